Source: an optimization exercise on an open RTL-to-GDS flow (aim: small area, a short achievable clock period and few clock cycles per item). Production flows keep margins and buffers that such runs may drop.
Where RTL was checked, it was by simulation tests only, not by an equivalence proof against the original.
Order is by start time. A run may have started before the one above it ended, and the first run may already hold edits.
Not every run is shown, and edits may drop behaviour that the tests do not exercise.
Function not checked in runs 5 to 10, 28 and 29: the RTL went through the layout flow alone.

**design.v**
```verilog
package rtip_pkg;
  localparam int ACC_WIDTH_DEF    = 64;
  localparam int OFFSET_WIDTH_DEF = 8;
  localparam int BASE_W           = 6;
  localparam int CHAR_W           = 8;
  localparam int DIGIT_W          = 5;
  localparam int PHASE_W          = 3;
  localparam int CFG_INDEX_W      = 8;
  localparam int CFG_DATA_W       = 8;
  localparam logic [CFG_INDEX_W-1:0] CFG_NUMBER_BASE = CFG_INDEX_W'(0);
  localparam logic [CFG_INDEX_W-1:0] CFG_SIGNED_MODE = CFG_INDEX_W'(1);
  localparam logic [CHAR_W-1:0] CH_ZERO    = 8'h30;
  localparam logic [CHAR_W-1:0] CH_NINE    = 8'h39;
  localparam logic [CHAR_W-1:0] CH_MINUS   = 8'h2d;
  localparam logic [CHAR_W-1:0] CH_LOW_X   = 8'h78;
  localparam logic [CHAR_W-1:0] CH_UP_X    = 8'h58;
  localparam logic [CHAR_W-1:0] CH_LOW_A   = 8'h61;
  localparam logic [CHAR_W-1:0] CH_LOW_F   = 8'h66;
  localparam logic [CHAR_W-1:0] CH_UP_A    = 8'h41;
  localparam logic [CHAR_W-1:0] CH_UP_F    = 8'h46;
  localparam logic [BASE_W-1:0] BASE_OCT = BASE_W'(8);
  localparam logic [BASE_W-1:0] BASE_DEC = BASE_W'(10);
  localparam logic [BASE_W-1:0] BASE_HEX = BASE_W'(16);
  localparam logic [DIGIT_W-1:0] DIGIT_NONE = DIGIT_W'(16);
  localparam logic [PHASE_W-1:0] PH_START       = 3'd0;
  localparam logic [PHASE_W-1:0] PH_AFTER_SIGN  = 3'd1;
  localparam logic [PHASE_W-1:0] PH_AUTO_ZERO   = 3'd2;
  localparam logic [PHASE_W-1:0] PH_AUTO_ZERO_X = 3'd3;
  localparam logic [PHASE_W-1:0] PH_HEX_ZERO    = 3'd4;
  localparam logic [PHASE_W-1:0] PH_DIGITS      = 3'd5;
  function automatic logic [DIGIT_W-1:0] hex_val(input logic [CHAR_W-1:0] c);
    logic [DIGIT_W-1:0] v;
    v = DIGIT_NONE;
    if (c >= CH_ZERO && c <= CH_NINE) begin
      v = DIGIT_W'(c - CH_ZERO);
    end else if (c >= CH_LOW_A && c <= CH_LOW_F) begin
      v = DIGIT_W'(c - CH_LOW_A) + DIGIT_W'(10);
    end else if (c >= CH_UP_A && c <= CH_UP_F) begin
      v = DIGIT_W'(c - CH_UP_A) + DIGIT_W'(10);
    end
    hex_val = v;
  endfunction
  function automatic logic is_x(input logic [CHAR_W-1:0] c);
    is_x = (c == CH_LOW_X) || (c == CH_UP_X);
  endfunction
endpackage
import rtip_pkg::*;
module rtip_step #(
  parameter int ACC_WIDTH    = rtip_pkg::ACC_WIDTH_DEF,
  parameter int OFFSET_WIDTH = rtip_pkg::OFFSET_WIDTH_DEF
) (
  input  logic [rtip_pkg::PHASE_W-1:0]     ctrl_phase,
  input  logic [rtip_pkg::BASE_W-1:0]      ctrl_base,
  input  logic                             ctrl_neg,
  input  logic                             ctrl_stopped,
  input  logic [ACC_WIDTH-1:0]             acc,
  input  logic [OFFSET_WIDTH-1:0]          pos,
  input  logic [OFFSET_WIDTH-1:0]          stop_pos,
  input  logic [rtip_pkg::CHAR_W-1:0]      char_code,
  input  logic                             last_char,
  input  logic [rtip_pkg::BASE_W-1:0]      cfg_base,
  input  logic                             cfg_signed,
  output logic [rtip_pkg::PHASE_W-1:0]     next_phase,
  output logic [rtip_pkg::BASE_W-1:0]      next_base,
  output logic                             next_neg,
  output logic                             next_stopped,
  output logic [ACC_WIDTH-1:0]             acc_next,
  output logic [OFFSET_WIDTH-1:0]          pos_next,
  output logic [OFFSET_WIDTH-1:0]          stop_pos_next
);
  localparam logic [OFFSET_WIDTH-1:0] POS_MAX = '1;
  logic [DIGIT_W-1:0]             digit;
  logic [BASE_W-1:0]              begin_base;
  logic [BASE_W-1:0]              mul_base;
  logic                           do_take;
  logic [ACC_WIDTH+BASE_W-1:0]    product;
  assign digit      = rtip_pkg::hex_val(char_code);
  assign begin_base = (ctrl_phase == PH_START) ? cfg_base : ctrl_base;
  assign mul_base   = (ctrl_phase == PH_START || ctrl_phase == PH_AFTER_SIGN) ?
                        ((begin_base == '0) ? BASE_DEC : begin_base) :
                      (ctrl_phase == PH_AUTO_ZERO_X) ? BASE_HEX : ctrl_base;
  assign product    = acc * mul_base;
  assign pos_next   = (pos == POS_MAX) ? POS_MAX : pos + OFFSET_WIDTH'(1);
  always_comb begin
    next_phase    = ctrl_phase;
    next_base     = ctrl_base;
    next_neg      = ctrl_neg;
    next_stopped  = ctrl_stopped;
    acc_next      = acc;
    stop_pos_next = stop_pos;
    do_take       = 1'b0;
    if (!ctrl_stopped) begin
      case (ctrl_phase)
        PH_START, PH_AFTER_SIGN: begin
          next_base = begin_base;
          if (ctrl_phase == PH_START && cfg_signed && char_code == CH_MINUS) begin
            next_neg   = 1'b1;
            next_phase = PH_AFTER_SIGN;
          end else if (begin_base == '0) begin
            if (char_code == CH_ZERO) begin
              next_base  = BASE_OCT;
              next_phase = PH_AUTO_ZERO;
            end else begin
              next_base = BASE_DEC;
              do_take        = 1'b1;
            end
          end else if (begin_base == BASE_HEX && char_code == CH_ZERO) begin
            next_phase = PH_HEX_ZERO;
          end else begin
            do_take = 1'b1;
          end
        end
        PH_AUTO_ZERO: begin
          if (rtip_pkg::is_x(char_code)) begin
            stop_pos_next   = pos;
            next_phase = PH_AUTO_ZERO_X;
          end else begin
            do_take = 1'b1;
          end
        end
        PH_AUTO_ZERO_X: begin
          if (digit != DIGIT_NONE) begin
            next_base = BASE_HEX;
            do_take        = 1'b1;
          end else begin
            next_stopped = 1'b1;   
          end
        end
        PH_HEX_ZERO: begin
          if (rtip_pkg::is_x(char_code)) begin
            next_phase = PH_DIGITS;
          end else begin
            do_take = 1'b1;
          end
        end
        default: begin
          do_take = 1'b1;
        end
      endcase
      if (do_take) begin
        next_phase = PH_DIGITS;
        if (digit != DIGIT_NONE && {1'b0, digit} < mul_base) begin
          acc_next = product[ACC_WIDTH-1:0] + ACC_WIDTH'(digit);
        end else begin
          next_stopped = 1'b1;
          stop_pos_next     = pos;
        end
      end
    end
    if (last_char && !next_stopped) begin
      if (next_phase != PH_AUTO_ZERO_X) begin
        stop_pos_next = pos_next;
      end
      next_stopped = 1'b1;
    end
  end
endmodule
import rtip_pkg::*;
module radix_integer_text_parser #(
  parameter int ACC_WIDTH    = rtip_pkg::ACC_WIDTH_DEF,
  parameter int OFFSET_WIDTH = rtip_pkg::OFFSET_WIDTH_DEF,
  parameter int OUT_W        = ((ACC_WIDTH + OFFSET_WIDTH + 7) / 8) * 8
) (
  input  logic                               clk,
  input  logic                               rst,
  input  logic                               cfg_valid,
  output logic                               cfg_ready,
  input  logic [rtip_pkg::CFG_INDEX_W-1:0]   cfg_index,
  input  logic [rtip_pkg::CFG_DATA_W-1:0]    cfg_data,
  input  logic                               s_axis_tvalid,
  output logic                               s_axis_tready,
  input  logic [rtip_pkg::CHAR_W-1:0]        s_axis_tdata,    
  input  logic                               s_axis_tlast,    
  output logic                               m_axis_tvalid,
  input  logic                               m_axis_tready,
  output logic [OUT_W-1:0]                   m_axis_tdata     
);
  logic [BASE_W-1:0]        number_base;
  logic                     signed_mode;
  logic                     s1_valid;
  logic [CHAR_W-1:0]        s1_char;
  logic                     s1_last;
  logic                     s1_adv;
  logic                     res_free;
  logic [PHASE_W-1:0]       ctrl_phase, next_phase;
  logic [BASE_W-1:0]        ctrl_base, next_base;
  logic                     ctrl_neg, next_neg;
  logic                     ctrl_stopped, next_stopped;
  logic [ACC_WIDTH-1:0]     acc, acc_next;
  logic [OFFSET_WIDTH-1:0]  pos, pos_next;
  logic [OFFSET_WIDTH-1:0]  stop_pos, stop_pos_next;
  logic [ACC_WIDTH-1:0]     res_value;
  logic                     res_neg;
  logic [OFFSET_WIDTH-1:0]  res_stop;
  logic [ACC_WIDTH-1:0]     out_value;
  assign cfg_ready     = 1'b1;
  assign res_free      = !m_axis_tvalid || m_axis_tready;
  assign s1_adv        = s1_valid && (!s1_last || res_free);
  assign s_axis_tready = !s1_valid || s1_adv;
  always_ff @(posedge clk) begin
    if (rst) begin
      number_base <= '0;
      signed_mode <= 1'b0;
    end else if (cfg_valid && cfg_ready) begin
      if (cfg_index == CFG_NUMBER_BASE) begin
        number_base <= cfg_data[BASE_W-1:0];
      end else if (cfg_index == CFG_SIGNED_MODE) begin
        signed_mode <= cfg_data[0];
      end
    end
  end
  always_ff @(posedge clk) begin
    if (rst) begin
      s1_valid <= 1'b0;
    end else if (s_axis_tvalid && s_axis_tready) begin
      s1_valid <= 1'b1;
    end else if (s1_adv) begin
      s1_valid <= 1'b0;
    end
  end
  always_ff @(posedge clk) begin
    if (s_axis_tvalid && s_axis_tready) begin
      s1_char <= s_axis_tdata;
      s1_last <= s_axis_tlast;
    end
  end
  rtip_step #(
    .ACC_WIDTH    (ACC_WIDTH),
    .OFFSET_WIDTH (OFFSET_WIDTH)
  ) u_step (
    .ctrl_phase    (ctrl_phase),
    .ctrl_base     (ctrl_base),
    .ctrl_neg      (ctrl_neg),
    .ctrl_stopped  (ctrl_stopped),
    .acc           (acc),
    .pos           (pos),
    .stop_pos      (stop_pos),
    .char_code     (s1_char),
    .last_char     (s1_last),
    .cfg_base      (number_base),
    .cfg_signed    (signed_mode),
    .next_phase    (next_phase),
    .next_base     (next_base),
    .next_neg      (next_neg),
    .next_stopped  (next_stopped),
    .acc_next      (acc_next),
    .pos_next      (pos_next),
    .stop_pos_next (stop_pos_next)
  );
  always_ff @(posedge clk) begin
    if (rst || (s1_adv && s1_last)) begin
      ctrl_phase   <= PH_START;
      ctrl_base    <= '0;
      ctrl_neg     <= 1'b0;
      ctrl_stopped <= 1'b0;
      acc      <= '0;
      pos      <= '0;
      stop_pos <= '0;
    end else if (s1_adv) begin
      ctrl_phase   <= next_phase;
      ctrl_base    <= next_base;
      ctrl_neg     <= next_neg;
      ctrl_stopped <= next_stopped;
      acc      <= acc_next;
      pos      <= pos_next;
      stop_pos <= stop_pos_next;
    end
  end
  always_ff @(posedge clk) begin
    if (rst) begin
      m_axis_tvalid <= 1'b0;
    end else if (s1_adv && s1_last) begin
      m_axis_tvalid <= 1'b1;
    end else if (m_axis_tready) begin
      m_axis_tvalid <= 1'b0;
    end
  end
  always_ff @(posedge clk) begin
    if (s1_adv && s1_last) begin
      res_value <= acc_next;
      res_neg   <= next_neg;
      res_stop  <= stop_pos_next;
    end
  end
  assign out_value    = res_neg ? (ACC_WIDTH'(0) - res_value) : res_value;
  assign m_axis_tdata = OUT_W'({res_stop, out_value});
endmodule
```
**run.sh**
```bash
#!/bin/bash
# synth_recipe.tcl (not shown) runs the flow's synth.tcl, then flattens the netlist and writes it again
# the make line also repeats each setting of config.mk as NAME=value (left out here)
make -C /OpenROAD-flow-scripts/flow DESIGN_CONFIG=/design/flow/config.mk WORK_HOME=/design/flow/orfs CLKGATE_MAP_FILE= SYNTH_SCRIPT=/design/flow/synth_recipe.tcl finish
```
**config.mk**
```make
export PLATFORM = sky130hd
export DESIGN_NAME = radix_integer_text_parser
export DESIGN_NICKNAME = radix_integer_text_parser
export VERILOG_FILES = /design/flow/design.v
export SDC_FILE = /design/flow/constraint.sdc
export NUM_CORES = 4
export LEC_CHECK = 0
export CAP_MARGIN = 20
export CORE_MARGIN = 2
export CORE_UTILIZATION = 40
export SLEW_MARGIN = 20
```
**constraint.sdc**
```tcl
create_clock -name core_clock -period 9.0 [get_ports {clk}]
set_input_delay 1.8000 -clock core_clock [delete_from_list [all_inputs] [get_ports {clk}]]
set_output_delay 1.8000 -clock core_clock [all_outputs]
set_load 0.01 [all_outputs]
```
==> flow_summary.json, run 1 <==
{
  "max_cap_viol_count": 0,
  "viasPerCell": 5.665,
  "tightest_slew_ns": 1.099,
  "post-dp-hpwl_mm": 46.65,
  "avgRoutedWirePerCell_um": 19.65,
  "core_area_um2": 52660,
  "postCtsHoldBufs": 0,
  "crit_arrival_ns": 8.17,
  "clk_pin_slew_ns": 0.07,
  "synth_seq_cells": 182,
  "cts_resized": 0,
  "cts_made_buffers": 17,
  "finalCritPeriodShare": 0.8844,
  "cts_setup_buffers": 0,
  "syn-instance-count": 2389,
  "die_w_um": 235.1,
  "drt_iter0_markers": 1373,
  "path_class": "reg2reg",
  "synth_most_common_cell": "and2_1",
  "synthDominantCellAreaShare": 0.2240,
  "status": "no timing/DRC/antenna violations",
  "die_area_um2": 55260,
  "clock_latency_ns": 0.46,
  "port_buffers": 101,
  "syn-mean-instance-area_um2": 8.940,
  "via_count": 17613,
  "grt_max_degree": 76,
  "ys_async_sr_fraction": 0,
  "maxSlewViolCount": 0,
  "drive_gt1_frac": 0.03883,
  "die_y_um": 235.1,
  "core.rowCount": 84,
  "maxUsedRoutingLayer": "met4",
  "cts.sinks": 182,
  "synth-main-ff-cell": "dfxtp_1",
  "tritoncts": "built",
  "syn_area_um2": 21360,
  "wl_met3_mm": 3.355,
  "hold_viol": 0,
  "tns_ns": 0,
  "yosysTopAreaCell": "fa_1",
  "antenna_found_initial": 0,
  "synth_common_cells": "and2_1, nand2_1, fa_1",
  "gp_congestion": 0.9214,
  "grt_pass1_vias": 17847,
  "ios": 105,
  "antennaDiodeCount": 0,
  "critPathRequiredTime_ns": 9.21,
  "synthTopCellsByArea": "fa_1, edfxtp_1, and2_1, dfxtp_1, ha_1",
  "setup_viol": 0,
  "wl_met2_mm": 28.25,
  "worstSetupEndpointType": "flop",
  "hold_class": "reg2reg",
  "clockBufferDepth": 2,
  "cts_max_level": 4,
  "synth-seq-area-share": 0.2090,
  "fmax_mhz": 125.6,
  "clock_skew_ns": 0.01547,
  "min_period_ns": 7.959,
  "syn_nets": 2796,
  "rsz0062_at_grt": "false",
  "route.detailed.drc": 0,
  "start_util": 0.4056,
  "detail-route-antenna-nets": 0,
  "final_nets": 2815,
  "gr-total-overflow": 0,
  "grt.total_usage": 0.2241,
  "syn2layout_area_growth_pct": 10.56,
  "synthDistinctLibCells": 81,
  "firstDrtPassIters": 5,
  "clockRootBuffer": "clkbuf_16",
  "timing.slew.headroom": 0.2671,
  "synth_edf_count": 82,
  "synth_warnings": 2,
  "drt-met1-wl_mm": 27.85,
  "wirelength_mm": 61.10,
  "start_kind": "flop",
  "grt_pass1_wl_mm": 99.33,
  "crit_fanout": 62
}
-- placed cells by master, fill, tap and decap left out, types with 19 or more instances in the layout --
cell type,count
a21o_1,36
a21oi_1,134
and2_1,355
and3_1,23
buf_4,21
clkdlybuf4s50_1,101
dfxtp_1,100
edfxtp_1,82
fa_1,239
ha_1,138
inv_1,69
nand2_1,272
nand3_1,56
nand4_1,22
nor2_1,129
nor3_1,52
o211ai_1,21
o21ai_0,127
o31ai_1,23
or4_1,19
xnor2_1,97
xor2_1,20
-- logic make-up after synthesis --
kind of cell	Yosys count	synth area share
xor gates and xnor gates	118	0.04903
buffers and inverters	193	0.03486
DFF	182	0.2090
other	1	0.0001756
muxes	17	0.008143
adders and majority gates	377	0.3049
and+or+nand+nor	1021	0.2511
AOI/OAI and AO/OA	480	0.1428
-- metal layers --
metal	GRT usage	vias up
met5	0	-
met4	0.07442	0
met2	0.3622	481
met3	0.03043	62
met1	0.3095	8790
li1	-	8280
-- worst max-delay path, stage by stage (launching register included) --
cell and delay [ns]:
dfxtp_1 0.82, nor3_1 0.25, nor4_1 0.50, nor3b_1 0.12, nor3_2 0.18, buf_4 0.59, and2_1 0.23, fa_1 0.45
fa_1 0.53, fa_1 0.51, ha_1 0.31, ha_1 0.44, nand4_1 0.22, or3_1 0.40, a2111oi_0 0.67, buf_4 0.26
o2111ai_1 0.29, a21oi_1 0.35, nor2_1 0.10, xnor2_1 0.16, mux2_2 0.28
-- stage by stage --
stage / area [µm²] / setup WS (ns) / util / std cells / hold slack (ns)
3_3_place_gp: 23010 / 1.293 / 0.4371 / 3076 / 0.4430
6_report: 23610 / 1.041 / 0.4485 / 3109 / 0.4683
2_1_floorplan: 21360 / 2.304 / - / 2389 / 0.4371
5_1_grt: 23610 / 0.6174 / 0.4485 / 3109 / 0.5167
3_5_place_dp: 23010 / 1.098 / 0.4371 / 3076 / 0.4619
4_1_cts: 23590 / 1.068 / 0.4480 / 3108 / 0.4710
-- worst paths after layout --
check | startpoint | endpoint | slack, ns | cells past startpoint
min reg2reg | stop_pos[6] | stop_pos[6] | 0.47 | 2
max | ctrl_phase[0] | res_value[61] | 1.04 | 20
min | stop_pos[6] | stop_pos[6] | 0.47 | 2
max reg2reg | ctrl_phase[0] | res_value[61] | 1.04 | 20
-- state kept, by name (all words and copies together) (netlist names) --
| register | cells |
|---|---|
| s1_last | 1 |
| stop_pos | 8 |
| ctrl_neg | 1 |
| s1_valid | 1 |
| res_neg | 1 |
| pos | 8 |
| s1_char | 8 |
| res_stop | 8 |
| signed_mode | 1 |
| res_value | 64 |
| acc | 64 |
| ctrl_phase | 3 |
| ctrl_stopped | 1 |
| number_base | 6 |
| ctrl_base | 6 |
| m_axis_tvalid | 1 |
-- layout make-up --
type                    count  area (µm²)
clock buffers              18       429.2
flip-flops and latches    182        4464
inverters                  69       259.0
repair buffers            124        1209
fillers                  5115       29040
well taps                 688       860.8
multi-input cells        2014       16240
clock inverters            14       148.9
Testbench counts, summed over its fixed seeds: cycles 28,162, chars 28,066.
Power of run 1 is not shown: the default activity estimate is doubtful for this run.
==> inputs of run 2 (changes only) <==
==> design.v (replaced) <==
package rtip_pkg;
  localparam int ACC_WIDTH_DEF    = 64;
  localparam int OFFSET_WIDTH_DEF = 8;
  localparam int BASE_W           = 6;
  localparam int CHAR_W           = 8;
  localparam int CFG_INDEX_W      = 8;
  localparam int CFG_DATA_W       = 8;
  localparam int CODE_W           = 8;
  localparam logic [CFG_INDEX_W-1:0] CFG_NUMBER_BASE = CFG_INDEX_W'(0);
  localparam logic [CFG_INDEX_W-1:0] CFG_SIGNED_MODE = CFG_INDEX_W'(1);
  localparam logic [2:0] PH_START = 3'd0;   
  localparam logic [2:0] PH_SIGN  = 3'd1;   
  localparam logic [2:0] PH_AZ    = 3'd2;   
  localparam logic [2:0] PH_AZX   = 3'd3;   
  localparam logic [2:0] PH_HZ    = 3'd4;   
  localparam logic [2:0] PH_DIG   = 3'd5;   
  localparam logic [2:0] PH_STOP  = 3'd6;   
  localparam logic [1:0] AR_10 = 2'd0;
  localparam logic [1:0] AR_8  = 2'd1;
  localparam logic [1:0] AR_16 = 2'd2;
endpackage
import rtip_pkg::*;
module rtip_step (
  input  logic [rtip_pkg::CHAR_W-1:0] char_code,
  input  logic                        last_char,
  output logic [rtip_pkg::CODE_W-1:0] code
);
  logic       is_dig;
  logic [3:0] dval;
  always_comb begin
    is_dig = 1'b0;
    dval   = char_code[3:0];
    if (char_code >= 8'h30 && char_code <= 8'h39) begin
      is_dig = 1'b1;
    end else if ((char_code >= 8'h61 && char_code <= 8'h66) ||
                 (char_code >= 8'h41 && char_code <= 8'h46)) begin
      is_dig = 1'b1;
      dval   = char_code[3:0] + 4'd9;
    end
  end
  assign code = {last_char,
                 (char_code == 8'h78) || (char_code == 8'h58),
                 char_code == 8'h2d,
                 is_dig,
                 dval};
endmodule
import rtip_pkg::*;
module radix_integer_text_parser #(
  parameter int ACC_WIDTH    = rtip_pkg::ACC_WIDTH_DEF,
  parameter int OFFSET_WIDTH = rtip_pkg::OFFSET_WIDTH_DEF,
  parameter int OUT_W        = ((ACC_WIDTH + OFFSET_WIDTH + 7) / 8) * 8
) (
  input  logic                               clk,
  input  logic                               rst,
  input  logic                               cfg_valid,
  output logic                               cfg_ready,
  input  logic [rtip_pkg::CFG_INDEX_W-1:0]   cfg_index,
  input  logic [rtip_pkg::CFG_DATA_W-1:0]    cfg_data,
  input  logic                               s_axis_tvalid,
  output logic                               s_axis_tready,
  input  logic [rtip_pkg::CHAR_W-1:0]        s_axis_tdata,
  input  logic                               s_axis_tlast,
  output logic                               m_axis_tvalid,
  input  logic                               m_axis_tready,
  output logic [OUT_W-1:0]                   m_axis_tdata
);
  logic [BASE_W-1:0] cfg_base;
  logic              cfg_sgn;
  assign cfg_ready = 1'b1;
  always_ff @(posedge clk) begin
    if (rst) begin
      cfg_base <= '0;
      cfg_sgn  <= 1'b0;
    end else if (cfg_valid) begin
      if (cfg_index == CFG_NUMBER_BASE) cfg_base <= cfg_data[BASE_W-1:0];
      if (cfg_index == CFG_SIGNED_MODE) cfg_sgn  <= cfg_data[0];
    end
  end
  logic [CODE_W-1:0] in_code, s1_c, sk_c;
  logic              s1_v, sk_v, s1_adv, in_hs, s1_load;
  rtip_step u_dec (.char_code(s_axis_tdata), .last_char(s_axis_tlast), .code(in_code));
  assign s_axis_tready = !sk_v;
  assign in_hs         = s_axis_tvalid && !sk_v;
  assign s1_load       = !s1_v || s1_adv;
  always_ff @(posedge clk) begin
    if (rst) begin
      s1_v <= 1'b0;
      sk_v <= 1'b0;
    end else if (s1_load) begin
      s1_v <= sk_v || in_hs;
      sk_v <= 1'b0;
    end else if (in_hs) begin
      sk_v <= 1'b1;
    end
  end
  always_ff @(posedge clk) begin
    if (s1_load) s1_c <= sk_v ? sk_c : in_code;
    if (in_hs)   sk_c <= in_code;
  end
  logic [2:0]              ph, nph;
  logic [1:0]              ar, nar;
  logic                    neg;
  logic [OFFSET_WIDTH-1:0] off;
  logic [ACC_WIDTH-1:0]    acc;
  logic                    m_v;
  logic                    busy;
  logic [5:0]              cnt;
  logic [6:0]              h;
  logic [3:0] d;
  logic       is_dig, is_m, is_x, last, is_0;
  assign d      = s1_c[3:0];
  assign is_dig = s1_c[4];
  assign is_m   = s1_c[5];
  assign is_x   = s1_c[6];
  assign last   = s1_c[7];
  assign is_0   = is_dig && (d == 4'd0);
  logic              start, auto, hexm;
  logic [BASE_W-1:0] radix;
  logic              sel8, sel10, sel16, fast, dlt;
  assign start = (ph == PH_START);
  assign auto  = (cfg_base == '0);
  assign hexm  = (cfg_base == 6'd16);
  assign radix = !auto ? cfg_base : (ar == AR_8) ? 6'd8 : (ar == AR_16) ? 6'd16 : 6'd10;
  assign sel8  = (radix == 6'd8);
  assign sel10 = (radix == 6'd10);
  assign sel16 = (radix == 6'd16);
  assign fast  = sel8 || sel10 || sel16;
  assign dlt   = is_dig && ((radix[5:4] != 2'b00) || (d < radix[3:0]));
  localparam logic [1:0] AM_HOLD = 2'd0, AM_ZERO = 2'd1, AM_ONES = 2'd2, AM_MAC = 2'd3;
  logic [1:0] am;
  logic [1:0] inc;
  logic       take, set_neg;
  always_comb begin
    nph     = ph;
    nar     = ar;
    am      = AM_HOLD;
    inc     = 2'd0;
    take    = 1'b0;
    set_neg = 1'b0;
    case (ph)
      PH_START, PH_SIGN: begin
        if (start && cfg_sgn && is_m) begin
          nph     = PH_SIGN;
          inc     = 2'd1;
          am      = AM_ONES;
          set_neg = 1'b1;
        end else if (auto && is_0) begin
          nph = PH_AZ;
          nar = AR_8;
          inc = 2'd1;
          am  = start ? AM_ZERO : AM_HOLD;
        end else if (hexm && is_0) begin
          nph = PH_HZ;
          inc = 2'd1;
          am  = start ? AM_ZERO : AM_HOLD;
        end else begin
          take = 1'b1;
        end
      end
      PH_AZ: begin
        if (is_x) begin
          nph = PH_AZX;
          nar = AR_16;
        end else begin
          take = 1'b1;
        end
      end
      PH_AZX: begin
        if (is_dig) take = 1'b1;
        else        nph  = PH_STOP;
      end
      PH_HZ: begin
        if (is_x) begin
          nph = PH_DIG;
          inc = 2'd1;
        end else begin
          take = 1'b1;
        end
      end
      PH_DIG: take = 1'b1;
      default: ;
    endcase
    if (take) begin
      if (dlt) begin
        nph = PH_DIG;
        inc = (ph == PH_AZX) ? 2'd2 : 2'd1;
        am  = AM_MAC;
      end else begin
        nph = PH_STOP;
        am  = start ? AM_ZERO : AM_HOLD;
      end
    end
    if (last) begin
      nph = PH_START;
      nar = AR_10;
    end
  end
  logic need_slow, blocked;
  assign need_slow = (am == AM_MAC) && !start && !fast;
  assign blocked   = start && m_v && !m_axis_tready;
  assign s1_adv    = s1_v && !blocked && (!need_slow || (busy && cnt == 6'd63));
  logic       neg_eff;
  logic [6:0] k;
  assign neg_eff = !start && neg;
  assign k       = (neg_eff ? {1'b0, radix - 6'd1} : 7'd0) + {3'b000, d};
  logic [ACC_WIDTH-1:0] xa, ya, sum;
  assign xa  = start ? '0 : (acc << 3);
  assign ya  = start ? '0 : sel10 ? (acc << 1) : sel16 ? (acc << 3) : '0;
  assign sum = xa + ya + ACC_WIDTH'(k);
  logic [7:0] t;
  assign t = {1'b0, h} + (acc[0] ? {2'b00, radix} : 8'd0);
  logic [OFFSET_WIDTH:0] off_sum;
  assign off_sum = (start ? '0 : {1'b0, off}) + (OFFSET_WIDTH+1)'(inc);
  always_ff @(posedge clk) begin
    if (rst) begin
      ph   <= PH_START;
      ar   <= AR_10;
      m_v  <= 1'b0;
      busy <= 1'b0;
    end else begin
      if (s1_adv) begin
        ph <= nph;
        ar <= nar;
      end
      if (s1_adv && last)    m_v <= 1'b1;
      else if (m_axis_tready) m_v <= 1'b0;
      if (busy) begin
        if (cnt == 6'd63) busy <= 1'b0;
      end else if (s1_v && need_slow) begin
        busy <= 1'b1;
      end
    end
  end
  always_ff @(posedge clk) begin
    if (busy) begin
      acc <= {t[0], acc[ACC_WIDTH-1:1]};
      h   <= t[7:1];
      cnt <= cnt + 6'd1;
    end else begin
      h   <= k;
      cnt <= '0;
      if (s1_adv) begin
        case (am)
          AM_ZERO: acc <= '0;
          AM_ONES: acc <= '1;
          AM_MAC:  acc <= sum;
          default: ;
        endcase
      end
    end
    if (s1_adv) begin
      if (start) neg <= set_neg;
      off <= off_sum[OFFSET_WIDTH] ? '1 : off_sum[OFFSET_WIDTH-1:0];
    end
  end
  assign m_axis_tvalid = m_v;
  assign m_axis_tdata  = OUT_W'({off, neg ? ~acc : acc});
endmodule
==> run 2 against run 1 <==
- via count shrank 37%
- clock-buffer cell count shrank 1
- die area decreased by 41%
- utilization rose by 1.8 points
- worst setup slack better by 0.54 ns
- maximum frequency grew 7.3%
- critical endpoint is now acc[60]
==> flow_summary.json, run 2 <==
{
  "status": "no timing/DRC/antenna violations",
  "reg2reg_from": "cfg_base[0]",
  "finalCritPeriodShare": 0.8244,
  "timing.slew.headroom": 0.2775,
  "die_y_um": 180.5,
  "maxSlewViolCount": 0,
  "hold_class": "reg2reg",
  "postCtsHoldBufs": 0,
  "min_period_ns": 7.420,
  "synth-seq-area-share": 0.2611,
  "grt_max_degree": 70,
  "cpPeakStageDelay_ns": 0.85,
  "start_kind": "flop",
  "instances_no_fill": 1931,
  "clk_pin_slew_ns": 0.06,
  "clockBufferDepth": 2,
  "setup_viol": 0,
  "synth-main-ff-cell": "edfxtp_1",
  "clockRootBuffer": "clkbuf_16",
  "ys_async_sr_fraction": 0,
  "design_area_um2": 14310,
  "detail-route-antenna-nets": 0,
  "clock_latency_ns": 0.45,
  "cts.sinks": 118,
  "gp_congestion": 0.8878,
  "synth_edf_count": 89,
  "path_buf_inv": 3,
  "critical-path-top-delay-family": "compound AO/OA/AOI/OAI gates",
  "r2r_end": "acc[60]",
  "placed_cells": 1899,
  "fmax_mhz": 134.8,
  "route.detailed.drc": 0,
  "antenna_found_initial": 0,
  "whs_ns": 0.4507,
  "hold_depth": 1,
  "drt_iter0_markers": 865,
  "wirelength_mm": 33.26,
  "tns_ns": 0,
  "cts_setup_buffers": 0,
  "synthTopCellsByArea": "edfxtp_1, ha_1, xor2_1, a21oi_1, dfxtp_1",
  "largest_reg_flops": 64,
  "path_class": "reg2reg",
  "drive_gt1_frac": 0.05147,
  "grt.total_usage": 0.2023,
  "synth_warnings": 2,
  "port_buffers": 101,
  "synthDistinctLibCells": 78,
  "final_nets": 1703,
  "tritoncts": "built",
  "crit_slowest_cell": "a2111oi_0",
  "final_cell_mix": "ha_1, nor2_1, a21oi_1",
  "rsz0062_at_grt": "false",
  "viasPerCell": 5.742,
  "cts_made_buffers": 17,
  "avgRoutedWirePerCell_um": 17.23,
  "cts_resized": 0,
  "yosysTopAreaCell": "edfxtp_1",
  "synthDominantCellAreaShare": 0.2145,
  "firstDrtPassIters": 5,
  "holdPathEnd": "cnt[0]",
  "grt_pass1_vias": 10702,
  "syn_area_um2": 12460,
  "clock_skew_ns": 0.01797,
  "hold_viol": 0,
  "hold_start": "cnt[0]",
  "regToRegSetupSlack_ns": 1.58,
  "placed_cell_area_um2": 13730,
  "synth_common_cells": "ha_1, nor2_1, a21oi_1",
  "ios": 105,
  "via_count": 11088,
  "post-dp-hpwl_mm": 23.87,
  "crit_fanout": 9,
  "tightest_slew_ns": 1.084,
  "final_common_cell": "ha_1",
  "core_area_um2": 30670,
  "top_register": "acc",
  "start_util": 0.4062,
  "critPathRequiredTime_ns": 9.19,
  "core.rowCount": 64,
  "synth_most_common_cell": "ha_1",
  "synth_seq_cells": 118,
  "crit_arrival_ns": 7.61,
  "worstSetupEndpointType": "flop",
  "cts_max_level": 4,
  "gr-total-overflow": 0,
  "syn-instance-count": 1483,
  "antennaDiodeCount": 0,
  "max_cap_viol_count": 0,
  "die_w_um": 180.5,
  "syn2layout_area_growth_pct": 14.89,
  "syn_nets": 1664,
  "grt_pass1_wl_mm": 54.88,
  "rr_worst_depth": 27,
  "syn-mean-instance-area_um2": 8.401,
  "die_area_um2": 32570
}
==> run 2: logic make-up (layout without fill, tap and decap cells) <==
kind of cell	count (synthesis)	after routing	synth area share
xor gates and xnor gates	143	143	0.1005
other	1	1	0.0003010
DFF	118	118	0.2611
muxes	19	19	0.01617
AOI/OAI and AO/OA	447	447	0.2385
and+or+nand+nor	446	446	0.1776
adders and majority gates	152	152	0.1573
buffers and inverters	157	209	0.04851
==> run 2: per-stage QoR <==
stage          utilization  setup slack (ns)
6_report            0.4667             1.580
3_5_place_dp        0.4478             1.593
5_1_grt             0.4667             1.175
4_1_cts             0.4667             1.531
2_1_floorplan            -             2.528
3_3_place_gp        0.4478             1.669
==> run 2: layout make-up <==
cell class                      instances  area [µm²]
Clock inverter                         15       155.1
Fill cell                            3041       16360
Inverter                               62       232.7
Multi-Input combinational cell       1208        8632
Timing Repair Buffer                  115        1116
Tap cell                              396       495.5
Sequential cell                       118        3257
Clock buffer                           17       425.4
==> run 2: layer usage <==
layer,wire length (µm),part of all wire,track usage
met5,0,0,0
met4,566,0.017,0.05000
met3,1521,0.046,0.02991
met2,15120,0.45,0.3318
met1,16050,0.48,0.2796
==> run 2: how the worst max path moves through the flow <==
stage,from,end,cells after the start
floorplan,cfg_base[0],acc[0],15
global placement,cfg_base[5],acc[60],27
detailed placement,cfg_base[0],acc[60],27
CTS,cfg_base[0],acc[60],27
global route,cfg_base[0],acc[60],27
finish,cfg_base[0],acc[60],27
Testbench counts for the RTL of run 2, summed over its fixed seeds: cycles 28,162, chars 28,066.
Power of run 2 is not shown: the default activity estimate is doubtful for this run.
==> inputs of run 3 (changes only) <==
--- a/config.mk
+++ b/config.mk
@@ -6,6 +6,8 @@
 export NUM_CORES = 4
 export LEC_CHECK = 0
+export ABC_CLOCK_PERIOD_IN_PS = 4000
 export CAP_MARGIN = 20
 export CORE_MARGIN = 2
 export CORE_UTILIZATION = 40
+export SETUP_SLACK_MARGIN = 4
 export SLEW_MARGIN = 20
==> run 3 against run 2 <==
- synthesized cell count unchanged
- utilization rose by 3.4 points
- critical path depth unchanged
- critical path type unchanged
==> flow_summary.json, run 3 <==
{
  "gr-total-overflow": 0,
  "cp-startpoint": "cfg_base[2]",
  "synth_xor_xnor_area_share": 0.1005,
  "largest_reg_flops": 64,
  "max_cap_viol_count": 0,
  "maxSlewViolCount": 0,
  "via_count": 11283,
  "syn2layout_area_growth_pct": 23.35,
  "top_register": "acc",
  "syn_area_um2": 12460,
  "clock_skew_ns": 0.01359,
  "synthSimpleGateAreaFrac": 0.1776,
  "synth_common_cells": "ha_1, nor2_1, a21oi_1",
  "postCtsHoldBufs": 0,
  "nFillCells": 2891,
  "synth-compound-area-share": 0.2385,
  "clockBufferDepth": 2,
  "ios": 105,
  "die_area_um2": 32570,
  "whs_ns": 0.4464,
  "status": "no timing/DRC/antenna violations",
  "viasPerCell": 5.710,
  "clk_pin_slew_ns": 0.07,
  "synthDistinctLibCells": 78,
  "hold_viol": 0,
  "critPathRequiredTime_ns": 9.19,
  "synthDominantCellAreaShare": 0.2145,
  "tritoncts": "built",
  "critical-path-top-delay-family": "compound AO/OA/AOI/OAI gates",
  "tns_ns": 0,
  "synth-main-ff-cell": "edfxtp_1",
  "tightest_slew_ns": 1.035,
  "firstDrtPassIters": 6,
  "syn-instance-count": 1483,
  "path_buf_inv": 3,
  "synth_warnings": 2,
  "wirelength_mm": 34.78,
  "detail-route-antenna-nets": 0,
  "reg2reg_from": "cfg_base[2]",
  "rsz0062_at_grt": "true",
  "cts_made_buffers": 17,
  "synth_most_common_cell": "ha_1",
  "antennaDiodeCount": 0,
  "crit_arrival_ns": 6.26,
  "synthTopCellsByArea": "edfxtp_1, ha_1, xor2_1, a21oi_1, dfxtp_1",
  "final_cell_mix": "ha_1, nor2_1, a21oi_1",
  "cts_max_level": 4,
  "grt_pass1_wl_mm": 57.68,
  "timing.slew.headroom": 0.3097,
  "post-route-util": 0.5011,
  "worst_path_most_repeated_cell": "a21oi_2",
  "cts.sinks": 118,
  "crit_slowest_cell": "fa_1",
  "multiInputGateArea_um2": 9228,
  "core.rowCount": 64,
  "post-dp-hpwl_mm": 23.59,
  "ys_async_sr_fraction": 0,
  "start_util": 0.4062,
  "start_kind": "flop",
  "final_common_cell": "ha_1",
  "avgRoutedWirePerCell_um": 17.60,
  "syn-mean-instance-area_um2": 8.401,
  "die_y_um": 180.5,
  "worstSetupEndpointType": "flop",
  "synth-seq-area-share": 0.2611,
  "drive_gt1_frac": 0.1354,
  "route.detailed.drc": 0,
  "grt_max_degree": 73,
  "antenna_found_initial": 0,
  "muxShareOfSynthArea": 0.01617,
  "hold_start": "cnt[0]",
  "fmax_mhz": 164.9,
  "synth_seq_cells": 118,
  "clock_latency_ns": 0.44,
  "min_period_ns": 6.065,
  "cpPeakStageDelay_ns": 0.56,
  "grt_pass1_vias": 11255,
  "synth_edf_count": 89,
  "yosysTopAreaCell": "edfxtp_1",
  "finalCritPeriodShare": 0.6739,
  "die_w_um": 180.5,
  "gp_congestion": 0.8997,
  "syn_nets": 1664,
  "synth_comb_area_leader": "compound AO/OA/AOI/OAI gates",
  "regArea_um2": 3269,
  "grt.total_usage": 0.2135,
  "drt_iter0_markers": 674,
  "setup_viol": 0,
  "synthAdderAreaFrac": 0.1573,
  "port_buffers": 101,
  "final_nets": 1748,
  "hold_class": "reg2reg",
  "crit_fanout": 3,
  "core_area_um2": 30670,
  "clockRootBuffer": "clkbuf_16",
  "path_class": "reg2reg"
}
-- run 3: per-layer routing --
layer  vias up  track usage  routed length [µm]
met5         -            0                   0
met4         0      0.06065                 599
met3        40      0.03193                1252
met2       294       0.3698               17010
met1      5388       0.2757               15910
li1       5561            -                   -
-- run 3: layout make-up --
class                           count  share of cell area
Multi-Input combinational cell   1208              0.6005
Clock buffer                       17             0.02768
Sequential cell                   118              0.2128
Tap cell                          396             0.03224
Inverter                           62             0.01514
Timing Repair Buffer              160              0.1016
Clock inverter                     15             0.01010
-- run 3: logic make-up (layout without fill, tap and decap cells) --
kind of cell	after synthesis	after routing
DFF	118	118
other	1	1
xor gates and xnor gates	143	143
and+or+nand+nor	446	446
adders and majority gates	152	152
buffers and inverters	157	254
muxes	19	19
AOI/OAI and AO/OA	447	447
-- run 3: timing repair --
item	in CTS	in global routing
pin swaps	73	44
hold endpoints to repair	0	0
setup endpoints to repair	120	128
setup buffers	37	10
resized for setup	85	36
-- run 3: final timing paths --
kind | endpoint | slack (ns) | cells past startpoint
setup / recovery | acc[62] | 2.93 | 27
hold / removal | cnt[0] | 0.45 | 1
setup reg to reg | acc[62] | 2.93 | 27
hold reg to reg | cnt[0] | 0.45 | 1
-- run 3: per-stage QoR --
step	worst slack, ns	std cells	area, µm²
floorplan	3.302	1483	12650
global placement	2.417	1897	13910
detailed placement	2.299	1897	13910
CTS	2.895	1966	15130
global route	2.689	1976	15370
finish	2.935	1976	15370
-- run 3: worst reg2reg max path: cells and delay by family (launching register included) --
family | cells | cell delay, ns
AOI/OAI and AO/OA | 11 | 2.13
xor gates and xnor gates | 2 | 0.25
adders and majority gates | 4 | 1.29
buffers and inverters | 3 | 0.18
DFF | 1 | 0.35
and+or+nand+nor | 7 | 1.63
Power of run 3 is not shown: the default activity estimate is doubtful for this run.
==> inputs of run 4 (changes only) <==
--- a/config.mk
+++ b/config.mk
@@ -6,8 +6,8 @@
 export NUM_CORES = 4
 export LEC_CHECK = 0
-export ABC_CLOCK_PERIOD_IN_PS = 4000
+export ABC_CLOCK_PERIOD_IN_PS = 3000
 export CAP_MARGIN = 20
 export CORE_MARGIN = 2
 export CORE_UTILIZATION = 40
-export SETUP_SLACK_MARGIN = 4
+export SETUP_SLACK_MARGIN = 5
 export SLEW_MARGIN = 20
==> run 4 against run 3 <==
- worst setup slack gained 0.13 ns
- die area is the same
- still clean on timing, DRC and antenna
- worst hold slack gained 0.0018 ns
- register-to-register slack gained 0.13 ns
==> flow_summary.json, run 4 <==
{
  "synth-seq-area-share": 0.2611,
  "grt_pass1_vias": 11311,
  "cts_max_level": 4,
  "synthTopCellsByArea": "edfxtp_1, ha_1, xor2_1, a21oi_1, dfxtp_1",
  "die_area_um2": 32570,
  "regArea_um2": 3271,
  "hold_start": "cnt[0]",
  "syn-instance-count": 1483,
  "hold_viol": 0,
  "ys_async_sr_fraction": 0,
  "synth_edf_count": 89,
  "hold_class": "reg2reg",
  "final_nets": 1763,
  "yosysTopAreaCell": "edfxtp_1",
  "clock_latency_ns": 0.43,
  "synth-main-ff-cell": "edfxtp_1",
  "synth_most_common_cell": "ha_1",
  "crit_fanout": 3,
  "rsz0062_at_grt": "true",
  "ios": 105,
  "drive_gt1_frac": 0.1611,
  "synthDominantCellAreaShare": 0.2145,
  "tritoncts": "built",
  "gr-total-overflow": 0,
  "grt_max_degree": 81,
  "fmax_mhz": 168.4,
  "antennaDiodeCount": 0,
  "syn_area_um2": 12460,
  "syn2layout_area_growth_pct": 26.92,
  "crit_arrival_ns": 6.11,
  "start_util": 0.4062,
  "path_buf_inv": 3,
  "worst_path_most_repeated_cell": "a21oi_2",
  "min_period_ns": 5.939,
  "hold_depth": 1,
  "cpPeakStageDelay_ns": 0.55,
  "placed_cell_area_um2": 13910,
  "multiInputGateArea_um2": 9487,
  "finalCritPeriodShare": 0.6599,
  "antenna_found_initial": 0,
  "design_area_um2": 15810,
  "port_buffers": 101,
  "status": "no timing/DRC/antenna violations",
  "clockRootBuffer": "clkbuf_16",
  "cts_made_buffers": 17,
  "core_area_um2": 30670,
  "die_y_um": 180.5,
  "avgRoutedWirePerCell_um": 18.46,
  "viasPerCell": 5.771,
  "max_cap_viol_count": 0,
  "placed_cells": 1898,
  "final_cell_mix": "ha_1, nor2_1, nand2_1",
  "cts.sinks": 118,
  "synth_warnings": 2,
  "core.rowCount": 64,
  "timing.slew.headroom": 0.4525,
  "clk_pin_slew_ns": 0.07,
  "tightest_slew_ns": 0.8213,
  "tns_ns": 0,
  "synth_common_cells": "ha_1, nor2_1, a21oi_1",
  "grt.total_usage": 0.2266,
  "critical-path-top-delay-family": "compound AO/OA/AOI/OAI gates",
  "largest_reg_flops": 64,
  "syn-mean-instance-area_um2": 8.401,
  "path_class": "reg2reg",
  "drt_iter0_markers": 783,
  "synth_seq_cells": 118,
  "regToRegSetupSlack_ns": 3.06,
  "gp_congestion": 0.8599,
  "wl_met2_mm": 17.07,
  "grt_pass1_wl_mm": 60.48,
  "maxUsedRoutingLayer": "met4",
  "drt-met1-wl_mm": 17.59,
  "start_kind": "flop",
  "detail-route-antenna-nets": 0,
  "critPathRequiredTime_ns": 9.18,
  "syn_nets": 1664,
  "post-dp-hpwl_mm": 24.45,
  "r2r_end": "acc[62]",
  "firstDrtPassIters": 5,
  "setup_viol": 0,
  "via_count": 11491,
  "die_w_um": 180.5,
  "nFillCells": 2825,
  "clockBufferDepth": 2,
  "holdPathEnd": "cnt[0]",
  "crit_slowest_cell": "fa_1",
  "clock_skew_ns": 0.01559,
  "top_register": "acc",
  "rr_worst_depth": 27,
  "worstSetupEndpointType": "flop",
  "whs_ns": 0.4482,
  "instances_no_fill": 1991,
  "reg2reg_from": "cfg_base[2]",
  "final_common_cell": "ha_1",
  "synthDistinctLibCells": 78,
  "maxSlewViolCount": 0,
  "wl_met3_mm": 1.542,
  "route.detailed.drc": 0,
  "wirelength_mm": 36.76
}
[run 4: per-layer routing]
layer,vias up,GRT usage
met5,-,0
met4,0,0.05839
li1,5578,-
met2,298,0.3730
met3,42,0.02930
met1,5573,0.3138
[run 4: kinds of logic after synthesis]
group / synth area share
flip-flops: 0.2611
other: 0.0003010
adder cells (fa/ha/maj): 0.1573
multiplexers: 0.01617
AO/OA/AOI/OAI: 0.2385
XOR/XNOR: 0.1005
AND/OR/NAND/NOR: 0.1776
buffers and inverters: 0.04851
[run 4: through the flow]
step | setup WS, ns | utilization
2_1_floorplan | 3.302 | -
3_3_place_gp | 2.491 | 0.4537
3_5_place_dp | 2.516 | 0.4537
4_1_cts | 3.130 | 0.5068
5_1_grt | 2.850 | 0.5155
6_report | 3.061 | 0.5155
[run 4: what timing repair did]
item                                    in CTS  in global routing
pin swaps                                  104                 39
setup buffers                               50                  9
gates resized for setup                    126                 40
endpoints found under the setup margin     215                171
cloned                                       2                  0
hold buffers                                 0                  0
[run 4: final cells by class]
type | count | area share
Clock inverter | 15 | 0.01108
Multi-Input combinational cell | 1209 | 0.6000
Timing Repair Buffer | 174 | 0.1091
Clock buffer | 17 | 0.02691
Tap cell | 396 | 0.03134
Sequential cell | 118 | 0.2069
Inverter | 62 | 0.01472
[run 4: how the worst max path moves through the flow]
stage           startpoint  endpoint  slack [ns]  cells after the start
6_report       cfg_base[2]   acc[62]        3.06                     27
4_1_cts        cfg_base[0]   acc[62]        3.13                     27
5_1_grt        cfg_base[2]   acc[62]        2.85                     27
2_1_floorplan  cfg_base[5]   acc[62]        3.30                     28
3_3_place_gp           neg   acc[60]        2.49                     25
3_5_place_dp           neg   acc[60]        2.52                     25
Power of run 4 is not shown: the default activity estimate is doubtful for this run.
==> inputs of run 5 (changes only) <==
--- a/design.v
+++ b/design.v
@@ -77,6 +77,10 @@
     end
   end
+  logic auto, hexm, cfast;
+  assign auto  = (cfg_base == '0);
+  assign hexm  = (cfg_base == 6'd16);
+  assign cfast = (cfg_base == 6'd8) || (cfg_base == 6'd10) || hexm;
   logic [CODE_W-1:0] in_code, s1_c, sk_c;
-  logic              s1_v, sk_v, s1_adv, in_hs, s1_load;
+  logic              s1_v, sk_v, s1_adv, in_hs, s1_load, enter_slow;
   rtip_step u_dec (.char_code(s_axis_tdata), .last_char(s_axis_tlast), .code(in_code));
   assign s_axis_tready = !sk_v;
@@ -95,10 +99,11 @@
   end
   always_ff @(posedge clk) begin
-    if (s1_load) s1_c <= sk_v ? sk_c : in_code;
-    if (in_hs)   sk_c <= in_code;
+    if (s1_load)         s1_c      <= sk_v ? sk_c : in_code;
+    else if (enter_slow) s1_c[3:0] <= 4'd0;   
+    if (in_hs)           sk_c      <= in_code;
   end
   logic [2:0]              ph, nph;
   logic [1:0]              ar, nar;
-  logic                    neg;
+  logic                    neg, nneg;
   logic [OFFSET_WIDTH-1:0] off;
   logic [ACC_WIDTH-1:0]    acc;
@@ -107,4 +112,6 @@
   logic [5:0]              cnt;
   logic [6:0]              h;
+  logic                    xen, y10, y16, ysh;
+  logic [BASE_W-1:0]       kb;
   logic [3:0] d;
   logic       is_dig, is_m, is_x, last, is_0;
@@ -115,34 +122,30 @@
   assign last   = s1_c[7];
   assign is_0   = is_dig && (d == 4'd0);
-  logic              start, auto, hexm;
+  logic              start, fast, dlt;
   logic [BASE_W-1:0] radix;
-  logic              sel8, sel10, sel16, fast, dlt;
   assign start = (ph == PH_START);
-  assign auto  = (cfg_base == '0);
-  assign hexm  = (cfg_base == 6'd16);
   assign radix = !auto ? cfg_base : (ar == AR_8) ? 6'd8 : (ar == AR_16) ? 6'd16 : 6'd10;
-  assign sel8  = (radix == 6'd8);
-  assign sel10 = (radix == 6'd10);
-  assign sel16 = (radix == 6'd16);
-  assign fast  = sel8 || sel10 || sel16;
-  assign dlt   = is_dig && ((radix[5:4] != 2'b00) || (d < radix[3:0]));
+  assign fast  = auto || cfast;
+  assign dlt   = is_dig && (auto ? ((ar == AR_16) || (ar == AR_10 && d < 4'd10) || !d[3])
+                                 : ((cfg_base[5:4] != 2'b00) || (d < cfg_base[3:0])));
   localparam logic [1:0] AM_HOLD = 2'd0, AM_ZERO = 2'd1, AM_ONES = 2'd2, AM_MAC = 2'd3;
   logic [1:0] am;
   logic [1:0] inc;
-  logic       take, set_neg;
+  logic       take;
   always_comb begin
-    nph     = ph;
-    nar     = ar;
-    am      = AM_HOLD;
-    inc     = 2'd0;
-    take    = 1'b0;
-    set_neg = 1'b0;
+    nph  = ph;
+    nar  = ar;
+    nneg = neg;
+    am   = AM_HOLD;
+    inc  = 2'd0;
+    take = 1'b0;
     case (ph)
       PH_START, PH_SIGN: begin
+        if (start) nneg = 1'b0;
         if (start && cfg_sgn && is_m) begin
-          nph     = PH_SIGN;
-          inc     = 2'd1;
-          am      = AM_ONES;
-          set_neg = 1'b1;
+          nph  = PH_SIGN;
+          inc  = 2'd1;
+          am   = AM_ONES;
+          nneg = 1'b1;
         end else if (auto && is_0) begin
           nph = PH_AZ;
@@ -196,18 +199,31 @@
     end
   end
-  logic need_slow, blocked;
-  assign need_slow = (am == AM_MAC) && !start && !fast;
-  assign blocked   = start && m_v && !m_axis_tready;
-  assign s1_adv    = s1_v && !blocked && (!need_slow || (busy && cnt == 6'd63));
-  logic       neg_eff;
-  logic [6:0] k;
-  assign neg_eff = !start && neg;
-  assign k       = (neg_eff ? {1'b0, radix - 6'd1} : 7'd0) + {3'b000, d};
+  logic need_slow, blocked, slow_done;
+  assign need_slow  = (am == AM_MAC) && !start && !fast;
+  assign slow_done  = busy && (cnt == 6'd63);
+  assign blocked    = start && m_v && !m_axis_tready;
+  assign s1_adv     = s1_v && !blocked && (!need_slow || slow_done);
+  assign enter_slow = s1_v && need_slow && !busy;
+  logic [7:0]           t;
+  logic [6:0]           k;
   logic [ACC_WIDTH-1:0] xa, ya, sum;
-  assign xa  = start ? '0 : (acc << 3);
-  assign ya  = start ? '0 : sel10 ? (acc << 1) : sel16 ? (acc << 3) : '0;
+  assign t   = {1'b0, h} + (acc[0] ? {2'b00, radix} : 8'd0);
+  assign k   = {1'b0, kb} + {3'b000, d};
+  assign xa  = xen ? (acc << 3) : '0;
+  assign ya  = (y10 ? (acc << 1) : '0) | (y16 ? (acc << 3) : '0) |
+               (ysh ? {t[0], acc[ACC_WIDTH-1:1]} : '0);
   assign sum = xa + ya + ACC_WIDTH'(k);
-  logic [7:0] t;
-  assign t = {1'b0, h} + (acc[0] ? {2'b00, radix} : 8'd0);
+  logic acc_en, acc_ones, acc_hold;
+  assign acc_en   = busy || (s1_adv && am == AM_MAC);
+  assign acc_ones = s1_adv && am == AM_ONES;
+  assign acc_hold = !(s1_adv && am != AM_HOLD) && !busy;
+  logic              ph_n_start, busy_n, neg_n;
+  logic [1:0]        ar_n;
+  logic [BASE_W-1:0] radix_n;
+  assign ph_n_start = s1_adv ? (nph == PH_START) : start;
+  assign ar_n       = s1_adv ? nar : ar;
+  assign neg_n      = s1_adv ? nneg : neg;
+  assign busy_n     = enter_slow || (busy && !slow_done);
+  assign radix_n    = !auto ? cfg_base : (ar_n == AR_8) ? 6'd8 : (ar_n == AR_16) ? 6'd16 : 6'd10;
   logic [OFFSET_WIDTH:0] off_sum;
   assign off_sum = (start ? '0 : {1'b0, off}) + (OFFSET_WIDTH+1)'(inc);
@@ -218,4 +234,9 @@
       m_v  <= 1'b0;
       busy <= 1'b0;
+      xen  <= 1'b0;
+      y10  <= 1'b0;
+      y16  <= 1'b0;
+      ysh  <= 1'b0;
+      kb   <= '0;
     end else begin
       if (s1_adv) begin
@@ -223,16 +244,17 @@
         ar <= nar;
       end
-      if (s1_adv && last)    m_v <= 1'b1;
+      if (s1_adv && last)     m_v <= 1'b1;
       else if (m_axis_tready) m_v <= 1'b0;
-      if (busy) begin
-        if (cnt == 6'd63) busy <= 1'b0;
-      end else if (s1_v && need_slow) begin
-        busy <= 1'b1;
-      end
-    end
-  end
-  always_ff @(posedge clk) begin
+      busy <= busy_n;
+      xen  <= !ph_n_start && !busy_n;
+      y10  <= !ph_n_start && !busy_n && (radix_n == 6'd10);
+      y16  <= !ph_n_start && !busy_n && (radix_n == 6'd16);
+      ysh  <= busy_n;
+      kb   <= (!ph_n_start && !busy_n && neg_n) ? radix_n - 6'd1 : '0;
+    end
+  end
+  always_ff @(posedge clk) begin
+    acc <= (sum & {ACC_WIDTH{acc_en}}) | (acc & {ACC_WIDTH{acc_hold}}) | {ACC_WIDTH{acc_ones}};
     if (busy) begin
-      acc <= {t[0], acc[ACC_WIDTH-1:1]};
       h   <= t[7:1];
       cnt <= cnt + 6'd1;
@@ -240,15 +262,7 @@
       h   <= k;
       cnt <= '0;
-      if (s1_adv) begin
-        case (am)
-          AM_ZERO: acc <= '0;
-          AM_ONES: acc <= '1;
-          AM_MAC:  acc <= sum;
-          default: ;
-        endcase
-      end
     end
     if (s1_adv) begin
-      if (start) neg <= set_neg;
+      neg <= nneg;
       off <= off_sum[OFFSET_WIDTH] ? '1 : off_sum[OFFSET_WIDTH-1:0];
     end
--- a/config.mk
+++ b/config.mk
@@ -6,5 +6,5 @@
 export NUM_CORES = 4
 export LEC_CHECK = 0
-export ABC_CLOCK_PERIOD_IN_PS = 3000
+export ABC_CLOCK_PERIOD_IN_PS = 2000
 export CAP_MARGIN = 20
 export CORE_MARGIN = 2
==> run 5 against run 4 <==
- still clean
- clock skew fell by 0.00063 ns
- synthesized cell count stayed put
- worst setup slack better by 1.3 ns
- synthesized area fell by 0.80%
- critical path depth decreased by 9
- register-to-register slack improved by 1.3 ns
- first-iteration DRC count rose by 41%
- critical endpoint is now acc[63]
- highest routed layer unchanged
==> flow_summary.json, run 5 <==
{
  "detail-route-antenna-nets": 0,
  "grt.total_usage": 0.2121,
  "critPathRequiredTime_ns": 9.32,
  "grt_max_degree": 65,
  "syn-mean-instance-area_um2": 8.333,
  "synth_common_cells": "ha_1, a21oi_1, dfxtp_1",
  "setup_viol": 0,
  "gp_congestion": 0.8608,
  "regToRegSetupSlack_ns": 4.39,
  "ios": 105,
  "tightest_slew_ns": 0.8887,
  "crit_arrival_ns": 4.93,
  "tns_ns": 0,
  "syn_nets": 1669,
  "synth_edf_count": 24,
  "rsz0062_at_grt": "true",
  "core.rowCount": 64,
  "die_w_um": 179.8,
  "post-route-util": 0.4985,
  "r2r_end": "acc[63]",
  "syn-instance-count": 1483,
  "port_buffers": 101,
  "start_util": 0.4051,
  "grt_pass1_wl_mm": 57.26,
  "whs_ns": 0.4602,
  "maxSlewViolCount": 0,
  "finalCritPeriodShare": 0.5120,
  "hold_viol": 0,
  "hold_class": "reg2reg",
  "reg2reg_from": "s1_c[0]",
  "final_cell_mix": "ha_1, a21oi_1, inv_1, clkdlybuf4s50_1, dfxtp_1",
  "final_nets": 1751,
  "clk_pin_slew_ns": 0.07,
  "firstDrtPassIters": 10,
  "path_class": "reg2reg",
  "fmax_mhz": 217.0,
  "clock_skew_ns": 0.01496,
  "clock_latency_ns": 0.44,
  "start_kind": "flop",
  "clockBufferDepth": 2,
  "status": "no timing/DRC/antenna violations",
  "min_period_ns": 4.608,
  "wirelength_mm": 35.47,
  "tritoncts": "built",
  "viasPerCell": 5.868,
  "synth_warnings": 2,
  "final_common_cell": "ha_1",
  "cts_made_buffers": 17,
  "synth_most_common_cell": "ha_1",
  "crit_fanout": 4,
  "drt_iter0_markers": 1104,
  "synth-seq-area-share": 0.2252,
  "synth_seq_cells": 127,
  "post-place-ws_ns": 4.022,
  "yosysTopAreaCell": "dfxtp_1",
  "synthDistinctLibCells": 88,
  "critPathCapture": "acc[63]",
  "core_area_um2": 30510,
  "route.detailed.drc": 0,
  "synthTopCellsByArea": "dfxtp_1, ha_1, xor2_1, edfxtp_1, a222oi_1",
  "antenna_found_initial": 0,
  "grt_pass1_vias": 10973,
  "post-dp-hpwl_mm": 23.94,
  "fin_ws_ns": 4.392,
  "cts_max_level": 4,
  "die_y_um": 179.8,
  "worstSetupEndpointType": "flop",
  "syn_area_um2": 12360,
  "drive_gt1_frac": 0.1369,
  "rr_worst_depth": 18,
  "ys_async_sr_fraction": 0,
  "timing.slew.headroom": 0.4030,
  "gr-total-overflow": 0,
  "max_cap_viol_count": 0,
  "via_count": 11584,
  "syn2layout_area_growth_pct": 23.06,
  "antennaDiodeCount": 0,
  "largest_reg_flops": 64,
  "cts.sinks": 127,
  "cp-startpoint": "s1_c[0]",
  "die_area_um2": 32320,
  "synth-main-ff-cell": "dfxtp_1",
  "avgRoutedWirePerCell_um": 17.97,
  "top_register": "acc",
  "synthDominantCellAreaShare": 0.1669,
  "clockRootBuffer": "clkbuf_16"
}
==> run 5: changes by cell type after synthesis, moves of 9 or more <==
cell      before  now
a211oi_1      19    4
a222oi_1       0   60
dfxtp_1       29  103
a22oi_1       57    3
buf_2          3   12
buf_1         11    1
inv_1         61  102
nand2_1      108   82
nor2_1       124   68
edfxtp_1      89   24
==> run 5: timing repair <==
item | CTS | global route
pin swaps | 39 | 46
setup endpoints to repair | 125 | 84
hold buffers | 0 | 0
gates resized for setup | 78 | 75
setup buffers | 33 | 20
gates cloned | 0 | 0
==> run 5: cells by family (layout without fill, tap and decap cells) <==
kind of cell | count (synthesis) | count (layout) | share of synthesized area
AO/OA/AOI/OAI | 463 | 463 | 0.2674
XOR/XNOR | 136 | 136 | 0.09639
adder cells (fa/ha/maj) | 157 | 157 | 0.1636
buffers and inverters | 204 | 299 | 0.06834
flip-flops | 127 | 127 | 0.2252
multiplexers | 23 | 23 | 0.01924
other | 1 | 1 | 0.0003034
AND/OR/NAND/NOR | 372 | 372 | 0.1596
==> run 5: stage by stage <==
| step | std cells | instance area [µm²] |
|---|---|---|
| final | 1974 | 15210 |
| after floorplan | 1483 | 12400 |
| after detailed placement | 1889 | 13530 |
| after global routing | 1974 | 15210 |
| after global placement | 1889 | 13530 |
| after CTS | 1954 | 14740 |
==> run 5: cell type report <==
| type | count | area (µm²) |
|---|---|---|
| well taps | 396 | 495.5 |
| flip-flops and latches | 127 | 2793 |
| clock buffers | 17 | 425.4 |
| multi-input cells | 1152 | 9298 |
| repair buffers | 162 | 1578 |
| inverters | 105 | 407.9 |
| clock inverters | 15 | 211.5 |
| fillers | 2877 | 15300 |
==> run 5: how the worst min path moves through the flow <==
stage	from	endpoint	slack, ns	cells after the start
after floorplan	cnt[0]	cnt[0]	0.42	1
after global placement	cnt[0]	cnt[0]	0.43	1
after detailed placement	cnt[0]	cnt[0]	0.44	1
after CTS	cnt[0]	cnt[0]	0.45	1
after global routing	cnt[0]	cnt[0]	0.50	1
final	cnt[0]	cnt[0]	0.46	1
==> run 5: metal layers <==
| layer | global-route usage | up-vias | share of wire |
|---|---|---|---|
| met5 | 0 | - | 0 |
| met4 | 0.07154 | 0 | 0.019 |
| met3 | 0.03282 | 50 | 0.051 |
| met2 | 0.3500 | 360 | 0.47 |
| met1 | 0.2821 | 5529 | 0.46 |
| li1 | - | 5645 | - |
==> run 5: worst max-delay path, cell delays in order, from the launching register on <==
cell and delay (ns):
edfxtp_1 0.44, ha_2 0.22, fa_2 0.35, a21o_1 0.17
a21o_1 0.21, xnor2_2 0.16, fa_1 0.55, inv_2 0.05
ha_4 0.27, o21a_1 0.12, o31a_1 0.23, o31ai_4 0.10
a211o_4 0.37, a211oi_4 0.27, o31a_1 0.20, nand2b_1 0.10
a311oi_2 0.26, mux2i_1 0.11, a221o_1 0.29
Power of run 5 is not shown: the default activity estimate is doubtful for this run.
==> inputs of run 6 (changes only) <==
--- a/config.mk
+++ b/config.mk
@@ -6,5 +6,5 @@
 export NUM_CORES = 4
 export LEC_CHECK = 0
-export ABC_CLOCK_PERIOD_IN_PS = 2000
+export ABC_CLOCK_PERIOD_IN_PS = 3000
 export CAP_MARGIN = 20
 export CORE_MARGIN = 2
==> run 6 against run 5 <==
- register-to-register slack barely moved
- global-route usage stayed put
- critical path depth stayed put
- clock skew stayed put
- synthesized area is the same
- via count unchanged
- largest cell class unchanged
==> flow_summary.json, run 6 <==
{
  "ios": 105,
  "clock_latency_ns": 0.44,
  "synthDistinctLibCells": 88,
  "synthTopCellsByArea": "dfxtp_1, ha_1, xor2_1, edfxtp_1, a222oi_1",
  "tns_ns": 0,
  "route.detailed.drc": 0,
  "yosysTopAreaCell": "dfxtp_1",
  "largest_reg_flops": 64,
  "post-dp-hpwl_mm": 23.94,
  "cts_made_buffers": 17,
  "syn2layout_area_growth_pct": 23.06,
  "wirelength_mm": 35.47,
  "critPathRequiredTime_ns": 9.32,
  "cts.sinks": 127,
  "via_count": 11584,
  "maxSlewViolCount": 0,
  "drt_iter0_markers": 1104,
  "synth-main-ff-cell": "dfxtp_1",
  "synth_warnings": 2,
  "final_common_cell": "ha_1",
  "drive_gt1_frac": 0.1369,
  "path_class": "reg2reg",
  "grt_pass1_vias": 10973,
  "firstDrtPassIters": 10,
  "clockBufferDepth": 2,
  "tritoncts": "built",
  "cts_max_level": 4,
  "min_period_ns": 4.608,
  "clk_pin_slew_ns": 0.07,
  "final_nets": 1751,
  "gp_congestion": 0.8608,
  "grt_pass1_wl_mm": 57.26,
  "clock_skew_ns": 0.01496,
  "crit_arrival_ns": 4.93,
  "die_y_um": 179.8,
  "syn-instance-count": 1483,
  "gr-total-overflow": 0,
  "synthDominantCellAreaShare": 0.1669,
  "status": "no timing/DRC/antenna violations",
  "setup_viol": 0,
  "avgRoutedWirePerCell_um": 17.97,
  "finalCritPeriodShare": 0.5120,
  "grt_max_degree": 65,
  "die_w_um": 179.8,
  "core_area_um2": 30510,
  "start_util": 0.4051,
  "hold_class": "reg2reg",
  "syn_area_um2": 12360,
  "core.rowCount": 64,
  "timing.slew.headroom": 0.4030,
  "grt.total_usage": 0.2121,
  "top_register": "acc",
  "port_buffers": 101,
  "syn_nets": 1669,
  "hold_viol": 0,
  "clockRootBuffer": "clkbuf_16",
  "antennaDiodeCount": 0,
  "worstSetupEndpointType": "flop",
  "rsz0062_at_grt": "true",
  "viasPerCell": 5.868,
  "tightest_slew_ns": 0.8887,
  "max_cap_viol_count": 0,
  "synth_edf_count": 24,
  "crit_fanout": 4,
  "syn-mean-instance-area_um2": 8.333,
  "detail-route-antenna-nets": 0,
  "post-route-util": 0.4985,
  "synth_most_common_cell": "ha_1",
  "final_cell_mix": "ha_1, a21oi_1, inv_1, clkdlybuf4s50_1, dfxtp_1",
  "start_kind": "flop",
  "synth_seq_cells": 127,
  "fmax_mhz": 217.0,
  "whs_ns": 0.4602,
  "synth-seq-area-share": 0.2252,
  "antenna_found_initial": 0,
  "die_area_um2": 32320,
  "ys_async_sr_fraction": 0,
  "synth_common_cells": "ha_1, a21oi_1, dfxtp_1"
}
## run 6: cell counts in the layout (fill, tap and decap cells not counted)
No cell type changed its count.
## run 6: cells by family after synthesis
| family | count (synthesis) | synth area share |
|---|---|---|
| muxes | 23 | 0.01924 |
| buffers and inverters | 204 | 0.06834 |
| AOI/OAI and AO/OA | 463 | 0.2674 |
| and+or+nand+nor | 372 | 0.1596 |
| adders and majority gates | 157 | 0.1636 |
| other | 1 | 0.0003034 |
| DFF | 127 | 0.2252 |
| xor gates and xnor gates | 136 | 0.09639 |
## run 6: what timing repair did
item                       in CTS  in global routing
hold buffers                    0                  0
setup buffers                  33                 20
setup endpoints to repair     125                 84
gates resized for setup        78                 75
gates cloned                    0                  0
pin swaps                      39                 46
## run 6: metal layers
layer	global-route usage	vias up	share of wire
li1	-	5645	-
met1	0.2821	5529	0.46
met2	0.3500	360	0.47
met3	0.03282	50	0.051
met4	0.07154	0	0.019
met5	0	-	0
## run 6: cell type report
type | instances | area, µm²
clock buffers | 17 | 425.4
clock inverters | 15 | 211.5
fillers | 2877 | 15300
inverters | 105 | 407.9
multi-input cells | 1152 | 9298
flip-flops and latches | 127 | 2793
well taps | 396 | 495.5
repair buffers | 162 | 1578
## run 6: critical path: stages, from the launching register on
cell and delay, ns:
edfxtp_1 0.44, ha_2 0.22, fa_2 0.35, a21o_1 0.17, a21o_1 0.21, xnor2_2 0.16, fa_1 0.55, inv_2 0.05
ha_4 0.27, o21a_1 0.12, o31a_1 0.23, o31ai_4 0.10, a211o_4 0.37, a211oi_4 0.27, o31a_1 0.20, nand2b_1 0.10
a311oi_2 0.26, mux2i_1 0.11, a221o_1 0.29
## run 6: path summary, 6_finish.rpt
kind	startpoint	slack [ns]	endpoint	cells after the start
hold reg to reg	cnt[0]	0.46	cnt[0]	1
hold / removal	cnt[0]	0.46	cnt[0]	1
setup / recovery	s1_c[0]	4.39	acc[63]	18
setup reg to reg	s1_c[0]	4.39	acc[63]	18
## run 6: through the flow
step | instances | worst slack, ns | cell area [µm²]
after floorplan | 1483 | 4.816 | 12400
after global placement | 1889 | 4.080 | 13530
after detailed placement | 1889 | 4.022 | 13530
after CTS | 1954 | 4.433 | 14740
after global routing | 1974 | 4.183 | 15210
final | 1974 | 4.392 | 15210
Power of run 6 is not shown: the default activity estimate is doubtful for this run.
==> inputs of run 7 (changes only) <==
--- a/design.v
+++ b/design.v
@@ -111,7 +111,6 @@
   logic                    busy;
   logic [5:0]              cnt;
-  logic [6:0]              h;
-  logic                    xen, y10, y16, ysh;
-  logic [BASE_W-1:0]       kb;
+  logic [5:0]              h;
+  logic                    xen, xinv, y10, y16, ysh, c10, fin;
   logic [3:0] d;
   logic       is_dig, is_m, is_x, last, is_0;
@@ -129,22 +128,23 @@
   assign dlt   = is_dig && (auto ? ((ar == AR_16) || (ar == AR_10 && d < 4'd10) || !d[3])
                                  : ((cfg_base[5:4] != 2'b00) || (d < cfg_base[3:0])));
-  localparam logic [1:0] AM_HOLD = 2'd0, AM_ZERO = 2'd1, AM_ONES = 2'd2, AM_MAC = 2'd3;
-  logic [1:0] am;
+  logic take, acc_take, acc_zero;
   logic [1:0] inc;
-  logic       take;
   always_comb begin
-    nph  = ph;
-    nar  = ar;
-    nneg = neg;
-    am   = AM_HOLD;
-    inc  = 2'd0;
-    take = 1'b0;
+    nph      = ph;
+    nar      = ar;
+    nneg     = neg;
+    inc      = 2'd0;
+    take     = 1'b0;
+    acc_take = 1'b0;
+    acc_zero = 1'b0;
     case (ph)
       PH_START, PH_SIGN: begin
-        if (start) nneg = 1'b0;
+        if (start) begin
+          nneg     = 1'b0;
+          acc_zero = 1'b1;
+        end
         if (start && cfg_sgn && is_m) begin
           nph  = PH_SIGN;
           inc  = 2'd1;
-          am   = AM_ONES;
           nneg = 1'b1;
         end else if (auto && is_0) begin
@@ -152,9 +152,7 @@
           nar = AR_8;
           inc = 2'd1;
-          am  = start ? AM_ZERO : AM_HOLD;
         end else if (hexm && is_0) begin
           nph = PH_HZ;
           inc = 2'd1;
-          am  = start ? AM_ZERO : AM_HOLD;
         end else begin
           take = 1'b1;
@@ -186,10 +184,9 @@
     if (take) begin
       if (dlt) begin
-        nph = PH_DIG;
-        inc = (ph == PH_AZX) ? 2'd2 : 2'd1;
-        am  = AM_MAC;
+        nph      = PH_DIG;
+        inc      = (ph == PH_AZX) ? 2'd2 : 2'd1;
+        acc_take = 1'b1;
       end else begin
         nph = PH_STOP;
-        am  = start ? AM_ZERO : AM_HOLD;
       end
     end
@@ -199,31 +196,40 @@
     end
   end
+  logic stop_now, neg_now, mv_now;
+  assign stop_now = (ph != PH_STOP) && (nph == PH_STOP);
+  assign neg_now  = nneg && (stop_now || (last && ph != PH_STOP));
+  assign mv_now   = last && !neg_now;
   logic need_slow, blocked, slow_done;
-  assign need_slow  = (am == AM_MAC) && !start && !fast;
+  assign need_slow  = acc_take && !start && !fast;
   assign slow_done  = busy && (cnt == 6'd63);
-  assign blocked    = start && m_v && !m_axis_tready;
+  assign blocked    = start && ((m_v && !m_axis_tready) || xinv);
   assign s1_adv     = s1_v && !blocked && (!need_slow || slow_done);
   assign enter_slow = s1_v && need_slow && !busy;
-  logic [7:0]           t;
-  logic [6:0]           k;
+  logic [6:0]           t;
+  logic                 dh;
+  logic [2:0]           xs, ys;
+  logic                 cin;
   logic [ACC_WIDTH-1:0] xa, ya, sum;
-  assign t   = {1'b0, h} + (acc[0] ? {2'b00, radix} : 8'd0);
-  assign k   = {1'b0, kb} + {3'b000, d};
-  assign xa  = xen ? (acc << 3) : '0;
+  assign t   = {1'b0, h} + (acc[0] ? {1'b0, radix} : 7'd0);
+  assign dh  = d[3] && !(ysh || xinv);
+  assign xs  = (ysh || xinv) ? 3'd0 : (c10 && d[3]) ? 3'b111 : d[2:0];
+  assign ys  = {dh && !c10, dh && !c10, dh};
+  assign cin = xinv || (c10 ? (dh && d[0]) : dh);
+  assign xa  = (xen  ? {acc[ACC_WIDTH-4:0], xs} : {{(ACC_WIDTH-3){1'b0}}, xs}) |
+               (xinv ? ~acc : '0);
   assign ya  = (y10 ? (acc << 1) : '0) | (y16 ? (acc << 3) : '0) |
-               (ysh ? {t[0], acc[ACC_WIDTH-1:1]} : '0);
-  assign sum = xa + ya + ACC_WIDTH'(k);
-  logic acc_en, acc_ones, acc_hold;
-  assign acc_en   = busy || (s1_adv && am == AM_MAC);
-  assign acc_ones = s1_adv && am == AM_ONES;
-  assign acc_hold = !(s1_adv && am != AM_HOLD) && !busy;
-  logic              ph_n_start, busy_n, neg_n;
-  logic [1:0]        ar_n;
-  logic [BASE_W-1:0] radix_n;
+               (ysh ? {t[0], acc[ACC_WIDTH-1:1]} : '0) | ACC_WIDTH'(ys);
+  assign sum = xa + ya + ACC_WIDTH'(cin);
+  logic acc_en, acc_hold;
+  assign acc_en   = busy || xinv || (s1_adv && acc_take);
+  assign acc_hold = !acc_en && !(s1_adv && acc_zero);
+  logic       ph_n_start, busy_n, xinv_n, cls10_n, cls16_n;
+  logic [1:0] ar_n;
   assign ph_n_start = s1_adv ? (nph == PH_START) : start;
   assign ar_n       = s1_adv ? nar : ar;
-  assign neg_n      = s1_adv ? nneg : neg;
   assign busy_n     = enter_slow || (busy && !slow_done);
-  assign radix_n    = !auto ? cfg_base : (ar_n == AR_8) ? 6'd8 : (ar_n == AR_16) ? 6'd16 : 6'd10;
+  assign xinv_n     = s1_adv && neg_now;
+  assign cls10_n    = auto ? (ar_n == AR_10) : (cfg_base == 6'd10);
+  assign cls16_n    = auto ? (ar_n == AR_16) : hexm;
   logic [OFFSET_WIDTH:0] off_sum;
   assign off_sum = (start ? '0 : {1'b0, off}) + (OFFSET_WIDTH+1)'(inc);
@@ -235,8 +241,10 @@
       busy <= 1'b0;
       xen  <= 1'b0;
+      xinv <= 1'b0;
       y10  <= 1'b0;
       y16  <= 1'b0;
       ysh  <= 1'b0;
-      kb   <= '0;
+      c10  <= 1'b0;
+      fin  <= 1'b0;
     end else begin
       if (s1_adv) begin
@@ -244,21 +252,23 @@
         ar <= nar;
       end
-      if (s1_adv && last)     m_v <= 1'b1;
-      else if (m_axis_tready) m_v <= 1'b0;
+      if ((s1_adv && mv_now) || (xinv && fin)) m_v <= 1'b1;
+      else if (m_axis_tready)                  m_v <= 1'b0;
       busy <= busy_n;
-      xen  <= !ph_n_start && !busy_n;
-      y10  <= !ph_n_start && !busy_n && (radix_n == 6'd10);
-      y16  <= !ph_n_start && !busy_n && (radix_n == 6'd16);
+      xinv <= xinv_n;
+      fin  <= s1_adv && neg_now && last;
+      xen  <= !ph_n_start && !busy_n && !xinv_n;
+      y10  <= !ph_n_start && !busy_n && !xinv_n && cls10_n;
+      y16  <= !ph_n_start && !busy_n && !xinv_n && cls16_n;
       ysh  <= busy_n;
-      kb   <= (!ph_n_start && !busy_n && neg_n) ? radix_n - 6'd1 : '0;
-    end
-  end
-  always_ff @(posedge clk) begin
-    acc <= (sum & {ACC_WIDTH{acc_en}}) | (acc & {ACC_WIDTH{acc_hold}}) | {ACC_WIDTH{acc_ones}};
+      c10  <= cls10_n;
+    end
+  end
+  always_ff @(posedge clk) begin
+    acc <= (sum & {ACC_WIDTH{acc_en}}) | (acc & {ACC_WIDTH{acc_hold}});
     if (busy) begin
-      h   <= t[7:1];
+      h   <= t[6:1];
       cnt <= cnt + 6'd1;
     end else begin
-      h   <= k;
+      h   <= {2'b00, d};
       cnt <= '0;
     end
@@ -269,4 +279,4 @@
   end
   assign m_axis_tvalid = m_v;
-  assign m_axis_tdata  = OUT_W'({off, neg ? ~acc : acc});
+  assign m_axis_tdata  = OUT_W'({off, acc});
 endmodule
--- a/config.mk
+++ b/config.mk
@@ -6,5 +6,4 @@
 export NUM_CORES = 4
 export LEC_CHECK = 0
-export ABC_CLOCK_PERIOD_IN_PS = 3000
 export CAP_MARGIN = 20
 export CORE_MARGIN = 2
==> run 7 against run 6 <==
- register-to-register slack improved by 0.69 ns
- critical endpoint is now acc[52]
- non-clock buffer count decreased by 44
- first-iteration DRC count increased by 7.7%
- largest cell class unchanged
- flip-flop and latch count decreased by 4
- final cell count decreased by 10%
- via count decreased by 9.9%
- die area decreased by 15%
- highest routed layer unchanged
- maximum frequency increased by 18%
- clock skew increased by 0.0024 ns
- synthesized cell count decreased by 7.2%
- critical path type unchanged
- synthesized area decreased by 15%
- clock-buffer cell count increased by 1
==> flow_summary.json, run 7 <==
{
  "cts.sinks": 123,
  "top_register": "acc",
  "crit_arrival_ns": 4.29,
  "worstSetupEndpointType": "flop",
  "final_common_cell": "nand2_1",
  "firstDrtPassIters": 8,
  "core_area_um2": 25910,
  "cp-startpoint": "s1_c[3]",
  "status": "no timing/DRC/antenna violations",
  "reg2reg_from": "s1_c[3]",
  "route.detailed.drc": 0,
  "synth_seq_cells": 123,
  "synth-main-ff-cell": "dfxtp_1",
  "synth_most_common_cell": "nand2_1",
  "grt_pass1_vias": 9873,
  "drive_gt1_frac": 0.07237,
  "synth_common_cells": "nand2_1, o21ai_0, dfxtp_1",
  "post-dp-hpwl_mm": 20.68,
  "detail-route-antenna-nets": 0,
  "start_util": 0.4055,
  "port_buffers": 101,
  "syn_nets": 1491,
  "clockBufferDepth": 2,
  "r2r_end": "acc[52]",
  "fmax_mhz": 255.4,
  "tns_ns": 0,
  "setup_viol": 0,
  "tightest_slew_ns": 0.8012,
  "whs_ns": 0.4506,
  "syn2layout_area_growth_pct": 20.15,
  "antennaDiodeCount": 0,
  "synth-seq-area-share": 0.2582,
  "drt_iter0_markers": 1189,
  "via_count": 10435,
  "synth_edf_count": 25,
  "synthDominantCellAreaShare": 0.1867,
  "hold_class": "reg2reg",
  "antenna_found_initial": 0,
  "viasPerCell": 5.889,
  "hold_start": "cnt[0]",
  "hold_viol": 0,
  "rr_worst_depth": 15,
  "path_class": "reg2reg",
  "final_cell_mix": "nand2_1, o21ai_0, clkdlybuf4s50_1",
  "wirelength_mm": 30.51,
  "avgRoutedWirePerCell_um": 17.22,
  "timing.slew.headroom": 0.4642,
  "die_w_um": 166.1,
  "die_area_um2": 27580,
  "rsz0062_at_grt": "true",
  "gp_congestion": 0.8551,
  "cts_max_level": 4,
  "core.rowCount": 59,
  "tritoncts": "built",
  "yosysTopAreaCell": "dfxtp_1",
  "syn-instance-count": 1376,
  "largest_reg_flops": 64,
  "critPathCapture": "acc[52]",
  "final_nets": 1539,
  "grt.total_usage": 0.2195,
  "min_period_ns": 3.915,
  "ios": 105,
  "cts_made_buffers": 17,
  "ys_async_sr_fraction": 0,
  "fin_ws_ns": 5.085,
  "post-place-ws_ns": 3.894,
  "regToRegSetupSlack_ns": 5.08,
  "grt_max_degree": 65,
  "maxSlewViolCount": 0,
  "critPathRequiredTime_ns": 9.37,
  "finalCritPeriodShare": 0.4350,
  "syn-mean-instance-area_um2": 7.636,
  "synth_warnings": 2,
  "synthDistinctLibCells": 82,
  "grt_pass1_wl_mm": 50.89,
  "die_y_um": 166.1,
  "synthTopCellsByArea": "dfxtp_1, ha_1, edfxtp_1, o21ai_0, nand2_1",
  "max_cap_viol_count": 0,
  "crit_fanout": 5,
  "clk_pin_slew_ns": 0.07,
  "post-route-util": 0.4872,
  "clockRootBuffer": "clkbuf_16",
  "start_kind": "flop",
  "clock_skew_ns": 0.01732,
  "clock_latency_ns": 0.44,
  "syn_area_um2": 10510,
  "gr-total-overflow": 0
}
-- run 7: kinds of logic (layout without fill, tap and decap cells) --
group | count (synthesis) | count (layout) | share of synthesized area
other | 1 | 1 | 0.0003569
xor gates and xnor gates | 71 | 71 | 0.05918
muxes | 19 | 19 | 0.01881
and+or+nand+nor | 408 | 408 | 0.1866
buffers and inverters | 187 | 248 | 0.06871
adders and majority gates | 85 | 85 | 0.1041
DFF | 123 | 123 | 0.2582
AOI/OAI and AO/OA | 482 | 482 | 0.3041
-- run 7: critical path, cell delays in order, from the launching register on --
cell and delay [ns]:
edfxtp_1 0.45, a21oi_1 0.09, nor3_1 0.14, a21oi_1 0.09, fa_1 0.48, fa_1 0.42
nor2b_1 0.17, o211ai_1 0.15, a21oi_2 0.24, o2111ai_1 0.18, a21oi_2 0.27, o22ai_4 0.15
o31ai_4 0.29, a21oi_1 0.16, or4_1 0.49, nand3_1 0.09
-- run 7: layer usage --
layer | global-route usage | vias up | routed length (µm) | part of all wire
met5 | 0 | - | 0 | 0
met4 | 0.05520 | 0 | 334 | 0.011
met3 | 0.03098 | 29 | 1825 | 0.060
met2 | 0.3563 | 323 | 14220 | 0.47
met1 | 0.3074 | 4930 | 14140 | 0.46
li1 | - | 5153 | - | -
-- run 7: worst min path at each step --
| stage | end | slack [ns] | cells after the start |
|---|---|---|---|
| 2_1_floorplan | cnt[0] | 0.41 | 1 |
| 3_3_place_gp | cnt[0] | 0.43 | 1 |
| 3_5_place_dp | cnt[0] | 0.43 | 1 |
| 4_1_cts | cnt[0] | 0.44 | 1 |
| 5_1_grt | cnt[0] | 0.45 | 1 |
| 6_report | cnt[0] | 0.45 | 1 |
-- run 7: what timing repair did --
item / in CTS / in global routing
setup buffers: 4 / 6
setup endpoints to repair: 64 / 24
gates cloned: 1 / 0
gates resized for setup: 28 / 26
pin swaps: 2 / 6
hold buffers: 0 / 0
-- run 7: stage by stage --
stage	area (µm²)	instances
detailed placement	11650	1729
finish	12620	1772
CTS	12450	1766
global placement	11650	1729
global route	12620	1772
floorplan	10510	1376
-- run 7: cell type report --
cell class	instances	area (µm²)
Clock inverter	14	185.2
Inverter	97	367.9
Multi-Input combinational cell	1066	7297
Timing Repair Buffer	118	1176
Timing Repair inverter	1	5.005
Sequential cell	123	2724
Clock buffer	18	450.4
Tap cell	335	419.2
Fill cell	2561	13290
Power of run 7 is not shown: the default activity estimate is doubtful for this run.
==> inputs of run 8 (changes only) <==
--- a/design.v
+++ b/design.v
@@ -45,4 +45,112 @@
                  dval};
 endmodule
+module rtip_add #(
+  parameter int W    = 64,
+  parameter int KIND = 1
+) (
+  input  logic [W-1:0] a,
+  input  logic [W-1:0] b,
+  input  logic         ci,
+  output logic [W-1:0] s
+);
+  localparam int L = $clog2(W);
+  logic [W-1:0] p, g0;
+  logic [W-1:0] gg [0:2*L];
+  logic [W-1:0] pp [0:2*L];
+  assign p  = a ^ b;
+  assign g0 = (a & b) | {{(W-1){1'b0}}, p[0] & ci};
+  assign gg[0] = g0;
+  assign pp[0] = p;
+  genvar l, i;
+  generate
+    if (KIND == 0) begin : g_ks
+      for (l = 0; l < L; l++) begin : lv
+        for (i = 0; i < W; i++) begin : bt
+          if (i >= (1 << l)) begin : op
+            assign gg[l+1][i] = gg[l][i] | (pp[l][i] & gg[l][i-(1<<l)]);
+            assign pp[l+1][i] = pp[l][i] & pp[l][i-(1<<l)];
+          end else begin : pass
+            assign gg[l+1][i] = gg[l][i];
+            assign pp[l+1][i] = pp[l][i];
+          end
+        end
+      end
+      for (l = L + 1; l <= 2*L; l++) begin : rest
+        assign gg[l] = gg[L];
+        assign pp[l] = pp[L];
+      end
+    end else if (KIND == 1) begin : g_sk
+      for (l = 0; l < L; l++) begin : lv
+        for (i = 0; i < W; i++) begin : bt
+          if ((i >> l) % 2 == 1) begin : op
+            assign gg[l+1][i] = gg[l][i] | (pp[l][i] & gg[l][((i >> l) << l) - 1]);
+            assign pp[l+1][i] = pp[l][i] & pp[l][((i >> l) << l) - 1];
+          end else begin : pass
+            assign gg[l+1][i] = gg[l][i];
+            assign pp[l+1][i] = pp[l][i];
+          end
+        end
+      end
+      for (l = L + 1; l <= 2*L; l++) begin : rest
+        assign gg[l] = gg[L];
+        assign pp[l] = pp[L];
+      end
+    end else if (KIND == 2) begin : g_bk
+      for (l = 0; l < L; l++) begin : up
+        for (i = 0; i < W; i++) begin : bt
+          if ((i % (2 << l)) == (2 << l) - 1) begin : op
+            assign gg[l+1][i] = gg[l][i] | (pp[l][i] & gg[l][i-(1<<l)]);
+            assign pp[l+1][i] = pp[l][i] & pp[l][i-(1<<l)];
+          end else begin : pass
+            assign gg[l+1][i] = gg[l][i];
+            assign pp[l+1][i] = pp[l][i];
+          end
+        end
+      end
+      for (l = L - 1; l >= 1; l--) begin : dn
+        for (i = 0; i < W; i++) begin : bt
+          if ((i % (1 << l)) == (1 << (l-1)) - 1 && i >= (1 << l)) begin : op
+            assign gg[2*L-l][i] = gg[2*L-l-1][i] | (pp[2*L-l-1][i] & gg[2*L-l-1][i-(1<<(l-1))]);
+            assign pp[2*L-l][i] = pp[2*L-l-1][i] & pp[2*L-l-1][i-(1<<(l-1))];
+          end else begin : pass
+            assign gg[2*L-l][i] = gg[2*L-l-1][i];
+            assign pp[2*L-l][i] = pp[2*L-l-1][i];
+          end
+        end
+      end
+      assign gg[2*L] = gg[2*L-1];
+      assign pp[2*L] = pp[2*L-1];
+    end else begin : g_hc
+      for (l = 0; l < L; l++) begin : lv
+        for (i = 0; i < W; i++) begin : bt
+          if (l == 0 && i % 2 == 1) begin : op0
+            assign gg[l+1][i] = gg[l][i] | (pp[l][i] & gg[l][i-1]);
+            assign pp[l+1][i] = pp[l][i] & pp[l][i-1];
+          end else if (l > 0 && i % 2 == 1 && i >= (1 << l) + 1) begin : op
+            assign gg[l+1][i] = gg[l][i] | (pp[l][i] & gg[l][i-(1<<l)]);
+            assign pp[l+1][i] = pp[l][i] & pp[l][i-(1<<l)];
+          end else begin : pass
+            assign gg[l+1][i] = gg[l][i];
+            assign pp[l+1][i] = pp[l][i];
+          end
+        end
+      end
+      for (i = 0; i < W; i++) begin : fix
+        if (i % 2 == 0 && i > 0) begin : op
+          assign gg[L+1][i] = gg[L][i] | (pp[L][i] & gg[L][i-1]);
+          assign pp[L+1][i] = pp[L][i] & pp[L][i-1];
+        end else begin : pass
+          assign gg[L+1][i] = gg[L][i];
+          assign pp[L+1][i] = pp[L][i];
+        end
+      end
+      for (l = L + 2; l <= 2*L; l++) begin : rest
+        assign gg[l] = gg[L+1];
+        assign pp[l] = pp[L+1];
+      end
+    end
+  endgenerate
+  assign s = p ^ {gg[2*L][W-2:0], ci};
+endmodule
 import rtip_pkg::*;
 module radix_integer_text_parser #(
@@ -220,5 +328,5 @@
   assign ya  = (y10 ? (acc << 1) : '0) | (y16 ? (acc << 3) : '0) |
                (ysh ? {t[0], acc[ACC_WIDTH-1:1]} : '0) | ACC_WIDTH'(ys);
-  assign sum = xa + ya + ACC_WIDTH'(cin);
+  rtip_add #(.W(ACC_WIDTH), .KIND(2)) u_add (.a(xa), .b(ya), .ci(cin), .s(sum));
   logic acc_en, acc_hold;
   assign acc_en   = busy || xinv || (s1_adv && acc_take);
==> run 8 against run 7 <==
- global-route usage grew 0.21 points
- synthesized cell count down 23%
- sequential share of layout area increased by 0.66 points
- worst setup slack worse by 0.25 ns
- cell area is 2.9% lower
- non-clock buffer count is 38 higher
- critical path depth grew 4
- synthesized area decreased by 10%
- critical path type unchanged
- largest cell class unchanged
- highest routed layer unchanged
==> flow_summary.json, run 8 <==
{
  "status": "no timing/DRC/antenna violations",
  "setup_viol": 0,
  "syn-instance-count": 1065,
  "maxUsedRoutingLayer": "met4",
  "postCtsHoldBufs": 0,
  "maxSlewViolCount": 0,
  "via_count": 8670,
  "synth_edf_count": 25,
  "critPathRequiredTime_ns": 9.31,
  "cts.sinks": 123,
  "hold_start": "cnt[0]",
  "ios": 105,
  "worstSetupEndpointType": "flop",
  "route.detailed.drc": 0,
  "path_class": "reg2reg",
  "start_util": 0.4039,
  "synth_common_cells": "nand2_1, inv_1, dfxtp_1",
  "crit_arrival_ns": 4.47,
  "clock_latency_ns": 0.42,
  "hold_viol": 0,
  "viasPerCell": 5.727,
  "yosysTopAreaCell": "dfxtp_1",
  "largest_reg_flops": 64,
  "syn-mean-instance-area_um2": 8.848,
  "timing.slew.headroom": 0.5269,
  "holdPathEnd": "cnt[0]",
  "r2r_end": "acc[52]",
  "synth_warnings": 5,
  "die_y_um": 157.5,
  "synth-main-ff-cell": "dfxtp_1",
  "gp_congestion": 0.8292,
  "min_period_ns": 4.162,
  "syn_area_um2": 9423,
  "top_register": "acc",
  "antennaDiodeCount": 0,
  "synth-seq-area-share": 0.2879,
  "core.rowCount": 56,
  "drive_gt1_frac": 0.1347,
  "final_common_cell": "nand2_1",
  "synth_most_common_cell": "nand2_1",
  "die_area_um2": 24800,
  "ys_async_sr_fraction": 0,
  "final_nets": 1326,
  "detail-route-antenna-nets": 0,
  "hold_class": "reg2reg",
  "final_cell_mix": "nand2_1, inv_1, clkdlybuf4s50_1",
  "syn2layout_area_growth_pct": 30.09,
  "cts_max_level": 4,
  "start_kind": "flop",
  "synthTopCellsByArea": "dfxtp_1, ha_1, edfxtp_1, fa_1, a222oi_1",
  "grt.total_usage": 0.2216,
  "synthDominantCellAreaShare": 0.2082,
  "tns_ns": 0,
  "reg2reg_from": "ysh",
  "max_cap_viol_count": 0,
  "nFillCells": 2174,
  "clockBufferDepth": 2,
  "cts_made_buffers": 17,
  "port_buffers": 101,
  "clockRootBuffer": "clkbuf_16",
  "wl_met3_mm": 1.474,
  "grt_pass1_vias": 8449,
  "post-dp-hpwl_mm": 16.21,
  "tritoncts": "built",
  "grt_max_degree": 65,
  "core_area_um2": 23330,
  "tightest_slew_ns": 0.7058,
  "regToRegSetupSlack_ns": 4.84,
  "grt_pass1_wl_mm": 44.20,
  "rr_worst_depth": 19,
  "clk_pin_slew_ns": 0.06,
  "hold_depth": 1,
  "avgRoutedWirePerCell_um": 17.68,
  "syn_nets": 1209,
  "synthDistinctLibCells": 71,
  "finalCritPeriodShare": 0.4625,
  "drt_iter0_markers": 950,
  "drt-met1-wl_mm": 12.25,
  "clock_skew_ns": 0.01083,
  "firstDrtPassIters": 9,
  "rsz0062_at_grt": "true",
  "cp-startpoint": "ysh",
  "wl_met2_mm": 12.61,
  "gr-total-overflow": 0,
  "antenna_found_initial": 0,
  "fmax_mhz": 240.2,
  "crit_fanout": 7,
  "wirelength_mm": 26.77,
  "die_w_um": 157.5,
  "synth_seq_cells": 123
}
-- run 8: worst max path at each step --
stage,slack [ns],to,depth (start not counted)
CTS,4.85,acc[63],18
finish,4.84,acc[52],19
floorplan,5.02,acc[50],17
global placement,3.87,acc[63],19
detailed placement,3.89,acc[63],19
global route,4.66,acc[50],17
-- run 8: routing by layer --
layer  track usage  vias up
met4       0.06407        0
li1              -     4178
met5             0        -
met3       0.03744       30
met2        0.3585      273
met1        0.3042     4189
-- run 8: timing repair --
item	CTS	global route
setup buffers	22	17
pin swaps	28	34
setup endpoints to repair	64	64
resized for setup	73	29
gates cloned	6	1
-- run 8: worst max-delay path, cell delays in order, from the launching register on --
cell      delay (ns)
dfxtp_4         0.35
buf_12          0.15
buf_16          0.15
nor3_2          0.18
a21oi_2         0.07
fa_2            0.39
fa_2            0.34
nand2b_4        0.16
a21oi_4         0.15
o31a_1          0.21
o211ai_1        0.10
buf_4           0.16
a21oi_4         0.18
o21ai_4         0.11
buf_6           0.13
o41ai_4         0.26
a21boi_2        0.14
o21ai_2         0.18
fa_1            0.43
a22o_1          0.21
-- run 8: final cells by class --
class                   count  area [µm²]  area share
clock buffers              20       436.7     0.03562
clock inverters            12       172.7     0.01409
inverters                 105       400.4     0.03266
multi-input cells         778        6477      0.5284
flip-flops and latches    123        2725      0.2223
well taps                 319       399.1     0.03256
repair buffers            156        1639      0.1337
repair inverters            1       7.507   0.0006124
-- run 8: stage by stage --
step / std cells / hold slack, ns / setup slack, ns / utilization / area (µm²)
2_1_floorplan: 1065 / 0.4135 / 5.024 / - / 9458
3_3_place_gp: 1436 / 0.4373 / 3.873 / 0.4583 / 10690
3_5_place_dp: 1436 / 0.4446 / 3.893 / 0.4583 / 10690
4_1_cts: 1496 / 0.4534 / 4.852 / 0.5126 / 11960
5_1_grt: 1514 / 0.4970 / 4.661 / 0.5254 / 12260
6_report: 1514 / 0.4553 / 4.838 / 0.5254 / 12260
-- run 8: kinds of logic after synthesis --
| kind of cell | synth area share |
|---|---|
| compound gates | 0.2686 |
| buf+inv | 0.06825 |
| simple gates | 0.1330 |
| other cells | 0.0003980 |
| flops | 0.2879 |
| xor+xnor | 0.04369 |
| mux | 0.01886 |
| fa+ha+maj | 0.1793 |
Power of run 8 is not shown: the default activity estimate is doubtful for this run.
==> inputs of run 9 (changes only) <==
--- a/design.v
+++ b/design.v
@@ -328,5 +328,5 @@
   assign ya  = (y10 ? (acc << 1) : '0) | (y16 ? (acc << 3) : '0) |
                (ysh ? {t[0], acc[ACC_WIDTH-1:1]} : '0) | ACC_WIDTH'(ys);
-  rtip_add #(.W(ACC_WIDTH), .KIND(2)) u_add (.a(xa), .b(ya), .ci(cin), .s(sum));
+  rtip_add #(.W(ACC_WIDTH), .KIND(1)) u_add (.a(xa), .b(ya), .ci(cin), .s(sum));
   logic acc_en, acc_hold;
   assign acc_en   = busy || xinv || (s1_adv && acc_take);
==> run 9 against run 8 <==
- still clean
- wire length is 0.88% lower
- sequential share of layout area up 1.3 points
- global-route usage is 1.4 points lower
- register-to-register slack better by 0.32 ns
- die area increased by 2.4%
- maximum frequency increased by 8.2%
- flip-flop and latch count did not move
==> flow_summary.json, run 9 <==
{
  "clock_skew_ns": 0.02037,
  "max_cap_viol_count": 0,
  "core_area_um2": 23610,
  "timing.slew.headroom": 0.4531,
  "synth_warnings": 5,
  "route.detailed.drc": 0,
  "synth_most_common_cell": "nand2_1",
  "nFillCells": 2339,
  "gr-total-overflow": 0,
  "final_common_cell": "nand2_1",
  "reg2reg_from": "s1_c[3]",
  "fmax_mhz": 260.0,
  "syn2layout_area_growth_pct": 19.94,
  "clockBufferDepth": 2,
  "detail-route-antenna-nets": 0,
  "cts.sinks": 123,
  "cts_made_buffers": 17,
  "crit_fanout": 7,
  "grt_pass1_vias": 8675,
  "avgRoutedWirePerCell_um": 16.65,
  "drive_gt1_frac": 0.07294,
  "yosysTopAreaCell": "dfxtp_1",
  "finalCritPeriodShare": 0.4274,
  "final_cell_mix": "nand2_1, o21ai_0, inv_1",
  "ys_async_sr_fraction": 0,
  "cts_max_level": 4,
  "firstDrtPassIters": 9,
  "top_register": "acc",
  "multiInputGateArea_um2": 6284,
  "holdPathEnd": "cnt[0]",
  "start_kind": "flop",
  "hold_depth": 1,
  "hold_viol": 0,
  "via_count": 9242,
  "hold_class": "reg2reg",
  "syn_nets": 1307,
  "grt_pass1_wl_mm": 44.20,
  "antenna_found_initial": 0,
  "die_area_um2": 25390,
  "rsz0062_at_grt": "true",
  "syn-mean-instance-area_um2": 8.124,
  "setup_viol": 0,
  "die_w_um": 159.3,
  "maxSlewViolCount": 0,
  "synth_edf_count": 25,
  "port_buffers": 101,
  "start_util": 0.4088,
  "tritoncts": "built",
  "die_y_um": 159.3,
  "status": "no timing/DRC/antenna violations",
  "synth-main-ff-cell": "dfxtp_1",
  "synthDistinctLibCells": 85,
  "worstSetupEndpointType": "flop",
  "clk_pin_slew_ns": 0.06,
  "gp_congestion": 0.8283,
  "largest_reg_flops": 64,
  "synth-seq-area-share": 0.2810,
  "drt_iter0_markers": 1091,
  "syn_area_um2": 9652,
  "final_nets": 1381,
  "critPathRequiredTime_ns": 9.31,
  "hold_start": "cnt[0]",
  "syn-instance-count": 1188,
  "regArea_um2": 2721,
  "regToRegSetupSlack_ns": 5.15,
  "post-dp-hpwl_mm": 17.58,
  "clockRootBuffer": "clkbuf_16",
  "synthTopCellsByArea": "dfxtp_1, ha_1, edfxtp_1, o21ai_0, a222oi_1",
  "rr_worst_depth": 14,
  "tns_ns": 0,
  "antennaDiodeCount": 0,
  "grt_max_degree": 65,
  "synth_seq_cells": 123,
  "min_period_ns": 3.847,
  "tightest_slew_ns": 0.8204,
  "postCtsHoldBufs": 0,
  "clock_latency_ns": 0.43,
  "core.rowCount": 56,
  "crit_arrival_ns": 4.15,
  "grt.total_usage": 0.2074,
  "synthDominantCellAreaShare": 0.2033,
  "viasPerCell": 5.798,
  "synth_common_cells": "nand2_1, o21ai_0, inv_1",
  "wirelength_mm": 26.54,
  "path_class": "reg2reg",
  "ios": 105,
  "r2r_end": "acc[58]"
}
## run 9: layer usage
metal | GRT usage | up-vias | share of wire
met5 | 0 | - | 0
met4 | 0.04959 | 0 | 0.010
met3 | 0.03100 | 24 | 0.061
met2 | 0.3433 | 308 | 0.46
met1 | 0.2851 | 4376 | 0.47
li1 | - | 4534 | -
## run 9: worst max path at each step
| stage | endpoint | startpoint | depth (start not counted) |
|---|---|---|---|
| CTS | acc[58] | ysh | 13 |
| detailed placement | acc[58] | ysh | 13 |
| global route | acc[38] | y10 | 13 |
| finish | acc[58] | s1_c[3] | 14 |
| floorplan | acc[42] | ysh | 15 |
| global placement | acc[58] | ysh | 13 |
## run 9: kinds of logic after synthesis
family,count (synthesis),share of synthesized area
simple gates,345,0.1754
buf+inv,174,0.07013
mux,16,0.01750
fa+ha+maj,89,0.1224
xor+xnor,49,0.04446
compound gates,391,0.2887
flops,123,0.2810
other cells,1,0.0003885
## run 9: per-stage QoR
| stage | instances | cell area (µm²) | utilization | setup slack, ns | hold slack [ns] |
|---|---|---|---|---|---|
| 6_report | 1594 | 11580 | 0.4903 | 5.154 | 0.4433 |
| 5_1_grt | 1594 | 11580 | 0.4903 | 4.942 | 0.4875 |
| 4_1_cts | 1591 | 11540 | 0.4889 | 4.998 | 0.4502 |
| 3_5_place_dp | 1556 | 10890 | 0.4614 | 4.491 | 0.4420 |
| 3_3_place_gp | 1556 | 10890 | 0.4614 | 4.477 | 0.4377 |
| 2_1_floorplan | 1188 | 9653 | - | 5.069 | 0.4209 |
## run 9: timing repair
action,4_1_cts,5_1_grt
pin swaps,2,5
resized for setup,6,4
gates cloned,1,0
setup endpoints to repair,50,24
setup buffers,2,3
## run 9: final cells by class
type                       instances  area share
clock buffer                      17     0.03675
clock inverter                    15     0.01308
inverter                         114     0.03696
multi-input combinational        891      0.5428
sequential                       123      0.2351
tap                              319     0.03448
timing repair buffer             115      0.1008
## run 9: worst max-delay path, cell delays in order, from the launching register on
cell	delay [ns]
edfxtp_1	0.49
a21oi_1	0.11
nor3_1	0.15
a21oi_1	0.09
fa_1	0.46
fa_2	0.36
nand2b_1	0.19
a21o_1	0.22
a211o_2	0.36
a211oi_4	0.40
o31ai_2	0.16
a21oi_2	0.21
o31ai_1	0.13
a21o_1	0.19
a32o_1	0.24
Power of run 9 is not shown: the default activity estimate is doubtful for this run.
==> inputs of run 10 (changes only) <==
--- a/design.v
+++ b/design.v
@@ -6,5 +6,5 @@
   localparam int CFG_INDEX_W      = 8;
   localparam int CFG_DATA_W       = 8;
-  localparam int CODE_W           = 8;
+  localparam int CODE_W           = 7;
   localparam logic [CFG_INDEX_W-1:0] CFG_NUMBER_BASE = CFG_INDEX_W'(0);
   localparam logic [CFG_INDEX_W-1:0] CFG_SIGNED_MODE = CFG_INDEX_W'(1);
@@ -30,7 +30,8 @@
   always_comb begin
     is_dig = 1'b0;
-    dval   = char_code[3:0];
+    dval   = {3'b000, (char_code == 8'h78) || (char_code == 8'h58)};
     if (char_code >= 8'h30 && char_code <= 8'h39) begin
       is_dig = 1'b1;
+      dval   = char_code[3:0];
     end else if ((char_code >= 8'h61 && char_code <= 8'h66) ||
                  (char_code >= 8'h41 && char_code <= 8'h46)) begin
@@ -39,13 +40,8 @@
     end
   end
-  assign code = {last_char,
-                 (char_code == 8'h78) || (char_code == 8'h58),
-                 char_code == 8'h2d,
-                 is_dig,
-                 dval};
+  assign code = {last_char, char_code == 8'h2d, is_dig, dval};
 endmodule
 module rtip_add #(
-  parameter int W    = 64,
-  parameter int KIND = 1
+  parameter int W = 64
 ) (
   input  logic [W-1:0] a,
@@ -56,6 +52,6 @@
   localparam int L = $clog2(W);
   logic [W-1:0] p, g0;
-  logic [W-1:0] gg [0:2*L];
-  logic [W-1:0] pp [0:2*L];
+  logic [W-1:0] gg [0:L];
+  logic [W-1:0] pp [0:L];
   assign p  = a ^ b;
   assign g0 = (a & b) | {{(W-1){1'b0}}, p[0] & ci};
@@ -64,92 +60,17 @@
   genvar l, i;
   generate
-    if (KIND == 0) begin : g_ks
-      for (l = 0; l < L; l++) begin : lv
-        for (i = 0; i < W; i++) begin : bt
-          if (i >= (1 << l)) begin : op
-            assign gg[l+1][i] = gg[l][i] | (pp[l][i] & gg[l][i-(1<<l)]);
-            assign pp[l+1][i] = pp[l][i] & pp[l][i-(1<<l)];
-          end else begin : pass
-            assign gg[l+1][i] = gg[l][i];
-            assign pp[l+1][i] = pp[l][i];
-          end
-        end
-      end
-      for (l = L + 1; l <= 2*L; l++) begin : rest
-        assign gg[l] = gg[L];
-        assign pp[l] = pp[L];
-      end
-    end else if (KIND == 1) begin : g_sk
-      for (l = 0; l < L; l++) begin : lv
-        for (i = 0; i < W; i++) begin : bt
-          if ((i >> l) % 2 == 1) begin : op
-            assign gg[l+1][i] = gg[l][i] | (pp[l][i] & gg[l][((i >> l) << l) - 1]);
-            assign pp[l+1][i] = pp[l][i] & pp[l][((i >> l) << l) - 1];
-          end else begin : pass
-            assign gg[l+1][i] = gg[l][i];
-            assign pp[l+1][i] = pp[l][i];
-          end
-        end
-      end
-      for (l = L + 1; l <= 2*L; l++) begin : rest
-        assign gg[l] = gg[L];
-        assign pp[l] = pp[L];
-      end
-    end else if (KIND == 2) begin : g_bk
-      for (l = 0; l < L; l++) begin : up
-        for (i = 0; i < W; i++) begin : bt
-          if ((i % (2 << l)) == (2 << l) - 1) begin : op
-            assign gg[l+1][i] = gg[l][i] | (pp[l][i] & gg[l][i-(1<<l)]);
-            assign pp[l+1][i] = pp[l][i] & pp[l][i-(1<<l)];
-          end else begin : pass
-            assign gg[l+1][i] = gg[l][i];
-            assign pp[l+1][i] = pp[l][i];
-          end
-        end
-      end
-      for (l = L - 1; l >= 1; l--) begin : dn
-        for (i = 0; i < W; i++) begin : bt
-          if ((i % (1 << l)) == (1 << (l-1)) - 1 && i >= (1 << l)) begin : op
-            assign gg[2*L-l][i] = gg[2*L-l-1][i] | (pp[2*L-l-1][i] & gg[2*L-l-1][i-(1<<(l-1))]);
-            assign pp[2*L-l][i] = pp[2*L-l-1][i] & pp[2*L-l-1][i-(1<<(l-1))];
-          end else begin : pass
-            assign gg[2*L-l][i] = gg[2*L-l-1][i];
-            assign pp[2*L-l][i] = pp[2*L-l-1][i];
-          end
-        end
-      end
-      assign gg[2*L] = gg[2*L-1];
-      assign pp[2*L] = pp[2*L-1];
-    end else begin : g_hc
-      for (l = 0; l < L; l++) begin : lv
-        for (i = 0; i < W; i++) begin : bt
-          if (l == 0 && i % 2 == 1) begin : op0
-            assign gg[l+1][i] = gg[l][i] | (pp[l][i] & gg[l][i-1]);
-            assign pp[l+1][i] = pp[l][i] & pp[l][i-1];
-          end else if (l > 0 && i % 2 == 1 && i >= (1 << l) + 1) begin : op
-            assign gg[l+1][i] = gg[l][i] | (pp[l][i] & gg[l][i-(1<<l)]);
-            assign pp[l+1][i] = pp[l][i] & pp[l][i-(1<<l)];
-          end else begin : pass
-            assign gg[l+1][i] = gg[l][i];
-            assign pp[l+1][i] = pp[l][i];
-          end
-        end
-      end
-      for (i = 0; i < W; i++) begin : fix
-        if (i % 2 == 0 && i > 0) begin : op
-          assign gg[L+1][i] = gg[L][i] | (pp[L][i] & gg[L][i-1]);
-          assign pp[L+1][i] = pp[L][i] & pp[L][i-1];
+    for (l = 0; l < L; l++) begin : lv
+      for (i = 0; i < W; i++) begin : bt
+        if ((i >> l) % 2 == 1) begin : op
+          assign gg[l+1][i] = gg[l][i] | (pp[l][i] & gg[l][((i >> l) << l) - 1]);
+          assign pp[l+1][i] = pp[l][i] & pp[l][((i >> l) << l) - 1];
         end else begin : pass
-          assign gg[L+1][i] = gg[L][i];
-          assign pp[L+1][i] = pp[L][i];
+          assign gg[l+1][i] = gg[l][i];
+          assign pp[l+1][i] = pp[l][i];
         end
       end
-      for (l = L + 2; l <= 2*L; l++) begin : rest
-        assign gg[l] = gg[L+1];
-        assign pp[l] = pp[L+1];
-      end
     end
   endgenerate
-  assign s = p ^ {gg[2*L][W-2:0], ci};
+  assign s = p ^ {gg[L][W-2:0], ci};
 endmodule
 import rtip_pkg::*;
@@ -226,6 +147,6 @@
   assign is_dig = s1_c[4];
   assign is_m   = s1_c[5];
-  assign is_x   = s1_c[6];
-  assign last   = s1_c[7];
+  assign last   = s1_c[6];
+  assign is_x   = !is_dig && d[0];
   assign is_0   = is_dig && (d == 4'd0);
   logic              start, fast, dlt;
@@ -315,18 +236,25 @@
   assign enter_slow = s1_v && need_slow && !busy;
   logic [6:0]           t;
-  logic                 dh;
-  logic [2:0]           xs, ys;
-  logic                 cin;
+  logic                 sg, dh;
   logic [ACC_WIDTH-1:0] xa, ya, sum;
+  logic                 c1;
   assign t   = {1'b0, h} + (acc[0] ? {1'b0, radix} : 7'd0);
-  assign dh  = d[3] && !(ysh || xinv);
-  assign xs  = (ysh || xinv) ? 3'd0 : (c10 && d[3]) ? 3'b111 : d[2:0];
-  assign ys  = {dh && !c10, dh && !c10, dh};
-  assign cin = xinv || (c10 ? (dh && d[0]) : dh);
-  assign xa  = (xen  ? {acc[ACC_WIDTH-4:0], xs} : {{(ACC_WIDTH-3){1'b0}}, xs}) |
-               (xinv ? ~acc : '0);
+  assign sg  = !(ysh || xinv);
+  assign dh  = sg && d[3];
+  assign xa  = (xen  ? {acc[ACC_WIDTH-4:0], 3'b000} : '0) |
+               (xinv ? ~acc : '0) |
+               {{(ACC_WIDTH-3){1'b0}}, dh && c10, dh && c10, 1'b0} |
+               {{(ACC_WIDTH-3){1'b0}}, sg ? d[2:1] : 2'b00, 1'b0};
   assign ya  = (y10 ? (acc << 1) : '0) | (y16 ? (acc << 3) : '0) |
-               (ysh ? {t[0], acc[ACC_WIDTH-1:1]} : '0) | ACC_WIDTH'(ys);
-  rtip_add #(.W(ACC_WIDTH), .KIND(1)) u_add (.a(xa), .b(ya), .ci(cin), .s(sum));
+               (ysh ? {t[0], acc[ACC_WIDTH-1:1]} : '0) |
+               {{(ACC_WIDTH-3){1'b0}}, dh && !c10, dh && !c10, 1'b0};
+  assign c1  = dh || (xinv && !acc[0]);
+  assign sum[0] = (sg && d[0]) || (xinv && acc[0]) || (ysh && acc[1]);
+  rtip_add #(.W(ACC_WIDTH-1)) u_add (
+    .a  (xa[ACC_WIDTH-1:1]),
+    .b  (ya[ACC_WIDTH-1:1]),
+    .ci (c1),
+    .s  (sum[ACC_WIDTH-1:1])
+  );
   logic acc_en, acc_hold;
   assign acc_en   = busy || xinv || (s1_adv && acc_take);
==> run 10 against run 9 <==
- critical endpoint is now acc[32]
- final cell count rose by 1.1%
- flip-flop and latch count decreased by 2
- clock skew down 0.0093 ns
- register-to-register slack about the same
- critical path type is now in2reg
- die area down 0.67%
- sequential share of layout area down 1.1 points
- synthesized area is 0.69% lower
- worst setup slack got worse by 0.0047 ns
- via count rose by 1.2%
- non-clock buffer count grew 18
==> flow_summary.json, run 10 <==
{
  "status": "no timing/DRC/antenna violations",
  "rsz0062_at_grt": "true",
  "critPathRequiredTime_ns": 9.31,
  "tightest_slew_ns": 0.7256,
  "via_count": 9350,
  "synth_warnings": 5,
  "start_kind": "primary input",
  "final_common_cell": "nand2_1",
  "synth_most_common_cell": "nand2_1",
  "timing.slew.headroom": 0.5147,
  "synthDistinctLibCells": 86,
  "setup_viol": 0,
  "clock_latency_ns": 0.43,
  "wirelength_mm": 27.48,
  "synthDominantCellAreaShare": 0.2047,
  "min_period_ns": 3.851,
  "reg.largest.list": "acc x64, off x8",
  "viasPerCell": 5.804,
  "hold_start": "cnt[0]",
  "grt_pass1_vias": 8854,
  "worstSetupEndpointType": "flop",
  "synth-main-ff-cell": "dfxtp_1",
  "largest_reg_flops": 64,
  "die_area_um2": 25220,
  "cts_max_level": 4,
  "ios": 105,
  "synth_common_cells": "nand2_1, o21ai_0, inv_1",
  "top_register": "acc",
  "grt_pass1_wl_mm": 44.95,
  "avgRoutedWirePerCell_um": 17.06,
  "route.detailed.drc": 0,
  "synth-seq-area-share": 0.2767,
  "syn2layout_area_growth_pct": 23.97,
  "max_cap_viol_count": 0,
  "fmax_mhz": 259.7,
  "clockBufferDepth": 2,
  "gr-total-overflow": 0,
  "path_class": "in2reg",
  "final_cell_mix": "nand2_1, o21ai_0, inv_1",
  "grt.total_usage": 0.2132,
  "hold_depth": 1,
  "rr_worst_depth": 16,
  "r2r_end": "acc[45]",
  "cts.sinks": 121,
  "core.rowCount": 56,
  "synthTopCellsByArea": "dfxtp_1, ha_1, edfxtp_1, o21ai_0, a222oi_1",
  "reg2reg_from": "ysh",
  "firstDrtPassIters": 9,
  "hold_class": "reg2reg",
  "clockRootBuffer": "clkbuf_16",
  "crit_fanout": 51,
  "gp_congestion": 0.8411,
  "syn-instance-count": 1190,
  "regToRegSetupSlack_ns": 5.16,
  "antennaDiodeCount": 0,
  "drt_iter0_markers": 943,
  "die_y_um": 158.8,
  "syn-mean-instance-area_um2": 8.055,
  "die_w_um": 158.8,
  "start_util": 0.4084,
  "synth_seq_cells": 121,
  "synth_edf_count": 23,
  "final_nets": 1398,
  "tritoncts": "built",
  "drive_gt1_frac": 0.09133,
  "tns_ns": 0,
  "yosysTopAreaCell": "dfxtp_1",
  "hold_viol": 0,
  "post-dp-hpwl_mm": 17.70,
  "syn_area_um2": 9585,
  "core_area_um2": 23470,
  "cts_made_buffers": 17,
  "grt_max_degree": 68,
  "crit_arrival_ns": 4.16,
  "maxSlewViolCount": 0,
  "clk_pin_slew_ns": 0.07,
  "port_buffers": 101,
  "antenna_found_initial": 0,
  "clock_skew_ns": 0.01109,
  "holdPathEnd": "cnt[0]",
  "finalCritPeriodShare": 0.4279,
  "syn_nets": 1309,
  "ys_async_sr_fraction": 0,
  "detail-route-antenna-nets": 0
}
==> run 10: worst max-delay path by stage <==
stage,to,start,cells past startpoint
2_1_floorplan,acc[57],ysh,14
3_3_place_gp,acc[62],m_axis_tready,11
3_5_place_dp,acc[57],xinv,13
4_1_cts,acc[48],s1_c[3],16
5_1_grt,acc[46],s1_c[3],15
6_report,acc[32],m_axis_tready,9
==> run 10: worst max-delay path: stages <==
cell	delay, ns
clkdlybuf4s50_1	0.40
nor2b_1	0.19
o21ai_2	0.10
nand2_1	0.25
nor2_4	0.08
a211oi_4	0.40
buf_6	0.41
a2111oi_0	0.12
or3_1	0.38
==> run 10: repair_timing <==
item | in CTS | in global routing
resized for setup | 31 | 24
hold buffers | 0 | 0
setup buffers | 11 | 12
endpoints found under the setup margin | 67 | 41
gates cloned | 1 | 1
pin swaps | 5 | 12
==> run 10: cell type report <==
cell class                 instances  area [µm²]
clock buffer                      18       450.4
clock inverter                    14       148.9
fill                            2220       11590
inverter                         105       397.9
multi-input combinational        900        6462
sequential                       121        2666
tap                              319       399.1
timing repair buffer             133        1353
timing repair inverter             1       5.005
==> run 10: cells by family after synthesis <==
family / synth area share
buf+inv: 0.06761
mux: 0.02010
simple gates: 0.1801
fa+ha+maj: 0.1232
flops: 0.2767
compound gates: 0.2907
other cells: 0.0003912
xor+xnor: 0.04112
==> run 10: layer usage <==
| layer | track usage | part of all wire | up-vias |
|---|---|---|---|
| met5 | 0 | 0 | - |
| met4 | 0.05963 | 0.0070 | 0 |
| met3 | 0.03370 | 0.056 | 18 |
| met2 | 0.3573 | 0.48 | 278 |
| met1 | 0.2840 | 0.46 | 4459 |
| li1 | - | - | 4595 |
==> run 10: metrics by stage <==
step | setup WS [ns] | hold WS [ns] | utilization | std cells | instance area [µm²]
floorplan | 5.109 | 0.4135 | - | 1190 | 9585
global placement | 4.111 | 0.4374 | 0.4613 | 1554 | 10830
detailed placement | 4.075 | 0.4372 | 0.4613 | 1554 | 10830
CTS | 4.981 | 0.4491 | 0.4967 | 1598 | 11660
global route | 4.964 | 0.4862 | 0.5062 | 1611 | 11880
finish | 5.149 | 0.4494 | 0.5062 | 1611 | 11880
Power of run 10 is not shown: the default activity estimate is doubtful for this run.
==> inputs of run 11 (changes only) <==
--- a/design.v
+++ b/design.v
@@ -50,11 +50,10 @@
   output logic [W-1:0] s
 );
-  localparam int L = $clog2(W);
-  logic [W-1:0] p, g0;
+  localparam int L = 6;   
+  logic [W-1:0] p;
   logic [W-1:0] gg [0:L];
   logic [W-1:0] pp [0:L];
-  assign p  = a ^ b;
-  assign g0 = (a & b) | {{(W-1){1'b0}}, p[0] & ci};
-  assign gg[0] = g0;
+  assign p     = a ^ b;
+  assign gg[0] = a & b;
   assign pp[0] = p;
   genvar l, i;
@@ -72,5 +71,5 @@
     end
   endgenerate
-  assign s = p ^ {gg[L][W-2:0], ci};
+  assign s = p ^ {gg[L][W-2:0] | (pp[L][W-2:0] & {(W-1){ci}}), ci};
 endmodule
 import rtip_pkg::*;
==> run 11 against run 10 <==
- critical path depth increased by 5
- die area decreased by 0.63%
- worst hold slack got worse by 0.0021 ns
- highest routed layer unchanged
==> flow_summary.json, run 11 <==
{
  "post-dp-hpwl_mm": 16.80,
  "synth-main-ff-cell": "dfxtp_1",
  "synth_most_common_cell": "nand2_1",
  "rsz0062_at_grt": "false",
  "worstSetupEndpointType": "flop",
  "clock_latency_ns": 0.42,
  "port_buffers": 101,
  "crit_slowest_cell": "a2111o_1",
  "setup_viol": 0,
  "syn-mean-instance-area_um2": 8.029,
  "synth_edf_count": 23,
  "drive_gt1_frac": 0.06840,
  "core.rowCount": 56,
  "drt-met1-wl_mm": 12.12,
  "start_kind": "flop",
  "syn-instance-count": 1186,
  "start_util": 0.4069,
  "synth-seq-area-share": 0.2785,
  "cp_cell_sequence": "buf_16, a222oi_1, inv_1, ha_4, nand2_1, or3_1, or3_4, a21oi_4, nor4_4, buf_4, a2111o_1, a311oi_2, nor3_1, o31ai_2",
  "fmax_mhz": 262.7,
  "postCtsHoldBufs": 0,
  "synthDistinctLibCells": 83,
  "clock_skew_ns": 0.01063,
  "ios": 105,
  "path_buf_inv": 3,
  "finalCritPeriodShare": 0.4230,
  "max_cap_viol_count": 0,
  "yosysTopAreaCell": "dfxtp_1",
  "grt_pass1_wl_mm": 42.77,
  "final_cell_mix": "nand2_1, o21ai_0, clkdlybuf4s50_1",
  "hold_depth": 1,
  "synth_common_cells": "nand2_1, o21ai_0, dfxtp_1",
  "gr-total-overflow": 0,
  "detail-route-antenna-nets": 0,
  "cts_max_level": 4,
  "viasPerCell": 5.724,
  "rr_worst_depth": 14,
  "tritoncts": "built",
  "crit_arrival_ns": 4.14,
  "die_w_um": 158.3,
  "synth_warnings": 5,
  "synthDominantCellAreaShare": 0.2060,
  "clockBufferDepth": 2,
  "multiInputGateArea_um2": 6345,
  "synthTopCellsByArea": "dfxtp_1, ha_1, o21ai_0, edfxtp_1, a222oi_1",
  "final_nets": 1374,
  "final_common_cell": "nand2_1",
  "clockRootBuffer": "clkbuf_16",
  "firstDrtPassIters": 7,
  "timing.slew.headroom": 0.4615,
  "die_y_um": 158.3,
  "top_register": "acc",
  "wirelength_mm": 26.38,
  "cts_made_buffers": 17,
  "clk_pin_slew_ns": 0.06,
  "grt.total_usage": 0.2097,
  "tightest_slew_ns": 0.8077,
  "grt_max_degree": 80,
  "maxUsedRoutingLayer": "met4",
  "largest_reg_flops": 64,
  "route.detailed.drc": 0,
  "via_count": 9107,
  "gp_congestion": 0.8272,
  "cpPeakStageDelay_ns": 0.41,
  "path_depth": 14,
  "regArea_um2": 2661,
  "cts.sinks": 121,
  "nFillCells": 2247,
  "hold_class": "reg2reg",
  "ys_async_sr_fraction": 0,
  "tns_ns": 0,
  "post-route-util": 0.4973,
  "status": "no timing/DRC/antenna violations",
  "wl_met3_mm": 1.645,
  "syn_area_um2": 9523,
  "synth_seq_cells": 121,
  "avgRoutedWirePerCell_um": 16.58,
  "hold_viol": 0,
  "antenna_found_initial": 0,
  "wl_met2_mm": 12.25,
  "die_area_um2": 25060,
  "core_area_um2": 23400,
  "syn_nets": 1301,
  "drt_iter0_markers": 1037,
  "critPathRequiredTime_ns": 9.34,
  "antennaDiodeCount": 0,
  "maxSlewViolCount": 0,
  "crit_fanout": 20,
  "critical-path-top-delay-family": "compound AO/OA/AOI/OAI gates",
  "reg.largest.list": "acc x64, off x8",
  "grt_pass1_vias": 8497,
  "min_period_ns": 3.807,
  "path_class": "reg2reg",
  "syn2layout_area_growth_pct": 22.20
}
==> run 11: changes by cell type after synthesis, moves of 8 or more <==
| cell | previous run | this run |
|---|---|---|
| a21oi_1 | 50 | 59 |
| nor2_1 | 57 | 49 |
| inv_1 | 104 | 96 |
| o21ai_0 | 131 | 148 |
| xor2_1 | 19 | 34 |
==> run 11: what timing repair did <==
action / CTS / global route
gates resized for setup: 3 / 23
pin swaps: 2 / 6
cloned: 0 / 2
setup buffers: 1 / 4
endpoints found under the setup margin: 64 / 29
==> run 11: through the flow <==
stage | cells | instance area [µm²] | hold slack (ns) | setup WS [ns]
3_3_place_gp | 1552 | 10770 | 0.4397 | 4.298
6_report | 1591 | 11640 | 0.4473 | 5.193
3_5_place_dp | 1552 | 10770 | 0.4458 | 4.270
4_1_cts | 1585 | 11440 | 0.4537 | 4.974
5_1_grt | 1591 | 11640 | 0.4658 | 5.011
2_1_floorplan | 1186 | 9523 | 0.4209 | 5.277
==> run 11: kinds of logic (layout without fill, tap and decap cells) <==
group                    count (synthesis)  in the layout  synth area share
AO/OA/AOI/OAI                          394            394            0.2873
AND/OR/NAND/NOR                        343            343            0.1761
buffers and inverters                  159            245           0.06399
flip-flops                             121            121            0.2785
adder cells (fa/ha/maj)                 85             85            0.1140
XOR/XNOR                                64             64           0.05886
multiplexers                            19             19           0.02076
other                                    1              1         0.0003938
==> run 11: layer usage <==
layer / global-route usage / vias to the layer above
met5: 0 / -
met4: 0.05792 / 0
met3: 0.03293 / 23
met2: 0.3509 / 298
met1: 0.2810 / 4257
li1: - / 4529
==> run 11: final cells by class <==
type,instances,area share
multi-input cells,906,0.5452
flip-flops and latches,121,0.2287
well taps,319,0.03430
clock inverters,13,0.01645
clock buffers,19,0.03892
repair buffers,116,0.1051
inverters,97,0.03129
==> run 11: final timing paths <==
path	startpoint	slack (ns)	end
hold reg to reg	cnt[0]	0.45	cnt[0]
hold / removal	cnt[0]	0.45	cnt[0]
setup / recovery	ysh	5.19	acc[59]
setup reg to reg	ysh	5.19	acc[59]
==> run 11: worst reg2reg max path: stages, from the launching register on <==
cell      delay (ns)
dfxtp_4         0.37
buf_16          0.17
a222oi_1        0.38
inv_1           0.14
ha_4            0.30
nand2_1         0.07
or3_1           0.37
or3_4           0.37
a21oi_4         0.20
nor4_4          0.07
buf_4           0.18
a2111o_1        0.41
a311oi_2        0.36
nor3_1          0.11
o31ai_2         0.22
Testbench counts for the RTL of run 11, summed over its fixed seeds: cycles 28,666, chars 28,066.
Power of run 11 is not shown: the default activity estimate is doubtful for this run.
==> inputs of run 12 (changes only) <==
--- a/design.v
+++ b/design.v
@@ -52,6 +52,6 @@
   localparam int L = 6;   
   logic [W-1:0] p;
-  logic [W-1:0] gg [0:L];
-  logic [W-1:0] pp [0:L];
+  logic [W-1:0] gg [0:2*L-1];
+  logic [W-1:0] pp [0:2*L-1];
   assign p     = a ^ b;
   assign gg[0] = a & b;
@@ -59,9 +59,9 @@
   genvar l, i;
   generate
-    for (l = 0; l < L; l++) begin : lv
+    for (l = 0; l < L; l++) begin : up
       for (i = 0; i < W; i++) begin : bt
-        if ((i >> l) % 2 == 1) begin : op
-          assign gg[l+1][i] = gg[l][i] | (pp[l][i] & gg[l][((i >> l) << l) - 1]);
-          assign pp[l+1][i] = pp[l][i] & pp[l][((i >> l) << l) - 1];
+        if ((i % (2 << l)) == (2 << l) - 1) begin : op
+          assign gg[l+1][i] = gg[l][i] | (pp[l][i] & gg[l][i-(1<<l)]);
+          assign pp[l+1][i] = pp[l][i] & pp[l][i-(1<<l)];
         end else begin : pass
           assign gg[l+1][i] = gg[l][i];
@@ -70,6 +70,17 @@
       end
     end
+    for (l = L - 1; l >= 1; l--) begin : dn
+      for (i = 0; i < W; i++) begin : bt
+        if ((i % (1 << l)) == (1 << (l-1)) - 1 && i >= (1 << l)) begin : op
+          assign gg[2*L-l][i] = gg[2*L-l-1][i] | (pp[2*L-l-1][i] & gg[2*L-l-1][i-(1<<(l-1))]);
+          assign pp[2*L-l][i] = pp[2*L-l-1][i] & pp[2*L-l-1][i-(1<<(l-1))];
+        end else begin : pass
+          assign gg[2*L-l][i] = gg[2*L-l-1][i];
+          assign pp[2*L-l][i] = pp[2*L-l-1][i];
+        end
+      end
+    end
   endgenerate
-  assign s = p ^ {gg[L][W-2:0] | (pp[L][W-2:0] & {(W-1){ci}}), ci};
+  assign s = p ^ {gg[2*L-1][W-2:0] | (pp[2*L-1][W-2:0] & {(W-1){ci}}), ci};
 endmodule
 import rtip_pkg::*;
==> run 12 against run 11 <==
- highest routed layer unchanged
- global-route usage increased by 0.64 points
- register-to-register slack hardly changed
- maximum frequency increased by 0.30%
- still clean
- die area fell by 1.7%
- worst setup slack improved by 0.011 ns
- final cell count is 1.4% lower
==> flow_summary.json, run 12 <==
{
  "status": "no timing/DRC/antenna violations",
  "grt_max_degree": 74,
  "synthDominantCellAreaShare": 0.2096,
  "rr_worst_depth": 14,
  "syn-mean-instance-area_um2": 8.022,
  "clk_pin_slew_ns": 0.06,
  "wl_met2_mm": 12.19,
  "firstDrtPassIters": 8,
  "crit_arrival_ns": 4.11,
  "synth_most_common_cell": "nand2_1",
  "fmax_mhz": 263.4,
  "drive_gt1_frac": 0.07649,
  "die_y_um": 157.0,
  "timing.slew.headroom": 0.3806,
  "hold_class": "reg2reg",
  "syn_area_um2": 9361,
  "start_util": 0.4110,
  "grt_pass1_wl_mm": 43.48,
  "detail-route-antenna-nets": 0,
  "wl_met3_mm": 1.418,
  "path_class": "reg2reg",
  "maxUsedRoutingLayer": "met4",
  "synth_common_cells": "nand2_1, o21ai_0, dfxtp_1",
  "synth_warnings": 5,
  "tritoncts": "built",
  "post-route-util": 0.5025,
  "rsz0062_at_grt": "true",
  "gp_congestion": 0.8598,
  "worstSetupEndpointType": "flop",
  "ios": 105,
  "largest_reg_flops": 64,
  "synth_seq_cells": 121,
  "syn_nets": 1282,
  "die_w_um": 157.0,
  "final_nets": 1357,
  "ys_async_sr_fraction": 0,
  "synth_edf_count": 23,
  "clock_skew_ns": 0.01107,
  "start_kind": "flop",
  "yosysTopAreaCell": "dfxtp_1",
  "clockBufferDepth": 2,
  "drt_iter0_markers": 929,
  "die_area_um2": 24640,
  "core_area_um2": 22780,
  "wirelength_mm": 26.52,
  "viasPerCell": 5.763,
  "instances_no_fill": 1568,
  "grt.total_usage": 0.2161,
  "synthTopCellsByArea": "dfxtp_1, ha_1, edfxtp_1, o21ai_0, a222oi_1",
  "post-dp-hpwl_mm": 16.91,
  "synthDistinctLibCells": 78,
  "hold_depth": 1,
  "antennaDiodeCount": 0,
  "placed_cells": 1531,
  "tns_ns": 0,
  "finalCritPeriodShare": 0.4218,
  "min_period_ns": 3.796,
  "setup_viol": 0,
  "synth-main-ff-cell": "dfxtp_1",
  "port_buffers": 101,
  "regToRegSetupSlack_ns": 5.20,
  "top_register": "acc",
  "critPathRequiredTime_ns": 9.31,
  "gr-total-overflow": 0,
  "clockRootBuffer": "clkbuf_16",
  "core.rowCount": 55,
  "syn-instance-count": 1167,
  "avgRoutedWirePerCell_um": 16.91,
  "cts_max_level": 4,
  "synth-seq-area-share": 0.2833,
  "drt-met1-wl_mm": 12.65,
  "final_cell_mix": "nand2_1, o21ai_0, clkdlybuf4s50_1",
  "clock_latency_ns": 0.42,
  "maxSlewViolCount": 0,
  "route.detailed.drc": 0,
  "antenna_found_initial": 0,
  "tightest_slew_ns": 0.9219,
  "via_count": 9037,
  "cts_made_buffers": 17,
  "final_common_cell": "nand2_1",
  "max_cap_viol_count": 0,
  "hold_viol": 0,
  "crit_fanout": 37,
  "syn2layout_area_growth_pct": 22.27,
  "reg.largest.list": "acc x64, off x8",
  "grt_pass1_vias": 8510,
  "cts.sinks": 121
}
## run 12: cell count changes in the layout (fill, tap and decap cells not counted), moves of 7 or more
cell,previous run,this run
o21ai_1,2,17
nand4_1,7,14
o21a_1,12,4
xor2_1,34,24
o21ai_0,147,120
o21bai_1,2,13
## run 12: routing by layer
| metal | GRT usage | vias up |
|---|---|---|
| met4 | 0.05330 | 0 |
| met3 | 0.03139 | 18 |
| met5 | 0 | - |
| met2 | 0.3536 | 265 |
| li1 | - | 4454 |
| met1 | 0.2994 | 4300 |
## run 12: cells by family after synthesis
group	synth area share
compound gates	0.2796
xor+xnor	0.05426
fa+ha+maj	0.1160
buf+inv	0.06589
flops	0.2833
mux	0.02005
other cells	0.0004006
simple gates	0.1804
## run 12: path summary, 6_finish.rpt
kind	startpoint	endpoint
min	cnt[0]	cnt[0]
min reg2reg	cnt[0]	cnt[0]
max reg2reg	ysh	acc[63]
max	ysh	acc[63]
## run 12: area by class of cell
cell class	instances	area, µm²
flip-flops and latches	121	2661
well taps	313	391.6
clock buffers	17	425.4
repair buffers	115	1172
multi-input cells	888	6233
inverters	99	371.6
clock inverters	15	190.2
fillers	2191	11330
## run 12: worst max-delay path: stages, from the launching register on
cell	delay (ns)
dfxtp_4	0.41
buf_16	0.20
a222oi_1	0.33
inv_1	0.08
ha_1	0.33
a21oi_1	0.15
o21ai_1	0.12
a221oi_2	0.34
o311ai_0	0.26
a21oi_4	0.27
a21oi_4	0.10
o21ai_2	0.22
a21oi_2	0.11
or4_1	0.50
a32o_1	0.25
## run 12: repair_timing
item,CTS,global route
gates resized for setup,6,32
hold buffers,0,0
cloned,0,1
setup buffers,1,3
pin swaps,1,10
setup endpoints to repair,67,27
## run 12: through the flow
step                      worst slack [ns]  hold slack (ns)  area, µm²
after floorplan                      5.218           0.4135       9361
after detailed placement             4.376           0.4335      10610
after global routing                 4.923           0.4652      11450
after CTS                            4.904           0.4437      11260
after global placement               4.401           0.4321      10610
final                                5.204           0.4410      11450
Testbench counts for the RTL of run 12, summed over its fixed seeds: cycles 28,666, chars 28,066.
Power of run 12 is not shown: the default activity estimate is doubtful for this run.
==> inputs of run 13 (changes only) <==
--- a/design.v
+++ b/design.v
@@ -52,6 +52,6 @@
   localparam int L = 6;   
   logic [W-1:0] p;
-  logic [W-1:0] gg [0:2*L-1];
-  logic [W-1:0] pp [0:2*L-1];
+  logic [W-1:0] gg [0:L];
+  logic [W-1:0] pp [0:L];
   assign p     = a ^ b;
   assign gg[0] = a & b;
@@ -59,9 +59,9 @@
   genvar l, i;
   generate
-    for (l = 0; l < L; l++) begin : up
+    for (l = 0; l < L; l++) begin : lv
       for (i = 0; i < W; i++) begin : bt
-        if ((i % (2 << l)) == (2 << l) - 1) begin : op
-          assign gg[l+1][i] = gg[l][i] | (pp[l][i] & gg[l][i-(1<<l)]);
-          assign pp[l+1][i] = pp[l][i] & pp[l][i-(1<<l)];
+        if ((i >> l) % 2 == 1) begin : op
+          assign gg[l+1][i] = gg[l][i] | (pp[l][i] & gg[l][((i >> l) << l) - 1]);
+          assign pp[l+1][i] = pp[l][i] & pp[l][((i >> l) << l) - 1];
         end else begin : pass
           assign gg[l+1][i] = gg[l][i];
@@ -70,17 +70,6 @@
       end
     end
-    for (l = L - 1; l >= 1; l--) begin : dn
-      for (i = 0; i < W; i++) begin : bt
-        if ((i % (1 << l)) == (1 << (l-1)) - 1 && i >= (1 << l)) begin : op
-          assign gg[2*L-l][i] = gg[2*L-l-1][i] | (pp[2*L-l-1][i] & gg[2*L-l-1][i-(1<<(l-1))]);
-          assign pp[2*L-l][i] = pp[2*L-l-1][i] & pp[2*L-l-1][i-(1<<(l-1))];
-        end else begin : pass
-          assign gg[2*L-l][i] = gg[2*L-l-1][i];
-          assign pp[2*L-l][i] = pp[2*L-l-1][i];
-        end
-      end
-    end
   endgenerate
-  assign s = p ^ {gg[2*L-1][W-2:0] | (pp[2*L-1][W-2:0] & {(W-1){ci}}), ci};
+  assign s = p ^ {gg[L][W-2:0] | (pp[L][W-2:0] & {(W-1){ci}}), ci};
 endmodule
 import rtip_pkg::*;
==> flow/run.sh (new file) <==
#!/bin/bash
# The standard layout, with the smallest buffer on the ports and a tighter setup repair
# target. Each make step keeps its own log under orfs/logs; make's output goes to make.log.
set -euo pipefail
bash standard.sh \
  "BUFFER_PORTS_ARGS=-buffer_cell sky130_fd_sc_hd__buf_1" \
  SETUP_SLACK_MARGIN=6 \
  finish > make.log 2>&1
==> standard.sh (new file) <==
#!/bin/bash
# synth_recipe.tcl (not shown) runs the flow's synth.tcl, then flattens the netlist and writes it again
# the make line also repeats each setting of config.mk as NAME=value (left out here)
make -C /OpenROAD-flow-scripts/flow DESIGN_CONFIG=/design/flow/config.mk WORK_HOME=/design/flow/orfs CLKGATE_MAP_FILE= SYNTH_SCRIPT=/design/flow/synth_recipe.tcl "${@:-finish}"
removed: run.sh
==> run 13 against run 12 <==
- maximum frequency increased by 4.2%
- clock skew grew 0.0048 ns
- sequential share of layout area fell by 2.4 points
- still clean
- register-to-register slack improved by 0.15 ns
- utilization up 4.6 points
- synthesized cell count grew 1.6%
- first-iteration DRC count grew 10%
- non-clock buffer count up 80
==> flow_summary.json, run 13 <==
{
  "status": "no timing/DRC/antenna violations",
  "start_util": 0.4069,
  "cts.sinks": 121,
  "clk_pin_slew_ns": 0.07,
  "grt_pass1_wl_mm": 46.40,
  "crit_arrival_ns": 4.00,
  "viasPerCell": 5.876,
  "gp_congestion": 0.8309,
  "cts_made_buffers": 17,
  "firstDrtPassIters": 9,
  "gr-total-overflow": 0,
  "route.detailed.drc": 0,
  "post-route-util": 0.5489,
  "synth_comb_area_leader": "compound AO/OA/AOI/OAI gates",
  "synth-compound-area-share": 0.2873,
  "min_period_ns": 3.641,
  "syn-mean-instance-area_um2": 8.029,
  "synthSimpleGateAreaFrac": 0.1761,
  "hold_start": "cnt[0]",
  "ios": 105,
  "grt.total_usage": 0.2284,
  "core.rowCount": 56,
  "drt_iter0_markers": 1024,
  "port_buffers": 101,
  "hold_class": "reg2reg",
  "final_nets": 1453,
  "synth-seq-area-share": 0.2785,
  "path_class": "reg2reg",
  "yosysTopAreaCell": "dfxtp_1",
  "maxSlewViolCount": 0,
  "syn2layout_area_growth_pct": 34.90,
  "antennaDiodeCount": 0,
  "r2r_end": "acc[59]",
  "clock_latency_ns": 0.44,
  "top_register": "acc",
  "cts_max_level": 4,
  "grt_pass1_vias": 9232,
  "cp-startpoint": "ysh",
  "max_cap_viol_count": 0,
  "hold_depth": 1,
  "die_y_um": 158.3,
  "syn_nets": 1301,
  "synth-main-ff-cell": "dfxtp_1",
  "tns_ns": 0,
  "avgRoutedWirePerCell_um": 17.55,
  "drive_gt1_frac": 0.2309,
  "antenna_found_initial": 0,
  "reg2reg_from": "ysh",
  "syn_area_um2": 9523,
  "finalCritPeriodShare": 0.4046,
  "final_cell_mix": "nand2_1, buf_1, inv_1",
  "grt_max_degree": 65,
  "reg.largest.list": "acc x64, off x8",
  "synth_xor_xnor_area_share": 0.05886,
  "hold_viol": 0,
  "die_w_um": 158.3,
  "ys_async_sr_fraction": 0,
  "detail-route-antenna-nets": 0,
  "critPathRequiredTime_ns": 9.35,
  "synth_edf_count": 23,
  "fmax_mhz": 274.6,
  "synth_seq_cells": 121,
  "timing.slew.headroom": 0.3904,
  "rr_worst_depth": 14,
  "synth_warnings": 5,
  "crit_fanout": 8,
  "worstSetupEndpointType": "flop",
  "final_common_cell": "nand2_1",
  "holdPathEnd": "cnt[0]",
  "core_area_um2": 23400,
  "regToRegSetupSlack_ns": 5.36,
  "synthDistinctLibCells": 83,
  "die_area_um2": 25060,
  "placed_cells": 1552,
  "whs_ns": 0.4459,
  "post-dp-hpwl_mm": 17.20,
  "instances_no_fill": 1670,
  "synth_most_common_cell": "nand2_1",
  "muxShareOfSynthArea": 0.02076,
  "syn-instance-count": 1186,
  "via_count": 9813,
  "synthTopCellsByArea": "dfxtp_1, ha_1, o21ai_0, edfxtp_1, a222oi_1",
  "setup_viol": 0,
  "clockRootBuffer": "clkbuf_16",
  "synthAdderAreaFrac": 0.1140,
  "clock_skew_ns": 0.01591,
  "synthDominantCellAreaShare": 0.2060,
  "start_kind": "flop",
  "synth_common_cells": "nand2_1, o21ai_0, dfxtp_1",
  "rsz0062_at_grt": "true",
  "tritoncts": "built",
  "largest_reg_flops": 64,
  "clockBufferDepth": 2,
  "tightest_slew_ns": 0.9144,
  "wirelength_mm": 29.31
}
-- run 13: cell families after synthesis --
| group | Yosys count |
|---|---|
| multiplexers | 19 |
| buffers and inverters | 159 |
| XOR/XNOR | 64 |
| other | 1 |
| AND/OR/NAND/NOR | 343 |
| flip-flops | 121 |
| AO/OA/AOI/OAI | 394 |
| adder cells (fa/ha/maj) | 85 |
-- run 13: metrics by stage --
step	area [µm²]	setup WS, ns
floorplan	9926	5.497
global placement	10420	4.641
detailed placement	10420	4.618
CTS	12290	5.374
global route	12850	5.223
finish	12850	5.359
-- run 13: worst max-delay path, stage by stage (launching register included) --
cell and delay (ns):
dfxtp_4 0.41, buf_16 0.16, a222oi_1 0.31, inv_1 0.12, ha_4 0.30, nand2_4 0.05
or3_1 0.37, or3_4 0.37, a21oi_4 0.19, nor4_4 0.08, buf_4 0.15, a2111o_1 0.45
a311oi_4 0.31, nor3_2 0.08, o31ai_2 0.21
-- run 13: layer usage --
metal  up-vias  GRT usage  share of wire
li1       4702          -              -
met1      4756     0.2872           0.44
met2       322     0.4054           0.49
met3        33    0.03266          0.059
met4         0    0.06778          0.013
met5         -          0              0
-- run 13: layout make-up --
class | instances | area (µm²)
repair buffers | 195 | 1423
clock inverters | 15 | 172.7
inverters | 97 | 386.6
multi-input cells | 906 | 7362
flip-flops and latches | 121 | 2678
fillers | 2139 | 10560
well taps | 319 | 399.1
clock buffers | 17 | 425.4
-- run 13: worst max-delay path by stage --
| stage | end | slack [ns] | cells past startpoint |
|---|---|---|---|
| 2_1_floorplan | acc[59] | 5.50 | 15 |
| 5_1_grt | acc[59] | 5.22 | 14 |
| 4_1_cts | acc[59] | 5.37 | 14 |
| 3_5_place_dp | acc[61] | 4.62 | 14 |
| 3_3_place_gp | acc[61] | 4.64 | 14 |
| 6_report | acc[59] | 5.36 | 14 |
-- run 13: timing repair --
item | 4_1_cts | 5_1_grt
gates cloned | 5 | 1
hold buffers | 0 | 0
pin swaps | 42 | 66
endpoints found under the setup margin | 88 | 82
resized for setup | 154 | 87
setup buffers | 59 | 21
Testbench counts for the RTL of run 13, summed over its fixed seeds: cycles 28,666, chars 28,066.
Power of run 13 is not shown: the default activity estimate is doubtful for this run.
==> inputs of run 14 (changes only) <==
--- a/design.v
+++ b/design.v
@@ -52,6 +52,6 @@
   localparam int L = 6;   
   logic [W-1:0] p;
-  logic [W-1:0] gg [0:L];
-  logic [W-1:0] pp [0:L];
+  logic [W-1:0] gg [0:2*L-1];
+  logic [W-1:0] pp [0:2*L-1];
   assign p     = a ^ b;
   assign gg[0] = a & b;
@@ -59,9 +59,9 @@
   genvar l, i;
   generate
-    for (l = 0; l < L; l++) begin : lv
+    for (l = 0; l < L; l++) begin : up
       for (i = 0; i < W; i++) begin : bt
-        if ((i >> l) % 2 == 1) begin : op
-          assign gg[l+1][i] = gg[l][i] | (pp[l][i] & gg[l][((i >> l) << l) - 1]);
-          assign pp[l+1][i] = pp[l][i] & pp[l][((i >> l) << l) - 1];
+        if ((i % (2 << l)) == (2 << l) - 1) begin : op
+          assign gg[l+1][i] = gg[l][i] | (pp[l][i] & gg[l][i-(1<<l)]);
+          assign pp[l+1][i] = pp[l][i] & pp[l][i-(1<<l)];
         end else begin : pass
           assign gg[l+1][i] = gg[l][i];
@@ -70,6 +70,17 @@
       end
     end
+    for (l = L - 1; l >= 1; l--) begin : dn
+      for (i = 0; i < W; i++) begin : bt
+        if ((i % (1 << l)) == (1 << (l-1)) - 1 && i >= (1 << l)) begin : op
+          assign gg[2*L-l][i] = gg[2*L-l-1][i] | (pp[2*L-l-1][i] & gg[2*L-l-1][i-(1<<(l-1))]);
+          assign pp[2*L-l][i] = pp[2*L-l-1][i] & pp[2*L-l-1][i-(1<<(l-1))];
+        end else begin : pass
+          assign gg[2*L-l][i] = gg[2*L-l-1][i];
+          assign pp[2*L-l][i] = pp[2*L-l-1][i];
+        end
+      end
+    end
   endgenerate
-  assign s = p ^ {gg[L][W-2:0] | (pp[L][W-2:0] & {(W-1){ci}}), ci};
+  assign s = p ^ {gg[2*L-1][W-2:0] | (pp[2*L-1][W-2:0] & {(W-1){ci}}), ci};
 endmodule
 import rtip_pkg::*;
--- a/flow/run.sh
+++ b/flow/run.sh
@@ -5,4 +5,4 @@
 bash standard.sh \
   "BUFFER_PORTS_ARGS=-buffer_cell sky130_fd_sc_hd__buf_1" \
-  SETUP_SLACK_MARGIN=6 \
+  SETUP_SLACK_MARGIN=5 \
   finish > make.log 2>&1
==> run 14 against run 13 <==
- worst setup slack lost 0.21 ns
- utilization decreased by 7.8 points
- synthesized cell count down 1.6%
- die area fell by 1.7%
- flip-flop and latch count unchanged
- non-clock buffer count decreased by 83
- synthesized area shrank 1.7%
- maximum frequency down 5.6%
- cell area shrank 17%
- worst hold slack worse by 0.0054 ns
- critical path type unchanged
- largest cell class unchanged
- highest routed layer unchanged
==> flow_summary.json, run 14 <==
{
  "firstDrtPassIters": 8,
  "synth_warnings": 5,
  "maxSlewViolCount": 0,
  "r2r_end": "acc[63]",
  "nFillCells": 2259,
  "cts_max_level": 4,
  "largest_reg_flops": 64,
  "maxUsedRoutingLayer": "met4",
  "syn_area_um2": 9361,
  "final_cell_mix": "nand2_1, o21ai_0, buf_1",
  "cp_cell_sequence": "buf_16, a222oi_1, inv_1, ha_1, a21oi_1, nor2_1, a211oi_2, o2111ai_2, a21oi_2, a21oi_4, o21ai_2, a21oi_2, or4_1, a32o_1",
  "worstSetupEndpointType": "flop",
  "timing.slew.headroom": 0.3041,
  "grt_pass1_wl_mm": 42.77,
  "reg2reg_from": "ysh",
  "grt.total_usage": 0.2108,
  "finalCritPeriodShare": 0.4284,
  "via_count": 9083,
  "rsz0062_at_grt": "true",
  "synth_common_cells": "nand2_1, o21ai_0, dfxtp_1",
  "tns_ns": 0,
  "regToRegSetupSlack_ns": 5.14,
  "cts.sinks": 121,
  "synthTopCellsByArea": "dfxtp_1, ha_1, edfxtp_1, o21ai_0, a222oi_1",
  "hold_depth": 1,
  "wl_met2_mm": 11.70,
  "grt_pass1_vias": 8454,
  "syn2layout_area_growth_pct": 14.52,
  "start_kind": "flop",
  "hold_start": "cnt[0]",
  "avgRoutedWirePerCell_um": 16.38,
  "clockBufferDepth": 2,
  "wl_met3_mm": 1.604,
  "synthDistinctLibCells": 78,
  "path_buf_inv": 2,
  "drive_gt1_frac": 0.06869,
  "cpPeakStageDelay_ns": 0.52,
  "critical-path-top-delay-family": "compound AO/OA/AOI/OAI gates",
  "start_util": 0.4110,
  "detail-route-antenna-nets": 0,
  "ys_async_sr_fraction": 0,
  "yosysTopAreaCell": "dfxtp_1",
  "synth_most_common_cell": "nand2_1",
  "route.detailed.drc": 0,
  "clockRootBuffer": "clkbuf_16",
  "clk_pin_slew_ns": 0.06,
  "die_w_um": 157.0,
  "clock_latency_ns": 0.42,
  "viasPerCell": 5.804,
  "crit_arrival_ns": 4.16,
  "cts_made_buffers": 17,
  "core.rowCount": 55,
  "path_class": "reg2reg",
  "syn-mean-instance-area_um2": 8.022,
  "final_common_cell": "nand2_1",
  "postCtsHoldBufs": 0,
  "max_cap_viol_count": 0,
  "min_period_ns": 3.856,
  "fin_ws_ns": 5.144,
  "synth_seq_cells": 121,
  "setup_viol": 0,
  "worst_path_most_repeated_cell": "a21oi_2",
  "antenna_found_initial": 0,
  "synth-seq-area-share": 0.2833,
  "drt_iter0_markers": 1047,
  "gp_congestion": 0.8679,
  "fmax_mhz": 259.3,
  "grt_max_degree": 66,
  "tritoncts": "built",
  "top_register": "acc",
  "clock_skew_ns": 0.01083,
  "gr-total-overflow": 0,
  "wirelength_mm": 25.63,
  "synth_edf_count": 23,
  "port_buffers": 101,
  "synth-main-ff-cell": "dfxtp_1",
  "syn-instance-count": 1167,
  "post-place-ws_ns": 4.414,
  "hold_class": "reg2reg",
  "tightest_slew_ns": 1.036,
  "syn_nets": 1282,
  "critPathRequiredTime_ns": 9.31,
  "drt-met1-wl_mm": 12.07,
  "die_area_um2": 24640,
  "ios": 105,
  "core_area_um2": 22780,
  "hold_viol": 0,
  "antennaDiodeCount": 0,
  "holdPathEnd": "cnt[0]",
  "reg.largest.list": "acc x64, off x8",
  "crit_fanout": 54,
  "final_nets": 1354,
  "post-dp-hpwl_mm": 16.67,
  "die_y_um": 157.0,
  "status": "no timing/DRC/antenna violations",
  "synthDominantCellAreaShare": 0.2096,
  "crit_slowest_cell": "or4_1",
  "rr_worst_depth": 14
}
==> run 14: changes by cell type after synthesis, moves of 7 or more <==
| cell | delta |
|---|---|
| o21ai_0 | -26 |
| o21ai_1 | +15 |
| clkbuf_1 | -13 |
| o21a_1 | -7 |
| a21oi_1 | +8 |
| buf_2 | +9 |
| xor2_1 | -10 |
| o21bai_1 | +12 |
| nand4_1 | +7 |
==> run 14: per-layer routing <==
metal,GRT usage,vias to the layer above
li1,-,4444
met5,0,-
met1,0.2968,4307
met3,0.02974,20
met4,0.06247,0
met2,0.3348,312
==> run 14: how the worst max path moves through the flow <==
stage               from  cells past startpoint  slack [ns]       to
global route         ysh                     14        4.95  acc[44]
global placement     ysh                     14        4.44  acc[63]
CTS                  ysh                     14        5.01  acc[63]
floorplan            ysh                     16        5.22  acc[63]
detailed placement   ysh                     14        4.41  acc[63]
finish               ysh                     14        5.14  acc[63]
==> run 14: kinds of logic after synthesis <==
logic type / share of synthesized area
multiplexers: 0.02005
AO/OA/AOI/OAI: 0.2796
buffers and inverters: 0.06589
XOR/XNOR: 0.05426
AND/OR/NAND/NOR: 0.1804
other: 0.0004006
flip-flops: 0.2833
adder cells (fa/ha/maj): 0.1160
==> run 14: area by class of cell <==
type / count / area (µm²) / share of cell area
clock inverters: 15 / 177.7 / 0.01657
multi-input cells: 888 / 6188 / 0.5773
clock buffers: 17 / 425.4 / 0.03968
repair buffers: 112 / 504.2 / 0.04704
inverters: 99 / 371.6 / 0.03466
well taps: 313 / 391.6 / 0.03653
flip-flops and latches: 121 / 2661 / 0.2482
==> run 14: metrics by stage <==
| stage | instance area [µm²] | std cells | utilization | hold WS [ns] |
|---|---|---|---|---|
| after floorplan | 9361 | 1167 | - | 0.4135 |
| after global placement | 9973 | 1530 | 0.4378 | 0.4348 |
| after detailed placement | 9973 | 1530 | 0.4378 | 0.4360 |
| after CTS | 10610 | 1562 | 0.4659 | 0.4446 |
| after global routing | 10720 | 1565 | 0.4706 | 0.4764 |
| final | 10720 | 1565 | 0.4706 | 0.4406 |
==> run 14: timing repair <==
| item | CTS | global route |
|---|---|---|
| resized for setup | 8 | 20 |
| setup buffers | 0 | 3 |
| endpoints found under the setup margin | 30 | 37 |
| pin swaps | 0 | 5 |
Testbench counts for the RTL of run 14, summed over its fixed seeds: cycles 28,666, chars 28,066.
Power of run 14 is not shown: the default activity estimate is doubtful for this run.
==> inputs of run 15 (changes only) <==
--- a/flow/run.sh
+++ b/flow/run.sh
@@ -5,4 +5,4 @@
 bash standard.sh \
   "BUFFER_PORTS_ARGS=-buffer_cell sky130_fd_sc_hd__buf_1" \
-  SETUP_SLACK_MARGIN=5 \
+  SETUP_SLACK_MARGIN=5.5 \
   finish > make.log 2>&1
==> run 15 against run 14 <==
- still clean on timing, DRC and antenna
- critical path depth unchanged
- final cell count up 3.2%
- via count up 3.7%
- die area unchanged
- critical path type unchanged
==> flow_summary.json, run 15 <==
{
  "status": "no timing/DRC/antenna violations",
  "grt_max_degree": 66,
  "clock_skew_ns": 0.01140,
  "grt.total_usage": 0.2247,
  "grt_pass1_vias": 8730,
  "cts.sinks": 121,
  "synth_seq_cells": 121,
  "antennaDiodeCount": 0,
  "cts_made_buffers": 17,
  "syn-mean-instance-area_um2": 8.022,
  "regToRegSetupSlack_ns": 5.33,
  "syn2layout_area_growth_pct": 25.77,
  "reg.largest.list": "acc x64, off x8",
  "finalCritPeriodShare": 0.4075,
  "placed_cell_area_um2": 9992,
  "largest_reg_flops": 64,
  "ios": 105,
  "syn_nets": 1282,
  "drive_gt1_frac": 0.1505,
  "synth_most_common_cell": "nand2_1",
  "tritoncts": "built",
  "critPathRequiredTime_ns": 9.31,
  "tightest_slew_ns": 0.9342,
  "avgRoutedWirePerCell_um": 17.65,
  "gr-total-overflow": 0,
  "rsz0062_at_grt": "true",
  "clockBufferDepth": 2,
  "synth_warnings": 5,
  "rr_worst_depth": 14,
  "start_kind": "flop",
  "clock_latency_ns": 0.42,
  "r2r_end": "acc[63]",
  "antenna_found_initial": 0,
  "die_y_um": 157.0,
  "max_cap_viol_count": 0,
  "synthTopCellsByArea": "dfxtp_1, ha_1, edfxtp_1, o21ai_0, a222oi_1",
  "cp-startpoint": "ysh",
  "fmax_mhz": 272.7,
  "drt_iter0_markers": 974,
  "route.detailed.drc": 0,
  "postCtsHoldBufs": 0,
  "viasPerCell": 5.830,
  "setup_viol": 0,
  "die_w_um": 157.0,
  "hold_viol": 0,
  "via_count": 9415,
  "critPathCapture": "acc[63]",
  "post-dp-hpwl_mm": 17.03,
  "wirelength_mm": 28.51,
  "path_class": "reg2reg",
  "core_area_um2": 22780,
  "worstSetupEndpointType": "flop",
  "gp_congestion": 0.8634,
  "synth-seq-area-share": 0.2833,
  "die_area_um2": 24640,
  "syn_area_um2": 9361,
  "timing.slew.headroom": 0.3724,
  "grt_pass1_wl_mm": 45.09,
  "hold_start": "cnt[0]",
  "top_register": "acc",
  "cts_max_level": 4,
  "syn-instance-count": 1167,
  "yosysTopAreaCell": "dfxtp_1",
  "maxSlewViolCount": 0,
  "final_nets": 1404,
  "synth_common_cells": "nand2_1, o21ai_0, dfxtp_1",
  "final_cell_mix": "nand2_1, o21ai_0, buf_1",
  "min_period_ns": 3.668,
  "design_area_um2": 11770,
  "synthDominantCellAreaShare": 0.2096,
  "detail-route-antenna-nets": 0,
  "synthDistinctLibCells": 78,
  "synth_edf_count": 23,
  "port_buffers": 101,
  "ys_async_sr_fraction": 0,
  "core.rowCount": 55,
  "clockRootBuffer": "clkbuf_16",
  "synth-main-ff-cell": "dfxtp_1",
  "crit_arrival_ns": 3.98,
  "firstDrtPassIters": 8,
  "clk_pin_slew_ns": 0.06,
  "start_util": 0.4110,
  "hold_class": "reg2reg",
  "tns_ns": 0,
  "final_common_cell": "nand2_1",
  "reg2reg_from": "ysh",
  "crit_fanout": 9
}
==> run 15: final cells by class <==
type                            count  area [µm²]
Timing Repair Buffer              162        1030
Inverter                           99       384.1
Multi-Input combinational cell    888        6720
Fill cell                        2144       11000
Clock buffer                       17       425.4
Clock inverter                     15       155.1
Tap cell                          313       391.6
Sequential cell                   121        2668
==> run 15: stage by stage <==
stage                     setup WS, ns  hold slack (ns)  std cells  utilization
final                            5.332           0.4455       1615       0.5169
after global routing             5.232           0.4700       1615       0.5169
after CTS                        5.390           0.4487       1579       0.4863
after detailed placement         4.446           0.4414       1528       0.4387
after global placement           4.523           0.4322       1528       0.4387
after floorplan                  5.506           0.4135       1167            -
==> run 15: worst min-delay path by stage <==
stage / end / slack [ns] / depth (start not counted)
floorplan: cnt[0] / 0.41 / 1
global placement: cnt[0] / 0.43 / 1
detailed placement: cnt[0] / 0.44 / 1
CTS: cnt[0] / 0.45 / 1
global route: cnt[0] / 0.47 / 1
finish: cnt[0] / 0.45 / 1
==> run 15: per-layer routing <==
layer	wire, µm	global-route usage	up-vias
li1	-	-	4554
met1	12890	0.3064	4492
met2	13310	0.3699	334
met3	1873	0.03359	35
met4	434	0.06204	0
met5	0	0	-
==> run 15: cells by family (layout without fill, tap and decap cells) <==
logic type	count (synthesis)	after routing	share of synthesized area
compound gates	384	384	0.2796
xor+xnor	58	58	0.05426
fa+ha+maj	85	85	0.1160
buf+inv	158	293	0.06589
flops	121	121	0.2833
mux	18	18	0.02005
other cells	1	1	0.0004006
simple gates	342	342	0.1804
==> run 15: critical path, stage by stage, from the launching register on <==
cell       delay, ns
dfxtp_4         0.43
clkbuf_16       0.19
a222oi_1        0.30
inv_1           0.09
ha_1            0.33
a21oi_1         0.20
o21ai_2         0.10
a221oi_4        0.36
o311ai_2        0.17
a21oi_4         0.20
a21oi_4         0.11
o21ai_4         0.22
a21oi_4         0.09
or4_4           0.51
a32o_1          0.25
==> run 15: timing repair <==
action,4_1_cts,5_1_grt
gates cloned,3,4
setup endpoints to repair,88,46
pin swaps,19,48
hold endpoints to repair,0,0
setup buffers,16,32
gates resized for setup,65,62
Power of run 15 is not shown: the default activity estimate is doubtful for this run.
==> inputs of run 16 (changes only) <==
--- a/flow/run.sh
+++ b/flow/run.sh
@@ -5,4 +5,4 @@
 bash standard.sh \
   "BUFFER_PORTS_ARGS=-buffer_cell sky130_fd_sc_hd__buf_1" \
-  SETUP_SLACK_MARGIN=5.5 \
+  SETUP_SLACK_MARGIN=5 \
   finish > make.log 2>&1
--- a/config.mk
+++ b/config.mk
@@ -11,2 +11,3 @@
 export SETUP_SLACK_MARGIN = 5
 export SLEW_MARGIN = 20
+export TNS_END_PERCENT = 0
==> run 16 against run 15 <==
- critical path depth did not move
- clock-buffer cell count unchanged
- die area unchanged
- first-iteration DRC count grew 11%
==> flow_summary.json, run 16 <==
{
  "status": "no timing/DRC/antenna violations",
  "clk_pin_slew_ns": 0.06,
  "grt_max_degree": 66,
  "detail-route-antenna-nets": 0,
  "grt_pass1_wl_mm": 42.77,
  "largest_reg_flops": 64,
  "rr_worst_depth": 14,
  "clock_latency_ns": 0.41,
  "cts.sinks": 121,
  "regArea_um2": 2661,
  "die_area_um2": 24640,
  "max_cap_viol_count": 0,
  "cts_made_buffers": 17,
  "finalCritPeriodShare": 0.4359,
  "syn-mean-instance-area_um2": 8.022,
  "via_count": 9047,
  "final_cell_mix": "nand2_1, o21ai_0, buf_1",
  "wirelength_mm": 25.54,
  "final_nets": 1354,
  "fmax_mhz": 254.9,
  "synth_seq_cells": 121,
  "path_class": "reg2reg",
  "tritoncts": "built",
  "worstSetupEndpointType": "flop",
  "multiInputGateArea_um2": 6176,
  "ys_async_sr_fraction": 0,
  "maxSlewViolCount": 0,
  "antenna_found_initial": 0,
  "clockRootBuffer": "clkbuf_16",
  "synth_warnings": 5,
  "timing.slew.headroom": 0.2995,
  "hold_viol": 0,
  "synth_common_cells": "nand2_1, o21ai_0, dfxtp_1",
  "syn_nets": 1282,
  "reg.largest.list": "acc x64, off x8",
  "r2r_end": "acc[63]",
  "grt_pass1_vias": 8454,
  "nFillCells": 2261,
  "synthAdderAreaFrac": 0.1160,
  "postCtsHoldBufs": 0,
  "start_kind": "flop",
  "gr-total-overflow": 0,
  "synth_edf_count": 23,
  "crit_fanout": 54,
  "synthDominantCellAreaShare": 0.2096,
  "cts_max_level": 4,
  "crit_arrival_ns": 4.23,
  "syn2layout_area_growth_pct": 14.38,
  "rsz0062_at_grt": "true",
  "avgRoutedWirePerCell_um": 16.32,
  "top_register": "acc",
  "whs_ns": 0.4398,
  "core_area_um2": 22780,
  "reg2reg_from": "ysh",
  "clockBufferDepth": 2,
  "hold_class": "reg2reg",
  "viasPerCell": 5.781,
  "drt_iter0_markers": 1083,
  "grt.total_usage": 0.2108,
  "cp-startpoint": "ysh",
  "die_y_um": 157.0,
  "regToRegSetupSlack_ns": 5.08,
  "synthDistinctLibCells": 78,
  "clock_skew_ns": 0.01145,
  "syn_area_um2": 9361,
  "synth_comb_area_leader": "compound AO/OA/AOI/OAI gates",
  "synthTopCellsByArea": "dfxtp_1, ha_1, edfxtp_1, o21ai_0, a222oi_1",
  "firstDrtPassIters": 8,
  "synth-seq-area-share": 0.2833,
  "synthSimpleGateAreaFrac": 0.1804,
  "start_util": 0.4110,
  "antennaDiodeCount": 0,
  "setup_viol": 0,
  "die_w_um": 157.0,
  "final_common_cell": "nand2_1",
  "drive_gt1_frac": 0.06709,
  "synth_most_common_cell": "nand2_1",
  "synth-compound-area-share": 0.2796,
  "syn-instance-count": 1167,
  "synth-main-ff-cell": "dfxtp_1",
  "tightest_slew_ns": 1.043,
  "post-dp-hpwl_mm": 16.67,
  "synth_xor_xnor_area_share": 0.05426,
  "yosysTopAreaCell": "dfxtp_1",
  "min_period_ns": 3.923,
  "tns_ns": 0,
  "critPathCapture": "acc[63]",
  "port_buffers": 101,
  "gp_congestion": 0.8679,
  "route.detailed.drc": 0,
  "muxShareOfSynthArea": 0.02005,
  "core.rowCount": 55,
  "ios": 105,
  "critPathRequiredTime_ns": 9.31
}
## run 16: cell counts after synthesis
Identical to the previous run, type by type.
## run 16: repair_timing
action	CTS	global route
setup endpoints to repair	30	37
gates resized for setup	8	16
pin swaps	0	4
setup buffers	0	3
## run 16: final cells by class
cell class	instances	area share
multi-input cells	888	0.5768
flip-flops and latches	121	0.2485
repair buffers	112	0.04709
clock buffers	17	0.03973
well taps	313	0.03657
inverters	99	0.03470
clock inverters	15	0.01659
## run 16: metrics by stage
stage	cell area [µm²]	setup slack, ns	util	instances
finish	10710	5.077	0.4701	1565
global placement	9973	4.441	0.4378	1530
CTS	10610	5.013	0.4659	1562
global route	10710	4.895	0.4701	1565
floorplan	9361	5.218	-	1167
detailed placement	9973	4.414	0.4378	1530
## run 16: worst min path at each step
| stage | start | endpoint | slack [ns] | cells past startpoint |
|---|---|---|---|---|
| floorplan | cnt[0] | cnt[0] | 0.41 | 1 |
| finish | cnt[0] | cnt[0] | 0.44 | 1 |
| detailed placement | cnt[0] | cnt[0] | 0.44 | 1 |
| global placement | cnt[0] | cnt[0] | 0.43 | 1 |
| global route | cnt[0] | cnt[0] | 0.48 | 1 |
| CTS | cnt[0] | cnt[0] | 0.44 | 1 |
## run 16: cells by family after synthesis
logic type / Yosys count
compound gates: 384
flops: 121
simple gates: 342
buf+inv: 158
other cells: 1
fa+ha+maj: 85
xor+xnor: 58
mux: 18
## run 16: worst max-delay path: stages, from the launching register on
cell	delay (ns)
dfxtp_4	0.42
buf_16	0.23
a222oi_1	0.37
inv_1	0.08
ha_1	0.34
a21oi_1	0.17
o21ai_1	0.11
a221oi_2	0.35
o311ai_0	0.21
a21oi_2	0.22
a21oi_2	0.11
o21ai_1	0.28
a21oi_2	0.12
or4_1	0.52
a32o_1	0.25
## run 16: routing by layer
layer | share of wire | GRT usage
met1 | 0.47 | 0.2968
met5 | 0 | 0
met2 | 0.46 | 0.3348
met3 | 0.059 | 0.02974
met4 | 0.010 | 0.06247
Power of run 16 is not shown: the default activity estimate is doubtful for this run.
==> inputs of run 17 (changes only) <==
--- a/config.mk
+++ b/config.mk
@@ -9,5 +9,5 @@
 export CORE_MARGIN = 2
 export CORE_UTILIZATION = 40
+export CTS_BUF_LIST = sky130_fd_sc_hd__clkbuf_4 sky130_fd_sc_hd__clkbuf_8
 export SETUP_SLACK_MARGIN = 5
 export SLEW_MARGIN = 20
-export TNS_END_PERCENT = 0
==> run 17 against run 16 <==
- still clean on timing, DRC and antenna
- first-iteration DRC count down 8.5%
- final cell count is the same
- die area did not move
- worst setup slack gained 0.043 ns
- non-clock buffer count did not move
- critical path type unchanged
- highest routed layer unchanged
==> flow_summary.json, run 17 <==
{
  "status": "no timing/DRC/antenna violations",
  "crit_fanout": 54,
  "synth_edf_count": 23,
  "route.detailed.drc": 0,
  "largest_reg_flops": 64,
  "synthTopCellsByArea": "dfxtp_1, ha_1, edfxtp_1, o21ai_0, a222oi_1",
  "clock_skew_ns": 0.01213,
  "grt_pass1_vias": 8458,
  "worstSetupEndpointType": "flop",
  "synthDominantCellAreaShare": 0.2096,
  "timing.slew.headroom": 0.3025,
  "clk_pin_slew_ns": 0.08,
  "synth_common_cells": "nand2_1, o21ai_0, dfxtp_1",
  "die_w_um": 157.0,
  "nFillCells": 2271,
  "final_common_cell": "nand2_1",
  "grt_pass1_wl_mm": 42.63,
  "crit_arrival_ns": 4.22,
  "syn2layout_area_growth_pct": 12.59,
  "r2r_end": "acc[63]",
  "cpPeakStageDelay_ns": 0.51,
  "postCtsHoldBufs": 0,
  "fmax_mhz": 257.7,
  "syn_nets": 1282,
  "grt_max_degree": 66,
  "gr-total-overflow": 0,
  "hold_viol": 0,
  "ys_async_sr_fraction": 0,
  "hold_depth": 1,
  "finalCritPeriodShare": 0.4311,
  "syn-instance-count": 1167,
  "hold_start": "cnt[0]",
  "final_nets": 1354,
  "reg.largest.list": "acc x64, off x8",
  "min_period_ns": 3.880,
  "detail-route-antenna-nets": 0,
  "cts_made_buffers": 17,
  "antennaDiodeCount": 0,
  "setup_viol": 0,
  "maxSlewViolCount": 0,
  "cp-startpoint": "ysh",
  "port_buffers": 101,
  "synth_warnings": 5,
  "final_cell_mix": "nand2_1, o21ai_0, buf_1",
  "yosysTopAreaCell": "dfxtp_1",
  "syn_area_um2": 9361,
  "grt.total_usage": 0.2099,
  "synth-seq-area-share": 0.2833,
  "avgRoutedWirePerCell_um": 16.26,
  "synth_seq_cells": 121,
  "cp_cell_sequence": "buf_12, a222oi_1, inv_1, ha_1, a21oi_1, o21ai_1, a221oi_2, o311ai_0, a21oi_2, a21oi_4, o21ai_2, a21oi_2, or4_1, a32o_1",
  "max_cap_viol_count": 0,
  "holdPathEnd": "cnt[0]",
  "drt_iter0_markers": 991,
  "top_register": "acc",
  "die_area_um2": 24640,
  "drive_gt1_frac": 0.07029,
  "reg2reg_from": "ysh",
  "die_y_um": 157.0,
  "cts_max_level": 4,
  "firstDrtPassIters": 10,
  "path_class": "reg2reg",
  "tritoncts": "built",
  "post-dp-hpwl_mm": 16.67,
  "hold_class": "reg2reg",
  "gp_congestion": 0.8679,
  "rr_worst_depth": 14,
  "tns_ns": 0,
  "crit_slowest_cell": "or4_1",
  "clock_latency_ns": 0.44,
  "regToRegSetupSlack_ns": 5.12,
  "tightest_slew_ns": 1.038,
  "viasPerCell": 5.783,
  "worst_path_most_repeated_cell": "a21oi_2",
  "clockRootBuffer": "clkbuf_8",
  "synth_most_common_cell": "nand2_1",
  "instances_no_fill": 1565,
  "via_count": 9051,
  "core.rowCount": 55,
  "clockBufferDepth": 2,
  "ios": 105,
  "start_kind": "flop",
  "placed_cells": 1530,
  "syn-mean-instance-area_um2": 8.022,
  "wirelength_mm": 25.44,
  "antenna_found_initial": 0,
  "rsz0062_at_grt": "true",
  "start_util": 0.4110,
  "critPathRequiredTime_ns": 9.34,
  "core_area_um2": 22780,
  "synth-main-ff-cell": "dfxtp_1",
  "synthDistinctLibCells": 78,
  "cts.sinks": 121
}
## run 17: worst max path at each step
stage,slack [ns],end
floorplan,5.22,acc[63]
global placement,4.44,acc[63]
detailed placement,4.41,acc[63]
CTS,5.02,acc[44]
global route,4.95,acc[63]
finish,5.12,acc[63]
## run 17: cell families after synthesis
group,Yosys count,share of synthesized area
adder cells (fa/ha/maj),85,0.1160
AO/OA/AOI/OAI,384,0.2796
buffers and inverters,158,0.06589
flip-flops,121,0.2833
other,1,0.0004006
multiplexers,18,0.02005
XOR/XNOR,58,0.05426
AND/OR/NAND/NOR,342,0.1804
## run 17: metrics by stage
stage | hold slack, ns | util | setup slack [ns] | instance area [µm²]
final | 0.4433 | 0.4627 | 5.120 | 10540
after global routing | 0.4792 | 0.4627 | 4.953 | 10540
after CTS | 0.4473 | 0.4575 | 5.017 | 10420
after detailed placement | 0.4360 | 0.4378 | 4.414 | 9973
after global placement | 0.4348 | 0.4378 | 4.441 | 9973
after floorplan | 0.4135 | - | 5.218 | 9361
## run 17: area by class of cell
class / instances / area (µm²) / area share
Multi-Input combinational cell: 888 / 6207 / 0.5889
Inverter: 99 / 371.6 / 0.03526
Sequential cell: 121 / 2661 / 0.2525
Clock inverter: 15 / 177.7 / 0.01686
Tap cell: 313 / 391.6 / 0.03716
Timing Repair Buffer: 112 / 496.7 / 0.04713
Clock buffer: 17 / 234.0 / 0.02220
## run 17: critical path: cells and delay by family, from the launching register on
kind / cells / cell delay [ns]
and+or+nand+nor: 1 / 0.51
AOI/OAI and AO/OA: 10 / 2.16
DFF: 1 / 0.43
buffers and inverters: 2 / 0.30
adders and majority gates: 1 / 0.34
## run 17: what timing repair did
action,CTS,global route
setup buffers,0,3
setup endpoints to repair,28,30
resized for setup,8,21
pin swaps,0,5
hold endpoints to repair,0,0
## run 17: routing by layer
layer,GRT usage,share of wire,wire [µm]
met5,0,0,0
met4,0.06291,0.015,386
met3,0.03001,0.056,1423
met2,0.3327,0.46,11620
met1,0.2956,0.47,12010
Power of run 17 is not shown: the default activity estimate is doubtful for this run.
==> inputs of run 18 (changes only) <==
--- a/config.mk
+++ b/config.mk
@@ -8,6 +8,7 @@
 export CAP_MARGIN = 20
 export CORE_MARGIN = 2
-export CORE_UTILIZATION = 40
-export CTS_BUF_LIST = sky130_fd_sc_hd__clkbuf_4 sky130_fd_sc_hd__clkbuf_8
+export CORE_UTILIZATION = 55
+export CTS_BUF_LIST = sky130_fd_sc_hd__clkbuf_8
+export PLACE_DENSITY = 0.75
 export SETUP_SLACK_MARGIN = 5
 export SLEW_MARGIN = 20
==> run 18 against run 17 <==
- register-to-register slack better by 0.07 ns
- wire length down 5.4%
- critical endpoint unchanged
- non-clock buffer count down 2
- still clean on timing, DRC and antenna
- global-route usage up 6.1 points
- worst setup slack better by 0.067 ns
- maximum frequency up 1.8%
==> flow_summary.json, run 18 <==
{
  "maxSlewViolCount": 0,
  "tritoncts": "built",
  "firstDrtPassIters": 10,
  "via_count": 9106,
  "max_cap_viol_count": 0,
  "synth-compound-area-share": 0.2796,
  "viasPerCell": 6.195,
  "muxShareOfSynthArea": 0.02005,
  "hold_viol": 0,
  "syn-instance-count": 1167,
  "fmax_mhz": 262.3,
  "final_common_cell": "nand2_1",
  "path_class": "reg2reg",
  "cts.sinks": 121,
  "drive_gt1_frac": 0.06320,
  "syn2layout_area_growth_pct": 10.12,
  "final_nets": 1352,
  "port_buffers": 101,
  "post-route-util": 0.6216,
  "synthSimpleGateAreaFrac": 0.1804,
  "reg.largest.list": "acc x64, off x8",
  "cts_max_level": 4,
  "synth_seq_cells": 121,
  "postCtsHoldBufs": 0,
  "crit_arrival_ns": 4.17,
  "grt_pass1_wl_mm": 40.58,
  "clock_latency_ns": 0.46,
  "start_util": 0.5645,
  "ys_async_sr_fraction": 0,
  "synthAdderAreaFrac": 0.1160,
  "status": "no timing/DRC/antenna violations",
  "wirelength_mm": 24.07,
  "instances_no_fill": 1470,
  "core.rowCount": 47,
  "largest_reg_flops": 64,
  "clk_pin_slew_ns": 0.08,
  "synthDominantCellAreaShare": 0.2096,
  "antenna_found_initial": 0,
  "core_area_um2": 16580,
  "synth_most_common_cell": "nand2_1",
  "syn-mean-instance-area_um2": 8.022,
  "syn_area_um2": 9361,
  "placed_cells": 1437,
  "start_kind": "flop",
  "finalCritPeriodShare": 0.4237,
  "synth_xor_xnor_area_share": 0.05426,
  "rsz0062_at_grt": "true",
  "yosysTopAreaCell": "dfxtp_1",
  "hold_class": "reg2reg",
  "top_register": "acc",
  "grt_max_degree": 83,
  "antennaDiodeCount": 0,
  "route.detailed.drc": 0,
  "post-dp-hpwl_mm": 15.94,
  "synth_common_cells": "nand2_1, o21ai_0, dfxtp_1",
  "gp_congestion": 0.9113,
  "synth_comb_area_leader": "compound AO/OA/AOI/OAI gates",
  "drt_iter0_markers": 1104,
  "grt.total_usage": 0.2709,
  "worstSetupEndpointType": "flop",
  "die_area_um2": 18080,
  "min_period_ns": 3.813,
  "tns_ns": 0,
  "final_cell_mix": "nand2_1, o21ai_0, buf_1",
  "synth_edf_count": 23,
  "gr-total-overflow": 0,
  "clockRootBuffer": "clkbuf_8",
  "synthTopCellsByArea": "dfxtp_1, ha_1, edfxtp_1, o21ai_0, a222oi_1",
  "tightest_slew_ns": 1.074,
  "avgRoutedWirePerCell_um": 16.37,
  "detail-route-antenna-nets": 0,
  "syn_nets": 1282,
  "ios": 105,
  "clock_skew_ns": 0.01126,
  "synth-seq-area-share": 0.2833,
  "timing.slew.headroom": 0.2842,
  "synth-main-ff-cell": "dfxtp_1",
  "die_y_um": 134.5,
  "grt_pass1_vias": 8430,
  "crit_fanout": 38,
  "critPathRequiredTime_ns": 9.35,
  "synthDistinctLibCells": 78,
  "cts_made_buffers": 17,
  "clockBufferDepth": 2,
  "die_w_um": 134.5,
  "setup_viol": 0,
  "synth_warnings": 5
}
-- run 18: area by class of cell --
type | instances | area, µm²
Clock inverter | 15 | 130.1
Inverter | 99 | 379.1
Timing Repair Buffer | 110 | 474.2
Multi-Input combinational cell | 888 | 6157
Tap cell | 220 | 275.3
Fill cell | 1519 | 6275
Clock buffer | 17 | 234.0
Sequential cell | 121 | 2659
-- run 18: through the flow --
step                instance area, µm²  hold WS, ns  setup WS (ns)
floorplan                         9361       0.4135          5.218
global placement                  9857       0.4298          4.235
detailed placement                9857       0.4356          4.220
CTS                              10240       0.4479          5.005
global route                     10310       0.5052          4.961
finish                           10310       0.4475          5.187
-- run 18: what timing repair did --
| item | in CTS | in global routing |
|---|---|---|
| resized for setup | 7 | 11 |
| setup endpoints to repair | 46 | 20 |
| pin swaps | 1 | 7 |
| setup buffers | 0 | 1 |
| hold endpoints to repair | 0 | 0 |
-- run 18: critical path, cell delays in order, from the launching register on --
cell and delay [ns]:
dfxtp_2 0.40, inv_8 0.17, buf_6 0.28, o21ai_0 0.14
ha_1 0.36, a21oi_1 0.16, nor2_1 0.07, a211oi_2 0.33
o2111ai_2 0.26, a21oi_2 0.31, a21oi_4 0.11, o21ai_1 0.23
a21oi_2 0.11, or4_1 0.50, a32o_1 0.25
-- run 18: worst paths after layout --
path | startpoint | to | slack [ns] | cells past startpoint
hold / removal | cnt[0] | cnt[0] | 0.45 | 1
setup reg to reg | xinv | acc[63] | 5.19 | 14
hold reg to reg | cnt[0] | cnt[0] | 0.45 | 1
setup / recovery | xinv | acc[63] | 5.19 | 14
-- run 18: kinds of logic after synthesis --
kind of cell,after synthesis
flops,121
buf+inv,158
simple gates,342
mux,18
other cells,1
fa+ha+maj,85
compound gates,384
xor+xnor,58
-- run 18: metal layers --
layer	vias to the layer above	routed length, µm	track usage
li1	4436	-	-
met1	4238	10690	0.3721
met2	390	10870	0.4266
met3	42	1979	0.04692
met4	0	531	0.1041
met5	-	0	0
Power of run 18 is not shown: the default activity estimate is doubtful for this run.
==> inputs of run 19 (changes only) <==
--- a/config.mk
+++ b/config.mk
@@ -8,7 +8,6 @@
 export CAP_MARGIN = 20
 export CORE_MARGIN = 2
-export CORE_UTILIZATION = 55
+export CORE_UTILIZATION = 40
 export CTS_BUF_LIST = sky130_fd_sc_hd__clkbuf_8
-export PLACE_DENSITY = 0.75
 export SETUP_SLACK_MARGIN = 5
 export SLEW_MARGIN = 20
==> run 19 against run 18 <==
- still clean on timing, DRC and antenna
- via count fell by 0.60%
- worst setup slack got worse by 0.067 ns
- clock-buffer cell count unchanged
- die area up 36%
==> flow_summary.json, run 19 <==
{
  "grt_pass1_vias": 8458,
  "max_cap_viol_count": 0,
  "reg2reg_from": "ysh",
  "die_y_um": 157.0,
  "gr-total-overflow": 0,
  "hold_viol": 0,
  "synth_edf_count": 23,
  "multiInputGateArea_um2": 6207,
  "critPathRequiredTime_ns": 9.34,
  "crit_fanout": 54,
  "ys_async_sr_fraction": 0,
  "reg.largest.list": "acc x64, off x8",
  "top_register": "acc",
  "min_period_ns": 3.880,
  "detail-route-antenna-nets": 0,
  "grt_max_degree": 66,
  "clock_skew_ns": 0.01213,
  "cts_made_buffers": 17,
  "gp_congestion": 0.8679,
  "core.rowCount": 55,
  "hold_depth": 1,
  "tns_ns": 0,
  "ios": 105,
  "worst_path_most_repeated_cell": "a21oi_2",
  "rsz0062_at_grt": "true",
  "final_nets": 1354,
  "clock_latency_ns": 0.44,
  "path_buf_inv": 2,
  "firstDrtPassIters": 10,
  "nFillCells": 2271,
  "synth_seq_cells": 121,
  "antenna_found_initial": 0,
  "syn-instance-count": 1167,
  "core_area_um2": 22780,
  "synth-seq-area-share": 0.2833,
  "synth-main-ff-cell": "dfxtp_1",
  "whs_ns": 0.4433,
  "clk_pin_slew_ns": 0.08,
  "timing.slew.headroom": 0.3025,
  "yosysTopAreaCell": "dfxtp_1",
  "final_cell_mix": "nand2_1, o21ai_0, buf_1",
  "regToRegSetupSlack_ns": 5.12,
  "status": "no timing/DRC/antenna violations",
  "clockRootBuffer": "clkbuf_8",
  "drive_gt1_frac": 0.07029,
  "tightest_slew_ns": 1.038,
  "die_area_um2": 24640,
  "synthDominantCellAreaShare": 0.2096,
  "wirelength_mm": 25.44,
  "hold_start": "cnt[0]",
  "synth_warnings": 5,
  "setup_viol": 0,
  "regArea_um2": 2661,
  "start_util": 0.4110,
  "path_class": "reg2reg",
  "grt_pass1_wl_mm": 42.63,
  "critical-path-top-delay-family": "compound AO/OA/AOI/OAI gates",
  "clockBufferDepth": 2,
  "crit_slowest_cell": "or4_1",
  "die_w_um": 157.0,
  "cp_cell_sequence": "buf_12, a222oi_1, inv_1, ha_1, a21oi_1, o21ai_1, a221oi_2, o311ai_0, a21oi_2, a21oi_4, o21ai_2, a21oi_2, or4_1, a32o_1",
  "syn_area_um2": 9361,
  "tritoncts": "built",
  "post-dp-hpwl_mm": 16.67,
  "synth_most_common_cell": "nand2_1",
  "synth_common_cells": "nand2_1, o21ai_0, dfxtp_1",
  "avgRoutedWirePerCell_um": 16.26,
  "final_common_cell": "nand2_1",
  "antennaDiodeCount": 0,
  "cpPeakStageDelay_ns": 0.51,
  "fmax_mhz": 257.7,
  "r2r_end": "acc[63]",
  "port_buffers": 101,
  "syn2layout_area_growth_pct": 12.59,
  "maxSlewViolCount": 0,
  "start_kind": "flop",
  "synthDistinctLibCells": 78,
  "cts_max_level": 4,
  "crit_arrival_ns": 4.22,
  "holdPathEnd": "cnt[0]",
  "synthTopCellsByArea": "dfxtp_1, ha_1, edfxtp_1, o21ai_0, a222oi_1",
  "syn-mean-instance-area_um2": 8.022,
  "post-route-util": 0.4627,
  "cp-startpoint": "ysh",
  "hold_class": "reg2reg",
  "drt_iter0_markers": 991,
  "worstSetupEndpointType": "flop",
  "rr_worst_depth": 14,
  "route.detailed.drc": 0,
  "largest_reg_flops": 64,
  "via_count": 9051,
  "finalCritPeriodShare": 0.4311,
  "syn_nets": 1282,
  "cts.sinks": 121,
  "viasPerCell": 5.783,
  "grt.total_usage": 0.2099
}
## run 19: routing by layer
| layer | track usage | vias up | wire [µm] |
|---|---|---|---|
| met5 | 0 | - | 0 |
| met4 | 0.06291 | 0 | 386 |
| li1 | - | 4438 | - |
| met1 | 0.2956 | 4316 | 12010 |
| met2 | 0.3327 | 268 | 11620 |
| met3 | 0.03001 | 29 | 1423 |
## run 19: worst max path at each step
stage | endpoint | slack [ns] | depth (start not counted)
finish | acc[63] | 5.12 | 14
global route | acc[63] | 4.95 | 14
CTS | acc[44] | 5.02 | 14
detailed placement | acc[63] | 4.41 | 14
global placement | acc[63] | 4.44 | 14
floorplan | acc[63] | 5.22 | 16
## run 19: final cells by class
cell class                      count  share of cell area
Clock inverter                     15             0.01686
Sequential cell                   121              0.2525
Clock buffer                       17             0.02220
Timing Repair Buffer              112             0.04713
Inverter                           99             0.03526
Multi-Input combinational cell    888              0.5889
Tap cell                          313             0.03716
## run 19: through the flow
stage                     std cells  instance area, µm²  setup slack, ns
final                          1565               10540            5.120
after floorplan                1167                9361            5.218
after global placement         1530                9973            4.441
after global routing           1565               10540            4.953
after CTS                      1562               10420            5.017
after detailed placement       1530                9973            4.414
## run 19: repair_timing
| item | CTS | global route |
|---|---|---|
| hold endpoints to repair | 0 | 0 |
| hold buffers | 0 | 0 |
| setup buffers | 0 | 3 |
| pin swaps | 0 | 5 |
| gates cloned | 0 | 0 |
| setup endpoints to repair | 28 | 30 |
| resized for setup | 8 | 21 |
## run 19: cells by family (layout without fill, tap and decap cells)
kind of cell               after synthesis  in the layout  share of synthesized area
AOI/OAI and AO/OA                      384            384                     0.2796
and+or+nand+nor                        342            342                     0.1804
buffers and inverters                  158            243                    0.06589
DFF                                    121            121                     0.2833
adders and majority gates               85             85                     0.1160
xor gates and xnor gates                58             58                    0.05426
muxes                                   18             18                    0.02005
other                                    1              1                  0.0004006
Power of run 19 is not shown: the default activity estimate is doubtful for this run.
==> inputs of run 20 (changes only) <==
==> run.sh (new file) <==
#!/bin/bash
# synth_recipe.tcl (not shown) runs the flow's synth.tcl, then flattens the netlist and writes it again
# the make line also repeats each setting of config.mk as NAME=value (left out here)
make -C /OpenROAD-flow-scripts/flow DESIGN_CONFIG=/design/flow/config.mk WORK_HOME=/design/flow/orfs CLKGATE_MAP_FILE= SYNTH_SCRIPT=/design/flow/synth_recipe.tcl finish
--- a/config.mk
+++ b/config.mk
@@ -8,6 +8,7 @@
 export CAP_MARGIN = 20
 export CORE_MARGIN = 2
-export CORE_UTILIZATION = 40
+export CORE_UTILIZATION = 55
 export CTS_BUF_LIST = sky130_fd_sc_hd__clkbuf_8
+export PLACE_DENSITY = 0.75
 export SETUP_SLACK_MARGIN = 5
 export SLEW_MARGIN = 20
removed: flow/run.sh
removed: standard.sh
==> run 20 against run 19 <==
- worst hold slack about the same
- maximum frequency down 2.2%
- critical path depth unchanged
- cell area up 4.7%
- critical endpoint unchanged
- largest cell class unchanged
==> flow_summary.json, run 20 <==
{
  "fmax_mhz": 252.1,
  "synth_comb_area_leader": "compound AO/OA/AOI/OAI gates",
  "wirelength_mm": 24.55,
  "fin_ws_ns": 5.034,
  "die_y_um": 134.5,
  "synth_seq_cells": 121,
  "syn-mean-instance-area_um2": 8.022,
  "antennaDiodeCount": 0,
  "grt_pass1_wl_mm": 40.90,
  "drt_iter0_markers": 798,
  "syn_nets": 1282,
  "synth_xor_xnor_area_share": 0.05426,
  "gp_congestion": 0.8617,
  "reg.largest.list": "acc x64, off x8",
  "firstDrtPassIters": 9,
  "start_kind": "flop",
  "clock_latency_ns": 0.46,
  "synthDistinctLibCells": 78,
  "synth-main-ff-cell": "dfxtp_1",
  "synth_most_common_cell": "nand2_1",
  "antenna_found_initial": 0,
  "tns_ns": 0,
  "tightest_slew_ns": 1.044,
  "syn_area_um2": 9361,
  "ios": 105,
  "route.detailed.drc": 0,
  "post-place-ws_ns": 4.078,
  "clk_pin_slew_ns": 0.09,
  "top_register": "acc",
  "clockRootBuffer": "clkbuf_8",
  "gr-total-overflow": 0,
  "cts_max_level": 4,
  "avgRoutedWirePerCell_um": 16.65,
  "synthTopCellsByArea": "dfxtp_1, ha_1, edfxtp_1, o21ai_0, a222oi_1",
  "min_period_ns": 3.966,
  "ys_async_sr_fraction": 0,
  "design_area_um2": 11040,
  "drive_gt1_frac": 0.06858,
  "grt_pass1_vias": 8504,
  "path_class": "reg2reg",
  "final_common_cell": "nand2_1",
  "synthSimpleGateAreaFrac": 0.1804,
  "detail-route-antenna-nets": 0,
  "synth_warnings": 5,
  "syn-instance-count": 1167,
  "timing.slew.headroom": 0.3041,
  "status": "no timing/DRC/antenna violations",
  "port_buffers": 101,
  "yosysTopAreaCell": "dfxtp_1",
  "syn2layout_area_growth_pct": 17.94,
  "final_nets": 1356,
  "rr_worst_depth": 14,
  "clock_skew_ns": 0.01577,
  "worstSetupEndpointType": "flop",
  "finalCritPeriodShare": 0.4407,
  "crit_fanout": 39,
  "synthAdderAreaFrac": 0.1160,
  "hold_class": "reg2reg",
  "largest_reg_flops": 64,
  "muxShareOfSynthArea": 0.02005,
  "grt.total_usage": 0.2729,
  "die_area_um2": 18080,
  "placed_cell_area_um2": 10480,
  "synthDominantCellAreaShare": 0.2096,
  "synth-seq-area-share": 0.2833,
  "synth_edf_count": 23,
  "start_util": 0.5645,
  "die_w_um": 134.5,
  "post-dp-hpwl_mm": 16.00,
  "grt_max_degree": 66,
  "synth-compound-area-share": 0.2796,
  "core.rowCount": 47,
  "tritoncts": "built",
  "core_area_um2": 16580,
  "cts.sinks": 121,
  "via_count": 9181,
  "setup_viol": 0,
  "critPathRequiredTime_ns": 9.35,
  "final_cell_mix": "nand2_1, o21ai_0, clkdlybuf4s50_1",
  "maxSlewViolCount": 0,
  "hold_depth": 1,
  "postCtsHoldBufs": 0,
  "rsz0062_at_grt": "true",
  "crit_arrival_ns": 4.32,
  "hold_viol": 0,
  "max_cap_viol_count": 0,
  "clockBufferDepth": 2,
  "cts_made_buffers": 17,
  "viasPerCell": 6.229,
  "synth_common_cells": "nand2_1, o21ai_0, dfxtp_1"
}
[run 20: cell types whose count changed in the layout (fill, tap and decap cells not counted), sizes merged]
cell | previous run | this run
clkinv | 10 | 6
clkdlybuf4s50 | 0 | 101
clkinvlp | 4 | 3
buf | 112 | 13
inv | 97 | 101
bufinv | 3 | 4
[run 20: final timing paths]
kind	start	to	slack [ns]
worst min register to register	cnt[0]	cnt[0]	0.44
worst min-delay path	cnt[0]	cnt[0]	0.44
worst max-delay path	xinv	acc[63]	5.03
worst max register to register	xinv	acc[63]	5.03
[run 20: through the flow]
stage | instances | hold WS (ns) | utilization
global route | 1474 | 0.4797 | 0.6658
detailed placement | 1436 | 0.4364 | 0.6320
finish | 1474 | 0.4429 | 0.6658
CTS | 1471 | 0.4486 | 0.6609
global placement | 1436 | 0.4304 | 0.6320
floorplan | 1167 | 0.4135 | -
[run 20: per-layer routing]
metal	share of wire	GRT usage	vias up
met3	0.067	0.04767	43
met1	0.46	0.3738	4363
met4	0.019	0.1000	0
met2	0.46	0.4337	316
met5	0	0	-
li1	-	-	4459
[run 20: final cells by class]
cell class                 count  area [µm²]
clock buffer                  17       234.0
clock inverter                15       198.9
fill                        1441        5543
inverter                      99       379.1
multi-input combinational    888        6156
sequential                   121        2661
tap                          220       275.3
timing repair buffer         114        1136
[run 20: cell families (layout without fill, tap and decap cells)]
| logic type | count (synthesis) | count (layout) |
|---|---|---|
| AND/OR/NAND/NOR | 342 | 342 |
| multiplexers | 18 | 18 |
| flip-flops | 121 | 121 |
| AO/OA/AOI/OAI | 384 | 384 |
| other | 1 | 1 |
| XOR/XNOR | 58 | 58 |
| adder cells (fa/ha/maj) | 85 | 85 |
| buffers and inverters | 158 | 245 |
[run 20: timing repair]
action,CTS,global route
gates cloned,0,0
endpoints found under the setup margin,49,37
pin swaps,3,6
setup buffers,3,3
gates resized for setup,8,16
[run 20: critical path, cell delays in order (launching register included)]
cell       delay (ns)
dfxtp_2          0.41
inv_8            0.17
buf_6            0.29
o21ai_0          0.16
ha_1             0.38
a21oi_1          0.18
nor2_1           0.08
a211oi_2         0.27
o2111ai_1        0.33
a21oi_2          0.33
a21oi_2          0.12
o21ai_1          0.25
a21oi_2          0.12
or4_1            0.51
a32o_1           0.25
Power of run 20 is not shown: the default activity estimate is doubtful for this run.
==> inputs of run 21 (changes only) <==
==> flow/run.sh (new file) <==
#!/bin/bash
# The standard layout, with the smallest buffer on the ports and a tighter setup repair
# target. Each make step keeps its own log under orfs/logs; make's output goes to make.log.
set -euo pipefail
bash standard.sh \
  "BUFFER_PORTS_ARGS=-buffer_cell sky130_fd_sc_hd__buf_1" \
  SETUP_SLACK_MARGIN=5 \
  finish > make.log 2>&1
==> standard.sh (new file) <==
#!/bin/bash
# synth_recipe.tcl (not shown) runs the flow's synth.tcl, then flattens the netlist and writes it again
# the make line also repeats each setting of config.mk as NAME=value (left out here)
make -C /OpenROAD-flow-scripts/flow DESIGN_CONFIG=/design/flow/config.mk WORK_HOME=/design/flow/orfs CLKGATE_MAP_FILE= SYNTH_SCRIPT=/design/flow/synth_recipe.tcl "${@:-finish}"
--- a/config.mk
+++ b/config.mk
@@ -8,7 +8,7 @@
 export CAP_MARGIN = 20
 export CORE_MARGIN = 2
-export CORE_UTILIZATION = 55
+export CORE_UTILIZATION = 65
 export CTS_BUF_LIST = sky130_fd_sc_hd__clkbuf_8
-export PLACE_DENSITY = 0.75
+export PLACE_DENSITY = 0.85
 export SETUP_SLACK_MARGIN = 5
 export SLEW_MARGIN = 20
removed: run.sh
==> run 21 against run 20 <==
- utilization is 7.6 points higher
- register-to-register slack gained 0.15 ns
- global-route usage is 4.2 points higher
- critical path type unchanged
==> flow_summary.json, run 21 <==
{
  "drt_iter0_markers": 1022,
  "synthAdderAreaFrac": 0.1160,
  "critPathRequiredTime_ns": 9.32,
  "grt_max_degree": 66,
  "synth_comb_area_leader": "compound AO/OA/AOI/OAI gates",
  "timing.slew.headroom": 0.3119,
  "synth_xor_xnor_area_share": 0.05426,
  "synth_edf_count": 23,
  "clockBufferDepth": 2,
  "synth_warnings": 5,
  "drt-met1-wl_mm": 10.35,
  "firstDrtPassIters": 8,
  "synth-compound-area-share": 0.2796,
  "cts.sinks": 121,
  "crit_arrival_ns": 4.13,
  "synth_seq_cells": 121,
  "maxUsedRoutingLayer": "met4",
  "min_period_ns": 3.816,
  "max_cap_viol_count": 0,
  "gp_congestion": 0.9347,
  "placed_cells": 1397,
  "route.detailed.drc": 0,
  "avgRoutedWirePerCell_um": 17.10,
  "largest_reg_flops": 64,
  "instances_no_fill": 1434,
  "synth-seq-area-share": 0.2833,
  "grt.total_usage": 0.3151,
  "die_w_um": 124.0,
  "synthDominantCellAreaShare": 0.2096,
  "antenna_found_initial": 0,
  "maxSlewViolCount": 0,
  "detail-route-antenna-nets": 0,
  "final_common_cell": "nand2_1",
  "final_cell_mix": "nand2_1, o21ai_0, buf_1",
  "clockRootBuffer": "clkbuf_8",
  "tritoncts": "built",
  "antennaDiodeCount": 0,
  "setup_viol": 0,
  "fin_ws_ns": 5.184,
  "post-place-ws_ns": 4.622,
  "synthSimpleGateAreaFrac": 0.1804,
  "synth_common_cells": "nand2_1, o21ai_0, dfxtp_1",
  "finalCritPeriodShare": 0.4240,
  "syn_area_um2": 9361,
  "port_buffers": 101,
  "ys_async_sr_fraction": 0,
  "wl_met2_mm": 11.60,
  "tns_ns": 0,
  "grt_pass1_vias": 8472,
  "drive_gt1_frac": 0.07097,
  "start_util": 0.6692,
  "hold_viol": 0,
  "ios": 105,
  "final_nets": 1356,
  "crit_fanout": 32,
  "whs_ns": 0.4487,
  "die_y_um": 124.0,
  "tightest_slew_ns": 1.032,
  "core.rowCount": 43,
  "start_kind": "flop",
  "muxShareOfSynthArea": 0.02005,
  "rsz0062_at_grt": "false",
  "path_class": "reg2reg",
  "hold_class": "reg2reg",
  "clock_skew_ns": 0.01010,
  "yosysTopAreaCell": "dfxtp_1",
  "post-dp-hpwl_mm": 15.70,
  "grt_pass1_wl_mm": 39.45,
  "synth_most_common_cell": "nand2_1",
  "clk_pin_slew_ns": 0.08,
  "cts_max_level": 4,
  "syn2layout_area_growth_pct": 10.88,
  "syn-instance-count": 1167,
  "wirelength_mm": 24.53,
  "synthTopCellsByArea": "dfxtp_1, ha_1, edfxtp_1, o21ai_0, a222oi_1",
  "syn-mean-instance-area_um2": 8.022,
  "die_area_um2": 15380,
  "gr-total-overflow": 0,
  "synth-main-ff-cell": "dfxtp_1",
  "core_area_um2": 13990,
  "top_register": "acc",
  "syn_nets": 1282,
  "worstSetupEndpointType": "flop",
  "synthDistinctLibCells": 78,
  "reg.largest.list": "acc x64, off x8",
  "clock_latency_ns": 0.45,
  "fmax_mhz": 262.0,
  "cts_made_buffers": 17,
  "via_count": 9311,
  "status": "no timing/DRC/antenna violations",
  "viasPerCell": 6.493,
  "wl_met3_mm": 2.200
}
## run 21: stage by stage
| stage | util | instance area (µm²) |
|---|---|---|
| CTS | 0.7309 | 10220 |
| detailed placement | 0.7010 | 9806 |
| global placement | 0.7010 | 9806 |
| global route | 0.7420 | 10380 |
| floorplan | - | 9361 |
| finish | 0.7420 | 10380 |
## run 21: area by class of cell
class | instances | area, µm²
Clock buffer | 18 | 247.7
Sequential cell | 121 | 2661
Timing Repair Buffer | 114 | 533.0
Clock inverter | 14 | 148.9
Inverter | 99 | 371.6
Fill cell | 1090 | 3608
Multi-Input combinational cell | 888 | 6192
Tap cell | 180 | 225.2
## run 21: per-layer routing
layer | GRT usage | up-vias
met5 | 0 | -
met4 | 0.1131 | 0
met3 | 0.05540 | 40
met2 | 0.5237 | 442
met1 | 0.4114 | 4379
li1 | - | 4450
## run 21: final timing paths
check                             from      end  slack (ns)  depth (start not counted)
worst max-delay path               ysh  acc[44]        5.18                         14
worst min-delay path            cnt[0]   cnt[0]        0.45                          1
worst max register to register     ysh  acc[44]        5.18                         14
worst min register to register  cnt[0]   cnt[0]        0.45                          1
## run 21: cells by family after synthesis
| group | Yosys count |
|---|---|
| compound gates | 384 |
| xor+xnor | 58 |
| fa+ha+maj | 85 |
| buf+inv | 158 |
| flops | 121 |
| mux | 18 |
| other cells | 1 |
| simple gates | 342 |
## run 21: what timing repair did
action	CTS	global route
setup buffers	0	4
pin swaps	0	8
endpoints found under the setup margin	25	36
gates resized for setup	6	23
hold buffers	0	0
gates cloned	0	1
## run 21: critical path: stages (launching register included)
cell      delay (ns)
dfxtp_4         0.42
buf_16          0.20
a222oi_1        0.43
inv_1           0.14
ha_4            0.31
and4_4          0.24
nand3_1         0.15
or4_4           0.57
a21oi_2         0.19
nor3_2          0.11
o21a_2          0.29
o21bai_2        0.17
a21oi_1         0.13
a211oi_1        0.20
o21ai_0         0.10
Power of run 21 is not shown: the default activity estimate is doubtful for this run.
==> inputs of run 22 (changes only) <==
--- a/config.mk
+++ b/config.mk
@@ -9,5 +9,5 @@
 export CORE_MARGIN = 2
 export CORE_UTILIZATION = 65
-export CTS_BUF_LIST = sky130_fd_sc_hd__clkbuf_8
+export CTS_BUF_LIST = sky130_fd_sc_hd__clkbuf_4
 export PLACE_DENSITY = 0.85
 export SETUP_SLACK_MARGIN = 5
==> run 22 against run 21 <==
- clock skew up 0.0068 ns
- cell area down 1.1%
- maximum frequency down 0.10%
- die area unchanged
- utilization down 0.81 points
- sequential share of layout area up 0.28 points
- global-route usage up 0.10 points
- final cell count unchanged
- wire length down 0.28%
==> flow_summary.json, run 22 <==
{
  "post-dp-hpwl_mm": 15.70,
  "worstSetupEndpointType": "flop",
  "drt_iter0_markers": 1158,
  "tritoncts": "built",
  "synth-main-ff-cell": "dfxtp_1",
  "avgRoutedWirePerCell_um": 17.06,
  "rsz0062_at_grt": "false",
  "yosysTopAreaCell": "dfxtp_1",
  "cts_made_buffers": 17,
  "grt_pass1_wl_mm": 39.36,
  "crit_arrival_ns": 4.29,
  "top_register": "acc",
  "fmax_mhz": 261.8,
  "clockRootBuffer": "clkbuf_4",
  "crit_fanout": 32,
  "route.detailed.drc": 0,
  "syn_area_um2": 9361,
  "tightest_slew_ns": 1.028,
  "port_buffers": 101,
  "regArea_um2": 2661,
  "clock_latency_ns": 0.57,
  "die_area_um2": 15380,
  "max_cap_viol_count": 0,
  "synthDominantCellAreaShare": 0.2096,
  "synthDistinctLibCells": 78,
  "core.rowCount": 43,
  "synth_warnings": 5,
  "detail-route-antenna-nets": 0,
  "synth_edf_count": 23,
  "die_y_um": 124.0,
  "synthTopCellsByArea": "dfxtp_1, ha_1, edfxtp_1, o21ai_0, a222oi_1",
  "core_area_um2": 13990,
  "viasPerCell": 6.492,
  "status": "no timing/DRC/antenna violations",
  "grt.total_usage": 0.3161,
  "gr-total-overflow": 0,
  "final_common_cell": "nand2_1",
  "drive_gt1_frac": 0.07103,
  "postCtsHoldBufs": 0,
  "final_cell_mix": "nand2_1, o21ai_0, buf_1",
  "min_period_ns": 3.820,
  "syn_nets": 1282,
  "clockBufferDepth": 2,
  "clock_skew_ns": 0.01689,
  "synth_seq_cells": 121,
  "nFillCells": 1112,
  "firstDrtPassIters": 10,
  "cts.sinks": 121,
  "hold_class": "reg2reg",
  "finalCritPeriodShare": 0.4245,
  "antenna_found_initial": 1,
  "syn-mean-instance-area_um2": 8.022,
  "clk_pin_slew_ns": 0.11,
  "ys_async_sr_fraction": 0,
  "gp_congestion": 0.9347,
  "start_kind": "flop",
  "path_class": "reg2reg",
  "syn-instance-count": 1167,
  "synth-seq-area-share": 0.2833,
  "die_w_um": 124.0,
  "start_util": 0.6692,
  "final_nets": 1355,
  "multiInputGateArea_um2": 6200,
  "hold_viol": 0,
  "maxSlewViolCount": 0,
  "ios": 105,
  "synth_most_common_cell": "nand2_1",
  "largest_reg_flops": 64,
  "reg.largest.list": "acc x64, off x8",
  "wirelength_mm": 24.46,
  "grt_max_degree": 66,
  "grt_pass1_vias": 8435,
  "cts_max_level": 4,
  "syn2layout_area_growth_pct": 9.663,
  "synth_common_cells": "nand2_1, o21ai_0, dfxtp_1",
  "timing.slew.headroom": 0.3144,
  "setup_viol": 0,
  "critPathRequiredTime_ns": 9.47,
  "tns_ns": 0,
  "via_count": 9310
}
-- run 22: worst paths after layout --
kind	startpoint	end	slack [ns]	depth (start not counted)
worst max register to register	ysh	acc[63]	5.18	14
worst min-delay path	cnt[0]	cnt[0]	0.45	1
worst min register to register	cnt[0]	cnt[0]	0.45	1
worst max-delay path	ysh	acc[63]	5.18	14
-- run 22: kinds of logic (layout without fill, tap and decap cells) --
kind of cell | after synthesis | after routing | share of synthesized area
xor gates and xnor gates | 58 | 58 | 0.05426
other | 1 | 2 | 0.0004006
AOI/OAI and AO/OA | 384 | 384 | 0.2796
DFF | 121 | 121 | 0.2833
muxes | 18 | 18 | 0.02005
buffers and inverters | 158 | 244 | 0.06589
and+or+nand+nor | 342 | 342 | 0.1804
adders and majority gates | 85 | 85 | 0.1160
-- run 22: what timing repair did --
item | 4_1_cts | 5_1_grt
cloned | 0 | 1
gates resized for setup | 6 | 23
endpoints found under the setup margin | 27 | 36
setup buffers | 0 | 3
pin swaps | 0 | 8
hold endpoints to repair | 0 | 0
-- run 22: metal layers --
metal	track usage	wire, µm	vias to the layer above
li1	-	-	4456
met5	0	0	-
met3	0.06136	2118	54
met2	0.5240	11540	466
met4	0.1243	509	0
met1	0.4058	10290	4334
-- run 22: critical path: stages, from the launching register on --
cell	delay, ns
dfxtp_4	0.44
buf_16	0.20
a222oi_1	0.34
inv_1	0.09
ha_1	0.34
a21oi_1	0.18
o21ai_1	0.11
a221oi_2	0.32
o311ai_0	0.19
a21oi_2	0.28
a21oi_4	0.12
o21ai_2	0.21
a21oi_2	0.10
or4_1	0.50
a32o_1	0.25
-- run 22: metrics by stage --
step	setup WS [ns]	cells	area [µm²]	utilization	hold slack, ns
finish	5.180	1434	10270	0.7339	0.4532
detailed placement	4.622	1397	9806	0.7010	0.4439
CTS	5.008	1429	10110	0.7229	0.4602
global placement	4.657	1397	9806	0.7010	0.4318
global route	4.967	1434	10270	0.7339	0.4772
floorplan	5.218	1167	9361	-	0.4135
-- run 22: final cells by class --
| cell class | instances | share of cell area |
|---|---|---|
| multi-input cells | 888 | 0.6039 |
| flip-flops and latches | 121 | 0.2592 |
| repair buffers | 113 | 0.05082 |
| inverters | 99 | 0.03620 |
| well taps | 180 | 0.02194 |
| clock inverters | 14 | 0.01450 |
| clock buffers | 18 | 0.01316 |
| diodes | 1 | 0.0002438 |
Power of run 22 is not shown: the default activity estimate is doubtful for this run.
==> inputs of run 23 (changes only) <==
--- a/design.v
+++ b/design.v
@@ -52,6 +52,6 @@
   localparam int L = 6;   
   logic [W-1:0] p;
-  logic [W-1:0] gg [0:2*L-1];
-  logic [W-1:0] pp [0:2*L-1];
+  logic [W-1:0] gg [0:L];
+  logic [W-1:0] pp [0:L];
   assign p     = a ^ b;
   assign gg[0] = a & b;
@@ -59,9 +59,9 @@
   genvar l, i;
   generate
-    for (l = 0; l < L; l++) begin : up
+    for (l = 0; l < L; l++) begin : lv
       for (i = 0; i < W; i++) begin : bt
-        if ((i % (2 << l)) == (2 << l) - 1) begin : op
-          assign gg[l+1][i] = gg[l][i] | (pp[l][i] & gg[l][i-(1<<l)]);
-          assign pp[l+1][i] = pp[l][i] & pp[l][i-(1<<l)];
+        if ((i >> l) % 2 == 1) begin : op
+          assign gg[l+1][i] = gg[l][i] | (pp[l][i] & gg[l][((i >> l) << l) - 1]);
+          assign pp[l+1][i] = pp[l][i] & pp[l][((i >> l) << l) - 1];
         end else begin : pass
           assign gg[l+1][i] = gg[l][i];
@@ -70,17 +70,6 @@
       end
     end
-    for (l = L - 1; l >= 1; l--) begin : dn
-      for (i = 0; i < W; i++) begin : bt
-        if ((i % (1 << l)) == (1 << (l-1)) - 1 && i >= (1 << l)) begin : op
-          assign gg[2*L-l][i] = gg[2*L-l-1][i] | (pp[2*L-l-1][i] & gg[2*L-l-1][i-(1<<(l-1))]);
-          assign pp[2*L-l][i] = pp[2*L-l-1][i] & pp[2*L-l-1][i-(1<<(l-1))];
-        end else begin : pass
-          assign gg[2*L-l][i] = gg[2*L-l-1][i];
-          assign pp[2*L-l][i] = pp[2*L-l-1][i];
-        end
-      end
-    end
   endgenerate
-  assign s = p ^ {gg[2*L-1][W-2:0] | (pp[2*L-1][W-2:0] & {(W-1){ci}}), ci};
+  assign s = p ^ {gg[L][W-2:0] | (pp[L][W-2:0] & {(W-1){ci}}), ci};
 endmodule
 import rtip_pkg::*;
--- a/config.mk
+++ b/config.mk
@@ -8,7 +8,7 @@
 export CAP_MARGIN = 20
 export CORE_MARGIN = 2
-export CORE_UTILIZATION = 65
-export CTS_BUF_LIST = sky130_fd_sc_hd__clkbuf_4
-export PLACE_DENSITY = 0.85
+export CORE_UTILIZATION = 55
+export CTS_BUF_LIST = sky130_fd_sc_hd__clkbuf_8
+export PLACE_DENSITY = 0.75
 export SETUP_SLACK_MARGIN = 5
 export SLEW_MARGIN = 20
==> run 23 against run 22 <==
- still clean
- via count fell by 0.44%
- worst hold slack improved by 0.0097 ns
- maximum frequency fell by 1.1%
- die area rose by 20%
- critical path type unchanged
==> flow_summary.json, run 23 <==
{
  "top_register": "acc",
  "synth-seq-area-share": 0.2785,
  "antenna_found_initial": 0,
  "synth-main-ff-cell": "dfxtp_1",
  "cts_max_level": 4,
  "die_area_um2": 18380,
  "grt_pass1_vias": 8504,
  "rsz0062_at_grt": "true",
  "crit_fanout": 30,
  "crit_arrival_ns": 4.21,
  "post-dp-hpwl_mm": 16.05,
  "critPathRequiredTime_ns": 9.35,
  "tns_ns": 0,
  "tritoncts": "built",
  "grt_use_met1": 0.3534,
  "via_count": 9269,
  "syn-instance-count": 1186,
  "nFillCells": 1534,
  "critical-path-top-delay-family": "compound AO/OA/AOI/OAI gates",
  "postCtsHoldBufs": 0,
  "worst_path_most_repeated_cell": "buf_4",
  "core.rowCount": 48,
  "final_common_cell": "nand2_1",
  "min_period_ns": 3.864,
  "clockRootBuffer": "clkbuf_8",
  "antennaDiodeCount": 0,
  "synth_most_common_cell": "nand2_1",
  "path_class": "reg2reg",
  "regToRegSetupSlack_ns": 5.14,
  "cts.sinks": 121,
  "tightest_slew_ns": 1.064,
  "gr-max-usage-layer": "met2",
  "ys_async_sr_fraction": 0,
  "worstSetupEndpointType": "flop",
  "multiInputGateArea_um2": 6379,
  "max_cap_viol_count": 0,
  "grt_max_degree": 66,
  "synthDistinctLibCells": 83,
  "clock_latency_ns": 0.46,
  "clock_skew_ns": 0.01219,
  "syn2layout_area_growth_pct": 11.54,
  "gp_congestion": 0.8560,
  "drive_gt1_frac": 0.06777,
  "firstDrtPassIters": 10,
  "ios": 105,
  "timing.slew.headroom": 0.2910,
  "met3_usage": 0.04639,
  "use_met2": 0.4402,
  "gr-total-overflow": 0,
  "drt_iter0_markers": 1021,
  "cpPeakStageDelay_ns": 0.42,
  "reg.largest.list": "acc x64, off x8",
  "clockBufferDepth": 2,
  "synth_common_cells": "nand2_1, o21ai_0, dfxtp_1",
  "syn_area_um2": 9523,
  "finalCritPeriodShare": 0.4294,
  "cp_cell_sequence": "buf_16, a222oi_1, inv_1, ha_4, nand3_1, or3_1, or3_4, a21oi_4, nor4_4, buf_4, buf_4, o31ai_4, a211oi_2, mux2i_1, a211o_1",
  "regArea_um2": 2661,
  "port_buffers": 101,
  "hold_class": "reg2reg",
  "largest_reg_flops": 64,
  "path_buf_inv": 4,
  "grt_pass1_wl_mm": 40.65,
  "viasPerCell": 6.204,
  "crit_slowest_cell": "dfxtp_4",
  "placed_cell_area_um2": 10010,
  "avgRoutedWirePerCell_um": 16.53,
  "detail-route-antenna-nets": 0,
  "die_y_um": 135.6,
  "synth_edf_count": 23,
  "hold_viol": 0,
  "core_area_um2": 17120,
  "fmax_mhz": 258.8,
  "syn-mean-instance-area_um2": 8.029,
  "synthDominantCellAreaShare": 0.2060,
  "synth_seq_cells": 121,
  "start_kind": "flop",
  "die_w_um": 135.6,
  "cts_made_buffers": 17,
  "clk_pin_slew_ns": 0.08,
  "start_util": 0.5564,
  "yosysTopAreaCell": "dfxtp_1",
  "grt.total_usage": 0.2665,
  "maxSlewViolCount": 0,
  "setup_viol": 0,
  "wirelength_mm": 24.69,
  "synthTopCellsByArea": "dfxtp_1, ha_1, o21ai_0, edfxtp_1, a222oi_1",
  "synth_warnings": 5,
  "final_cell_mix": "nand2_1, o21ai_0, buf_1",
  "syn_nets": 1301,
  "status": "no timing/DRC/antenna violations",
  "route.detailed.drc": 0,
  "design_area_um2": 10620,
  "final_nets": 1371
}
==> run 23: cell count changes in the layout (fill, tap and decap cells not counted), moves of 6 or more <==
cell,before,now
o21bai_1,14,2
o21ai_1,15,2
a31oi_1,5,11
xor2_1,24,34
nor3_1,18,12
nand4_1,14,7
clkbuf_4,18,0
o21ai_0,122,147
clkbuf_8,0,17
o21a_1,4,12
==> run 23: metal layers <==
| layer | part of all wire | vias to the layer above |
|---|---|---|
| li1 | - | 4519 |
| met1 | 0.45 | 4357 |
| met2 | 0.47 | 357 |
| met3 | 0.067 | 36 |
| met4 | 0.016 | 0 |
| met5 | 0 | - |
==> run 23: worst reg2reg max path: cells and delay by family, from the launching register on <==
kind	cells	cell delay [ns]
muxes	1	0.14
adders and majority gates	1	0.30
DFF	1	0.42
and+or+nand+nor	4	0.91
buffers and inverters	4	0.64
AOI/OAI and AO/OA	5	1.36
==> run 23: stage by stage <==
step	setup WS, ns	cells	hold slack (ns)	util
3_5_place_dp	4.762	1456	0.4552	0.5846
2_1_floorplan	5.277	1186	0.4209	-
6_report	5.136	1494	0.4630	0.6205
5_1_grt	4.978	1494	0.5095	0.6205
3_3_place_gp	4.755	1456	0.4383	0.5846
4_1_cts	5.018	1488	0.4679	0.6088
==> run 23: repair_timing <==
action	in CTS	in global routing
gates cloned	0	1
setup buffers	0	5
pin swaps	1	7
endpoints found under the setup margin	22	26
resized for setup	6	24
==> run 23: worst paths after layout <==
| kind | from | cells after the start | end |
|---|---|---|---|
| hold reg to reg | cnt[0] | 1 | cnt[0] |
| setup / recovery | ysh | 15 | acc[46] |
| hold / removal | cnt[0] | 1 | cnt[0] |
| setup reg to reg | ysh | 15 | acc[46] |
==> run 23: cell families after synthesis <==
logic type | after synthesis | share of synthesized area
and+or+nand+nor | 343 | 0.1761
buffers and inverters | 159 | 0.06399
DFF | 121 | 0.2785
muxes | 19 | 0.02076
adders and majority gates | 85 | 0.1140
AOI/OAI and AO/OA | 394 | 0.2873
xor gates and xnor gates | 64 | 0.05886
other | 1 | 0.0003938
==> run 23: cell type report <==
| class | instances | share of cell area |
|---|---|---|
| inverters | 97 | 0.03428 |
| clock buffers | 17 | 0.02203 |
| clock inverters | 15 | 0.01461 |
| flip-flops and latches | 121 | 0.2506 |
| repair buffers | 113 | 0.05148 |
| multi-input cells | 906 | 0.6005 |
| well taps | 225 | 0.02650 |
Testbench counts for the RTL of run 23, summed over its fixed seeds: cycles 28,666, chars 28,066.
Power of run 23 is not shown: the default activity estimate is doubtful for this run.
==> inputs of run 24 (changes only) <==
--- a/design.v
+++ b/design.v
@@ -52,6 +52,6 @@
   localparam int L = 6;   
   logic [W-1:0] p;
-  logic [W-1:0] gg [0:L];
-  logic [W-1:0] pp [0:L];
+  logic [W-1:0] gg [0:2*L-1];
+  logic [W-1:0] pp [0:2*L-1];
   assign p     = a ^ b;
   assign gg[0] = a & b;
@@ -59,9 +59,9 @@
   genvar l, i;
   generate
-    for (l = 0; l < L; l++) begin : lv
+    for (l = 0; l < L; l++) begin : up
       for (i = 0; i < W; i++) begin : bt
-        if ((i >> l) % 2 == 1) begin : op
-          assign gg[l+1][i] = gg[l][i] | (pp[l][i] & gg[l][((i >> l) << l) - 1]);
-          assign pp[l+1][i] = pp[l][i] & pp[l][((i >> l) << l) - 1];
+        if ((i % (2 << l)) == (2 << l) - 1) begin : op
+          assign gg[l+1][i] = gg[l][i] | (pp[l][i] & gg[l][i-(1<<l)]);
+          assign pp[l+1][i] = pp[l][i] & pp[l][i-(1<<l)];
         end else begin : pass
           assign gg[l+1][i] = gg[l][i];
@@ -70,6 +70,17 @@
       end
     end
+    for (l = L - 1; l >= 1; l--) begin : dn
+      for (i = 0; i < W; i++) begin : bt
+        if ((i % (1 << l)) == (1 << (l-1)) - 1 && i >= (1 << l)) begin : op
+          assign gg[2*L-l][i] = gg[2*L-l-1][i] | (pp[2*L-l-1][i] & gg[2*L-l-1][i-(1<<(l-1))]);
+          assign pp[2*L-l][i] = pp[2*L-l-1][i] & pp[2*L-l-1][i-(1<<(l-1))];
+        end else begin : pass
+          assign gg[2*L-l][i] = gg[2*L-l-1][i];
+          assign pp[2*L-l][i] = pp[2*L-l-1][i];
+        end
+      end
+    end
   endgenerate
-  assign s = p ^ {gg[L][W-2:0] | (pp[L][W-2:0] & {(W-1){ci}}), ci};
+  assign s = p ^ {gg[2*L-1][W-2:0] | (pp[2*L-1][W-2:0] & {(W-1){ci}}), ci};
 endmodule
 import rtip_pkg::*;
==> flow/run.sh (replaced) <==
#!/bin/bash
set -euo pipefail
bash standard.sh \
  "BUFFER_PORTS_ARGS=-buffer_cell sky130_fd_sc_hd__buf_1" \
  finish > make.log 2>&1
==> run 24 against run 23 <==
- critical path depth shrank 1
- final cell count shrank 1.6%
- non-clock buffer count shrank 3
- synthesized cell count shrank 1.6%
- highest routed layer unchanged
- clock-buffer cell count is the same
- clock skew shrank 0.00093 ns
- critical endpoint is now acc[63]
- maximum frequency grew 1.3%
==> flow_summary.json, run 24 <==
{
  "grt_pass1_wl_mm": 40.58,
  "path_class": "reg2reg",
  "syn_area_um2": 9361,
  "die_y_um": 134.5,
  "drt_iter0_markers": 1104,
  "clock_skew_ns": 0.01126,
  "clk_pin_slew_ns": 0.08,
  "die_area_um2": 18080,
  "timing.slew.headroom": 0.2842,
  "final_nets": 1352,
  "hold_viol": 0,
  "grt_max_degree": 83,
  "start_util": 0.5645,
  "ys_async_sr_fraction": 0,
  "syn_nets": 1282,
  "antennaDiodeCount": 0,
  "yosysTopAreaCell": "dfxtp_1",
  "min_period_ns": 3.813,
  "gr-total-overflow": 0,
  "tightest_slew_ns": 1.074,
  "clock_latency_ns": 0.46,
  "synth_warnings": 5,
  "setup_viol": 0,
  "largest_reg_flops": 64,
  "antenna_found_initial": 0,
  "worst_path_most_repeated_cell": "a21oi_2",
  "die_w_um": 134.5,
  "max_cap_viol_count": 0,
  "synthTopCellsByArea": "dfxtp_1, ha_1, edfxtp_1, o21ai_0, a222oi_1",
  "tns_ns": 0,
  "critPathRequiredTime_ns": 9.35,
  "synth_seq_cells": 121,
  "post-dp-hpwl_mm": 15.94,
  "syn-mean-instance-area_um2": 8.022,
  "nFillCells": 1519,
  "status": "no timing/DRC/antenna violations",
  "top_register": "acc",
  "syn-instance-count": 1167,
  "synthDistinctLibCells": 78,
  "synth-main-ff-cell": "dfxtp_1",
  "gp_congestion": 0.9113,
  "grt_pass1_vias": 8430,
  "maxSlewViolCount": 0,
  "reg.largest.list": "acc x64, off x8",
  "postCtsHoldBufs": 0,
  "avgRoutedWirePerCell_um": 16.37,
  "cts.sinks": 121,
  "firstDrtPassIters": 10,
  "cts_max_level": 4,
  "synth_edf_count": 23,
  "wirelength_mm": 24.07,
  "viasPerCell": 6.195,
  "cp_cell_sequence": "inv_8, buf_6, o21ai_0, ha_1, a21oi_1, nor2_1, a211oi_2, o2111ai_2, a21oi_2, a21oi_4, o21ai_1, a21oi_2, or4_1, a32o_1",
  "core_area_um2": 16580,
  "fmax_mhz": 262.3,
  "tritoncts": "built",
  "port_buffers": 101,
  "drive_gt1_frac": 0.06320,
  "crit_slowest_cell": "or4_1",
  "cpPeakStageDelay_ns": 0.50,
  "final_cell_mix": "nand2_1, o21ai_0, buf_1",
  "synth-seq-area-share": 0.2833,
  "crit_arrival_ns": 4.17,
  "ios": 105,
  "final_common_cell": "nand2_1",
  "finalCritPeriodShare": 0.4237,
  "core.rowCount": 47,
  "hold_class": "reg2reg",
  "clockRootBuffer": "clkbuf_8",
  "synthDominantCellAreaShare": 0.2096,
  "synth_most_common_cell": "nand2_1",
  "clockBufferDepth": 2,
  "start_kind": "flop",
  "via_count": 9106,
  "worstSetupEndpointType": "flop",
  "detail-route-antenna-nets": 0,
  "route.detailed.drc": 0,
  "syn2layout_area_growth_pct": 10.12,
  "rsz0062_at_grt": "true",
  "crit_fanout": 38,
  "cts_made_buffers": 17,
  "grt.total_usage": 0.2709,
  "synth_common_cells": "nand2_1, o21ai_0, dfxtp_1"
}
run 24: cell types whose count changed after synthesis, sizes merged, moves of 7 or more:
cell and change:
buf +10, xor2 -10, a21oi +7, o21ai -11
o21bai +13, nand4 +7, nor3 +8, o21a -7
clkbuf -13
run 24: worst paths after layout:
kind          start  endpoint  slack [ns]  cells past startpoint
max            xinv   acc[63]        5.19                     14
max reg2reg    xinv   acc[63]        5.19                     14
min reg2reg  cnt[0]    cnt[0]        0.45                      1
min          cnt[0]    cnt[0]        0.45                      1
run 24: through the flow:
step / utilization / setup WS (ns) / instances / area [µm²] / hold WS (ns)
global route: 0.6216 / 4.961 / 1470 / 10310 / 0.5052
global placement: 0.5944 / 4.235 / 1437 / 9857 / 0.4298
finish: 0.6216 / 5.187 / 1470 / 10310 / 0.4475
CTS: 0.6178 / 5.005 / 1469 / 10240 / 0.4479
detailed placement: 0.5944 / 4.220 / 1437 / 9857 / 0.4356
floorplan: - / 5.218 / 1167 / 9361 / 0.4135
run 24: cell families after synthesis:
logic type      Yosys count  share of synthesized area
buf+inv                 158                    0.06589
simple gates            342                     0.1804
xor+xnor                 58                    0.05426
other cells               1                  0.0004006
fa+ha+maj                85                     0.1160
flops                   121                     0.2833
compound gates          384                     0.2796
mux                      18                    0.02005
run 24: repair_timing:
item | in CTS | in global routing
gates resized for setup | 7 | 11
setup endpoints to repair | 46 | 20
setup buffers | 0 | 1
endpoints found under the hold margin | 0 | 0
pin swaps | 1 | 7
run 24: routing by layer:
| metal | track usage | wire length (µm) | up-vias |
|---|---|---|---|
| met5 | 0 | 0 | - |
| met4 | 0.1041 | 531 | 0 |
| met3 | 0.04692 | 1979 | 42 |
| met2 | 0.4266 | 10870 | 390 |
| met1 | 0.3721 | 10690 | 4238 |
| li1 | - | - | 4436 |
run 24: layout make-up:
| class | count | area, µm² | area share |
|---|---|---|---|
| clock buffers | 17 | 234.0 | 0.02270 |
| clock inverters | 15 | 130.1 | 0.01262 |
| inverters | 99 | 379.1 | 0.03678 |
| multi-input cells | 888 | 6157 | 0.5973 |
| flip-flops and latches | 121 | 2659 | 0.2579 |
| well taps | 220 | 275.3 | 0.02670 |
| repair buffers | 110 | 474.2 | 0.04600 |
run 24: worst max-delay path, delay by kind of cell (launching register included):
| kind | cells | cell delay, ns |
|---|---|---|
| AO/OA/AOI/OAI | 9 | 1.90 |
| adder cells (fa/ha/maj) | 1 | 0.36 |
| buffers and inverters | 2 | 0.45 |
| flip-flops | 1 | 0.40 |
| AND/OR/NAND/NOR | 2 | 0.57 |
Testbench counts for the RTL of run 24, summed over its fixed seeds: cycles 28,666, chars 28,066.
Power of run 24 is not shown: the default activity estimate is doubtful for this run.
==> inputs of run 25 (changes only) <==
--- a/config.mk
+++ b/config.mk
@@ -10,4 +10,5 @@
 export CORE_UTILIZATION = 55
 export CTS_BUF_LIST = sky130_fd_sc_hd__clkbuf_8
+export GPL_TIMING_DRIVEN = 0
 export PLACE_DENSITY = 0.75
 export SETUP_SLACK_MARGIN = 5
==> run 25 against run 24 <==
- synthesized cell count unchanged
- non-clock buffer count grew 61
- still clean on timing, DRC and antenna
- highest routed layer unchanged
- synthesized area stayed put
==> flow_summary.json, run 25 <==
{
  "syn2layout_area_growth_pct": 15.42,
  "detail-route-antenna-nets": 0,
  "antenna_found_initial": 0,
  "synth_edf_count": 23,
  "avgRoutedWirePerCell_um": 17.25,
  "synthTopCellsByArea": "dfxtp_1, ha_1, edfxtp_1, o21ai_0, a222oi_1",
  "top_register": "acc",
  "antennaDiodeCount": 0,
  "cts_made_buffers": 17,
  "reg.largest.list": "acc x64, off x8",
  "crit_arrival_ns": 4.25,
  "path_buf_inv": 5,
  "postCtsHoldBufs": 0,
  "critical-path-top-delay-family": "compound AO/OA/AOI/OAI gates",
  "synth_most_common_cell": "nand2_1",
  "worst_path_most_repeated_cell": "buf_4",
  "path_class": "reg2reg",
  "post-dp-hpwl_mm": 18.76,
  "min_period_ns": 3.887,
  "cts.sinks": 121,
  "synth-main-ff-cell": "dfxtp_1",
  "largest_reg_flops": 64,
  "synthDominantCellAreaShare": 0.2096,
  "final_nets": 1413,
  "crit_fanout": 10,
  "grt_pass1_wl_mm": 42.71,
  "tritoncts": "built",
  "via_count": 9426,
  "core.rowCount": 47,
  "hold_class": "reg2reg",
  "syn-instance-count": 1167,
  "synth-seq-area-share": 0.2833,
  "status": "no timing/DRC/antenna violations",
  "viasPerCell": 6.157,
  "die_w_um": 134.5,
  "crit_slowest_cell": "or4_4",
  "grt_pass1_vias": 8639,
  "port_buffers": 100,
  "core_area_um2": 16580,
  "die_area_um2": 18080,
  "cpPeakStageDelay_ns": 0.56,
  "drive_gt1_frac": 0.1053,
  "critPathRequiredTime_ns": 9.37,
  "grt.total_usage": 0.2899,
  "route.detailed.drc": 0,
  "clock_skew_ns": 0.01297,
  "synthDistinctLibCells": 78,
  "hold_viol": 0,
  "ys_async_sr_fraction": 0,
  "finalCritPeriodShare": 0.4319,
  "tightest_slew_ns": 1.023,
  "synth_seq_cells": 121,
  "die_y_um": 134.5,
  "gr-total-overflow": 0,
  "ios": 105,
  "start_kind": "flop",
  "syn-mean-instance-area_um2": 8.022,
  "yosysTopAreaCell": "dfxtp_1",
  "gp_congestion": 0.9267,
  "final_common_cell": "nand2_1",
  "start_util": 0.5645,
  "syn_nets": 1282,
  "synth_common_cells": "nand2_1, o21ai_0, dfxtp_1",
  "synth_warnings": 5,
  "instances_no_fill": 1531,
  "maxSlewViolCount": 0,
  "final_cell_mix": "nand2_1, o21ai_0, buf_1",
  "clockRootBuffer": "clkbuf_8",
  "wirelength_mm": 26.41,
  "clk_pin_slew_ns": 0.09,
  "cts_max_level": 4,
  "max_cap_viol_count": 0,
  "worstSetupEndpointType": "flop",
  "fmax_mhz": 257.3,
  "timing.slew.headroom": 0.3139,
  "firstDrtPassIters": 9,
  "syn_area_um2": 9361,
  "tns_ns": 0,
  "grt_max_degree": 19,
  "placed_cells": 1487,
  "rsz0062_at_grt": "true",
  "setup_viol": 0,
  "drt_iter0_markers": 1198,
  "cp_cell_sequence": "buf_6, clkbuf_4, a222oi_1, inv_1, ha_2, and4_4, nand3_4, or4_4, a21oi_4, o21ai_4, buf_4, buf_4, a21boi_2, o21a_1, o21ai_0, a32o_1",
  "clockBufferDepth": 2,
  "clock_latency_ns": 0.47
}
run 25: worst paths after layout:
kind,startpoint,endpoint,slack (ns),cells past startpoint
setup / recovery,ysh,acc[51],5.11,16
hold / removal,cnt[0],cnt[0],0.44,1
setup reg to reg,ysh,acc[51],5.11,16
hold reg to reg,cnt[0],cnt[0],0.44,1
run 25: what timing repair did:
| action | 4_1_cts | 5_1_grt |
|---|---|---|
| setup endpoints to repair | 46 | 36 |
| gates resized for setup | 26 | 88 |
| pin swaps | 7 | 18 |
| endpoints found under the hold margin | 0 | 0 |
| setup buffers | 5 | 7 |
run 25: layer usage:
layer / up-vias / wire [µm] / track usage
met1: 4428 / 11650 / 0.4037
met5: - / 0 / 0
met4: 0 / 461 / 0.08772
met2: 392 / 12250 / 0.4592
li1: 4571 / - / -
met3: 35 / 2056 / 0.05368
run 25: kinds of logic (layout without fill, tap and decap cells):
| family | count (synthesis) | in the layout | synth area share |
|---|---|---|---|
| AOI/OAI and AO/OA | 384 | 384 | 0.2796 |
| xor gates and xnor gates | 58 | 58 | 0.05426 |
| DFF | 121 | 121 | 0.2833 |
| and+or+nand+nor | 342 | 342 | 0.1804 |
| buffers and inverters | 158 | 302 | 0.06589 |
| adders and majority gates | 85 | 85 | 0.1160 |
| muxes | 18 | 18 | 0.02005 |
| other | 1 | 1 | 0.0004006 |
run 25: cell type report:
cell class	instances	area [µm²]
multi-input cells	888	6320
fillers	1449	5778
flip-flops and latches	121	2654
repair buffers	112	465.4
inverters	99	374.1
plain buffers	59	304.0
well taps	220	275.3
clock buffers	17	234.0
clock inverters	15	178.9
run 25: stage by stage:
step                      worst slack (ns)    util  hold slack [ns]  cell area, µm²
final                                5.113  0.6516           0.4439           10810
after global routing                 4.975  0.6516           0.4815           10810
after CTS                            4.959  0.6352           0.4496           10530
after detailed placement             4.112  0.6037           0.4377           10010
after global placement               4.124  0.6037           0.4320           10010
after floorplan                      5.218       -           0.4135            9361
Power of run 25 is not shown: the default activity estimate is doubtful for this run.
==> inputs of run 26 (changes only) <==
==> flow/run.sh (replaced) <==
#!/bin/bash
set -euo pipefail
bash standard.sh \
  "BUFFER_PORTS_ARGS=-buffer_cell sky130_fd_sc_hd__buf_1" \
  SETUP_SLACK_MARGIN=5.2 \
  finish > make.log 2>&1
--- a/config.mk
+++ b/config.mk
@@ -10,5 +10,4 @@
 export CORE_UTILIZATION = 55
 export CTS_BUF_LIST = sky130_fd_sc_hd__clkbuf_8
-export GPL_TIMING_DRIVEN = 0
 export PLACE_DENSITY = 0.75
 export SETUP_SLACK_MARGIN = 5
==> run 26 against run 25 <==
- via count is 2.2% lower
- sequential share of layout area is 0.52 points higher
- final cell count is 3.3% lower
- first-iteration DRC count is 9.5% lower
- flip-flop and latch count stayed put
- die area stayed put
- clock-buffer cell count stayed put
- largest cell class unchanged
- non-clock buffer count is 51 lower
- highest routed layer unchanged
- critical path depth is 3 lower
==> flow_summary.json, run 26 <==
{
  "status": "no timing/DRC/antenna violations",
  "start_util": 0.5645,
  "grt_pass1_wl_mm": 40.60,
  "top_register": "acc",
  "wl_met3_mm": 1.983,
  "wirelength_mm": 24.88,
  "detail-route-antenna-nets": 0,
  "reg.largest.list": "acc x64, off x8",
  "core_area_um2": 16580,
  "ios": 105,
  "synthDominantCellAreaShare": 0.2096,
  "cts.sinks": 121,
  "final_nets": 1362,
  "cts_max_level": 4,
  "synthDistinctLibCells": 78,
  "post-dp-hpwl_mm": 15.94,
  "largest_reg_flops": 64,
  "avgRoutedWirePerCell_um": 16.81,
  "max_cap_viol_count": 0,
  "clock_skew_ns": 0.007993,
  "crit_fanout": 8,
  "clock_latency_ns": 0.46,
  "route.detailed.drc": 0,
  "crit_arrival_ns": 4.08,
  "syn2layout_area_growth_pct": 13.45,
  "final_common_cell": "nand2_1",
  "grt.total_usage": 0.2709,
  "gr-total-overflow": 0,
  "antennaDiodeCount": 0,
  "synth_seq_cells": 121,
  "ys_async_sr_fraction": 0,
  "tightest_slew_ns": 0.8494,
  "drt_iter0_markers": 1084,
  "die_y_um": 134.5,
  "finalCritPeriodShare": 0.4132,
  "worstSetupEndpointType": "flop",
  "start_kind": "flop",
  "hold_viol": 0,
  "drt-met1-wl_mm": 11.05,
  "via_count": 9221,
  "final_cell_mix": "nand2_1, o21ai_0, buf_1",
  "fmax_mhz": 268.9,
  "drive_gt1_frac": 0.08810,
  "synth_edf_count": 23,
  "clockBufferDepth": 2,
  "synth-seq-area-share": 0.2833,
  "tns_ns": 0,
  "syn_nets": 1282,
  "tritoncts": "built",
  "timing.slew.headroom": 0.4263,
  "min_period_ns": 3.718,
  "core.rowCount": 47,
  "die_area_um2": 18080,
  "antenna_found_initial": 0,
  "syn_area_um2": 9361,
  "port_buffers": 101,
  "clockRootBuffer": "clkbuf_8",
  "wl_met2_mm": 11.43,
  "rsz0062_at_grt": "true",
  "clk_pin_slew_ns": 0.08,
  "synthTopCellsByArea": "dfxtp_1, ha_1, edfxtp_1, o21ai_0, a222oi_1",
  "maxSlewViolCount": 0,
  "synth_warnings": 5,
  "cts_made_buffers": 17,
  "synth_most_common_cell": "nand2_1",
  "hold_class": "reg2reg",
  "gp_congestion": 0.9113,
  "grt_max_degree": 83,
  "synth_common_cells": "nand2_1, o21ai_0, dfxtp_1",
  "grt_pass1_vias": 8431,
  "synth-main-ff-cell": "dfxtp_1",
  "syn-instance-count": 1167,
  "die_w_um": 134.5,
  "firstDrtPassIters": 9,
  "path_class": "reg2reg",
  "yosysTopAreaCell": "dfxtp_1",
  "setup_viol": 0,
  "syn-mean-instance-area_um2": 8.022,
  "viasPerCell": 6.230,
  "critPathRequiredTime_ns": 9.36,
  "maxUsedRoutingLayer": "met4"
}
==> run 26: worst max-delay path, cell delays in order, from the launching register on <==
cell and delay [ns]:
edfxtp_1 0.54, nor4b_2 0.23, a221o_1 0.27, ha_1 0.34, a21oi_1 0.18, o21ai_0 0.15
a21oi_2 0.35, a21oi_4 0.12, o21ai_4 0.26, a21oi_4 0.11, o21ai_2 0.21, a21oi_2 0.10
or4_1 0.50, a32o_1 0.25
==> run 26: worst paths after layout <==
| check | end | slack, ns | from | cells past startpoint |
|---|---|---|---|---|
| setup reg to reg | acc[63] | 5.28 | s1_c[3] | 13 |
| hold / removal | cnt[0] | 0.45 | cnt[0] | 1 |
| setup / recovery | acc[63] | 5.28 | s1_c[3] | 13 |
| hold reg to reg | cnt[0] | 0.45 | cnt[0] | 1 |
==> run 26: cell type report <==
| type | instances | area [µm²] |
|---|---|---|
| clock inverter | 15 | 130.1 |
| tap | 220 | 275.3 |
| timing repair buffer | 120 | 599.3 |
| fill | 1476 | 5963 |
| clock buffer | 17 | 234.0 |
| sequential | 121 | 2664 |
| inverter | 99 | 379.1 |
| multi-input combinational | 888 | 6339 |
==> run 26: what timing repair did <==
item,in CTS,in global routing
gates resized for setup,15,40
setup buffers,1,8
hold buffers,0,0
pin swaps,1,21
setup endpoints to repair,61,37
gates cloned,0,2
endpoints found under the hold margin,0,0
==> run 26: metrics by stage <==
step | area (µm²) | worst slack (ns) | hold WS [ns] | util | cells
2_1_floorplan | 9361 | 5.218 | 0.4135 | - | 1167
3_3_place_gp | 9857 | 4.235 | 0.4298 | 0.5944 | 1437
3_5_place_dp | 9857 | 4.220 | 0.4356 | 0.5944 | 1437
4_1_cts | 10290 | 5.116 | 0.4474 | 0.6206 | 1470
5_1_grt | 10620 | 5.107 | 0.5049 | 0.6404 | 1480
6_report | 10620 | 5.282 | 0.4495 | 0.6404 | 1480
==> run 26: cell families (layout without fill, tap and decap cells) <==
| kind of cell | after synthesis | after routing | share of synthesized area |
|---|---|---|---|
| buffers and inverters | 158 | 251 | 0.06589 |
| AO/OA/AOI/OAI | 384 | 384 | 0.2796 |
| XOR/XNOR | 58 | 58 | 0.05426 |
| other | 1 | 1 | 0.0004006 |
| adder cells (fa/ha/maj) | 85 | 85 | 0.1160 |
| flip-flops | 121 | 121 | 0.2833 |
| AND/OR/NAND/NOR | 342 | 342 | 0.1804 |
| multiplexers | 18 | 18 | 0.02005 |
==> run 26: routing by layer <==
layer  GRT usage  up-vias
li1            -     4463
met1      0.3728     4349
met2      0.4289      370
met3     0.04580       39
met4      0.1000        0
met5           0        -
Power of run 26 is not shown: the default activity estimate is doubtful for this run.
==> inputs of run 27 (changes only) <==
==> flow/run.sh (replaced) <==
#!/bin/bash
set -euo pipefail
bash standard.sh \
  "BUFFER_PORTS_ARGS=-buffer_cell sky130_fd_sc_hd__buf_1" \
  finish > make.log 2>&1
--- a/config.mk
+++ b/config.mk
@@ -9,5 +9,5 @@
 export CORE_MARGIN = 2
 export CORE_UTILIZATION = 55
-export CTS_BUF_LIST = sky130_fd_sc_hd__clkbuf_8
+export CTS_BUF_LIST = sky130_fd_sc_hd__clkbuf_4
 export PLACE_DENSITY = 0.75
 export SETUP_SLACK_MARGIN = 5
==> run 27 against run 26 <==
- still clean
- clock-buffer cell count is 1 higher
- clock skew increased by 0.0066 ns
- cell area down 3.7%
- utilization shrank 2.4 points
- non-clock buffer count shrank 9
- maximum frequency is 3.1% lower
- critical path depth up 1
- global-route usage fell by 0.19 points
- highest routed layer unchanged
==> flow_summary.json, run 27 <==
{
  "viasPerCell": 6.200,
  "clockRootBuffer": "clkbuf_4",
  "start_util": 0.5645,
  "final_common_cell": "nand2_1",
  "syn_nets": 1282,
  "wirelength_mm": 23.99,
  "gp_congestion": 0.9113,
  "cts_max_level": 4,
  "critical-path-top-delay-family": "compound AO/OA/AOI/OAI gates",
  "clock_latency_ns": 0.56,
  "core.rowCount": 47,
  "largest_reg_flops": 64,
  "synth-main-ff-cell": "dfxtp_1",
  "synthTopCellsByArea": "dfxtp_1, ha_1, edfxtp_1, o21ai_0, a222oi_1",
  "via_count": 9139,
  "finalCritPeriodShare": 0.4262,
  "crit_arrival_ns": 4.30,
  "syn-mean-instance-area_um2": 8.022,
  "final_cell_mix": "nand2_1, o21ai_0, buf_1",
  "cp-startpoint": "xinv",
  "regArea_um2": 2659,
  "instances_no_fill": 1474,
  "die_area_um2": 18080,
  "crit_fanout": 38,
  "antenna_found_initial": 1,
  "rr_worst_depth": 14,
  "holdPathEnd": "cnt[0]",
  "synth_warnings": 5,
  "fmax_mhz": 260.7,
  "ys_async_sr_fraction": 0,
  "hold_start": "cnt[0]",
  "syn2layout_area_growth_pct": 9.263,
  "port_buffers": 101,
  "worst_path_most_repeated_cell": "a21oi_2",
  "timing.slew.headroom": 0.2800,
  "post-dp-hpwl_mm": 15.94,
  "synth_edf_count": 23,
  "ios": 105,
  "rsz0062_at_grt": "true",
  "hold_viol": 0,
  "cts.sinks": 121,
  "route.detailed.drc": 0,
  "drt_iter0_markers": 1058,
  "multiInputGateArea_um2": 6167,
  "start_kind": "flop",
  "critPathRequiredTime_ns": 9.46,
  "grt.total_usage": 0.2690,
  "r2r_end": "acc[63]",
  "drive_gt1_frac": 0.06715,
  "max_cap_viol_count": 0,
  "status": "no timing/DRC/antenna violations",
  "worstSetupEndpointType": "flop",
  "cpPeakStageDelay_ns": 0.50,
  "synthDominantCellAreaShare": 0.2096,
  "detail-route-antenna-nets": 0,
  "clockBufferDepth": 2,
  "regToRegSetupSlack_ns": 5.16,
  "hold_class": "reg2reg",
  "setup_viol": 0,
  "gr-total-overflow": 0,
  "path_class": "reg2reg",
  "die_w_um": 134.5,
  "grt_pass1_wl_mm": 40.34,
  "clock_skew_ns": 0.01456,
  "die_y_um": 134.5,
  "min_period_ns": 3.836,
  "synth_most_common_cell": "nand2_1",
  "synth_common_cells": "nand2_1, o21ai_0, dfxtp_1",
  "top_register": "acc",
  "synthDistinctLibCells": 78,
  "avgRoutedWirePerCell_um": 16.28,
  "placed_cells": 1437,
  "tritoncts": "built",
  "reg2reg_from": "xinv",
  "syn_area_um2": 9361,
  "tightest_slew_ns": 1.080,
  "firstDrtPassIters": 12,
  "tns_ns": 0,
  "grt_max_degree": 83,
  "grt_pass1_vias": 8395,
  "cts_made_buffers": 17,
  "yosysTopAreaCell": "dfxtp_1",
  "hold_depth": 1,
  "core_area_um2": 16580,
  "final_nets": 1353,
  "maxSlewViolCount": 0,
  "synth-seq-area-share": 0.2833,
  "crit_slowest_cell": "or4_1",
  "clk_pin_slew_ns": 0.12,
  "cp_cell_sequence": "inv_8, buf_6, o21ai_0, ha_1, a21oi_1, nor2_1, a211oi_2, o2111ai_2, a21oi_2, a21oi_4, o21ai_1, a21oi_2, or4_1, a32o_1",
  "synth_seq_cells": 121,
  "whs_ns": 0.4529,
  "path_buf_inv": 2,
  "reg.largest.list": "acc x64, off x8",
  "nFillCells": 1533,
  "syn-instance-count": 1167
}
==> run 27: cell counts after synthesis <==
No cell type changed its count.
==> run 27: worst max path at each step <==
stage	depth (start not counted)	endpoint
after global placement	14	acc[63]
after floorplan	16	acc[63]
after detailed placement	14	acc[63]
after CTS	14	acc[63]
final	14	acc[63]
after global routing	14	acc[63]
==> run 27: logic make-up (layout without fill, tap and decap cells) <==
kind of cell / after synthesis / in the layout / synth area share
flip-flops: 121 / 121 / 0.2833
AO/OA/AOI/OAI: 384 / 384 / 0.2796
adder cells (fa/ha/maj): 85 / 85 / 0.1160
buffers and inverters: 158 / 242 / 0.06589
AND/OR/NAND/NOR: 342 / 342 / 0.1804
other: 1 / 4 / 0.0004006
multiplexers: 18 / 18 / 0.02005
XOR/XNOR: 58 / 58 / 0.05426
==> run 27: final cells by class <==
class | count | share of cell area
Clock buffer | 18 | 0.01321
Sequential cell | 121 | 0.2599
Tap cell | 220 | 0.02691
Inverter | 99 | 0.03706
Antenna cell | 3 | 0.0007339
Clock inverter | 14 | 0.01235
Multi-Input combinational cell | 888 | 0.6029
Timing Repair Buffer | 111 | 0.04685
==> run 27: per-layer routing <==
layer  part of all wire  GRT usage  vias up
li1                   -          -     4449
met1               0.44     0.3676     4256
met2               0.45     0.4243      391
met3              0.087    0.05180       43
met4              0.020    0.09883        0
met5                  0          0        -
==> run 27: metrics by stage <==
step / worst slack, ns / area, µm² / utilization
detailed placement: 4.220 / 9857 / 0.5944
CTS: 4.999 / 10140 / 0.6116
global route: 4.932 / 10230 / 0.6168
finish: 5.164 / 10230 / 0.6168
floorplan: 5.218 / 9361 / -
global placement: 4.235 / 9857 / 0.5944
==> run 27: worst reg2reg max path: cells and delay by family, from the launching register on <==
kind	cells	cell delay (ns)
AO/OA/AOI/OAI	9	1.93
adder cells (fa/ha/maj)	1	0.36
buffers and inverters	2	0.46
flip-flops	1	0.42
AND/OR/NAND/NOR	2	0.57
==> run 27: timing repair <==
item,4_1_cts,5_1_grt
endpoints found under the setup margin,46,23
hold endpoints to repair,0,0
setup buffers,0,1
pin swaps,1,7
resized for setup,7,15
hold buffers,0,0
Power of run 27 is not shown: the default activity estimate is doubtful for this run.
==> inputs of run 28 (changes only) <==
--- a/design.v
+++ b/design.v
@@ -151,5 +151,5 @@
   logic [5:0]              cnt;
   logic [5:0]              h;
-  logic                    xen, xinv, y10, y16, ysh, c10, fin;
+  logic                    xen, xinv, fix, y10, y16, ysh, c10, fin;
   logic [3:0] d;
   logic       is_dig, is_m, is_x, last, is_0;
@@ -167,5 +167,5 @@
   assign dlt   = is_dig && (auto ? ((ar == AR_16) || (ar == AR_10 && d < 4'd10) || !d[3])
                                  : ((cfg_base[5:4] != 2'b00) || (d < cfg_base[3:0])));
-  logic take, acc_take, acc_zero;
+  logic take, acc_take;
   logic [1:0] inc;
   always_comb begin
@@ -176,11 +176,7 @@
     take     = 1'b0;
     acc_take = 1'b0;
-    acc_zero = 1'b0;
     case (ph)
       PH_START, PH_SIGN: begin
-        if (start) begin
-          nneg     = 1'b0;
-          acc_zero = 1'b1;
-        end
+        if (start) nneg = 1'b0;
         if (start && cfg_sgn && is_m) begin
           nph  = PH_SIGN;
@@ -235,12 +231,14 @@
     end
   end
-  logic stop_now, neg_now, mv_now;
+  logic stop_now, neg_now, clr_now, fix_now, mv_now;
   assign stop_now = (ph != PH_STOP) && (nph == PH_STOP);
   assign neg_now  = nneg && (stop_now || (last && ph != PH_STOP));
-  assign mv_now   = last && !neg_now;
+  assign clr_now  = start && (is_x || (is_dig && !dlt));
+  assign fix_now  = neg_now || clr_now;
+  assign mv_now   = last && !fix_now;
   logic need_slow, blocked, slow_done;
   assign need_slow  = acc_take && !start && !fast;
   assign slow_done  = busy && (cnt == 6'd63);
-  assign blocked    = start && ((m_v && !m_axis_tready) || xinv);
+  assign blocked    = start && ((m_v && !m_axis_tready) || fix);
   assign s1_adv     = s1_v && !blocked && (!need_slow || slow_done);
   assign enter_slow = s1_v && need_slow && !busy;
@@ -250,5 +248,5 @@
   logic                 c1;
   assign t   = {1'b0, h} + (acc[0] ? {1'b0, radix} : 7'd0);
-  assign sg  = !(ysh || xinv);
+  assign sg  = !(ysh || fix);
   assign dh  = sg && d[3];
   assign xa  = (xen  ? {acc[ACC_WIDTH-4:0], 3'b000} : '0) |
@@ -267,8 +265,9 @@
     .s  (sum[ACC_WIDTH-1:1])
   );
-  logic acc_en, acc_hold;
-  assign acc_en   = busy || xinv || (s1_adv && acc_take);
-  assign acc_hold = !acc_en && !(s1_adv && acc_zero);
-  logic       ph_n_start, busy_n, xinv_n, cls10_n, cls16_n;
+  logic acc_en, en_ns, en_s;
+  assign en_ns  = busy || fix || (s1_v && !start && acc_take && (!need_slow || slow_done));
+  assign en_s   = s1_v && start && !fix;
+  assign acc_en = en_ns || (en_s && (!m_v || m_axis_tready));
+  logic       ph_n_start, busy_n, xinv_n, fix_n, cls10_n, cls16_n;
   logic [1:0] ar_n;
   assign ph_n_start = s1_adv ? (nph == PH_START) : start;
@@ -276,4 +275,5 @@
   assign busy_n     = enter_slow || (busy && !slow_done);
   assign xinv_n     = s1_adv && neg_now;
+  assign fix_n      = s1_adv && fix_now;
   assign cls10_n    = auto ? (ar_n == AR_10) : (cfg_base == 6'd10);
   assign cls16_n    = auto ? (ar_n == AR_16) : hexm;
@@ -288,4 +288,5 @@
       xen  <= 1'b0;
       xinv <= 1'b0;
+      fix  <= 1'b0;
       y10  <= 1'b0;
       y16  <= 1'b0;
@@ -298,12 +299,13 @@
         ar <= nar;
       end
-      if ((s1_adv && mv_now) || (xinv && fin)) m_v <= 1'b1;
+      if ((s1_adv && mv_now) || (fix && fin)) m_v <= 1'b1;
       else if (m_axis_tready)                  m_v <= 1'b0;
       busy <= busy_n;
       xinv <= xinv_n;
-      fin  <= s1_adv && neg_now && last;
-      xen  <= !ph_n_start && !busy_n && !xinv_n;
-      y10  <= !ph_n_start && !busy_n && !xinv_n && cls10_n;
-      y16  <= !ph_n_start && !busy_n && !xinv_n && cls16_n;
+      fix  <= fix_n;
+      fin  <= s1_adv && fix_now && last;
+      xen  <= !ph_n_start && !busy_n && !fix_n;
+      y10  <= !ph_n_start && !busy_n && !fix_n && cls10_n;
+      y16  <= !ph_n_start && !busy_n && !fix_n && cls16_n;
       ysh  <= busy_n;
       c10  <= cls10_n;
@@ -311,5 +313,5 @@
   end
   always_ff @(posedge clk) begin
-    acc <= (sum & {ACC_WIDTH{acc_en}}) | (acc & {ACC_WIDTH{acc_hold}});
+    if (acc_en) acc <= sum;
     if (busy) begin
       h   <= t[6:1];
--- a/config.mk
+++ b/config.mk
@@ -9,5 +9,5 @@
 export CORE_MARGIN = 2
 export CORE_UTILIZATION = 55
-export CTS_BUF_LIST = sky130_fd_sc_hd__clkbuf_4
+export CTS_BUF_LIST = sky130_fd_sc_hd__clkbuf_8
 export PLACE_DENSITY = 0.75
 export SETUP_SLACK_MARGIN = 5
==> run 28 against run 27 <==
- critical path depth unchanged
- final cell count is 6.7% lower
- worst setup slack gained 0.051 ns
- via count shrank 8.0%
==> flow_summary.json, run 28 <==
{
  "status": "no timing/DRC/antenna violations",
  "largest_reg_flops": 64,
  "synthTopCellsByArea": "edfxtp_1, ha_1, dfxtp_1, a222oi_1, o21ai_0",
  "maxSlewViolCount": 0,
  "antenna_found_initial": 0,
  "synthDistinctLibCells": 81,
  "ios": 105,
  "clock_latency_ns": 0.45,
  "port_buffers": 101,
  "clock_skew_ns": 0.01174,
  "gr-max-usage-layer": "met2",
  "grt_pass1_vias": 7821,
  "final_cell_mix": "nand2_1, buf_1, inv_1",
  "synth_warnings": 5,
  "cp_cell_sequence": "buf_8, a222oi_1, inv_1, ha_1, nand4_1, a2111oi_4, a31oi_2, o221ai_2, a32oi_2, o211ai_2, nor4_4, o31ai_4, a21oi_2, xnor2_1",
  "viasPerCell": 6.118,
  "drive_gt1_frac": 0.08571,
  "grt_use_met1": 0.3190,
  "use_met2": 0.4287,
  "synth_edf_count": 87,
  "worstSetupEndpointType": "flop",
  "hold_depth": 1,
  "min_period_ns": 3.784,
  "critPathRequiredTime_ns": 9.21,
  "final_nets": 1257,
  "regToRegSetupSlack_ns": 5.22,
  "top_register": "acc",
  "critical-path-top-delay-family": "compound AO/OA/AOI/OAI gates",
  "hold_class": "reg2reg",
  "syn_nets": 1166,
  "start_util": 0.5656,
  "crit_slowest_cell": "a2111oi_4",
  "holdPathEnd": "cnt[0]",
  "syn2layout_area_growth_pct": 12.08,
  "yosysTopAreaCell": "edfxtp_1",
  "reg.largest.list": "acc x64, off x8",
  "tightest_slew_ns": 0.9017,
  "finalCritPeriodShare": 0.4205,
  "synth_common_cells": "nand2_1, inv_1, o21ai_0",
  "grt_max_degree": 65,
  "avgRoutedWirePerCell_um": 16.54,
  "cpPeakStageDelay_ns": 0.46,
  "hold_start": "cnt[0]",
  "rsz0062_at_grt": "true",
  "fmax_mhz": 264.3,
  "crit_arrival_ns": 3.99,
  "cts_max_level": 4,
  "gp_congestion": 0.8709,
  "drt_iter0_markers": 980,
  "post-place-ws_ns": 4.294,
  "cts.sinks": 122,
  "ys_async_sr_fraction": 0,
  "post-dp-hpwl_mm": 15.20,
  "final_common_cell": "nand2_1",
  "clockRootBuffer": "clkbuf_8",
  "path_buf_inv": 2,
  "max_cap_viol_count": 0,
  "wirelength_mm": 22.75,
  "via_count": 8412,
  "synth_seq_cells": 122,
  "die_w_um": 135.0,
  "clk_pin_slew_ns": 0.08,
  "setup_viol": 0,
  "firstDrtPassIters": 8,
  "timing.slew.headroom": 0.3989,
  "core_area_um2": 16700,
  "path_class": "reg2reg",
  "met3_usage": 0.04204,
  "postCtsHoldBufs": 0,
  "clockBufferDepth": 2,
  "syn-instance-count": 1051,
  "hold_viol": 0,
  "crit_fanout": 63,
  "r2r_end": "acc[62]",
  "syn_area_um2": 9445,
  "start_kind": "flop",
  "fin_ws_ns": 5.216,
  "synth-main-ff-cell": "edfxtp_1",
  "reg2reg_from": "y10",
  "grt.total_usage": 0.2512,
  "die_area_um2": 18240,
  "detail-route-antenna-nets": 0,
  "die_y_um": 135.0,
  "synthDominantCellAreaShare": 0.2766,
  "gr-total-overflow": 0,
  "syn-mean-instance-area_um2": 8.987,
  "core.rowCount": 47,
  "antennaDiodeCount": 0,
  "tns_ns": 0,
  "tritoncts": "built",
  "synth-seq-area-share": 0.3508,
  "rr_worst_depth": 14,
  "grt_pass1_wl_mm": 37.30,
  "cts_made_buffers": 17,
  "synth_most_common_cell": "nand2_1",
  "route.detailed.drc": 0
}
[run 28: cell count changes after synthesis, sizes merged, moves of 10 or more]
cell    before  now
nand2      148  105
dfxtp       98   35
edfxtp      23   87
a21oi       69   59
a22o        11    1
nor2        50   70
o21ai      139   89
[run 28: per-stage QoR]
stage	cell area, µm²	hold WS, ns	utilization	instances
after floorplan	9463	0.4210	-	1051
after global placement	9983	0.4412	0.5978	1330
after detailed placement	9983	0.4516	0.5978	1330
after CTS	10460	0.4635	0.6264	1366
after global routing	10590	0.4995	0.6339	1375
final	10590	0.4583	0.6339	1375
[run 28: how the worst max path moves through the flow]
stage | from | to | slack [ns] | cells past startpoint
6_report | y10 | acc[62] | 5.22 | 14
5_1_grt | y10 | acc[63] | 4.97 | 14
4_1_cts | y10 | acc[43] | 5.03 | 14
3_5_place_dp | ysh | acc[55] | 4.29 | 15
3_3_place_gp | ysh | acc[55] | 4.35 | 15
2_1_floorplan | s1_c[1] | acc[0] | 5.25 | 6
[run 28: routing by layer]
metal  vias to the layer above  part of all wire
met4                         0             0.015
met2                       319              0.49
met1                      3978              0.43
li1                       4083                 -
met5                         -                 0
met3                        32             0.067
[run 28: layout make-up]
cell class	instances	area, µm²
Fill cell	1420	6115
Multi-Input combinational cell	780	5639
Sequential cell	122	3322
Timing Repair Buffer	120	581.8
Inverter	100	379.1
Tap cell	220	275.3
Clock buffer	18	247.7
Clock inverter	14	133.9
Timing Repair inverter	1	7.507
[run 28: cells by family after synthesis]
logic type,after synthesis,synth area share
AOI/OAI and AO/OA,309,0.2390
xor gates and xnor gates,61,0.05656
adders and majority gates,85,0.1150
buffers and inverters,149,0.06001
DFF,122,0.3508
muxes,16,0.01775
other,1,0.0003970
and+or+nand+nor,308,0.1606
[run 28: repair_timing]
item | in CTS | in global routing
gates resized for setup | 9 | 17
setup endpoints to repair | 44 | 17
pin swaps | 1 | 11
setup buffers | 2 | 9
gates cloned | 2 | 0
Power of run 28 is not shown: the default activity estimate is doubtful for this run.
==> inputs of run 29 (changes only) <==
--- a/design.v
+++ b/design.v
@@ -116,13 +116,15 @@
     end
   end
-  logic auto, hexm, cfast;
+  logic auto, hexm, cfast, fast;
   assign auto  = (cfg_base == '0);
   assign hexm  = (cfg_base == 6'd16);
   assign cfast = (cfg_base == 6'd8) || (cfg_base == 6'd10) || hexm;
   logic [CODE_W-1:0] in_code, s1_c, sk_c;
+  logic [5:0]        h, cnt;
   logic              s1_v, sk_v, s1_adv, in_hs, s1_load, enter_slow;
   rtip_step u_dec (.char_code(s_axis_tdata), .last_char(s_axis_tlast), .code(in_code));
-  assign s_axis_tready = !sk_v;
-  assign in_hs         = s_axis_tvalid && !sk_v;
+  assign s_axis_tready = !sk_v && !(!fast && s1_v);
+  assign in_hs         = s_axis_tvalid && s_axis_tready;
+  assign sk_c          = {cnt[0], h};
   assign s1_load       = !s1_v || s1_adv;
   always_ff @(posedge clk) begin
@@ -140,5 +142,4 @@
     if (s1_load)         s1_c      <= sk_v ? sk_c : in_code;
     else if (enter_slow) s1_c[3:0] <= 4'd0;   
-    if (in_hs)           sk_c      <= in_code;
   end
   logic [2:0]              ph, nph;
@@ -149,7 +150,5 @@
   logic                    m_v;
   logic                    busy;
-  logic [5:0]              cnt;
-  logic [5:0]              h;
-  logic                    xen, xinv, fix, y10, y16, ysh, c10, fin;
+  logic                    xen, xinv, y10, y16, ysh, c10, fin;
   logic [3:0] d;
   logic       is_dig, is_m, is_x, last, is_0;
@@ -160,5 +159,5 @@
   assign is_x   = !is_dig && d[0];
   assign is_0   = is_dig && (d == 4'd0);
-  logic              start, fast, dlt;
+  logic              start, dlt;
   logic [BASE_W-1:0] radix;
   assign start = (ph == PH_START);
@@ -167,5 +166,5 @@
   assign dlt   = is_dig && (auto ? ((ar == AR_16) || (ar == AR_10 && d < 4'd10) || !d[3])
                                  : ((cfg_base[5:4] != 2'b00) || (d < cfg_base[3:0])));
-  logic take, acc_take;
+  logic take, acc_take, acc_zero;
   logic [1:0] inc;
   always_comb begin
@@ -176,7 +175,11 @@
     take     = 1'b0;
     acc_take = 1'b0;
+    acc_zero = 1'b0;
     case (ph)
       PH_START, PH_SIGN: begin
-        if (start) nneg = 1'b0;
+        if (start) begin
+          nneg     = 1'b0;
+          acc_zero = 1'b1;
+        end
         if (start && cfg_sgn && is_m) begin
           nph  = PH_SIGN;
@@ -231,14 +234,12 @@
     end
   end
-  logic stop_now, neg_now, clr_now, fix_now, mv_now;
+  logic stop_now, neg_now, mv_now;
   assign stop_now = (ph != PH_STOP) && (nph == PH_STOP);
   assign neg_now  = nneg && (stop_now || (last && ph != PH_STOP));
-  assign clr_now  = start && (is_x || (is_dig && !dlt));
-  assign fix_now  = neg_now || clr_now;
-  assign mv_now   = last && !fix_now;
+  assign mv_now   = last && !neg_now;
   logic need_slow, blocked, slow_done;
   assign need_slow  = acc_take && !start && !fast;
   assign slow_done  = busy && (cnt == 6'd63);
-  assign blocked    = start && ((m_v && !m_axis_tready) || fix);
+  assign blocked    = start && ((m_v && !m_axis_tready) || xinv);
   assign s1_adv     = s1_v && !blocked && (!need_slow || slow_done);
   assign enter_slow = s1_v && need_slow && !busy;
@@ -248,5 +249,5 @@
   logic                 c1;
   assign t   = {1'b0, h} + (acc[0] ? {1'b0, radix} : 7'd0);
-  assign sg  = !(ysh || fix);
+  assign sg  = !(ysh || xinv);
   assign dh  = sg && d[3];
   assign xa  = (xen  ? {acc[ACC_WIDTH-4:0], 3'b000} : '0) |
@@ -265,9 +266,8 @@
     .s  (sum[ACC_WIDTH-1:1])
   );
-  logic acc_en, en_ns, en_s;
-  assign en_ns  = busy || fix || (s1_v && !start && acc_take && (!need_slow || slow_done));
-  assign en_s   = s1_v && start && !fix;
-  assign acc_en = en_ns || (en_s && (!m_v || m_axis_tready));
-  logic       ph_n_start, busy_n, xinv_n, fix_n, cls10_n, cls16_n;
+  logic acc_en, acc_hold;
+  assign acc_en   = busy || xinv || (s1_adv && acc_take);
+  assign acc_hold = !acc_en && !(s1_adv && acc_zero);
+  logic       ph_n_start, busy_n, xinv_n, cls10_n, cls16_n;
   logic [1:0] ar_n;
   assign ph_n_start = s1_adv ? (nph == PH_START) : start;
@@ -275,5 +275,4 @@
   assign busy_n     = enter_slow || (busy && !slow_done);
   assign xinv_n     = s1_adv && neg_now;
-  assign fix_n      = s1_adv && fix_now;
   assign cls10_n    = auto ? (ar_n == AR_10) : (cfg_base == 6'd10);
   assign cls16_n    = auto ? (ar_n == AR_16) : hexm;
@@ -288,5 +287,4 @@
       xen  <= 1'b0;
       xinv <= 1'b0;
-      fix  <= 1'b0;
       y10  <= 1'b0;
       y16  <= 1'b0;
@@ -299,13 +297,12 @@
         ar <= nar;
       end
-      if ((s1_adv && mv_now) || (fix && fin)) m_v <= 1'b1;
+      if ((s1_adv && mv_now) || (xinv && fin)) m_v <= 1'b1;
       else if (m_axis_tready)                  m_v <= 1'b0;
       busy <= busy_n;
       xinv <= xinv_n;
-      fix  <= fix_n;
-      fin  <= s1_adv && fix_now && last;
-      xen  <= !ph_n_start && !busy_n && !fix_n;
-      y10  <= !ph_n_start && !busy_n && !fix_n && cls10_n;
-      y16  <= !ph_n_start && !busy_n && !fix_n && cls16_n;
+      fin  <= s1_adv && neg_now && last;
+      xen  <= !ph_n_start && !busy_n && !xinv_n;
+      y10  <= !ph_n_start && !busy_n && !xinv_n && cls10_n;
+      y16  <= !ph_n_start && !busy_n && !xinv_n && cls16_n;
       ysh  <= busy_n;
       c10  <= cls10_n;
@@ -313,9 +310,11 @@
   end
   always_ff @(posedge clk) begin
-    if (acc_en) acc <= sum;
+    acc <= (sum & {ACC_WIDTH{acc_en}}) | (acc & {ACC_WIDTH{acc_hold}});
     if (busy) begin
       h   <= t[6:1];
       cnt <= cnt + 6'd1;
-    end else begin
+    end else if (in_hs && !s1_load) begin
+      {cnt[0], h} <= in_code;
+    end else if (!sk_v) begin
       h   <= {2'b00, d};
       cnt <= '0;
==> flow/run.sh (replaced) <==
#!/bin/bash
# The standard layout, with the smallest buffer on the ports and a tighter setup repair
# target. Each make step keeps its own log under orfs/logs; make's output goes to make.log.
set -euo pipefail
bash standard.sh \
  "BUFFER_PORTS_ARGS=-buffer_cell sky130_fd_sc_hd__buf_1" \
  SETUP_SLACK_MARGIN=5 \
  finish > make.log 2>&1
==> run 29 against run 28 <==
- clock skew up 0.00068 ns
- largest cell class unchanged
- cell area down 1.2%
- die area up 0.76%
- maximum frequency about the same
- worst hold slack better by 0.067 ns
- still clean on timing, DRC and antenna
==> flow_summary.json, run 29 <==
{
  "antenna_found_initial": 0,
  "grt_max_degree": 83,
  "syn-instance-count": 1206,
  "clockBufferDepth": 2,
  "clock_skew_ns": 0.01242,
  "tightest_slew_ns": 0.9040,
  "die_w_um": 135.6,
  "tns_ns": 0,
  "worstSetupEndpointType": "flop",
  "wirelength_mm": 25.36,
  "hold_viol": 0,
  "ys_async_sr_fraction": 0,
  "grt_pass1_vias": 8647,
  "synthDistinctLibCells": 92,
  "crit_arrival_ns": 4.16,
  "synth_warnings": 5,
  "cts.sinks": 114,
  "largest_reg_flops": 64,
  "start_kind": "flop",
  "timing.slew.headroom": 0.3973,
  "port_buffers": 101,
  "synth_seq_cells": 114,
  "postCtsHoldBufs": 0,
  "syn_nets": 1321,
  "detail-route-antenna-nets": 0,
  "synth-seq-area-share": 0.2692,
  "final_common_cell": "nand2_1",
  "post-dp-hpwl_mm": 16.77,
  "cpPeakStageDelay_ns": 0.44,
  "via_count": 9510,
  "synth_most_common_cell": "nand2_1",
  "cts_made_buffers": 17,
  "top_register": "acc",
  "instances_no_fill": 1510,
  "fmax_mhz": 264.2,
  "gr-total-overflow": 0,
  "status": "no timing/DRC/antenna violations",
  "syn2layout_area_growth_pct": 9.898,
  "yosysTopAreaCell": "dfxtp_1",
  "avgRoutedWirePerCell_um": 16.79,
  "tritoncts": "built",
  "finalCritPeriodShare": 0.4205,
  "synth_common_cells": "nand2_1, o21ai_0, inv_1",
  "grt_pass1_wl_mm": 41.79,
  "syn-mean-instance-area_um2": 7.893,
  "reg.largest.list": "acc x64, off x8, s1_c x7",
  "synthDominantCellAreaShare": 0.1809,
  "die_y_um": 135.6,
  "drt_iter0_markers": 1170,
  "core_area_um2": 17120,
  "min_period_ns": 3.785,
  "rsz0062_at_grt": "false",
  "crit_fanout": 82,
  "ios": 105,
  "final_cell_mix": "nand2_1, o21ai_0, inv_1",
  "regToRegSetupSlack_ns": 5.22,
  "gp_congestion": 0.8703,
  "critPathRequiredTime_ns": 9.38,
  "synthTopCellsByArea": "dfxtp_1, ha_1, edfxtp_1, nand2_1, a222oi_1",
  "cp_cell_sequence": "buf_8, a222oi_1, inv_1, ha_1, a21o_1, a21o_1, a221oi_2, a21oi_1, o21ai_1, a21boi_1, o21a_1, or3_1, a32o_1",
  "max_cap_viol_count": 0,
  "grt.total_usage": 0.2765,
  "hold_class": "reg2reg",
  "fin_ws_ns": 5.215,
  "start_util": 0.5561,
  "path_class": "reg2reg",
  "worst_path_most_repeated_cell": "a21o_1",
  "placed_cells": 1477,
  "antennaDiodeCount": 0,
  "cts_max_level": 4,
  "synth-main-ff-cell": "dfxtp_1",
  "die_area_um2": 18380,
  "synth_edf_count": 28,
  "maxSlewViolCount": 0,
  "whs_ns": 0.5253,
  "clk_pin_slew_ns": 0.08,
  "crit_slowest_cell": "a221oi_2",
  "route.detailed.drc": 0,
  "core.rowCount": 48,
  "post-place-ws_ns": 4.458,
  "clockRootBuffer": "clkbuf_8",
  "nFillCells": 1587,
  "viasPerCell": 6.298,
  "syn_area_um2": 9519,
  "setup_viol": 0,
  "final_nets": 1387,
  "firstDrtPassIters": 9,
  "drive_gt1_frac": 0.06070,
  "clock_latency_ns": 0.48
}
## run 29: changes by cell type after synthesis, sizes merged, moves of 8 or more
cell    change
o21ai      +42
o31ai      +15
nand2      +65
or3        +11
a32o       +13
buf        +16
dfxtp      +51
xnor2      -21
edfxtp     -59
a21o        +8
nor2b      -11
a21oi       +9
## run 29: cell families after synthesis
family | Yosys count | share of synthesized area
xor+xnor | 40 | 0.03680
simple gates | 370 | 0.1848
mux | 16 | 0.01696
buf+inv | 170 | 0.07190
fa+ha+maj | 85 | 0.1141
flops | 114 | 0.2692
compound gates | 410 | 0.3059
other cells | 1 | 0.0003939
## run 29: worst paths after layout
path / startpoint / to / depth (start not counted)
worst min register to register: acc[63] / acc[63] / 2
worst max register to register: ysh / acc[27] / 13
worst min-delay path: acc[63] / acc[63] / 2
worst max-delay path: ysh / acc[27] / 13
## run 29: layer usage
layer / track usage / vias up / wire (µm)
li1: - / 4615 / -
met1: 0.3724 / 4501 / 11340
met2: 0.4481 / 354 / 11840
met3: 0.04938 / 40 / 1799
met4: 0.09259 / 0 / 378
met5: 0 / - / 0
## run 29: cell type report
cell class | instances | area [µm²] | area share
clock inverters | 15 | 183.9 | 0.01758
clock buffers | 17 | 234.0 | 0.02237
flip-flops and latches | 114 | 2569 | 0.2455
multi-input cells | 922 | 6311 | 0.6033
repair buffers | 111 | 476.7 | 0.04557
well taps | 225 | 281.5 | 0.02691
inverters | 106 | 405.4 | 0.03875
## run 29: worst max-delay path: cells and delay by family, from the launching register on
kind | cells | cell delay (ns)
and+or+nand+nor | 1 | 0.32
adders and majority gates | 1 | 0.35
AOI/OAI and AO/OA | 9 | 2.36
DFF | 1 | 0.32
buffers and inverters | 2 | 0.32
## run 29: what timing repair did
action                                  in CTS  in global routing
resized for setup                            5                 12
pin swaps                                    0                  2
endpoints found under the setup margin      31                 15
setup buffers                                0                  1
## run 29: per-stage QoR
step / utilization / cell area [µm²]
after floorplan: - / 9519
after global placement: 0.5827 / 9973
after detailed placement: 0.5827 / 9973
after CTS: 0.6081 / 10410
after global routing: 0.6112 / 10460
final: 0.6112 / 10460
Power of run 29 is not shown: the default activity estimate is doubtful for this run.

afterwards: timing with drivers on the ports:
How much do the figures lean on ideal ports? The routed layouts below were timed once more, with nothing changed but the port constraints. Step 1 (the two cells are an assumption about what drives the block):
set clk [get_ports {clk}]
set_driving_cell -lib_cell sky130_fd_sc_hd__clkbuf_16 $clk
set_driving_cell -lib_cell sky130_fd_sc_hd__buf_2 [delete_from_list [all_inputs] $clk]
Step 2 moves the port delays by t, midway between the first and last clock arrival at a register: inputs arrive t later, outputs are due t later. That takes back most of the time a late clock gives input paths. a / b / c = ideal / step 1 / step 2; a / b = the first two.
run | t, ns | setup slack, ns | worst register clock-pin slew, ns | worst data-port slew with drivers (ns) | pins driven straight from the clock port
run 1 | 0.503 | 1.041 / 1.041 / 1.041 | 0.08 / 0.08 | 0.04 | 1
run 2 | 0.480 | 1.580 / 1.580 / 1.580 | 0.07 / 0.07 | 0.04 | 1
run 3 | 0.479 | 2.935 / 2.935 / 2.935 | 0.08 / 0.08 | 0.04 | 1
run 4 | 0.478 | 3.061 / 3.061 / 3.061 | 0.07 / 0.07 | 0.03 | 1
run 5 | 0.476 | 4.392 / 4.392 / 4.392 | 0.07 / 0.07 | 0.04 | 1
run 6 | 0.476 | 4.392 / 4.392 / 4.392 | 0.07 / 0.07 | 0.04 | 1
run 7 | 0.481 | 5.085 / 5.085 / 4.660 | 0.08 / 0.08 | 0.04 | 1
run 8 | 0.467 | 4.838 / 4.838 / 4.738 | 0.06 / 0.06 | 0.04 | 1
run 9 | 0.464 | 5.154 / 5.154 / 4.808 | 0.07 / 0.07 | 0.04 | 1
run 10 | 0.472 | 5.149 / 5.155 / 4.700 | 0.07 / 0.07 | 0.03 | 1
run 11 | 0.463 | 5.193 / 5.193 / 4.803 | 0.06 / 0.06 | 0.03 | 1
run 12 | 0.463 | 5.204 / 5.204 / 4.946 | 0.07 / 0.07 | 0.04 | 1
run 13 | 0.478 | 5.359 / 5.359 / 5.359 | 0.08 / 0.08 | 0.06 | 1
run 14 | 0.455 | 5.144 / 5.144 / 5.120 | 0.06 / 0.06 | 0.03 | 1
run 15 | 0.459 | 5.332 / 5.332 / 5.229 | 0.07 / 0.07 | 0.04 | 1
run 16 | 0.454 | 5.077 / 5.077 / 4.861 | 0.06 / 0.06 | 0.03 | 1
run 17 | 0.475 | 5.120 / 5.120 / 5.119 | 0.08 / 0.08 | 0.03 | 1
run 18 | 0.496 | 5.187 / 5.187 / 4.838 | 0.08 / 0.08 | 0.04 | 1
run 19 | 0.475 | 5.120 / 5.120 / 5.119 | 0.08 / 0.08 | 0.03 | 1
run 20 | 0.495 | 5.034 / 5.034 / 4.868 | 0.09 / 0.09 | 0.04 | 1
run 21 | 0.486 | 5.184 / 5.184 / 4.768 | 0.08 / 0.08 | 0.03 | 1
run 22 | 0.605 | 5.180 / 5.180 / 4.794 | 0.12 / 0.12 | 0.04 | 1
run 23 | 0.490 | 5.136 / 5.136 / 4.738 | 0.09 / 0.09 | 0.03 | 1
run 24 | 0.496 | 5.187 / 5.187 / 4.838 | 0.08 / 0.08 | 0.04 | 1
run 25 | 0.499 | 5.113 / 5.113 / 4.750 | 0.09 / 0.09 | 0.04 | 1
run 26 | 0.502 | 5.282 / 5.282 / 4.935 | 0.08 / 0.08 | 0.04 | 1
run 27 | 0.593 | 5.164 / 5.164 / 4.835 | 0.12 / 0.12 | 0.04 | 1
run 28 | 0.487 | 5.216 / 5.216 / 5.216 | 0.08 / 0.08 | 0.03 | 1
run 29 | 0.513 | 5.215 / 5.215 / 4.858 | 0.08 / 0.08 | 0.03 | 1
After both steps setup and hold are still met in every run listed. The setup slack of run 10, which loses most, moves by +0.006 ns with the drivers and by -0.449 ns with both steps.
